This is an optimization exercise on Yosys and OpenROAD, whose aim is small area, a short achievable clock period and few clock cycles per item, not a production implementation.
At most, simulation tests tie the RTL to the original design; equivalence was not proved.
Runs are listed by start time; runs that overlapped did not see each other's results, and the first one shown may already differ from the original design.
The series may have gaps, and a smaller design here may also do less where the tests do not look.
No functional check of the RTL was part of runs 2 to 6, 12 to 15 and 23 to 31.
Power figures rest on the tool's default switching activity, not on a simulated workload.

**flow/design.v**
```verilog
`default_nettype none
package pix_pkg;
  localparam int pix_w = 8;
  localparam int grad_w = 11;
  localparam int mag_max = 255;
  localparam int kern_mid = 2;
  typedef logic [pix_w-1:0] pix_t;
  typedef struct packed {
    pix_t r;
    pix_t g;
    pix_t b;
  } rgb_t;
  typedef logic [9*pix_w-1:0] win_t;
  typedef struct packed {
    rgb_t rgb;
    pix_t grey;
    logic edge_mode;
  } dec_t;
  typedef struct packed {
    win_t win;
    rgb_t rgb;
    logic edge_mode;
  } win_beat_t;
  typedef struct packed {
    pix_t edge_val;
    rgb_t rgb;
    logic edge_mode;
  } res_t;
endpackage
`default_nettype wire
`default_nettype none
package frame_pkg;
  localparam int frame_cols = 32;
  localparam int frame_rows = 16;
  localparam int col_w = (frame_cols > 1) ? $clog2(frame_cols) : 1;
  localparam int row_w = (frame_rows > 1) ? $clog2(frame_rows) : 1;
endpackage
`default_nettype wire
`default_nettype none
module grey_decode (
  input  logic          clk,
  input  logic          rst_n,
  input  logic          edge_en,
  input  logic          in_valid,
  input  logic          in_sof,
  input  pix_pkg::rgb_t in_rgb,
  output logic          in_ready,
  output logic          dec_valid,
  input  logic          dec_ready,
  output logic          dec_sof,
  output pix_pkg::dec_t dec_data
);
  logic                       accept;
  logic                       frame_mode;
  logic                       beat_mode;
  logic [pix_pkg::pix_w+1:0] grey_sum;
  assign in_ready = !dec_valid || dec_ready;
  assign accept   = in_valid && in_ready;
  assign beat_mode = in_sof ? edge_en : frame_mode;
  assign grey_sum = (pix_pkg::pix_w + 2)'(in_rgb.r)
                  + ((pix_pkg::pix_w + 2)'(in_rgb.g) << 1)
                  + (pix_pkg::pix_w + 2)'(in_rgb.b);
  always_ff @(posedge clk) begin
    if (!rst_n) begin
      dec_valid  <= 1'b0;
      frame_mode <= 1'b0;
    end else begin
      if (in_ready) begin
        dec_valid <= in_valid;
      end
      if (accept && in_sof) begin
        frame_mode <= edge_en;
      end
    end
  end
  always_ff @(posedge clk) begin
    if (accept) begin
      dec_sof            <= in_sof;
      dec_data.rgb       <= in_rgb;
      dec_data.grey      <= grey_sum[pix_pkg::pix_w+1:2];
      dec_data.edge_mode <= beat_mode;
    end
  end
endmodule
`default_nettype wire
`default_nettype none
module line_window (
  input  logic               clk,
  input  logic               rst_n,
  input  logic               dec_valid,
  output logic               dec_ready,
  input  logic               dec_sof,
  input  pix_pkg::dec_t      dec_data,
  output logic               win_valid,
  input  logic               win_ready,
  output logic               win_sof,
  output pix_pkg::win_beat_t win_data
);
  typedef enum logic [1:0] {
    st_stream,
    st_flush,
    st_tail
  } state_t;
  state_t                      state;
  logic [frame_pkg::col_w-1:0] col;
  logic [frame_pkg::row_w-1:0] row;
  pix_pkg::pix_t lb_a [0:frame_pkg::frame_cols-1];
  pix_pkg::pix_t lb_b [0:frame_pkg::frame_cols-1];
  pix_pkg::rgb_t rgb_line [0:frame_pkg::frame_cols-1];
  pix_pkg::rgb_t rgb_d;
  pix_pkg::win_t w;
  pix_pkg::win_t nw;
  pix_pkg::pix_t v0;
  pix_pkg::pix_t v1;
  pix_pkg::pix_t v2;
  logic streaming;
  logic adv_ok;
  logic fire;
  logic beat_edge;
  logic emit;
  logic last_col;
  logic last_row;
  assign streaming = (state == st_stream);
  assign adv_ok    = !win_valid || win_ready;
  assign dec_ready = adv_ok && streaming;
  assign fire      = adv_ok && (dec_valid || !streaming);
  assign beat_edge = !streaming || dec_data.edge_mode;
  assign last_col  = (col == frame_pkg::col_w'(frame_pkg::frame_cols - 1));
  assign last_row  = (row == frame_pkg::row_w'(frame_pkg::frame_rows - 1));
  assign emit = !beat_edge || !streaming || (row > 1) || (row == 1 && col != 0);
  assign v0 = (!streaming || row >= 2) ? lb_b[col] : '0;
  assign v1 = (!streaming || row >= 1) ? lb_a[col] : '0;
  assign v2 = streaming ? dec_data.grey : '0;
  assign nw = {(col == 1) ? 8'h00 : w[63:56], w[55:48], (col == 0) ? 8'h00 : v0,
               (col == 1) ? 8'h00 : w[39:32], w[31:24], (col == 0) ? 8'h00 : v1,
               (col == 1) ? 8'h00 : w[15:8], w[7:0], (col == 0) ? 8'h00 : v2};
  always_ff @(posedge clk) begin
    if (!rst_n) begin
      state     <= st_stream;
      row       <= '0;
      col       <= '0;
      win_valid <= 1'b0;
    end else begin
      if (adv_ok) begin
        win_valid <= fire && emit;
      end
      if (fire) begin
        case (state)
          st_stream: begin
            if (last_col) begin
              col <= '0;
              if (last_row) begin
                row <= '0;
                if (dec_data.edge_mode) begin
                  state <= st_flush;
                end
              end else begin
                row <= row + 1'b1;
              end
            end else begin
              col <= col + 1'b1;
            end
          end
          st_flush: begin
            if (last_col) begin
              col   <= '0;
              state <= st_tail;
            end else begin
              col <= col + 1'b1;
            end
          end
          default: begin
            state <= st_stream;
          end
        endcase
      end
    end
  end
  always_ff @(posedge clk) begin
    if (fire) begin
      lb_b[col]     <= lb_a[col];
      lb_a[col]     <= v2;
      rgb_line[col] <= streaming ? dec_data.rgb : '0;
      rgb_d         <= rgb_line[col];
      w             <= {w[63:56], w[55:48], v0,
                        w[39:32], w[31:24], v1,
                        w[15:8], w[7:0], v2};
      win_sof            <= beat_edge ? (streaming && row == 1 && col == 1) : dec_sof;
      win_data.win       <= beat_edge ? nw : '0;
      win_data.rgb       <= beat_edge ? rgb_d : dec_data.rgb;
      win_data.edge_mode <= beat_edge;
    end
  end
endmodule
`default_nettype wire
`default_nettype none
module sobel_execute (
  input  logic              clk,
  input  logic              rst_n,
  input  logic              win_valid,
  output logic              win_ready,
  input  logic              win_sof,
  input  pix_pkg::win_beat_t win_data,
  output logic              res_valid,
  input  logic              res_ready,
  output logic              res_sof,
  output pix_pkg::res_t     res_data
);
  logic                                s1_valid;
  logic                                s1_sof;
  logic                                s1_mode;
  pix_pkg::rgb_t                       s1_rgb;
  logic signed [pix_pkg::grad_w-1:0]   s1_gx;
  logic signed [pix_pkg::grad_w-1:0]   s1_gy;
  logic signed [pix_pkg::grad_w-1:0]   gx;
  logic signed [pix_pkg::grad_w-1:0]   gy;
  logic [pix_pkg::grad_w-1:0]          abs_x;
  logic [pix_pkg::grad_w-1:0]          abs_y;
  logic [pix_pkg::grad_w:0]            mag_sum;
  logic                                adv1;
  logic                                adv2;
  pix_pkg::pix_t                       p00, p01, p02;
  pix_pkg::pix_t                       p10, p12;
  pix_pkg::pix_t                       p20, p21, p22;
  function automatic logic [pix_pkg::grad_w-1:0] tri_sum(
    input pix_pkg::pix_t a,
    input pix_pkg::pix_t b,
    input pix_pkg::pix_t c
  );
    tri_sum = (pix_pkg::grad_w)'(a)
            + (pix_pkg::grad_w)'(pix_pkg::kern_mid * b)
            + (pix_pkg::grad_w)'(c);
  endfunction
  assign adv2      = !res_valid || res_ready;
  assign adv1      = !s1_valid || adv2;
  assign win_ready = adv1;
  assign p00 = win_data.win[71:64];
  assign p01 = win_data.win[63:56];
  assign p02 = win_data.win[55:48];
  assign p10 = win_data.win[47:40];
  assign p12 = win_data.win[31:24];
  assign p20 = win_data.win[23:16];
  assign p21 = win_data.win[15:8];
  assign p22 = win_data.win[7:0];
  assign gx = $signed(tri_sum(p02, p12, p22))
            - $signed(tri_sum(p00, p10, p20));
  assign gy = $signed(tri_sum(p20, p21, p22))
            - $signed(tri_sum(p00, p01, p02));
  assign abs_x   = s1_gx[pix_pkg::grad_w-1] ? -s1_gx : s1_gx;
  assign abs_y   = s1_gy[pix_pkg::grad_w-1] ? -s1_gy : s1_gy;
  assign mag_sum = {1'b0, abs_x} + {1'b0, abs_y};
  always_ff @(posedge clk) begin
    if (!rst_n) begin
      s1_valid  <= 1'b0;
      res_valid <= 1'b0;
    end else begin
      if (adv1) begin
        s1_valid <= win_valid;
      end
      if (adv2) begin
        res_valid <= s1_valid;
      end
    end
  end
  always_ff @(posedge clk) begin
    if (adv1 && win_valid) begin
      s1_gx   <= gx;
      s1_gy   <= gy;
      s1_rgb  <= win_data.rgb;
      s1_mode <= win_data.edge_mode;
      s1_sof  <= win_sof;
    end
    if (adv2 && s1_valid) begin
      res_data.edge_val  <= (mag_sum > pix_pkg::mag_max) ?
                            pix_pkg::pix_t'(pix_pkg::mag_max) :
                            mag_sum[pix_pkg::pix_w-1:0];
      res_data.rgb       <= s1_rgb;
      res_data.edge_mode <= s1_mode;
      res_sof            <= s1_sof;
    end
  end
endmodule
`default_nettype wire
`default_nettype none
module edge_result (
  input  logic          clk,
  input  logic          rst_n,
  input  logic          res_valid,
  output logic          res_ready,
  input  logic          res_sof,
  input  pix_pkg::res_t res_data,
  output logic          out_valid,
  output logic          out_sof,
  output pix_pkg::rgb_t out_rgb,
  input  logic          out_ready
);
  pix_pkg::rgb_t pick;
  assign res_ready = !out_valid || out_ready;
  always_comb begin
    if (res_data.edge_mode) begin
      pick.r = res_data.edge_val;
      pick.g = res_data.edge_val;
      pick.b = res_data.edge_val;
    end else begin
      pick = res_data.rgb;
    end
  end
  always_ff @(posedge clk) begin
    if (!rst_n) begin
      out_valid <= 1'b0;
    end else if (res_ready) begin
      out_valid <= res_valid;
    end
  end
  always_ff @(posedge clk) begin
    if (res_ready && res_valid) begin
      out_sof <= res_sof;
      out_rgb <= pick;
    end
  end
endmodule
`default_nettype wire
`default_nettype none
module edge_top (
  input  logic       clk,
  input  logic       rst_n,
  input  logic       edge_en,
  input  logic       in_valid,
  input  logic       in_sof,
  input  logic [7:0] in_r,
  input  logic [7:0] in_g,
  input  logic [7:0] in_b,
  output logic       in_ready,
  output logic       out_valid,
  output logic       out_sof,
  output logic [7:0] out_r,
  output logic [7:0] out_g,
  output logic [7:0] out_b,
  input  logic       out_ready
);
  pix_pkg::rgb_t in_rgb;
  pix_pkg::rgb_t out_rgb;
  logic               dec_valid;
  logic               dec_ready;
  logic               dec_sof;
  pix_pkg::dec_t      dec_data;
  logic               win_valid;
  logic               win_ready;
  logic               win_sof;
  pix_pkg::win_beat_t win_data;
  logic               res_valid;
  logic               res_ready;
  logic               res_sof;
  pix_pkg::res_t      res_data;
  assign in_rgb.r = in_r;
  assign in_rgb.g = in_g;
  assign in_rgb.b = in_b;
  assign out_r = out_rgb.r;
  assign out_g = out_rgb.g;
  assign out_b = out_rgb.b;
  grey_decode u_decode (
    .clk       (clk),
    .rst_n     (rst_n),
    .edge_en   (edge_en),
    .in_valid  (in_valid),
    .in_sof    (in_sof),
    .in_rgb    (in_rgb),
    .in_ready  (in_ready),
    .dec_valid (dec_valid),
    .dec_ready (dec_ready),
    .dec_sof   (dec_sof),
    .dec_data  (dec_data)
  );
  line_window u_window (
    .clk       (clk),
    .rst_n     (rst_n),
    .dec_valid (dec_valid),
    .dec_ready (dec_ready),
    .dec_sof   (dec_sof),
    .dec_data  (dec_data),
    .win_valid (win_valid),
    .win_ready (win_ready),
    .win_sof   (win_sof),
    .win_data  (win_data)
  );
  sobel_execute u_sobel (
    .clk       (clk),
    .rst_n     (rst_n),
    .win_valid (win_valid),
    .win_ready (win_ready),
    .win_sof   (win_sof),
    .win_data  (win_data),
    .res_valid (res_valid),
    .res_ready (res_ready),
    .res_sof   (res_sof),
    .res_data  (res_data)
  );
  edge_result u_result (
    .clk       (clk),
    .rst_n     (rst_n),
    .res_valid (res_valid),
    .res_ready (res_ready),
    .res_sof   (res_sof),
    .res_data  (res_data),
    .out_valid (out_valid),
    .out_sof   (out_sof),
    .out_rgb   (out_rgb),
    .out_ready (out_ready)
  );
endmodule
`default_nettype wire
```
**flow/config.mk**
```make
export PLATFORM = sky130hd
export DESIGN_NAME = edge_top
export DESIGN_NICKNAME = edge_top
export VERILOG_FILES = /design/flow/design.v
export SDC_FILE = /design/flow/constraint.sdc
export NUM_CORES = 4
export LEC_CHECK = 0
export CAP_MARGIN = 20
export CORE_MARGIN = 2
export CORE_UTILIZATION = 40
export SLEW_MARGIN = 20
```
**flow/run.sh**
```bash
#!/bin/bash
# synth_recipe.tcl (not shown) runs the flow's synth.tcl, then flattens the netlist and writes it again
# the make line also repeats each setting of config.mk as NAME=value (left out here)
make -C /OpenROAD-flow-scripts/flow DESIGN_CONFIG=/design/flow/config.mk WORK_HOME=/design/flow/orfs CLKGATE_MAP_FILE= SYNTH_SCRIPT=/design/flow/synth_recipe.tcl finish
```
**flow/constraint.sdc**
```tcl
create_clock -name core_clock -period 4.5 [get_ports {clk}]
set_input_delay 0.9000 -clock core_clock [delete_from_list [all_inputs] [get_ports {clk}]]
set_output_delay 0.9000 -clock core_clock [all_outputs]
set_load 0.01 [all_outputs]
```
==> results of run 1 <==
## placed cells by master, fill, tap and decap left out, types with 6 or more instances in the layout
master / count
edfxtp_1: 816
mux4_2: 158
inv_1: 138
nor2_1: 129
clkbuf_16: 88
ha_1: 87
buf_4: 81
o21ai_0: 63
and2_1: 63
nand2_1: 61
clkdlybuf4s50_1: 56
xnor2_1: 49
mux2i_1: 45
fa_1: 45
a21oi_1: 36
nor2b_1: 31
nand3_1: 28
xor2_1: 25
clkinv_1: 23
nor3_1: 20
dfxtp_1: 19
mux2_2: 14
clkbuf_1: 14
clkinv_2: 13
or3_1: 11
a21o_1: 8
bufinv_16: 8
o41ai_1: 7
nand2b_1: 7
buf_12: 7
o21a_1: 6
o21bai_1: 6
o31ai_1: 6
and3_1: 6
nand4_1: 6
## metal layers
layer	vias up	share of wire [%]	routed length (µm)
li1	8104	-	-
met1	9226	42	31600
met2	380	52	38700
met3	92	4.4	3300
met4	0	1.7	1290
met5	-	0	0
## kinds of logic (layout without fill, tap and decap cells)
| kind of cell | after synthesis | in the layout | synth area share, % |
|---|---|---|---|
| compound gates | 174 | 174 | 3.09 |
| xor+xnor | 74 | 74 | 1.82 |
| simple gates | 388 | 388 | 5.36 |
| buf+inv | 205 | 440 | 2.35 |
| fa+ha+maj | 132 | 132 | 5.59 |
| flops | 838 | 838 | 70.1 |
| mux | 217 | 217 | 11.7 |
## state kept, by name, summed over array words and instances (netlist names), 2 cells and up, named ones only
register	count
u_window.lb_a	256
u_window.lb_b	256
u_window.win_data	89
u_window.w	48
u_decode.dec_data	33
u_sobel.res_data	33
u_result.out_rgb	24
u_sobel.s1_rgb	24
u_window.rgb_line	24
u_sobel.s1_gx	11
u_sobel.s1_gy	11
u_window.col	5
u_window.row	4
u_window.state	2
## where the power goes
part           internal (mW)  switching [mW]
registers               9.00          0.0902
clock network           4.06            2.95
logic                  0.881            1.27
total                   13.9            4.32
## critical path, cell delays in order (launching register included)
cell,delay (ns)
edfxtp_1,0.46
ha_1,0.31
a21o_1,0.18
a21oi_1,0.23
nor2b_1,0.08
o21a_1,0.22
nor2_1,0.13
xnor2_1,0.10
fa_1,0.50
inv_1,0.05
fa_1,0.47
inv_1,0.04
ha_1,0.33
and3_1,0.16
a211oi_1,0.36
a21oi_1,0.12
nor2_1,0.14
xnor2_1,0.07
## path summary, 6_finish.rpt
check / startpoint / end / slack [ns] / cells after the start
worst max register to register: u_window.win_data[43]$_SDFFCE_PP0P_ / u_sobel.s1_gy[9]$_DFFE_PP_ / 0.29 / 17
worst min register to register: u_window.w[51]$_DFFE_PP_ / u_window.w[59]$_DFFE_PP_ / 0.41 / 0
worst max-delay path: u_window.win_data[43]$_SDFFCE_PP0P_ / u_sobel.s1_gy[9]$_DFFE_PP_ / 0.29 / 17
worst min-delay path: u_window.w[51]$_DFFE_PP_ / u_window.w[59]$_DFFE_PP_ / 0.41 / 0
## layout make-up
type | count | share of cell area (%)
Timing Repair Buffer | 144 | 3.20
Clock buffer | 102 | 5.51
Tap cell | 1165 | 3.57
Multi-Input combinational cell | 985 | 24.1
Sequential cell | 838 | 61.0
Clock inverter | 55 | 1.29
Inverter | 139 | 1.28
==> flow_summary.toml, run 1 <==
[floorplan]
initial_core_util_pct = 40.3
dieWidth_um = 302
core_region_area_um2 = 88200
rows = 109
dieArea_um2 = 91400
io_pins = 57
die_h_um = 302

[sta]
slew_viol_final = 0
hold_violations = 0
max_freq_ghz = 0.238
slew_headroom_pct = 32.3
finalCriticalPeriod_ns = 4.21
setup-violations-final = 0
rsz0062_at_grt = "false"
setup_tns_ns = 0
fin_ws_ns = 0.290
tightest_slew_ns = 1.02
finalCritPeriodShare_pct = 93.6
hold_ws_ns = 0.415
clock_skew_ns = 0.0347

[placed_design]
placed_cells = 3271
dp_hpwl_um = 48800
dpl-instance-area_um2 = 38100
portBuffers = 56
gp_congestion = 0.839
pre_cts_ws_ns = 0.168

[synth]
ys_warn_count = 4
synth.most_common_cell = "edfxtp_1"
avgSynthCellArea_um2 = 17.5
ys.flop_type = "edfxtp_1"
synth_seq_cells = 838
synth_commonest_cells = "816 x edfxtp_1, 158 x mux4_2, 138 x inv_1"
yosys.area.top_type_share_pct = 68.9
synth_async_sr_flop_share_pct = 0
synth_edf_count = 816
synthTopCellsByArea = "edfxtp_1 69%, mux4_2 10%, ha_1 3.1%"
syn_nets = 2190
postSynthCellCount = 2028
synth_top_area_cell = "edfxtp_1"
synth.distinct_cells = 60
syn-cell-area_um2 = 35600
ys_seq_area_share_pct = 70.1

[grt]
grt_pass1_vias = 18730
grt_overflow = 0
grt_pass1_wl_um = 115000
gr-usage-met3_pct = 2.87
grt_max_degree = 166
grt_usage_pct = 16.8
grt.met1_usage_pct = 21.5
use_met2_pct = 29.6
antenna_found_initial = 1
gr-max-usage-layer = "met2"

[cts]
h-tree-depth = 3
cts_hold_buf = 0
clock_latency_ns = 0.64
path_clk_slew_ns = 0.06
clockRootBuffer = "clkbuf_16"
ctsResizeCount = 0
tritoncts = "done"
cts_made_buffers = 86
clockBufferDepth = 3
post_cts_buffers = 0
clkSinkCount = 838

[finish]
seq_area_um2 = 25000
stdcell_count = 3428
final_area_um2 = 40900
layout-drive-gt1-share_pct = 17.7
multi_input_area_um2 = 9860
fin_nets = 2356
fillCellCount = 7364
antenna-diode-count = 0
fin_util_pct = 46.3
syn_to_final_growth_pct = 14.9

[min_path]
hold_path.class = "register to register"

[worst_setup_path]
worstPathArrival_ns = 4.58
cp-start-kind = "register"
cp-end-kind = "register"
cp_max_fo = 5
critPathKind = "register to register"
worstPathRequired_ns = 4.87

[route]
wl_per_cell_um = 21.9
via_per_inst = 5.19
drc = 0
ant_nets = 0
drt_first_pass_iters = 5
vias = 17802
drt_iter0_drc = 1521
routed_wl_um = 74900

[run]
drv_cap = 0

[power_and_ir_drop]
ir_drop_uv = 287
totalPowerFinal_mw = 18.3
leakagePower_nw = 13.6
power_density_nw_per_um2 = 447

[status]
status = "no timing/DRC/antenna violations"
Testbench counts, summed over its fixed seeds: cycles 34,128, pixels 32,768.
==> run 2, diff against run 1 <==
==> flow/design.v (replaced) <==
`default_nettype none
package pix_pkg;
  localparam int pix_w = 8;
  localparam int grad_w = 11;
  localparam int mag_max = 255;
  localparam int kern_mid = 2;
  typedef logic [pix_w-1:0] pix_t;
  typedef struct packed {
    pix_t r;
    pix_t g;
    pix_t b;
  } rgb_t;
  typedef logic [9*pix_w-1:0] win_t;
  typedef struct packed {
    rgb_t rgb;
    pix_t grey;
    logic edge_mode;
  } dec_t;
  typedef struct packed {
    win_t win;
    rgb_t rgb;
    logic edge_mode;
  } win_beat_t;
  typedef struct packed {
    pix_t edge_val;
    rgb_t rgb;
    logic edge_mode;
  } res_t;
endpackage
`default_nettype wire
`default_nettype none
package frame_pkg;
  localparam int frame_cols = 32;
  localparam int frame_rows = 16;
  localparam int col_w = (frame_cols > 1) ? $clog2(frame_cols) : 1;
  localparam int row_w = (frame_rows > 1) ? $clog2(frame_rows) : 1;
endpackage
`default_nettype wire
`default_nettype none
module edge_top (
  input  logic       clk,
  input  logic       rst_n,
  input  logic       edge_en,
  input  logic       in_valid,
  input  logic       in_sof,
  input  logic [7:0] in_r,
  input  logic [7:0] in_g,
  input  logic [7:0] in_b,
  output logic       in_ready,
  output logic       out_valid,
  output logic       out_sof,
  output logic [7:0] out_r,
  output logic [7:0] out_g,
  output logic [7:0] out_b,
  input  logic       out_ready
);
  localparam int cols = frame_pkg::frame_cols;
  localparam int rows = frame_pkg::frame_rows;
  localparam int npix = cols * rows;
  localparam int depth = 2 * cols;
  localparam int lag = cols + 1;
  localparam int hd_last = npix + lag - 1;
  logic        ir_v;
  logic        ir_sof;
  logic        ir_edge;
  logic [23:0] ir_d;       
  logic        fmode;      
  logic [9:0]  hd;         
  logic [8*depth-1:0] ch;  
  logic        cv;         
  logic        c_sof;
  logic        c_left;
  logic        c_right;
  logic [9:0]  d1, d2, d3;         
  logic signed [8:0]  v1, vp;      
  logic signed [10:0] gsum;        
  logic        q_v;
  logic        q_sof;
  logic [7:0]  qx;         
  logic [7:0]  qy;         
  logic        q_big;      
  logic        q_ny;       
  logic        skid_v;
  logic [24:0] skid_d;
  logic        in_ready_r;
  assign in_ready = in_ready_r;
  logic       in_mode;
  logic [9:0] grey_sum;
  assign in_mode  = in_sof ? edge_en : fmode;
  assign grey_sum = {2'b00, in_r} + {1'b0, in_g, 1'b0} + {2'b00, in_b};
  logic adv;
  logic e_go;
  logic p_go;
  logic sh;
  logic p_v;
  logic out_en;
  assign adv    = !skid_v;
  assign e_go   = adv && ir_v && ir_edge && (!hd[9] || hd == 10'(hd_last));
  assign p_go   = adv && ir_v && !ir_edge && (hd == 10'd0) && !cv && !q_v;
  assign sh     = adv && (hd[9] || (ir_v && ir_edge));
  assign p_v    = (adv && q_v) || p_go;
  assign out_en = !out_valid || out_ready;
  logic       ir_v_n;
  logic       ir_edge_n;
  logic [9:0] hd_n;
  logic       cv_n;
  logic       q_v_n;
  logic       skid_v_n;
  logic       out_v_n;
  always_comb begin
    ir_v_n    = in_ready_r ? in_valid : ir_v;
    ir_edge_n = in_ready_r ? in_mode : ir_edge;
    hd_n      = hd;
    if (sh) begin
      if (hd == 10'(hd_last)) hd_n = {9'd0, e_go};
      else                    hd_n = hd + 10'd1;
    end
    cv_n  = adv ? (sh && hd >= 10'(lag)) : cv;
    q_v_n = adv ? cv : q_v;
    if (out_en) begin
      out_v_n  = skid_v || p_v;
      skid_v_n = 1'b0;
    end else begin
      out_v_n  = 1'b1;
      skid_v_n = skid_v || p_v;
    end
  end
  always_ff @(posedge clk) begin
    if (!rst_n) begin
      ir_v       <= 1'b0;
      hd         <= '0;
      cv         <= 1'b0;
      q_v        <= 1'b0;
      out_valid  <= 1'b0;
      skid_v     <= 1'b0;
      in_ready_r <= 1'b1;
    end else begin
      ir_v       <= ir_v_n;
      hd         <= hd_n;
      cv         <= cv_n;
      q_v        <= q_v_n;
      out_valid  <= out_v_n;
      skid_v     <= skid_v_n;
      in_ready_r <= !ir_v_n
                 || (!skid_v_n && ir_edge_n && (!hd_n[9] || hd_n == 10'(hd_last)))
                 || (!skid_v_n && !ir_edge_n && hd_n == 10'd0 && !cv_n && !q_v_n);
    end
  end
  always_ff @(posedge clk) begin
    if (in_ready_r) begin
      ir_sof  <= in_sof;
      ir_edge <= in_mode;
      ir_d    <= {in_mode ? grey_sum[9:2] : in_r, in_g, in_b};
      if (in_valid && in_sof) begin
        fmode <= edge_en;
      end
    end
  end
  logic [7:0]        ent;
  logic [7:0]        top;
  logic [7:0]        mid;
  logic              top_z;
  logic              bot_z;
  logic              left_n;
  logic [7:0]        tz;
  logic [7:0]        bz;
  assign ent    = ir_d[23:16];
  assign mid    = ch[8*(cols-1) +: 8];
  assign top    = ch[8*(depth-1) +: 8];
  assign top_z  = (hd[9:5] == 5'd1);
  assign bot_z  = (hd[9:5] == 5'(rows));
  assign left_n = (hd[4:0] == 5'd1);
  assign tz     = top_z ? 8'h00 : top;
  assign bz     = bot_z ? 8'h00 : ent;
  always_ff @(posedge clk) begin
    if (sh) begin
      ch      <= {ch[8*(depth-1)-1:0], ent};
      d1      <= {2'b00, tz} + {1'b0, mid, 1'b0} + {2'b00, bz};
      d2      <= d1;
      d3      <= d2;
      v1      <= $signed({1'b0, bz}) - $signed({1'b0, tz});
      vp      <= v1;
      gsum    <= (left_n ? 11'sd0 : 11'(vp)) + (11'(v1) <<< 1);
      c_sof   <= (hd == 10'(lag));
      c_left  <= left_n;
      c_right <= (hd[4:0] == 5'd0);
    end
  end
  logic [9:0]         dr;
  logic [9:0]         dl;
  logic signed [10:0] dx_a;
  logic signed [10:0] dx_b;
  logic [9:0]         ax;
  logic signed [10:0] gy;
  logic [9:0]         ay;
  assign dr   = c_right ? 10'd0 : d1;
  assign dl   = c_left ? 10'd0 : d3;
  assign dx_a = $signed({1'b0, dr}) - $signed({1'b0, dl});
  assign dx_b = $signed({1'b0, dl}) - $signed({1'b0, dr});
  assign ax   = dx_a[10] ? dx_b[9:0] : dx_a[9:0];
  assign gy   = gsum + (c_right ? 11'sd0 : 11'(v1));
  assign ay   = gy[10] ? ~gy[9:0] : gy[9:0];
  always_ff @(posedge clk) begin
    if (adv) begin
      q_sof <= c_sof;
      qx    <= ax[7:0];
      qy    <= ay[7:0];
      q_big <= (ax[9:8] != 2'b00) || (ay[9:8] != 2'b00);
      q_ny  <= gy[10];
    end
  end
  logic [8:0]  msum;
  logic [7:0]  mv;
  logic [24:0] p_data;
  assign msum   = {1'b0, qx} + {1'b0, qy} + {8'd0, q_ny};
  assign mv     = (q_big || msum[8]) ? 8'hff : msum[7:0];
  assign p_data = q_v ? {q_sof, mv, mv, mv} : {ir_sof, ir_d};
  always_ff @(posedge clk) begin
    if (out_en) begin
      {out_sof, out_r, out_g, out_b} <= skid_v ? skid_d : p_data;
    end
    if (!skid_v) begin
      skid_d <= p_data;
    end
  end
endmodule
`default_nettype wire
--- a/flow/config.mk
+++ b/flow/config.mk
@@ -10,2 +10,3 @@
 export CORE_UTILIZATION = 40
+export SETUP_SLACK_MARGIN = 2.4
 export SLEW_MARGIN = 20
==> flow_summary.toml, run 2 <==
[status]
status = "no timing/DRC/antenna violations"

[power_and_ir_drop]
sequentialPowerShare_pct = 50.9
totalPowerFinal_mw = 14.6
netSwitchingPower_mw = 3.37
ir_drop_uv = 275
clkPwrFrac_pct = 38.5
power_density_nw_per_um2 = 478
leakagePower_nw = 10.4
swShare_pct = 23.0
power.internal_mw = 11.3
combPwrFrac_pct = 10.7

[synth]
syn-cell-area_um2 = 24900
synth_top_area_cell = "edfxtp_1"
syn_nets = 1467
ys_warn_count = 1
yosys.area.top_type_share_pct = 77.3
synth.most_common_cell = "edfxtp_1"
ys.flop_type = "edfxtp_1"
synth_edf_count = 642
synth_async_sr_flop_share_pct = 0
postSynthCellCount = 1341
synth_commonest_cells = "642 x edfxtp_1, 73 x ha_1, 65 x inv_1"
synth.distinct_cells = 74
avgSynthCellArea_um2 = 18.6
synth_seq_cells = 684
ys_seq_area_share_pct = 80.7
synthTopCellsByArea = "edfxtp_1 77%, ha_1 3.7%, dfxtp_1 3.4%"

[sta]
hold_ws_ns = 0.411
tightest_slew_ns = 0.763
slew_viol_final = 0
rsz0062_at_grt = "true"
setup_tns_ns = 0
finalCriticalPeriod_ns = 3.14
max_freq_ghz = 0.319
clock_skew_ns = 0.0184
setup-violations-final = 0
slew_headroom_pct = 49.1
finalCritPeriodShare_pct = 69.8
hold_violations = 0

[finish]
fillCellCount = 5072
layout-drive-gt1-share_pct = 27.3
top_register = "ch"
antenna-diode-count = 0
fin_nets = 1683
reg.largest.list = "ch: 512 flops, skid_d: 25 flops, ir_d: 24 flops"
fin_util_pct = 49.6
syn_to_final_growth_pct = 22.8
largest_register_ffs = 512
most-common-layout-cells = "642 x edfxtp_1, 81 x buf_4, 70 x clkbuf_16"
final_common_cell = "edfxtp_1"
final_area_um2 = 30600

[grt]
grt_usage_pct = 13.3
grt_pass1_vias = 12023
antenna_found_initial = 1
grt_max_degree = 96
grt_overflow = 0
grt_pass1_wl_um = 66300

[cts]
clock_latency_ns = 0.61
cts_hold_buf = 0
path_clk_slew_ns = 0.06
clockRootBuffer = "clkbuf_16"
clkSinkCount = 684
clockBufferDepth = 3
tritoncts = "done"
cts_made_buffers = 69
h-tree-depth = 3

[worst_setup_path]
cp_max_fo = 3
worstPathArrival_ns = 3.49
max_stage_delay_ns = 0.46
critPathKind = "register to register"
worstPathRequired_ns = 4.85
path_cells = "nor4b_4 > nor2b_4 > nand2b_4 > inv_4 > fa_2 > ha_4 > inv_2 > fa_2 > nor2b_2 > o21ai_2 > a21boi_2 > o21ai_1 > nand2b_1 > a21o_1 > a21o_1"
cp-end-kind = "register"
cp_slowest_cell = "fa_2"
cp-start-kind = "register"

[placed_design]
gp_congestion = 0.810
dpl-instance-area_um2 = 26900
portBuffers = 56
dp_hpwl_um = 23200

[run]
drv_cap = 0

[floorplan]
die_h_um = 254
dieWidth_um = 254
initial_core_util_pct = 40.4
io_pins = 57
dieArea_um2 = 64400
rows = 91
core_region_area_um2 = 61700

[route]
drc = 0
wl_per_cell_um = 17.3
drt_iter0_drc = 899
via_per_inst = 4.81
vias = 11763
ant_nets = 0
routed_wl_um = 42400
drt_first_pass_iters = 7

[min_path]
hold_path.class = "register to register"
## run 2: through the flow
| step | instances | setup WS, ns |
|---|---|---|
| finish | 2446 | 1.36 |
| global route | 2446 | 1.19 |
| CTS | 2424 | 1.32 |
| detailed placement | 2223 | 0.939 |
| global placement | 2223 | 0.978 |
| floorplan | 1341 | 1.47 |
## run 2: power by group through the flow
stage / sequential [mW] / clock (mW) / combinational (mW)
after CTS: 7.45 / 5.79 / 1.41
after global placement: 7.59 / 0 / 1.14
after global routing: 7.47 / 6.02 / 1.71
final: 7.44 / 5.63 / 1.56
after detailed placement: 7.58 / 0 / 1.16
after floorplan: 7.52 / 0 / 0.848
## run 2: critical path: cells and delay by family (launching register included)
family / cells / cell delay, ns
buffers and inverters: 2 / 0.09
and+or+nand+nor: 5 / 0.85
AOI/OAI and AO/OA: 5 / 0.73
adders and majority gates: 3 / 0.84
DFF: 1 / 0.37
## run 2: path summary, 6_finish.rpt
kind / slack [ns] / end / startpoint / cells after the start
worst max-delay path: 1.36 / d1[9]$_DFFE_PN_ / hd[8]$_SDFF_PN0_ / 15
worst min register to register: 0.41 / ch[211]$_DFFE_PN_ / ch[203]$_DFFE_PN_ / 0
worst min-delay path: 0.41 / ch[211]$_DFFE_PN_ / ch[203]$_DFFE_PN_ / 0
worst max register to register: 1.36 / d1[9]$_DFFE_PN_ / hd[8]$_SDFF_PN0_ / 15
## run 2: area by class of cell
class	count	area, µm²	area share, %
sequential	684	20200	65.8
multi-input combinational	569	5420	17.7
clock buffer	82	1810	5.90
timing repair buffer	165	1480	4.84
tap	837	1050	3.42
clock inverter	41	408	1.33
inverter	67	285	0.932
timing repair inverter	1	16.3	0.0531
## run 2: cells by family after synthesis
logic type | share of synthesized area, %
adders and majority gates | 5.51
DFF | 80.7
AOI/OAI and AO/OA | 4.78
buffers and inverters | 1.43
muxes | 0.677
and+or+nand+nor | 4.60
xor gates and xnor gates | 2.33
## run 2: timing repair
item / in CTS / in global routing
gates cloned: 5 / 0
pin swaps: 63 / 59
setup buffers: 73 / 22
resized for setup: 252 / 80
endpoints found under the setup margin: 589 / 370
## run 2: per-layer routing
metal  GRT usage [%]  routed length, µm  vias to the layer above
met1            18.8              20100                     5959
met4            4.97               1160                        2
met3            3.20               1900                       82
li1                -                  -                     5486
met2            20.1              19200                      234
met5               0                 13                        -
==> run 3, diff against run 2 <==
--- a/flow/config.mk
+++ b/flow/config.mk
@@ -10,3 +10,2 @@
 export CORE_UTILIZATION = 40
-export SETUP_SLACK_MARGIN = 2.4
 export SLEW_MARGIN = 20
==> flow_summary.toml, run 3 <==
[finish]
fin_nets = 1585
reg.largest.list = "ch: 512 flops, skid_d: 25 flops, ir_d: 24 flops"
fillCellCount = 5220
most-common-layout-cells = "642 x edfxtp_1, 73 x ha_1, 70 x clkbuf_16"
antenna-diode-count = 0
layout-drive-gt1-share_pct = 8.92
final_area_um2 = 28900
syn_to_final_growth_pct = 16.0
largest_register_ffs = 512
top_register = "ch"
final_common_cell = "edfxtp_1"

[sta]
rsz0062_at_grt = "false"
setup-violations-final = 0
clock_skew_ns = 0.0310
finalCriticalPeriod_ns = 4.01
max_freq_ghz = 0.250
setup_tns_ns = 0
tightest_slew_ns = 0.908
slew_viol_final = 0
hold_violations = 0
finalCritPeriodShare_pct = 89.0
slew_headroom_pct = 39.5
hold_ws_ns = 0.395

[status]
status = "no timing/DRC/antenna violations"

[synth]
synth.area.mux_share_pct = 0.677
yosys.area.top_type_share_pct = 77.3
synth_compound_area_share_pct = 4.78
synth_commonest_cells = "642 x edfxtp_1, 73 x ha_1, 65 x inv_1"
synth_seq_cells = 684
synth_comb_area_leader = "adder cells"
avgSynthCellArea_um2 = 18.6
synth-simple-area-share_pct = 4.60
synth_top_area_cell = "edfxtp_1"
ys_warn_count = 1
synth.distinct_cells = 74
syn-cell-area_um2 = 24900
syn_nets = 1467
ys_seq_area_share_pct = 80.7
synth_edf_count = 642
synth_async_sr_flop_share_pct = 0
synth-xor-area-share_pct = 2.33
synth_adder_area_share_pct = 5.51
ys.flop_type = "edfxtp_1"
synth.most_common_cell = "edfxtp_1"
synthTopCellsByArea = "edfxtp_1 77%, ha_1 3.7%, dfxtp_1 3.4%"
postSynthCellCount = 1341

[grt]
grt_overflow = 0
antenna_found_initial = 0
grt_pass1_vias = 11443
grt_usage_pct = 12.6
grt_pass1_wl_um = 63000
grt_max_degree = 198

[cts]
cts_made_buffers = 70
ctsResizeCount = 0
clockBufferDepth = 3
clkSinkCount = 684
tritoncts = "done"
path_clk_slew_ns = 0.06
clock_latency_ns = 0.61
clockRootBuffer = "clkbuf_16"
post_cts_buffers = 0
h-tree-depth = 3
cts_hold_buf = 0

[power_and_ir_drop]
totalPowerFinal_mw = 14.4
swShare_pct = 22.3
sequentialPowerShare_pct = 51.8
power.internal_mw = 11.2
clkPwrFrac_pct = 40.6
leakagePower_nw = 9.60
combPwrFrac_pct = 7.6
power_density_nw_per_um2 = 497
ir_drop_uv = 335
netSwitchingPower_mw = 3.21

[floorplan]
dieArea_um2 = 64400
io_pins = 57
rows = 91
die_h_um = 254
initial_core_util_pct = 40.4
dieWidth_um = 254
core_region_area_um2 = 61700

[route]
wl_per_cell_um = 16.6
routed_wl_um = 39000
drt_first_pass_iters = 7
drt_iter0_drc = 912
vias = 11080
drc = 0
ant_nets = 0
via_per_inst = 4.71

[worst_setup_path]
path_buf_inv = 2
max_stage_delay_ns = 0.49
worstPathArrival_ns = 4.35
cp-end-kind = "register"
r2r_cells = 15
critPathTopFamily = "simple AND/OR/NAND/NOR gates"
cp_max_fo = 8
critPathKind = "register to register"
worstPathRequired_ns = 4.85
r2r_setup_slack_ns = 0.49
r2r-end = "d1[9]$_DFFE_PN_"
path_cells = "nor4b_1 > nor2b_1 > nand2b_1 > inv_1 > fa_1 > ha_1 > inv_1 > fa_1 > nor2b_1 > o21ai_0 > a21boi_0 > o21ai_0 > nand2b_1 > a21o_1 > a21o_1"
cp-start-kind = "register"
cp_slowest_cell = "nor4b_1"
worstReg2RegStart = "hd[6]$_SDFF_PN0_"

[placed_design]
dp_hpwl_um = 23800
portBuffers = 56
gp_congestion = 0.825
dpl-instance-area_um2 = 26600

[min_path]
holdPathEnd = "ch[326]$_DFFE_PN_"
hold-path-cell-count = 0
hold_start = "ch[318]$_DFFE_PN_"
hold_path.class = "register to register"

[run]
drv_cap = 0
-- run 3: area by class of cell --
cell class / count / area, µm² / share of cell area [%]
timing repair buffer: 67 / 659 / 2.28
multi-input combinational: 569 / 4460 / 15.4
inverter: 67 / 278 / 0.960
clock inverter: 39 / 531 / 1.83
clock buffer: 88 / 1830 / 6.32
tap: 837 / 1050 / 3.62
sequential: 684 / 20100 / 69.6
-- run 3: worst register-to-register path, stage by stage (launching register included) --
cell and delay [ns]:
dfxtp_1 0.37, nor4b_1 0.49, nor2b_1 0.46, nand2b_1 0.24, inv_1 0.09, fa_1 0.44
ha_1 0.23, inv_1 0.08, fa_1 0.20, nor2b_1 0.05, o21ai_0 0.25, a21boi_0 0.17
o21ai_0 0.19, nand2b_1 0.12, a21o_1 0.20, a21o_1 0.17
-- run 3: through the flow --
stage          worst slack [ns]  util [%]  cells
4_1_cts                   0.519      46.9   2351
3_3_place_gp              0.680      43.0   2224
3_5_place_dp              0.540      43.0   2224
5_1_grt                   0.198      46.9   2351
6_report                  0.494      46.9   2351
2_1_floorplan             0.233         -   1341
-- run 3: how the worst max path moves through the flow --
stage | from | to | slack, ns | cells past startpoint
2_1_floorplan | hd[9]$_SDFF_PN0_ | in_ready_r$_SDFF_PN1_ | 0.23 | 9
3_3_place_gp | hd[9]$_SDFF_PN0_ | d1[9]$_DFFE_PN_ | 0.68 | 15
3_5_place_dp | hd[9]$_SDFF_PN0_ | d1[9]$_DFFE_PN_ | 0.54 | 15
4_1_cts | hd[6]$_SDFF_PN0_ | d1[9]$_DFFE_PN_ | 0.52 | 15
5_1_grt | hd[9]$_SDFF_PN0_ | d1[9]$_DFFE_PN_ | 0.20 | 15
6_report | hd[6]$_SDFF_PN0_ | d1[9]$_DFFE_PN_ | 0.49 | 15
-- run 3: power groups by stage --
stage / registers (mW) / clock network [mW] / logic, mW
floorplan: 7.53 / 0 / 0.773
global placement: 7.58 / 0 / 1.07
detailed placement: 7.58 / 0 / 1.09
CTS: 7.46 / 6.00 / 1.10
global route: 7.48 / 6.26 / 1.23
finish: 7.45 / 5.84 / 1.10
-- run 3: cell families (layout without fill, tap and decap cells) --
kind of cell,after synthesis,after routing
AO/OA/AOI/OAI,179,179
XOR/XNOR,62,62
adder cells (fa/ha/maj),96,96
buffers and inverters,88,261
flip-flops,684,684
multiplexers,15,15
AND/OR/NAND/NOR,217,217
-- run 3: layer usage --
| layer | vias up | part of all wire (%) | GRT usage, % |
|---|---|---|---|
| met2 | 179 | 44 | 18.4 |
| met5 | - | 0 | 0 |
| met3 | 75 | 3.8 | 3.05 |
| li1 | 5300 | - | - |
| met4 | 0 | 2.7 | 4.32 |
| met1 | 5526 | 49 | 18.4 |
==> run 4, diff against run 3 <==
==> flow/design.v (replaced) <==
`default_nettype none
package pix_pkg;
  localparam int pix_w = 8;
  localparam int grad_w = 11;
  localparam int mag_max = 255;
  localparam int kern_mid = 2;
  typedef logic [pix_w-1:0] pix_t;
  typedef struct packed {
    pix_t r;
    pix_t g;
    pix_t b;
  } rgb_t;
  typedef logic [9*pix_w-1:0] win_t;
  typedef struct packed {
    rgb_t rgb;
    pix_t grey;
    logic edge_mode;
  } dec_t;
  typedef struct packed {
    win_t win;
    rgb_t rgb;
    logic edge_mode;
  } win_beat_t;
  typedef struct packed {
    pix_t edge_val;
    rgb_t rgb;
    logic edge_mode;
  } res_t;
endpackage
`default_nettype wire
`default_nettype none
package frame_pkg;
  localparam int frame_cols = 32;
  localparam int frame_rows = 16;
  localparam int col_w = (frame_cols > 1) ? $clog2(frame_cols) : 1;
  localparam int row_w = (frame_rows > 1) ? $clog2(frame_rows) : 1;
endpackage
`default_nettype wire
`default_nettype none
module edge_top (
  input  logic       clk,
  input  logic       rst_n,
  input  logic       edge_en,
  input  logic       in_valid,
  input  logic       in_sof,
  input  logic [7:0] in_r,
  input  logic [7:0] in_g,
  input  logic [7:0] in_b,
  output logic       in_ready,
  output logic       out_valid,
  output logic       out_sof,
  output logic [7:0] out_r,
  output logic [7:0] out_g,
  output logic [7:0] out_b,
  input  logic       out_ready
);
  localparam int cols = frame_pkg::frame_cols;
  localparam int rows = frame_pkg::frame_rows;
  localparam int npix = cols * rows;
  localparam int depth = 2 * cols + 1;
  localparam int lag = cols + 2;
  localparam int hd_last = npix + lag - 1;
  logic        ir_v;
  logic        ir_sof;
  logic        ir_edge;
  logic [23:0] ir_d;       
  logic        fmode;      
  logic [9:0]  hd;
  logic        f_zero, f_tail, f_last, f_valid, f_sof, f_left, f_right;
  logic        f_top, f_bot, f_ptop;
  logic [8*depth-1:0] ch;  
  logic        cv;         
  logic        c_sof;
  logic        c_left;
  logic        c_right;
  logic [9:0]  pt;         
  logic [9:0]  d1, d2, d3;         
  logic signed [8:0]  v1, vp;      
  logic signed [10:0] gsum;        
  logic        g_v;
  logic        g_sof;
  logic signed [10:0] gx;
  logic signed [10:0] gy;
  logic        s_v;
  logic        s_sof;
  logic [9:0]  s_sum;      
  logic        s_big;      
  logic        skid_v;
  logic [24:0] skid_d;
  logic        in_ready_r;
  assign in_ready = in_ready_r;
  logic       in_mode;
  logic [8:0] rb_sum;
  assign in_mode = in_sof ? edge_en : fmode;
  assign rb_sum  = {1'b0, in_r} + {1'b0, in_b};
  logic adv;
  logic e_go;
  logic p_go;
  logic sh;
  logic p_v;
  logic out_en;
  assign adv    = !skid_v;
  assign e_go   = adv && ir_v && ir_edge && (!f_tail || f_last);
  assign p_go   = adv && ir_v && !ir_edge && f_zero && !cv && !g_v && !s_v;
  assign sh     = adv && (f_tail || (ir_v && ir_edge));
  assign p_v    = (adv && s_v) || p_go;
  assign out_en = !out_valid || out_ready;
  logic       ir_v_n;
  logic       ir_edge_n;
  logic [9:0] hd_n;
  logic       cv_n;
  logic       g_v_n;
  logic       s_v_n;
  logic       skid_v_n;
  logic       out_v_n;
  logic       zero_n, tail_n, last_n;
  always_comb begin
    ir_v_n    = in_ready_r ? in_valid : ir_v;
    ir_edge_n = in_ready_r ? in_mode : ir_edge;
    hd_n      = hd;
    if (sh) begin
      if (f_last) hd_n = {9'd0, e_go};
      else        hd_n = hd + 10'd1;
    end
    cv_n  = adv ? (sh && f_valid) : cv;
    g_v_n = adv ? cv : g_v;
    s_v_n = adv ? g_v : s_v;
    if (out_en) begin
      out_v_n  = skid_v || p_v;
      skid_v_n = 1'b0;
    end else begin
      out_v_n  = 1'b1;
      skid_v_n = skid_v || p_v;
    end
    zero_n = (hd_n == 10'd0);
    tail_n = hd_n[9];
    last_n = (hd_n == 10'(hd_last));
  end
  always_ff @(posedge clk) begin
    if (!rst_n) begin
      ir_v       <= 1'b0;
      hd         <= '0;
      f_zero     <= 1'b1;
      f_tail     <= 1'b0;
      f_last     <= 1'b0;
      cv         <= 1'b0;
      g_v        <= 1'b0;
      s_v        <= 1'b0;
      out_valid  <= 1'b0;
      skid_v     <= 1'b0;
      in_ready_r <= 1'b1;
    end else begin
      ir_v       <= ir_v_n;
      hd         <= hd_n;
      f_zero     <= zero_n;
      f_tail     <= tail_n;
      f_last     <= last_n;
      cv         <= cv_n;
      g_v        <= g_v_n;
      s_v        <= s_v_n;
      out_valid  <= out_v_n;
      skid_v     <= skid_v_n;
      in_ready_r <= !ir_v_n
                 || (!skid_v_n && ir_edge_n && (!tail_n || last_n))
                 || (!skid_v_n && !ir_edge_n && zero_n && !cv_n && !g_v_n && !s_v_n);
    end
  end
  always_ff @(posedge clk) begin
    f_valid <= (hd_n >= 10'(lag));
    f_sof   <= (hd_n == 10'(lag));
    f_left  <= (hd_n[4:0] == 5'(lag % cols));
    f_right <= (hd_n[4:0] == 5'((lag - 1) % cols));
    f_top   <= (hd_n >= 10'(lag - 1)) && (hd_n < 10'(lag - 1 + cols));
    f_bot   <= (hd_n >= 10'(npix + lag - 1 - cols)) && (hd_n < 10'(npix + lag - 1));
    f_ptop  <= (hd_n >= 10'(lag - 2)) && (hd_n < 10'(lag - 2 + cols));
  end
  always_ff @(posedge clk) begin
    if (in_ready_r) begin
      ir_sof  <= in_sof;
      ir_edge <= in_mode;
      ir_d    <= {in_mode ? rb_sum[8:1] : in_r, in_g, in_b};
      if (in_valid && in_sof) begin
        fmode <= edge_en;
      end
    end
  end
  logic [8:0] grey_sum;
  logic [7:0] bot;
  logic [7:0] mid;
  logic [7:0] top;
  logic [7:0] nmid;
  logic [7:0] ntop;
  logic [7:0] tz;
  logic [7:0] bz;
  logic [7:0] ntz;
  assign grey_sum = {1'b0, ir_d[23:16]} + {1'b0, ir_d[15:8]};
  assign bot  = ch[0 +: 8];
  assign mid  = ch[8*cols +: 8];
  assign top  = ch[8*(2*cols) +: 8];
  assign nmid = ch[8*(cols-1) +: 8];
  assign ntop = ch[8*(2*cols-1) +: 8];
  assign tz   = f_top ? 8'h00 : top;
  assign bz   = f_bot ? 8'h00 : bot;
  assign ntz  = f_ptop ? 8'h00 : ntop;
  always_ff @(posedge clk) begin
    if (sh) begin
      ch      <= {ch[8*(depth-1)-1:0], grey_sum[8:1]};
      pt      <= {2'b00, ntz} + {1'b0, nmid, 1'b0};
      d1      <= pt + {2'b00, bz};
      d2      <= d1;
      d3      <= d2;
      v1      <= $signed({1'b0, bz}) - $signed({1'b0, tz});
      vp      <= v1;
      gsum    <= (f_left ? 11'sd0 : 11'(vp)) + (11'(v1) <<< 1);
      c_sof   <= f_sof;
      c_left  <= f_left;
      c_right <= f_right;
    end
  end
  logic [9:0] dr;
  logic [9:0] dl;
  assign dr = c_right ? 10'd0 : d1;
  assign dl = c_left ? 10'd0 : d3;
  always_ff @(posedge clk) begin
    if (adv) begin
      g_sof <= c_sof;
      gx    <= $signed({1'b0, dr}) - $signed({1'b0, dl});
      gy    <= gsum + (c_right ? 11'sd0 : 11'(v1));
    end
  end
  logic [9:0] ax;
  logic [9:0] ay;
  assign ax = gx[9:0] ^ {10{gx[10]}};
  assign ay = gy[9:0] ^ {10{gy[10]}};
  always_ff @(posedge clk) begin
    if (adv) begin
      s_sof <= g_sof;
      s_sum <= {2'b00, ax[7:0]} + {2'b00, ay[7:0]} + {9'd0, gx[10]} + {9'd0, gy[10]};
      s_big <= (ax[9:8] != 2'b00) || (ay[9:8] != 2'b00);
    end
  end
  logic [7:0]  mv;
  logic [24:0] p_data;
  assign mv     = (s_big || s_sum[9:8] != 2'b00) ? 8'hff : s_sum[7:0];
  assign p_data = s_v ? {s_sof, mv, mv, mv} : {ir_sof, ir_d};
  always_ff @(posedge clk) begin
    if (out_en) begin
      {out_sof, out_r, out_g, out_b} <= skid_v ? skid_d : p_data;
    end
    if (!skid_v) begin
      skid_d <= p_data;
    end
  end
endmodule
`default_nettype wire
==> flow_summary.toml, run 4 <==
[finish]
top_register = "ch"
fillCellCount = 5460
fin_nets = 1700
final_common_cell = "edfxtp_1"
most-common-layout-cells = "678 x edfxtp_1, 82 x ha_1, 75 x clkbuf_16"
largest_register_ffs = 520
antenna-diode-count = 0
layout-drive-gt1-share_pct = 8.14
final_area_um2 = 30500
reg.largest.list = "ch: 520 flops, skid_d: 25 flops, ir_d: 24 flops"
syn_to_final_growth_pct = 15.5

[placed_design]
dpl-instance-area_um2 = 28100
portBuffers = 56
gp_congestion = 0.816
dp_hpwl_um = 24400
pre_cts_ws_ns = 1.26

[floorplan]
rows = 94
dieArea_um2 = 68100
core_region_area_um2 = 65500
initial_core_util_pct = 40.3
die_h_um = 261
dieWidth_um = 261
io_pins = 57

[worst_setup_path]
cp_max_fo = 8
r2r_cells = 6
worstReg2RegStart = "hd[0]$_SDFF_PN0_"
worstPathArrival_ns = 3.66
critPathKind = "register to register"
worstPathRequired_ns = 4.91
cp-end-kind = "register"
r2r_setup_slack_ns = 1.25
cp-start-kind = "register"
r2r-end = "f_top$_DFF_P_"

[route]
ant_nets = 0
routed_wl_um = 40700
drt_iter0_drc = 1193
via_per_inst = 4.85
vias = 12126
drt_first_pass_iters = 5
drc = 0
wl_per_cell_um = 16.3

[power_and_ir_drop]
power_density_nw_per_um2 = 494
ir_drop_uv = 315
leakagePower_nw = 10.0

[status]
status = "no timing/DRC/antenna violations"

[synth]
ys_seq_area_share_pct = 81.0
ys.flop_type = "edfxtp_1"
avgSynthCellArea_um2 = 18.1
syn_nets = 1581
synth_seq_cells = 730
synth_async_sr_flop_share_pct = 0
synth.most_common_cell = "edfxtp_1"
yosys.area.top_type_share_pct = 77.1
ys_warn_count = 1
syn-cell-area_um2 = 26400
synthTopCellsByArea = "edfxtp_1 77%, dfxtp_1 3.9%, ha_1 3.9%"
synth.distinct_cells = 62
synth_commonest_cells = "678 x edfxtp_1, 82 x ha_1, 69 x o21ai_0"
synth_top_area_cell = "edfxtp_1"
synth_edf_count = 678
postSynthCellCount = 1460

[min_path]
hold-path-cell-count = 0
hold_path.class = "register to register"
hold_start = "ch[171]$_DFFE_PN_"
holdPathEnd = "ch[179]$_DFFE_PN_"

[cts]
post_cts_buffers = 0
ctsResizeCount = 0
h-tree-depth = 3
tritoncts = "done"
clkSinkCount = 730
cts_hold_buf = 0
clock_latency_ns = 0.62
cts_made_buffers = 73
clockRootBuffer = "clkbuf_16"
clockBufferDepth = 3
path_clk_slew_ns = 0.06

[grt]
grt_usage_pct = 12.2
grt_pass1_vias = 11888
grt_overflow = 0
grt_max_degree = 214
grt_pass1_wl_um = 64700
antenna_found_initial = 0

[run]
drv_cap = 0

[sta]
max_freq_ghz = 0.308
tightest_slew_ns = 1.15
clock_skew_ns = 0.0293
hold_ws_ns = 0.393
setup-violations-final = 0
finalCriticalPeriod_ns = 3.25
slew_headroom_pct = 23.6
setup_tns_ns = 0
hold_violations = 0
rsz0062_at_grt = "false"
slew_viol_final = 0
finalCritPeriodShare_pct = 72.1
fin_ws_ns = 1.25
==> run 4: changes by cell type after synthesis, sizes merged, moves of 7 or more <==
cell | before | now
a21oi | 48 | 33
a221o | 9 | 0
a22oi | 7 | 0
dfxtp | 42 | 52
edfxtp | 642 | 678
fa | 23 | 9
ha | 73 | 82
inv | 66 | 56
nor2 | 44 | 29
nor2b | 43 | 65
nor3 | 10 | 26
o21ai | 51 | 69
o22ai | 5 | 26
==> run 4: routing by layer <==
layer  global-route usage, %  share of wire, %  vias to the layer above
met1                    18.0                49                     6016
li1                        -                 -                     5818
met5                       0                 0                        -
met4                    4.94               3.2                        0
met2                    17.3                44                      198
met3                    2.91               4.2                       94
==> run 4: power breakdown <==
group / internal, mW / switching, mW
registers: 7.80 / 0.181
clock network: 3.51 / 2.54
logic: 0.458 / 0.587
total: 11.8 / 3.30
==> run 4: area by class of cell <==
cell class                 instances  area, µm²  share of cell area (%)
sequential                       730      21400                    70.2
multi-input combinational        651       4720                    15.5
clock buffer                      89       1940                    6.36
tap                              864       1080                    3.54
timing repair buffer              67        681                    2.23
clock inverter                    41        468                    1.53
inverter                          56        218                   0.714
==> run 4: how the worst max path moves through the flow <==
stage                       from          endpoint  slack (ns)  depth (start not counted)
2_1_floorplan  skid_v$_SDFF_PN0_  c_left$_DFFE_PN_       -6.03                          4
3_3_place_gp    hd[0]$_SDFF_PN0_     f_top$_DFF_P_        1.25                          6
3_5_place_dp    hd[0]$_SDFF_PN0_     f_top$_DFF_P_        1.26                          6
4_1_cts         hd[0]$_SDFF_PN0_     f_top$_DFF_P_        1.24                          6
5_1_grt         hd[0]$_SDFF_PN0_     f_top$_DFF_P_        1.05                          6
6_report        hd[0]$_SDFF_PN0_     f_top$_DFF_P_        1.25                          6
==> run 4: cells by family after synthesis <==
family	after synthesis	share of synthesized area, %
muxes	7	0.270
DFF	730	81.0
xor gates and xnor gates	65	2.16
adders and majority gates	91	4.57
and+or+nand+nor	276	5.71
AOI/OAI and AO/OA	212	5.13
buffers and inverters	79	1.14
==> run 4: critical path, stage by stage, from the launching register on <==
cell	delay [ns]
dfxtp_1	0.53
ha_1	0.34
nand4_1	0.20
or4_1	0.44
o311ai_1	0.50
nand4_1	0.14
a2111oi_0	0.89
==> run 4: metrics by stage <==
step                std cells  utilization, %  total power, mW
floorplan                1460               -             8.85
global placement         2368            42.9             9.14
detailed placement       2368            42.9             9.17
CTS                      2498            46.6             15.3
global route             2498            46.6             15.7
finish                   2498            46.6             15.1
==> run 5, diff against run 4 <==
--- a/flow/config.mk
+++ b/flow/config.mk
@@ -10,2 +10,3 @@
 export CORE_UTILIZATION = 40
+export SETUP_SLACK_MARGIN = 2.4
 export SLEW_MARGIN = 20
==> flow_summary.toml, run 5 <==
[placed_design]
dp_hpwl_um = 25000
gp_congestion = 0.788
placed_cells = 2372
portBuffers = 56

[finish]
most-common-layout-cells = "678 x edfxtp_1, 105 x buf_4, 77 x clkbuf_16"
largest_register_ffs = 520
syn_to_final_growth_pct = 24.4
final_common_cell = "edfxtp_1"
fin_nets = 1845
reg.largest.list = "ch: 520 flops, skid_d: 25 flops, ir_d: 24 flops"
fillCellCount = 5215
antenna-diode-count = 0
layout-drive-gt1-share_pct = 27.5
stdcell_count = 2645
top_register = "ch"

[run]
drv_cap = 0

[worst_setup_path]
path_buf_inv = 2
critPathKind = "register to register"
worstPathArrival_ns = 2.82
worstPathRequired_ns = 4.85
worstReg2RegStart = "gx[10]$_DFFE_PN_"
path_cells = "buf_6 > xor2_1 > ha_1 > inv_2 > fa_2 > nor2b_4 > o21ai_2 > a21boi_2 > o21ai_2 > nor2b_2 > xnor2_1"
r2r-end = "s_sum[6]$_DFFE_PN_"
r2r_setup_slack_ns = 2.04
max_stage_delay_ns = 0.38
critPathTopFamily = "adder cells"
cp-end-kind = "register"
cp_slowest_cell = "edfxtp_1"
cp_common_cell = "o21ai_2"
cp-start-kind = "register"
r2r_cells = 11
cp_max_fo = 8

[cts]
h-tree-depth = 3
clockRootBuffer = "clkbuf_16"
path_clk_slew_ns = 0.06
clockBufferDepth = 3
clkSinkCount = 730
cts_hold_buf = 0
clock_latency_ns = 0.63
tritoncts = "done"
cts_made_buffers = 75

[route]
drt_first_pass_iters = 7
drc = 0
routed_wl_um = 45200
ant_nets = 0
vias = 12819
wl_per_cell_um = 17.1
drt_iter0_drc = 850
via_per_inst = 4.85

[floorplan]
dieWidth_um = 261
initial_core_util_pct = 40.3
io_pins = 57
rows = 94
die_h_um = 261
core_region_area_um2 = 65500
dieArea_um2 = 68100

[synth]
ys.flop_type = "edfxtp_1"
avgSynthCellArea_um2 = 18.1
synth_top_area_cell = "edfxtp_1"
ys_warn_count = 1
syn_nets = 1581
synth_commonest_cells = "678 x edfxtp_1, 82 x ha_1, 69 x o21ai_0"
synth.distinct_cells = 62
syn-cell-area_um2 = 26400
yosys.area.top_type_share_pct = 77.1
synth_async_sr_flop_share_pct = 0
synth.most_common_cell = "edfxtp_1"
ys_seq_area_share_pct = 81.0
synth_seq_cells = 730
postSynthCellCount = 1460
synthTopCellsByArea = "edfxtp_1 77%, dfxtp_1 3.9%, ha_1 3.9%"
synth_edf_count = 678

[status]
status = "no timing/DRC/antenna violations"

[power_and_ir_drop]
totalPowerFinal_mw = 15.5
ir_drop_uv = 274
leakagePower_nw = 11.1
power_density_nw_per_um2 = 470

[grt]
antenna_found_initial = 4
grt_pass1_wl_um = 69200
grt_max_degree = 75
grt_pass1_vias = 12548
grt_usage_pct = 13.1
grt_overflow = 0

[sta]
finalCritPeriodShare_pct = 54.7
rsz0062_at_grt = "true"
setup-violations-final = 0
slew_viol_final = 0
max_freq_ghz = 0.406
finalCriticalPeriod_ns = 2.46
tightest_slew_ns = 0.679
setup_tns_ns = 0
slew_headroom_pct = 54.8
hold_violations = 0
clock_skew_ns = 0.0316

[min_path]
hold_start = "ch[68]$_DFFE_PN_"
hold-path-cell-count = 0
holdPathEnd = "ch[76]$_DFFE_PN_"
hold_path.class = "register to register"
## run 5: cell types whose count changed in the layout (fill, tap and decap cells not counted), sizes merged, moves of 4 or more
| cell | before | now |
|---|---|---|
| bufbuf | 0 | 5 |
| clkdlybuf4s50 | 56 | 16 |
| buf | 11 | 175 |
| clkbuf | 89 | 100 |
| dlygate4sd2 | 0 | 7 |
| clkinv | 29 | 25 |
## run 5: how the worst max path moves through the flow
stage	end	startpoint	slack (ns)	cells past startpoint
after CTS	s_sum[6]$_DFFE_PN_	gx[10]$_DFFE_PN_	2.02	9
after global placement	ir_d[21]$_DFFE_PP_	in_r[0]	1.46	9
after global routing	s_sum[5]$_DFFE_PN_	gx[10]$_DFFE_PN_	1.94	11
after detailed placement	ir_d[23]$_DFFE_PP_	in_r[0]	1.44	9
final	s_sum[6]$_DFFE_PN_	gx[10]$_DFFE_PN_	2.04	11
after floorplan	c_left$_DFFE_PN_	skid_v$_SDFF_PN0_	-6.03	4
## run 5: area by class of cell
cell class / instances / area (µm²) / area share (%)
flip-flops and latches: 730 / 21500 / 65.3
multi-input cells: 651 / 5750 / 17.5
clock buffers: 96 / 2000 / 6.08
repair buffers: 210 / 1970 / 5.98
well taps: 864 / 1080 / 3.29
clock inverters: 38 / 393 / 1.20
inverters: 56 / 225 / 0.685
## run 5: where the power goes
part           internal (mW)  total [mW]  switching (mW)
Clock                   3.46        6.01            2.55
Sequential              7.79        7.97           0.179
Combinational          0.727        1.48           0.751
Total                   12.0        15.5            3.48
## run 5: what timing repair did
item | CTS | global route
gates resized for setup | 294 | 121
setup buffers | 83 | 50
pin swaps | 66 | 75
gates cloned | 5 | 1
hold endpoints to repair | 0 | 0
setup endpoints to repair | 390 | 231
## run 5: through the flow
| stage | worst slack (ns) | hold WS, ns | utilization (%) | instance area, µm² |
|---|---|---|---|---|
| final | 2.04 | 0.393 | 50.2 | 32900 |
| after global placement | 1.46 | 0.390 | 43.2 | 28300 |
| after CTS | 2.02 | 0.391 | 48.9 | 32000 |
| after detailed placement | 1.44 | 0.389 | 43.2 | 28300 |
| after global routing | 1.94 | 0.405 | 50.2 | 32900 |
| after floorplan | -6.03 | 0.386 | - | 26600 |
## run 5: per-layer routing
layer | global-route usage, % | part of all wire (%)
met5 | 0 | 0
met4 | 5.27 | 3.2
met3 | 2.77 | 4.3
met2 | 19.1 | 46
met1 | 19.3 | 47
## run 5: cells by family after synthesis
group / Yosys count / synth area share (%)
AOI/OAI and AO/OA: 212 / 5.13
xor gates and xnor gates: 65 / 2.16
adders and majority gates: 91 / 4.57
buffers and inverters: 79 / 1.14
DFF: 730 / 81.0
muxes: 7 / 0.270
and+or+nand+nor: 276 / 5.71
==> run 6, diff against run 5 <==
--- a/flow/config.mk
+++ b/flow/config.mk
@@ -9,3 +9,3 @@
 export CORE_MARGIN = 2
-export CORE_UTILIZATION = 40
+export CORE_UTILIZATION = 60
 export SETUP_SLACK_MARGIN = 2.4
==> flow_summary.toml, run 6 <==
[cts]
clkSinkCount = 730
cts_made_buffers = 71
tritoncts = "done"
clockRootBuffer = "clkbuf_16"
clockBufferDepth = 3
cts_hold_buf = 0
h-tree-depth = 3
clock_latency_ns = 0.61
path_clk_slew_ns = 0.06

[power_and_ir_drop]
power_density_nw_per_um2 = 476
leakagePower_nw = 11.0
ir_drop_uv = 471

[sta]
slew_viol_final = 0
finalCriticalPeriod_ns = 2.46
fin_ws_ns = 2.04
finalCritPeriodShare_pct = 54.6
clock_skew_ns = 0.0159
tightest_slew_ns = 0.585
slew_headroom_pct = 61.0
rsz0062_at_grt = "true"
hold_violations = 0
setup-violations-final = 0
max_freq_ghz = 0.407

[synth]
synth_top_area_cell = "edfxtp_1"
postSynthCellCount = 1460
synth.most_common_cell = "edfxtp_1"
synth_commonest_cells = "678 x edfxtp_1, 82 x ha_1, 69 x o21ai_0"
ys_warn_count = 1
yosys.area.top_type_share_pct = 77.1
synth_async_sr_flop_share_pct = 0
synth.distinct_cells = 62
synth_seq_cells = 730
ys.flop_type = "edfxtp_1"
ys_seq_area_share_pct = 81.0
syn-cell-area_um2 = 26400
syn_nets = 1581
synth_edf_count = 678
avgSynthCellArea_um2 = 18.1
synthTopCellsByArea = "edfxtp_1 77%, dfxtp_1 3.9%, ha_1 3.9%"

[placed_design]
portBuffers = 56
pre_cts_ws_ns = 1.42
dpl-instance-area_um2 = 28000
dp_hpwl_um = 23300
gp_congestion = 0.837

[finish]
most-common-layout-cells = "678 x edfxtp_1, 97 x buf_4, 73 x clkbuf_16"
final_common_cell = "edfxtp_1"
final_area_um2 = 32100
fin_nets = 1818
layout-drive-gt1-share_pct = 26.0
reg.largest.list = "ch: 520 flops, skid_d: 25 flops, ir_d: 24 flops"
largest_register_ffs = 520
top_register = "ch"
syn_to_final_growth_pct = 21.7

[floorplan]
dieArea_um2 = 45700
core_region_area_um2 = 43300
die_h_um = 214
dieWidth_um = 214
io_pins = 57
rows = 76
initial_core_util_pct = 61.0

[worst_setup_path]
r2r_setup_slack_ns = 2.04
critPathKind = "register to register"
r2r_cells = 11
r2r-end = "s_sum[6]$_DFFE_PN_"
worstPathArrival_ns = 2.81
cp-end-kind = "register"
crit_path_start = "gx[10]$_DFFE_PN_"
worstPathRequired_ns = 4.86
max_stage_delay_ns = 0.40
path_cells = "buf_6 > xor2_2 > ha_1 > inv_2 > fa_2 > nor2b_2 > o21ai_2 > a21boi_2 > o21ai_2 > nor2b_4 > xnor2_2"
cp_common_cell = "o21ai_2"
cp_max_fo = 6
worstReg2RegStart = "gx[10]$_DFFE_PN_"
cp_slowest_cell = "edfxtp_1"
cp-start-kind = "register"

[grt]
grt_max_degree = 158
grt_usage_pct = 18.8
grt_pass1_vias = 12214
grt_overflow = 0
grt_pass1_wl_um = 64600
antenna_found_initial = 0

[min_path]
hold_path.class = "register to register"
hold-path-cell-count = 0
hold_start = "ch[176]$_DFFE_PN_"
holdPathEnd = "ch[184]$_DFFE_PN_"

[run]
drv_cap = 0

[route]
vias = 12632
drt_iter0_drc = 1054
routed_wl_um = 42800
wl_per_cell_um = 18.3
drc = 0
drt_first_pass_iters = 5
via_per_inst = 5.40
ant_nets = 0

[status]
status = "no timing/DRC/antenna violations"
run 6: changes by cell type in the layout (fill, tap and decap cells not counted), moves of 4 or more:
| cell | previous run | this run |
|---|---|---|
| ha_2 | 7 | 3 |
| o21ai_2 | 17 | 13 |
| clkinv_2 | 9 | 14 |
| clkbuf_16 | 77 | 73 |
| clkbuf_1 | 18 | 12 |
| o21ai_1 | 7 | 11 |
| buf_4 | 105 | 97 |
| ha_1 | 55 | 60 |
| buf_6 | 35 | 22 |
run 6: worst max-delay path by stage:
stage	slack (ns)	end	cells after the start
finish	2.04	s_sum[6]$_DFFE_PN_	11
global route	1.91	s_sum[6]$_DFFE_PN_	11
CTS	2.09	s_sum[9]$_DFFE_PN_	9
detailed placement	1.42	ir_d[23]$_DFFE_PP_	9
global placement	1.48	ir_d[23]$_DFFE_PP_	9
floorplan	-6.03	c_left$_DFFE_PN_	4
run 6: area by class of cell:
cell class / instances / area, µm²
Tap cell: 585 / 732
Sequential cell: 730 / 21500
Timing Repair Buffer: 187 / 1700
Antenna cell: 1 / 2.50
Multi-Input combinational cell: 651 / 5690
Clock inverter: 45 / 473
Fill cell: 2608 / 11100
Inverter: 56 / 220
Clock buffer: 86 / 1870
run 6: logic make-up (layout without fill, tap and decap cells):
kind of cell / after synthesis / count (layout) / synth area share, %
XOR/XNOR: 65 / 65 / 2.16
AND/OR/NAND/NOR: 276 / 276 / 5.71
flip-flops: 730 / 730 / 81.0
other: 0 / 1 / 0
adder cells (fa/ha/maj): 91 / 91 / 4.57
multiplexers: 7 / 7 / 0.270
AO/OA/AOI/OAI: 212 / 212 / 5.13
buffers and inverters: 79 / 374 / 1.14
run 6: through the flow:
step | setup TNS (ns) | utilization [%] | power, mW | instances | hold slack [ns]
after global routing | 0 | 74.3 | 15.9 | 2340 | 0.417
after floorplan | -3585.09 | - | 8.89 | 1460 | 0.386
after global placement | 0 | 64.7 | 9.16 | 2093 | 0.391
final | 0 | 74.3 | 15.3 | 2341 | 0.410
after CTS | 0 | 72.8 | 15.2 | 2315 | 0.412
after detailed placement | 0 | 64.7 | 9.18 | 2093 | 0.397
run 6: layer usage:
metal	global-route usage (%)	wire length [µm]	up-vias
li1	-	-	6051
met1	27.3	19900	6244
met2	28.2	19900	234
met3	3.81	1530	103
met4	8.21	1510	0
met5	0	0	-
run 6: worst max-delay path: cells and delay by family (launching register included):
kind	cells	cell delay, ns
AND/OR/NAND/NOR	2	0.28
flip-flops	1	0.40
AO/OA/AOI/OAI	3	0.36
buffers and inverters	2	0.21
XOR/XNOR	2	0.26
adder cells (fa/ha/maj)	2	0.70
run 6: report_power, final:
group | switching (mW) | internal (mW) | leakage [nW] | total (mW)
combinational | 0.721 | 0.698 | 3.49 | 1.42
clock | 2.46 | 3.46 | 1.15 | 5.92
sequential | 0.168 | 7.79 | 6.35 | 7.96
run 6: what timing repair did:
| item | 4_1_cts | 5_1_grt |
|---|---|---|
| cloned | 5 | 1 |
| setup endpoints to repair | 548 | 320 |
| pin swaps | 67 | 75 |
| setup buffers | 86 | 24 |
| gates resized for setup | 260 | 125 |
==> run 7, diff against run 6 <==
--- a/flow/design.v
+++ b/flow/design.v
@@ -68,3 +68,3 @@
   logic [9:0]  hd;
-  logic        f_zero, f_tail, f_last, f_valid, f_sof, f_left, f_right;
+  logic        f_zero, f_last, f_valid, f_sof, f_left, f_right;
   logic        f_top, f_bot, f_ptop;
@@ -73,3 +73,2 @@
   logic        c_sof;
-  logic        c_left;
   logic        c_right;
@@ -85,4 +84,8 @@
   logic        s_sof;
-  logic [9:0]  s_sum;      
+  logic [5:0]  s_lo;       
+  logic [4:0]  s_hi;       
   logic        s_big;      
+  logic        m_v;
+  logic        m_sof;
+  logic [7:0]  m_val;
   logic        skid_v;
@@ -101,17 +104,18 @@
   logic out_en;
+  logic busy;
+  assign busy   = cv || g_v || s_v || m_v;
   assign adv    = !skid_v;
-  assign e_go   = adv && ir_v && ir_edge && (!f_tail || f_last);
-  assign p_go   = adv && ir_v && !ir_edge && f_zero && !cv && !g_v && !s_v;
-  assign sh     = adv && (f_tail || (ir_v && ir_edge));
-  assign p_v    = (adv && s_v) || p_go;
+  assign e_go   = adv && ir_v && ir_edge && (!hd[9] || f_last);
+  assign p_go   = adv && ir_v && !ir_edge && f_zero && !busy;
+  assign sh     = adv && (hd[9] || (ir_v && ir_edge));
+  assign p_v    = (adv && m_v) || p_go;
   assign out_en = !out_valid || out_ready;
-  logic       ir_v_n;
-  logic       ir_edge_n;
-  logic [9:0] hd_n;
-  logic       cv_n;
-  logic       g_v_n;
-  logic       s_v_n;
-  logic       skid_v_n;
-  logic       out_v_n;
-  logic       zero_n, tail_n, last_n;
+  logic ir_v_n;
+  logic ir_edge_n;
+  logic skid_v_n;
+  logic out_v_n;
+  logic tail_n;
+  logic last_n;
+  logic zero_n;
+  logic busy_n;
   always_comb begin
@@ -119,10 +123,2 @@
     ir_edge_n = in_ready_r ? in_mode : ir_edge;
-    hd_n      = hd;
-    if (sh) begin
-      if (f_last) hd_n = {9'd0, e_go};
-      else        hd_n = hd + 10'd1;
-    end
-    cv_n  = adv ? (sh && f_valid) : cv;
-    g_v_n = adv ? cv : g_v;
-    s_v_n = adv ? g_v : s_v;
     if (out_en) begin
@@ -134,5 +130,12 @@
     end
-    zero_n = (hd_n == 10'd0);
-    tail_n = hd_n[9];
-    last_n = (hd_n == 10'(hd_last));
+    if (sh) begin
+      tail_n = !f_last && (hd[9] || hd[8:0] == 9'h1ff);
+      last_n = !f_last && (hd == 10'(hd_last - 1));
+      zero_n = f_last && !e_go;
+    end else begin
+      tail_n = hd[9];
+      last_n = f_last;
+      zero_n = f_zero;
+    end
+    busy_n = adv ? ((sh && f_valid) || cv || g_v || s_v) : busy;
   end
@@ -141,6 +144,2 @@
       ir_v       <= 1'b0;
-      hd         <= '0;
-      f_zero     <= 1'b1;
-      f_tail     <= 1'b0;
-      f_last     <= 1'b0;
       cv         <= 1'b0;
@@ -148,2 +147,3 @@
       s_v        <= 1'b0;
+      m_v        <= 1'b0;
       out_valid  <= 1'b0;
@@ -153,24 +153,43 @@
       ir_v       <= ir_v_n;
-      hd         <= hd_n;
-      f_zero     <= zero_n;
-      f_tail     <= tail_n;
-      f_last     <= last_n;
-      cv         <= cv_n;
-      g_v        <= g_v_n;
-      s_v        <= s_v_n;
+      if (adv) begin
+        cv  <= sh && f_valid;
+        g_v <= cv;
+        s_v <= g_v;
+        m_v <= s_v;
+      end
       out_valid  <= out_v_n;
       skid_v     <= skid_v_n;
-      in_ready_r <= !ir_v_n
-                 || (!skid_v_n && ir_edge_n && (!tail_n || last_n))
-                 || (!skid_v_n && !ir_edge_n && zero_n && !cv_n && !g_v_n && !s_v_n);
-    end
-  end
-  always_ff @(posedge clk) begin
-    f_valid <= (hd_n >= 10'(lag));
-    f_sof   <= (hd_n == 10'(lag));
-    f_left  <= (hd_n[4:0] == 5'(lag % cols));
-    f_right <= (hd_n[4:0] == 5'((lag - 1) % cols));
-    f_top   <= (hd_n >= 10'(lag - 1)) && (hd_n < 10'(lag - 1 + cols));
-    f_bot   <= (hd_n >= 10'(npix + lag - 1 - cols)) && (hd_n < 10'(npix + lag - 1));
-    f_ptop  <= (hd_n >= 10'(lag - 2)) && (hd_n < 10'(lag - 2 + cols));
+      in_ready_r <= !ir_v_n || (!skid_v_n && (ir_edge_n ? (!tail_n || last_n)
+                                                        : (zero_n && !busy_n)));
+    end
+  end
+  always_ff @(posedge clk) begin
+    if (!rst_n) begin
+      hd     <= '0;
+      f_zero <= 1'b1;
+      f_last <= 1'b0;
+    end else if (sh) begin
+      hd     <= f_last ? {9'd0, e_go} : hd + 10'd1;
+      f_zero <= f_last && !e_go;
+      f_last <= !f_last && (hd == 10'(hd_last - 1));
+    end
+  end
+  always_ff @(posedge clk) begin
+    if (!rst_n) begin
+      f_valid <= 1'b0;
+      f_sof   <= 1'b0;
+      f_left  <= 1'b0;
+      f_right <= 1'b0;
+      f_top   <= 1'b0;
+      f_bot   <= 1'b0;
+      f_ptop  <= 1'b0;
+    end else if (sh) begin
+      f_valid <= !f_last && (hd >= 10'(lag - 1));
+      f_sof   <= !f_last && (hd == 10'(lag - 1));
+      f_left  <= !f_last && (hd[4:0] == 5'((lag - 1) % cols));
+      f_right <= f_last ? e_go : (hd[4:0] == 5'((lag - 2) % cols));
+      f_top   <= f_ptop;
+      f_bot   <= !f_last && (hd >= 10'(npix + lag - 2 - cols)) && (hd < 10'(npix + lag - 2));
+      f_ptop  <= !f_last && (hd >= 10'(lag - 3)) && (hd < 10'(lag - 3 + cols));
+    end
   end
@@ -188,3 +207,2 @@
   logic [7:0] bot;
-  logic [7:0] mid;
   logic [7:0] top;
@@ -197,3 +215,2 @@
   assign bot  = ch[0 +: 8];
-  assign mid  = ch[8*cols +: 8];
   assign top  = ch[8*(2*cols) +: 8];
@@ -210,8 +227,7 @@
       d2      <= d1;
-      d3      <= d2;
+      d3      <= f_left ? 10'd0 : d2;
       v1      <= $signed({1'b0, bz}) - $signed({1'b0, tz});
-      vp      <= v1;
-      gsum    <= (f_left ? 11'sd0 : 11'(vp)) + (11'(v1) <<< 1);
+      vp      <= f_right ? 9'sd0 : v1;
+      gsum    <= 11'(vp) + (11'(v1) <<< 1);
       c_sof   <= f_sof;
-      c_left  <= f_left;
       c_right <= f_right;
@@ -219,6 +235,2 @@
   end
-  logic [9:0] dr;
-  logic [9:0] dl;
-  assign dr = c_right ? 10'd0 : d1;
-  assign dl = c_left ? 10'd0 : d3;
   always_ff @(posedge clk) begin
@@ -226,3 +238,3 @@
       g_sof <= c_sof;
-      gx    <= $signed({1'b0, dr}) - $signed({1'b0, dl});
+      gx    <= $signed({1'b0, c_right ? 10'd0 : d1}) - $signed({1'b0, d3});
       gy    <= gsum + (c_right ? 11'sd0 : 11'(v1));
@@ -237,3 +249,4 @@
       s_sof <= g_sof;
-      s_sum <= {2'b00, ax[7:0]} + {2'b00, ay[7:0]} + {9'd0, gx[10]} + {9'd0, gy[10]};
+      s_lo  <= {2'b00, ax[3:0]} + {2'b00, ay[3:0]} + {5'd0, gx[10]} + {5'd0, gy[10]};
+      s_hi  <= {1'b0, ax[7:4]} + {1'b0, ay[7:4]};
       s_big <= (ax[9:8] != 2'b00) || (ay[9:8] != 2'b00);
@@ -241,6 +254,12 @@
   end
-  logic [7:0]  mv;
+  logic [5:0] m_top;
+  assign m_top = {1'b0, s_hi} + {4'd0, s_lo[5:4]};
+  always_ff @(posedge clk) begin
+    if (adv) begin
+      m_sof <= s_sof;
+      m_val <= (s_big || m_top[5:4] != 2'b00) ? 8'hff : {m_top[3:0], s_lo[3:0]};
+    end
+  end
   logic [24:0] p_data;
-  assign mv     = (s_big || s_sum[9:8] != 2'b00) ? 8'hff : s_sum[7:0];
-  assign p_data = s_v ? {s_sof, mv, mv, mv} : {ir_sof, ir_d};
+  assign p_data = m_v ? {m_sof, m_val, m_val, m_val} : {ir_sof, ir_d};
   always_ff @(posedge clk) begin
--- a/flow/config.mk
+++ b/flow/config.mk
@@ -10,2 +10,4 @@
 export CORE_UTILIZATION = 60
+export CTS_CLUSTER_DIAMETER = 80
+export CTS_CLUSTER_SIZE = 24
 export SETUP_SLACK_MARGIN = 2.4
==> flow_summary.toml, run 7 <==
[status]
status = "no timing/DRC/antenna violations"

[worst_setup_path]
r2r_cells = 10
cp_max_fo = 6
cp-end-kind = "register"
critPathKind = "register to register"
worstPathRequired_ns = 4.83
worstPathArrival_ns = 2.57
cp-start-kind = "register"
worstReg2RegStart = "c_right$_DFFE_PN_"
r2r_setup_slack_ns = 2.25
r2r-end = "gy[10]$_DFFE_PN_"

[synth]
yosys.area.top_type_share_pct = 76.8
synthTopCellsByArea = "edfxtp_1 77%, dfxtp_1 4.0%, ha_1 3.9%"
ys_seq_area_share_pct = 80.8
synth_seq_cells = 740
syn_nets = 1596
ys_warn_count = 1
synth_async_sr_flop_share_pct = 0
synth.most_common_cell = "edfxtp_1"
synth_top_area_cell = "edfxtp_1"
avgSynthCellArea_um2 = 18.2
synth.distinct_cells = 61
ys.flop_type = "edfxtp_1"
syn-cell-area_um2 = 26800
postSynthCellCount = 1471
synth_edf_count = 687
synth_commonest_cells = "687 x edfxtp_1, 84 x ha_1, 77 x nor2b_1"

[floorplan]
die_h_um = 216
initial_core_util_pct = 60.7
dieArea_um2 = 46400
io_pins = 57
dieWidth_um = 216
rows = 77
core_region_area_um2 = 44200

[finish]
most-common-layout-cells = "687 x edfxtp_1, 67 x nand2_1, 64 x ha_1"
seq_area_um2 = 21700
layout-drive-gt1-share_pct = 16.5
final_common_cell = "edfxtp_1"
multi_input_area_um2 = 5440
fillCellCount = 2896
largest_register_ffs = 520
stdcell_count = 2233
reg.largest.list = "ch: 520 flops, skid_d: 25 flops, ir_d: 24 flops"
antenna-diode-count = 0
top_register = "ch"
fin_nets = 1747
syn_to_final_growth_pct = 13.3

[cts]
cts_made_buffers = 39
clockBufferDepth = 3
clockRootBuffer = "clkbuf_16"
clock_latency_ns = 0.58
tritoncts = "done"
h-tree-depth = 2
path_clk_slew_ns = 0.09
clkSinkCount = 740

[grt]
gr-max-usage-layer = "met1"
grt_max_degree = 96
grt_pass1_wl_um = 63300
grt_pass1_vias = 11613
grt_overflow = 0
gr-usage-met3_pct = 2.82
use_met2_pct = 26.6
antenna_found_initial = 1
grt.met1_usage_pct = 27.2
grt_usage_pct = 17.7

[route]
drt_first_pass_iters = 5
via_per_inst = 5.40
drc = 0
wl_per_cell_um = 18.6
drt_iter0_drc = 855
ant_nets = 0
vias = 12069
routed_wl_um = 41400

[min_path]
hold-path-cell-count = 0
holdPathEnd = "ch[351]$_DFFE_PN_"
hold_start = "ch[343]$_DFFE_PN_"
hold_path.class = "register to register"

[sta]
rsz0062_at_grt = "true"
slew_headroom_pct = 44.4
finalCritPeriodShare_pct = 49.9
max_freq_ghz = 0.445
clock_skew_ns = 0.0155
setup-violations-final = 0
tightest_slew_ns = 0.833
hold_violations = 0
setup_tns_ns = 0
slew_viol_final = 0
hold_ws_ns = 0.418
finalCriticalPeriod_ns = 2.25
fin_ws_ns = 2.25

[placed_design]
placed_cells = 2109
dp_hpwl_um = 24200
gp_congestion = 0.835
portBuffers = 56
pre_cts_ws_ns = 1.46

[power_and_ir_drop]
totalPowerFinal_mw = 12.8
leakagePower_nw = 10.0
ir_drop_uv = 354
power_density_nw_per_um2 = 421

[run]
drv_cap = 0
==> run 7: final cells by class <==
type | instances | share of cell area (%)
clock inverters | 11 | 0.317
clock buffers | 49 | 3.47
well taps | 592 | 2.44
inverters | 43 | 0.625
flip-flops and latches | 740 | 71.4
multi-input cells | 665 | 17.9
repair inverters | 2 | 0.0658
repair buffers | 131 | 3.81
==> run 7: timing repair <==
action	in CTS	in global routing
cloned	3	1
resized for setup	169	75
pin swaps	20	63
setup buffers	29	31
setup endpoints to repair	672	320
hold buffers	0	0
==> run 7: worst max-delay path: stages (launching register included) <==
cell and delay (ns):
edfxtp_1 0.42, buf_6 0.16, buf_6 0.11, buf_6 0.12, nor2b_1 0.11, ha_1 0.21
nand3_1 0.11, nor2_2 0.17, and4b_1 0.23, a211o_1 0.24, xnor2_1 0.12
==> run 7: where the power goes <==
| group | internal (mW) | total, mW | switching, mW |
|---|---|---|---|
| logic | 0.490 | 1.08 | 0.588 |
| registers | 7.87 | 8.01 | 0.142 |
| clock network | 1.69 | 3.73 | 2.04 |
| total | 10.1 | 12.8 | 2.77 |
==> run 7: how the worst max path moves through the flow <==
stage | from | to | slack, ns
final | c_right$_DFFE_PN_ | gy[10]$_DFFE_PN_ | 2.25
after global routing | c_right$_DFFE_PN_ | gy[10]$_DFFE_PN_ | 2.16
after CTS | c_right$_DFFE_PN_ | gx[10]$_DFFE_PN_ | 2.30
after detailed placement | skid_v$_SDFF_PN0_ | in_ready_r$_SDFF_PN1_ | 1.46
after global placement | skid_v$_SDFF_PN0_ | in_ready_r$_SDFF_PN1_ | 1.53
after floorplan | ir_v$_SDFF_PN0_ | hd[3]$_SDFFE_PN0N_ | 1.55
==> run 7: logic make-up (layout without fill, tap and decap cells) <==
family                   after synthesis  in the layout  share of synthesized area [%]
AO/OA/AOI/OAI                        174            174                           4.22
buffers and inverters                 66            236                          0.974
multiplexers                          33             33                           1.24
flip-flops                           740            740                           80.8
adder cells (fa/ha/maj)               95             95                           4.74
AND/OR/NAND/NOR                      285            285                           5.48
XOR/XNOR                              78             78                           2.54
==> run 7: layer usage <==
| metal | routed length [µm] | part of all wire [%] |
|---|---|---|
| met1 | 20400 | 49 |
| met2 | 18900 | 46 |
| met3 | 1230 | 3.0 |
| met4 | 991 | 2.4 |
| met5 | 0 | 0 |
==> run 7: stage by stage <==
stage               area (µm²)  utilization [%]
global placement         28300             64.0
detailed placement       28300             64.0
CTS                      29900             67.5
global route             30400             68.8
floorplan                27000                -
finish                   30400             68.8
Testbench counts for the RTL of run 7, summed over its fixed seeds: cycles 34,199, pixels 32,768.
==> run 8, diff against run 7 <==
--- a/flow/config.mk
+++ b/flow/config.mk
@@ -10,4 +10,2 @@
 export CORE_UTILIZATION = 60
-export CTS_CLUSTER_DIAMETER = 80
-export CTS_CLUSTER_SIZE = 24
 export SETUP_SLACK_MARGIN = 2.4
==> flow_summary.toml, run 8 <==
[status]
status = "no timing/DRC/antenna violations"

[floorplan]
dieArea_um2 = 46400
die_h_um = 216
initial_core_util_pct = 60.7
dieWidth_um = 216
core_region_area_um2 = 44200
rows = 77
io_pins = 57

[min_path]
hold_start = "ch[381]$_DFFE_PN_"
hold-path-cell-count = 0
hold_path.class = "register to register"
holdPathEnd = "ch[389]$_DFFE_PN_"

[worst_setup_path]
cp-start-kind = "register"
worstReg2RegStart = "c_right$_DFFE_PN_"
critPathKind = "register to register"
max_stage_delay_ns = 0.42
worstPathArrival_ns = 2.50
cp_slowest_cell = "edfxtp_1"
critPathTopFamily = "compound AO/OA/AOI/OAI gates"
worstPathRequired_ns = 4.84
r2r_setup_slack_ns = 2.34
path_cells = "buf_6 > nand2b_4 > inv_4 > ha_4 > nor2b_4 > o2111ai_2 > nand3_2 > o41a_1 > xor2_1"
path_buf_inv = 2
cp-end-kind = "register"
r2r-end = "gx[7]$_DFFE_PN_"
r2r_cells = 9
cp_max_fo = 6

[sta]
setup-violations-final = 0
max_freq_ghz = 0.464
slew_headroom_pct = 55.7
finalCritPeriodShare_pct = 47.9
setup_tns_ns = 0
clock_skew_ns = 0.0157
tightest_slew_ns = 0.662
slew_viol_final = 0
rsz0062_at_grt = "true"
fin_ws_ns = 2.34
finalCriticalPeriod_ns = 2.16
hold_ws_ns = 0.403
hold_violations = 0

[finish]
fin_util_pct = 71.8
fin_nets = 1776
largest_register_ffs = 520
reg.largest.list = "ch: 520 flops, skid_d: 25 flops, ir_d: 24 flops"
stdcell_count = 2300
top_register = "ch"
antenna-diode-count = 0
multi_input_area_um2 = 5590
fillCellCount = 2746
layout-drive-gt1-share_pct = 19.5
final_common_cell = "edfxtp_1"
most-common-layout-cells = "687 x edfxtp_1, 73 x clkbuf_16, 68 x nand2_1"
syn_to_final_growth_pct = 18.3
seq_area_um2 = 21700

[power_and_ir_drop]
leakagePower_nw = 10.7
ir_drop_uv = 389
power_density_nw_per_um2 = 474

[synth]
synth_async_sr_flop_share_pct = 0
avgSynthCellArea_um2 = 18.2
syn-cell-area_um2 = 26800
ys.flop_type = "edfxtp_1"
yosys.area.top_type_share_pct = 76.8
postSynthCellCount = 1471
ys_warn_count = 1
synth_commonest_cells = "687 x edfxtp_1, 84 x ha_1, 77 x nor2b_1"
synthTopCellsByArea = "edfxtp_1 77%, dfxtp_1 4.0%, ha_1 3.9%"
synth_edf_count = 687
syn_nets = 1596
synth_seq_cells = 740
ys_seq_area_share_pct = 80.8
synth.distinct_cells = 61
synth_top_area_cell = "edfxtp_1"
synth.most_common_cell = "edfxtp_1"

[route]
vias = 12373
ant_nets = 0
drt_iter0_drc = 854
via_per_inst = 5.38
wl_per_cell_um = 18.7
routed_wl_um = 43100
drc = 0
drt_first_pass_iters = 5

[cts]
h-tree-depth = 3
cts_hold_buf = 0
clockBufferDepth = 3
clock_latency_ns = 0.61
path_clk_slew_ns = 0.07
cts_made_buffers = 71
clkSinkCount = 740
tritoncts = "done"
clockRootBuffer = "clkbuf_16"

[placed_design]
placed_cells = 2109
gp_congestion = 0.835
pre_cts_ws_ns = 1.46
dp_hpwl_um = 24200
portBuffers = 56

[grt]
grt_usage_pct = 18.7
grt_pass1_vias = 12080
antenna_found_initial = 2
grt_overflow = 0
grt_max_degree = 96
grt_pass1_wl_um = 66200

[run]
drv_cap = 0
==> run 8: cells by family after synthesis <==
logic type / share of synthesized area [%]
flops: 80.8
compound gates: 4.22
fa+ha+maj: 4.74
mux: 1.24
buf+inv: 0.974
simple gates: 5.48
xor+xnor: 2.54
==> run 8: worst reg2reg max path, cell delays in order, from the launching register on <==
cell	delay [ns]
edfxtp_1	0.42
buf_6	0.17
nand2b_4	0.15
inv_4	0.06
ha_4	0.18
nor2b_4	0.13
o2111ai_2	0.19
nand3_2	0.11
o41a_1	0.34
xor2_1	0.15
==> run 8: layout make-up <==
type	instances	share of cell area, %
clock buffers	90	6.14
clock inverters	40	1.29
inverters	43	0.575
multi-input cells	666	17.6
flip-flops and latches	740	68.3
well taps	592	2.33
repair buffers	128	3.67
repair inverters	1	0.0355
==> run 8: metrics by stage <==
step | area [µm²] | total power [mW]
after detailed placement | 28300 | 9.13
final | 31800 | 15.1
after global routing | 31800 | 15.6
after global placement | 28300 | 9.11
after CTS | 31100 | 15.1
after floorplan | 27000 | 8.80
==> run 8: report_power, final <==
part	internal (mW)	switching [mW]	leakage (nW)
registers	7.88	0.144	6.44
logic	0.504	0.601	3.06
clock network	3.49	2.44	1.16
total	11.9	3.19	10.7
==> run 8: repair_timing <==
action	4_1_cts	5_1_grt
endpoints found under the setup margin	671	283
cloned	3	1
pin swaps	26	64
setup buffers	32	25
resized for setup	186	95
hold endpoints to repair	0	0
==> run 8: metal layers <==
metal | up-vias | track usage, % | part of all wire, %
met5 | - | 0 | 0
met3 | 78 | 3.72 | 3.6
li1 | 5933 | - | -
met1 | 6151 | 28.2 | 48
met4 | 0 | 6.28 | 2.3
met2 | 211 | 27.8 | 46
==> run 8: how the worst max path moves through the flow <==
stage	from	to	slack (ns)	cells after the start
final	c_right$_DFFE_PN_	gx[7]$_DFFE_PN_	2.34	9
after global routing	c_right$_DFFE_PN_	gx[7]$_DFFE_PN_	2.26	9
after CTS	c_right$_DFFE_PN_	gx[7]$_DFFE_PN_	2.28	9
after detailed placement	skid_v$_SDFF_PN0_	in_ready_r$_SDFF_PN1_	1.46	5
after global placement	skid_v$_SDFF_PN0_	in_ready_r$_SDFF_PN1_	1.53	5
after floorplan	ir_v$_SDFF_PN0_	hd[3]$_SDFFE_PN0N_	1.55	8
==> run 9, diff against run 8 <==
--- a/flow/config.mk
+++ b/flow/config.mk
@@ -10,2 +10,4 @@
 export CORE_UTILIZATION = 60
+export CTS_BUF_LIST = sky130_fd_sc_hd__clkbuf_8
+export CTS_CLUSTER_SIZE = 14
 export SETUP_SLACK_MARGIN = 2.4
==> flow_summary.toml, run 9 <==
[status]
status = "no timing/DRC/antenna violations"

[sta]
clock_skew_ns = 0.0378
finalCritPeriodShare_pct = 48.0
max_freq_ghz = 0.463
hold_violations = 0
hold_ws_ns = 0.399
slew_headroom_pct = 54.5
slew_viol_final = 0
setup_tns_ns = 0
rsz0062_at_grt = "true"
tightest_slew_ns = 0.680
finalCriticalPeriod_ns = 2.16
setup-violations-final = 0

[floorplan]
core_region_area_um2 = 44200
initial_core_util_pct = 60.7
dieArea_um2 = 46400
io_pins = 57
rows = 77
die_h_um = 216
dieWidth_um = 216

[route]
vias = 12524
via_per_inst = 5.26
ant_nets = 0
routed_wl_um = 42500
wl_per_cell_um = 17.9
drt_first_pass_iters = 5
drc = 0
drt_iter0_drc = 871

[cts]
clockBufferDepth = 3
tritoncts = "done"
clockRootBuffer = "clkbuf_8"
cts_made_buffers = 109
clkSinkCount = 740
cts_hold_buf = 0
h-tree-depth = 3
path_clk_slew_ns = 0.06
clock_latency_ns = 0.71

[worst_setup_path]
cp_max_fo = 1
worstPathArrival_ns = 1.26
cp-end-kind = "output port"
worstPathRequired_ns = 3.60
r2r_setup_slack_ns = 2.34
cp-start-kind = "register"
critPathKind = "register to output port"
path_buf_inv = 1
critPathTopFamily = "flip-flops"
max_stage_delay_ns = 0.41
cp_slowest_cell = "edfxtp_1"
path_cells = "buf_6"

[synth]
synth.most_common_cell = "edfxtp_1"
synth_top_area_cell = "edfxtp_1"
postSynthCellCount = 1471
ys.flop_type = "edfxtp_1"
avgSynthCellArea_um2 = 18.2
yosys.area.top_type_share_pct = 76.8
ys_seq_area_share_pct = 80.8
syn-cell-area_um2 = 26800
ys_warn_count = 1
synth_seq_cells = 740
synth_commonest_cells = "687 x edfxtp_1, 84 x ha_1, 77 x nor2b_1"
synth.distinct_cells = 61
synth_async_sr_flop_share_pct = 0
synth_edf_count = 687
synthTopCellsByArea = "edfxtp_1 77%, dfxtp_1 4.0%, ha_1 3.9%"
syn_nets = 1596

[grt]
grt_max_degree = 96
grt_overflow = 0
antenna_found_initial = 3
grt_usage_pct = 18.5
grt_pass1_vias = 12411
grt_pass1_wl_um = 65900

[power_and_ir_drop]
combPwrFrac_pct = 7.6
power_density_nw_per_um2 = 450
clkPwrFrac_pct = 35.7
power.internal_mw = 11.0
swShare_pct = 22.4
sequentialPowerShare_pct = 56.6
leakagePower_nw = 10.7
netSwitchingPower_mw = 3.18
ir_drop_uv = 382
totalPowerFinal_mw = 14.2

[run]
drv_cap = 0

[finish]
final_common_cell = "edfxtp_1"
fillCellCount = 2795
largest_register_ffs = 520
fin_nets = 1817
stdcell_count = 2379
most-common-layout-cells = "687 x edfxtp_1, 115 x clkbuf_8, 74 x inv_1"
syn_to_final_growth_pct = 17.3
top_register = "ch"
reg.largest.list = "ch: 520 flops, skid_d: 25 flops, ir_d: 24 flops"
fin_util_pct = 71.2
layout-drive-gt1-share_pct = 20.5

[placed_design]
portBuffers = 56
dp_hpwl_um = 24200
gp_congestion = 0.835
placed_cells = 2109

[min_path]
hold_path.class = "register to register"
[run 9: cell counts after synthesis]
No cell type changed its count.
[run 9: worst paths after layout]
check / start / end / cells past startpoint
hold reg to reg: ch[424]$_DFFE_PN_ / ch[432]$_DFFE_PN_ / 0
setup reg to reg: c_right$_DFFE_PN_ / gy[10]$_DFFE_PN_ / 9
setup / recovery: out_r[1]$_DFFE_PP_ / out_r[1] / 1
hold / removal: ch[424]$_DFFE_PN_ / ch[432]$_DFFE_PN_ / 0
[run 9: power by group through the flow]
stage | logic [mW] | registers [mW] | clock network [mW]
5_1_grt | 1.20 | 8.05 | 5.51
6_report | 1.08 | 8.03 | 5.06
3_3_place_gp | 0.930 | 8.18 | 0
2_1_floorplan | 0.675 | 8.13 | 0
3_5_place_dp | 0.950 | 8.18 | 0
4_1_cts | 1.00 | 8.03 | 5.23
[run 9: logic make-up (layout without fill, tap and decap cells)]
logic type	count (synthesis)	in the layout	synth area share, %
fa+ha+maj	95	95	4.74
xor+xnor	78	78	2.54
buf+inv	66	381	0.974
other cells	0	1	0
mux	33	33	1.24
simple gates	285	285	5.48
compound gates	174	174	4.22
flops	740	740	80.8
[run 9: layout make-up]
cell class                 instances  area, µm²  share of cell area [%]
timing repair inverter             1       11.3                  0.0357
sequential                       740      21700                    68.9
clock inverter                    90        513                    1.63
multi-input combinational        665       5550                    17.6
timing repair buffer             132       1200                    3.80
inverter                          43        193                   0.612
tap                              592        741                    2.35
clock buffer                     115       1580                    5.02
antenna                            1       2.50                 0.00794
[run 9: metal layers]
metal / GRT usage (%) / share of wire (%) / up-vias
li1: - / - / 6042
met1: 27.2 / 49 / 6198
met2: 27.5 / 46 / 197
met3: 4.10 / 3.5 / 87
met4: 6.97 / 2.3 / 0
met5: 0 / 0 / -
[run 9: timing repair]
| item | CTS | global route |
|---|---|---|
| setup buffers | 33 | 28 |
| pin swaps | 26 | 62 |
| gates resized for setup | 174 | 91 |
| setup endpoints to repair | 667 | 494 |
| gates cloned | 3 | 0 |
[run 9: per-stage QoR]
| step | setup slack (ns) | cell area, µm² |
|---|---|---|
| after floorplan | 1.55 | 27000 |
| after global placement | 1.53 | 28300 |
| after detailed placement | 1.46 | 28300 |
| after CTS | 2.25 | 30800 |
| after global routing | 2.24 | 31500 |
| final | 2.34 | 31500 |
==> run 10, diff against run 9 <==
--- a/flow/config.mk
+++ b/flow/config.mk
@@ -9,3 +9,3 @@
 export CORE_MARGIN = 2
-export CORE_UTILIZATION = 60
+export CORE_UTILIZATION = 70
 export CTS_BUF_LIST = sky130_fd_sc_hd__clkbuf_8
==> flow_summary.toml, run 10 <==
[status]
status = "no timing/DRC/antenna violations"

[floorplan]
core_region_area_um2 = 37800
rows = 71
die_h_um = 200
io_pins = 57
initial_core_util_pct = 71.1
dieWidth_um = 200
dieArea_um2 = 39900

[worst_setup_path]
max_stage_delay_ns = 0.43
cp_max_fo = 8
worstPathRequired_ns = 4.90
cp-start-kind = "register"
worstPathArrival_ns = 2.58
critPathKind = "register to register"
cp-end-kind = "register"
cp_slowest_cell = "edfxtp_1"
path_cells = "buf_12 > buf_6 > nor2b_2 > ha_1 > a21o_1 > a21oi_2 > nand2_1 > o221a_2 > xor2_1"

[synth]
yosys.area.top_type_share_pct = 76.8
synthTopCellsByArea = "edfxtp_1 77%, dfxtp_1 4.0%, ha_1 3.9%"
syn-cell-area_um2 = 26800
ys_warn_count = 1
synth_async_sr_flop_share_pct = 0
ys_seq_area_share_pct = 80.8
syn_nets = 1596
avgSynthCellArea_um2 = 18.2
synth_edf_count = 687
ys.flop_type = "edfxtp_1"
synth_commonest_cells = "687 x edfxtp_1, 84 x ha_1, 77 x nor2b_1"
synth.most_common_cell = "edfxtp_1"
postSynthCellCount = 1471
synth_top_area_cell = "edfxtp_1"
synth_seq_cells = 740
synth.distinct_cells = 61

[power_and_ir_drop]
clkPwrFrac_pct = 34.9
sequentialPowerShare_pct = 57.4
ir_drop_uv = 381
totalPowerFinal_mw = 14.0
netSwitchingPower_mw = 3.21
combPwrFrac_pct = 7.8
swShare_pct = 22.9
power.internal_mw = 10.8
power_density_nw_per_um2 = 454
leakagePower_nw = 10.4

[route]
drc = 0
routed_wl_um = 44300
wl_per_cell_um = 19.6
ant_nets = 0
drt_iter0_drc = 929
via_per_inst = 5.57
vias = 12600
drt_first_pass_iters = 6

[sta]
fin_ws_ns = 2.32
tightest_slew_ns = 0.672
finalCriticalPeriod_ns = 2.18
setup_tns_ns = 0
setup-violations-final = 0
slew_viol_final = 0
finalCritPeriodShare_pct = 48.5
max_freq_ghz = 0.459
hold_ws_ns = 0.403
slew_headroom_pct = 55.2
hold_violations = 0
rsz0062_at_grt = "true"
clock_skew_ns = 0.0354

[finish]
fin_util_pct = 81.8
layout-drive-gt1-share_pct = 18.6
largest_register_ffs = 520
stdcell_count = 2261
top_register = "ch"
final_area_um2 = 30900
most-common-layout-cells = "687 x edfxtp_1, 112 x clkbuf_8, 69 x inv_1"
fin_nets = 1790
final_common_cell = "edfxtp_1"
syn_to_final_growth_pct = 15.0
reg.largest.list = "ch: 520 flops, skid_d: 25 flops, ir_d: 24 flops"

[grt]
antenna_found_initial = 1
grt_usage_pct = 22.5
grt_pass1_vias = 12380
grt_overflow = 0
grt_max_degree = 101
grt_pass1_wl_um = 66100

[cts]
path_clk_slew_ns = 0.06
cts_hold_buf = 0
clockRootBuffer = "clkbuf_8"
clockBufferDepth = 3
cts_made_buffers = 107
clkSinkCount = 740
clock_latency_ns = 0.68
h-tree-depth = 3
tritoncts = "done"

[placed_design]
gp_congestion = 0.782
dp_hpwl_um = 25200
placed_cells = 2027
portBuffers = 56
pre_cts_ws_ns = 1.58
dpl-instance-area_um2 = 28200

[min_path]
hold_path.class = "register to register"

[run]
drv_cap = 0
## run 10: cell counts after synthesis
Identical to the previous run, type by type.
## run 10: logic make-up (layout without fill, tap and decap cells)
family          Yosys count  after routing  share of synthesized area, %
simple gates            285            285                          5.48
flops                   740            740                          80.8
other cells               0              1                             0
xor+xnor                 78             78                          2.54
fa+ha+maj                95             95                          4.74
buf+inv                  66            344                         0.974
mux                      33             33                          1.24
compound gates          174            174                          4.22
## run 10: repair_timing
action,in CTS,in global routing
setup endpoints to repair,485,68
setup buffers,25,13
gates cloned,2,0
gates resized for setup,169,69
pin swaps,24,41
## run 10: final cells by class
cell class | count | area (µm²)
Sequential cell | 740 | 21700
Fill cell | 1773 | 6880
Multi-Input combinational cell | 665 | 5440
Clock buffer | 112 | 1540
Timing Repair Buffer | 106 | 926
Tap cell | 511 | 639
Clock inverter | 81 | 417
Inverter | 43 | 178
Timing Repair inverter | 2 | 20.0
Antenna cell | 1 | 2.50
## run 10: critical path: cells and delay by family, from the launching register on
kind | cells | cell delay (ns)
xor gates and xnor gates | 1 | 0.15
and+or+nand+nor | 2 | 0.18
adders and majority gates | 1 | 0.26
DFF | 1 | 0.43
buffers and inverters | 2 | 0.30
AOI/OAI and AO/OA | 3 | 0.61
## run 10: power by group through the flow
stage	Clock, mW	Sequential, mW	Combinational, mW
after floorplan	0	8.13	0.675
after global placement	0	8.18	0.935
after detailed placement	0	8.19	0.969
after CTS	4.95	8.04	1.02
after global routing	5.25	8.06	1.20
final	4.88	8.04	1.09
## run 10: worst paths after layout
path                            cells past startpoint  slack [ns]                 to               from
worst max register to register                      9        2.32    gx[9]$_DFFE_PN_  c_right$_DFFE_PN_
worst min-delay path                                0        0.40  ch[454]$_DFFE_PN_  ch[446]$_DFFE_PN_
worst min register to register                      0        0.40  ch[454]$_DFFE_PN_  ch[446]$_DFFE_PN_
worst max-delay path                                9        2.32    gx[9]$_DFFE_PN_  c_right$_DFFE_PN_
## run 10: per-layer routing
| metal | vias to the layer above | track usage (%) | share of wire [%] |
|---|---|---|---|
| met5 | - | 0 | 0.029 |
| met4 | 2 | 9.19 | 2.6 |
| met3 | 82 | 4.23 | 4.9 |
| met2 | 323 | 35.1 | 48 |
| met1 | 6221 | 32.0 | 45 |
| li1 | 5972 | - | - |
==> run 11, diff against run 10 <==
--- a/flow/config.mk
+++ b/flow/config.mk
@@ -9,5 +9,5 @@
 export CORE_MARGIN = 2
-export CORE_UTILIZATION = 70
+export CORE_UTILIZATION = 60
 export CTS_BUF_LIST = sky130_fd_sc_hd__clkbuf_8
-export CTS_CLUSTER_SIZE = 14
+export CTS_CLUSTER_SIZE = 20
 export SETUP_SLACK_MARGIN = 2.4
==> flow_summary.toml, run 11 <==
[power_and_ir_drop]
leakagePower_nw = 10.7
swShare_pct = 22.4
clkPwrFrac_pct = 35.7
netSwitchingPower_mw = 3.17
sequentialPowerShare_pct = 56.7
ir_drop_uv = 353
combPwrFrac_pct = 7.6
power.internal_mw = 11.0
power_density_nw_per_um2 = 451
totalPowerFinal_mw = 14.2

[cts]
tritoncts = "done"
clkSinkCount = 740
cts_made_buffers = 109
h-tree-depth = 3
clock_latency_ns = 0.71
path_clk_slew_ns = 0.06
clockBufferDepth = 3
clockRootBuffer = "clkbuf_8"

[synth]
ys_seq_area_share_pct = 80.8
yosys.area.top_type_share_pct = 76.8
syn_nets = 1596
synth_async_sr_flop_share_pct = 0
synth_commonest_cells = "687 x edfxtp_1, 84 x ha_1, 77 x nor2b_1"
synth_top_area_cell = "edfxtp_1"
synth.most_common_cell = "edfxtp_1"
syn-cell-area_um2 = 26800
ys.flop_type = "edfxtp_1"
ys_warn_count = 1
synth.distinct_cells = 61
synthTopCellsByArea = "edfxtp_1 77%, dfxtp_1 4.0%, ha_1 3.9%"
synth_seq_cells = 740
synth_edf_count = 687
avgSynthCellArea_um2 = 18.2
postSynthCellCount = 1471

[route]
drt_iter0_drc = 869
drt_first_pass_iters = 5
ant_nets = 0
drc = 0
wl_per_cell_um = 18.0
vias = 12526
via_per_inst = 5.28
routed_wl_um = 42700

[finish]
largest_register_ffs = 520
layout-drive-gt1-share_pct = 20.1
final_common_cell = "edfxtp_1"
most-common-layout-cells = "687 x edfxtp_1, 115 x clkbuf_8, 74 x inv_1"
stdcell_count = 2372
top_register = "ch"
reg.largest.list = "ch: 520 flops, skid_d: 25 flops, ir_d: 24 flops"
syn_to_final_growth_pct = 17.0
antenna-diode-count = 0
fin_nets = 1811
fin_util_pct = 71.0
final_area_um2 = 31400

[sta]
clock_skew_ns = 0.0360
slew_headroom_pct = 45.4
rsz0062_at_grt = "true"
setup-violations-final = 0
finalCriticalPeriod_ns = 2.19
setup_tns_ns = 0
slew_viol_final = 0
hold_ws_ns = 0.400
fin_ws_ns = 2.31
tightest_slew_ns = 0.819
finalCritPeriodShare_pct = 48.6
hold_violations = 0
max_freq_ghz = 0.458

[worst_setup_path]
r2r_cells = 9
cp_max_fo = 3
worstPathRequired_ns = 4.93
critPathKind = "register to register"
path_cells = "buf_6 > nand2b_4 > ha_4 > fa_2 > nor2b_4 > o21ai_2 > nand2b_1 > a31oi_2 > o21a_1"
cp_slowest_cell = "edfxtp_1"
path_buf_inv = 1
critPathTopFamily = "adder cells"
max_stage_delay_ns = 0.42
cp-start-kind = "register"
cp-end-kind = "register"
path_depth = 9
worstPathArrival_ns = 2.62

[floorplan]
dieWidth_um = 216
dieArea_um2 = 46400
initial_core_util_pct = 60.7
rows = 77
die_h_um = 216
io_pins = 57
core_region_area_um2 = 44200

[grt]
grt_max_degree = 94
antenna_found_initial = 1
grt_pass1_wl_um = 66400
grt_pass1_vias = 12402
grt_usage_pct = 18.7
grt_overflow = 0

[placed_design]
pre_cts_ws_ns = 1.46
dpl-instance-area_um2 = 28300
portBuffers = 56
placed_cells = 2109
dp_hpwl_um = 24200
gp_congestion = 0.835

[status]
status = "no timing/DRC/antenna violations"

[min_path]
hold_path.class = "register to register"
hold-path-cell-count = 0

[run]
drv_cap = 0
==> run 11: timing repair <==
| item | CTS | global route |
|---|---|---|
| hold buffers | 0 | 0 |
| pin swaps | 23 | 51 |
| gates cloned | 4 | 0 |
| setup buffers | 28 | 26 |
| resized for setup | 174 | 80 |
| endpoints found under the setup margin | 668 | 81 |
==> run 11: final cells by class <==
class	count	area, µm²
clock buffer	115	1580
clock inverter	90	513
fill	2800	12800
inverter	43	185
multi-input combinational	665	5520
sequential	740	21700
tap	592	741
timing repair buffer	125	1130
timing repair inverter	2	17.5
==> run 11: metal layers <==
metal | part of all wire [%] | routed length [µm] | global-route usage, %
met4 | 2.2 | 954 | 6.67
met5 | 0 | 0 | 0
met2 | 45 | 19400 | 27.7
met3 | 3.8 | 1610 | 4.13
met1 | 49 | 20700 | 27.7
==> run 11: final timing paths <==
check | from | to | slack (ns)
worst max-delay path | c_right$_DFFE_PN_ | gx[10]$_DFFE_PN_ | 2.31
worst min-delay path | ch[424]$_DFFE_PN_ | ch[432]$_DFFE_PN_ | 0.40
worst max register to register | c_right$_DFFE_PN_ | gx[10]$_DFFE_PN_ | 2.31
worst min register to register | ch[424]$_DFFE_PN_ | ch[432]$_DFFE_PN_ | 0.40
==> run 11: cell families after synthesis <==
group / after synthesis / synth area share (%)
muxes: 33 / 1.24
and+or+nand+nor: 285 / 5.48
adders and majority gates: 95 / 4.74
DFF: 740 / 80.8
AOI/OAI and AO/OA: 174 / 4.22
xor gates and xnor gates: 78 / 2.54
buffers and inverters: 66 / 0.974
==> run 11: power groups by stage <==
stage / Combinational (mW) / Clock [mW] / Sequential [mW]
floorplan: 0.675 / 0 / 8.13
global placement: 0.930 / 0 / 8.18
detailed placement: 0.950 / 0 / 8.18
CTS: 1.00 / 5.23 / 8.03
global route: 1.19 / 5.51 / 8.05
finish: 1.07 / 5.06 / 8.03
==> run 12, diff against run 11 <==
--- a/flow/design.v
+++ b/flow/design.v
@@ -70,3 +70,6 @@
   logic        f_top, f_bot, f_ptop;
-  logic [8*depth-1:0] ch;  
+  localparam int ring = depth - 1;
+  logic [7:0]        ch0;
+  logic [8*ring-1:0] rg;
+  logic [4:0]        rot;
   logic        cv;         
@@ -102,2 +105,3 @@
   logic sh;
+  logic al;
   logic p_v;
@@ -107,5 +111,6 @@
   assign adv    = !skid_v;
-  assign e_go   = adv && ir_v && ir_edge && (!hd[9] || f_last);
+  assign al     = (rot == 5'd0) || f_zero;
+  assign e_go   = adv && al && ir_v && ir_edge && (!hd[9] || f_last);
   assign p_go   = adv && ir_v && !ir_edge && f_zero && !busy;
-  assign sh     = adv && (hd[9] || (ir_v && ir_edge));
+  assign sh     = adv && al && (hd[9] || (ir_v && ir_edge));
   assign p_v    = (adv && m_v) || p_go;
@@ -120,2 +125,3 @@
   logic busy_n;
+  logic al_n;
   always_comb begin
@@ -140,2 +146,3 @@
     busy_n = adv ? ((sh && f_valid) || cv || g_v || s_v) : busy;
+    al_n   = sh || (rot == 5'(cols - 1)) || zero_n;
   end
@@ -161,3 +168,3 @@
       skid_v     <= skid_v_n;
-      in_ready_r <= !ir_v_n || (!skid_v_n && (ir_edge_n ? (!tail_n || last_n)
+      in_ready_r <= !ir_v_n || (!skid_v_n && (ir_edge_n ? (al_n && (!tail_n || last_n))
                                                         : (zero_n && !busy_n)));
@@ -214,6 +221,6 @@
   assign grey_sum = {1'b0, ir_d[23:16]} + {1'b0, ir_d[15:8]};
-  assign bot  = ch[0 +: 8];
-  assign top  = ch[8*(2*cols) +: 8];
-  assign nmid = ch[8*(cols-1) +: 8];
-  assign ntop = ch[8*(2*cols-1) +: 8];
+  assign bot  = ch0;
+  assign top  = rg[8*(2*cols-1) +: 8];
+  assign nmid = rg[8*(cols-2) +: 8];
+  assign ntop = rg[8*(2*cols-2) +: 8];
   assign tz   = f_top ? 8'h00 : top;
@@ -222,4 +229,7 @@
   always_ff @(posedge clk) begin
+    rot <= sh ? 5'd0 : rot + 5'd1;
+    rg  <= {rg[8*(2*cols-1)-1:8*cols], sh ? rg[8*(cols-1) +: 8] : rg[8*(2*cols-1) +: 8],
+            rg[8*(cols-1)-1:0],        sh ? ch0 : rg[8*(cols-1) +: 8]};
     if (sh) begin
-      ch      <= {ch[8*(depth-1)-1:0], grey_sum[8:1]};
+      ch0     <= grey_sum[8:1];
       pt      <= {2'b00, ntz} + {1'b0, nmid, 1'b0};
--- a/flow/config.mk
+++ b/flow/config.mk
@@ -10,4 +10,2 @@
 export CORE_UTILIZATION = 60
-export CTS_BUF_LIST = sky130_fd_sc_hd__clkbuf_8
-export CTS_CLUSTER_SIZE = 20
 export SETUP_SLACK_MARGIN = 2.4
==> flow_summary.toml, run 12 <==
[status]
status = "no timing/DRC/antenna violations"

[sta]
rsz0062_at_grt = "true"
tightest_slew_ns = 0.634
setup-violations-final = 0
slew_viol_final = 0
finalCriticalPeriod_ns = 2.37
max_freq_ghz = 0.421
setup_tns_ns = 0
clock_skew_ns = 0.0175
hold_violations = 0
finalCritPeriodShare_pct = 52.7
slew_headroom_pct = 57.6

[worst_setup_path]
r2r_cells = 9
r2r-end = "gy[10]$_DFFE_PN_"
cp-start-kind = "register"
worstPathArrival_ns = 2.71
critPathTopFamily = "simple AND/OR/NAND/NOR gates"
path_buf_inv = 2
max_stage_delay_ns = 0.43
worstReg2RegStart = "c_right$_DFFE_PN_"
path_cells = "buf_6 > buf_6 > nor2b_1 > ha_1 > or2_4 > a21oi_2 > a31oi_2 > or4_1 > and3_4"
cp_slowest_cell = "edfxtp_1"
cp_max_fo = 7
cp_common_cell = "buf_6"
cp-end-kind = "register"
r2r_setup_slack_ns = 2.13
worstPathRequired_ns = 4.83
critPathKind = "register to register"

[grt]
antenna_found_initial = 0
grt.met1_usage_pct = 26.1
grt_max_degree = 59
use_met2_pct = 31.8
grt_overflow = 0
grt_pass1_vias = 11428
gr-max-usage-layer = "met2"
grt_usage_pct = 19.5
gr-usage-met3_pct = 4.00
grt_pass1_wl_um = 58700

[power_and_ir_drop]
power.internal_mw = 11.3
power_density_nw_per_um2 = 545
clkPwrFrac_pct = 40.1
netSwitchingPower_mw = 3.24
swShare_pct = 22.3
combPwrFrac_pct = 8.4
leakagePower_nw = 10.6
ir_drop_uv = 467
sequentialPowerShare_pct = 51.5

[finish]
top_register = "rg"
largest_register_ffs = 512
fin_util_pct = 72.9
final_common_cell = "dfxtp_1"
reg.largest.list = "rg: 512 flops, skid_d: 25 flops, ir_d: 24 flops"
fin_nets = 1865
most-common-layout-cells = "565 x dfxtp_1, 175 x edfxtp_1, 115 x nand2_1"
syn_to_final_growth_pct = 19.9
layout-drive-gt1-share_pct = 17.4

[placed_design]
dp_hpwl_um = 22100
portBuffers = 56
gp_congestion = 0.799

[min_path]
hold_start = "rg[407]$_DFF_P_"
hold_path.class = "register to register"
hold-path-cell-count = 0
holdPathEnd = "rg[415]$_DFF_P_"

[synth]
synth_top_area_cell = "dfxtp_1"
yosys.area.top_type_share_pct = 51.2
synth_async_sr_flop_share_pct = 0
synth.distinct_cells = 60
synth.most_common_cell = "dfxtp_1"
synth_seq_cells = 745
synthTopCellsByArea = "dfxtp_1 51%, edfxtp_1 24%, ha_1 4.9%"
syn_nets = 1704
avgSynthCellArea_um2 = 14.1
ys_warn_count = 1
syn-cell-area_um2 = 22300
synth_commonest_cells = "570 x dfxtp_1, 175 x edfxtp_1, 116 x nand2_1"
synth_edf_count = 175
ys.flop_type = "dfxtp_1"
postSynthCellCount = 1576
ys_seq_area_share_pct = 74.8

[cts]
clkSinkCount = 745
clockRootBuffer = "clkbuf_16"
clockBufferDepth = 3
cts_made_buffers = 70
path_clk_slew_ns = 0.07
tritoncts = "done"
h-tree-depth = 3
clock_latency_ns = 0.59

[route]
via_per_inst = 5.01
routed_wl_um = 37300
drt_iter0_drc = 488
ant_nets = 0
drt_first_pass_iters = 5
drc = 0
vias = 11335
wl_per_cell_um = 16.5

[floorplan]
dieWidth_um = 197
dieArea_um2 = 38700
die_h_um = 197
io_pins = 57
core_region_area_um2 = 36600
initial_core_util_pct = 60.8
rows = 70

[run]
drv_cap = 0
## run 12: changes by cell type after synthesis, sizes merged, moves of 4 or more
cell / change
o21ai: +8
nand2: +46
o41ai: +4
nand2b: +4
a21o: -7
xnor2: +10
edfxtp: -512
inv: +25
dfxtp: +517
xor2: -13
nor3: +4
nor2: +8
## run 12: power groups by stage
| stage | clock, mW | combinational, mW | sequential [mW] |
|---|---|---|---|
| floorplan | 0 | 0.754 | 7.57 |
| global placement | 0 | 1.01 | 7.63 |
| detailed placement | 0 | 1.03 | 7.64 |
| CTS | 5.97 | 1.12 | 7.49 |
| global route | 6.23 | 1.37 | 7.52 |
| finish | 5.83 | 1.23 | 7.49 |
## run 12: cell families (layout without fill, tap and decap cells)
kind of cell / Yosys count / count (layout) / synth area share (%)
and+or+nand+nor: 358 / 358 / 8.22
buffers and inverters: 93 / 308 / 1.64
muxes: 32 / 32 / 1.45
AOI/OAI and AO/OA: 175 / 175 / 5.02
other: 0 / 2 / 0
xor gates and xnor gates: 75 / 75 / 2.95
DFF: 745 / 745 / 74.8
adders and majority gates: 98 / 98 / 5.88
## run 12: how the worst max path moves through the flow
stage	start	to	slack, ns	depth (start not counted)
2_1_floorplan	c_right$_DFFE_PN_	gy[10]$_DFFE_PN_	2.14	10
3_3_place_gp	in_r[0]	ir_d[21]$_DFFE_PP_	1.65	8
3_5_place_dp	in_r[0]	ir_d[21]$_DFFE_PP_	1.64	8
4_1_cts	v1[0]$_DFFE_PN_	gy[10]$_DFFE_PN_	2.16	9
5_1_grt	c_right$_DFFE_PN_	gy[10]$_DFFE_PN_	2.04	9
6_report	c_right$_DFFE_PN_	gy[10]$_DFFE_PN_	2.13	9
## run 12: repair_timing
item	CTS	global route
endpoints found under the setup margin	173	129
pin swaps	16	56
gates cloned	0	3
resized for setup	148	98
setup buffers	24	23
hold buffers	0	0
## run 12: layout make-up
class                   count  area [µm²]
flip-flops and latches    745       16700
well taps                 468         586
multi-input cells         738        5850
clock inverters            25         285
inverters                  68         278
repair inverters            2        16.3
diodes                      2        5.00
fillers                  2362        9920
clock buffers             101        2060
repair buffers            112         931
## run 12: metrics by stage
step,area (µm²),setup slack [ns],hold WS (ns),cells,power (mW)
after floorplan,22400,2.14,0.310,1576,8.32
after global placement,23500,1.65,0.310,2083,8.64
after detailed placement,23500,1.64,0.312,2083,8.67
after CTS,26100,2.16,0.318,2233,14.6
after global routing,26700,2.04,0.324,2259,15.1
final,26700,2.13,0.322,2261,14.5
## run 12: per-layer routing
layer  vias up  wire [µm]
met2       158      18000
met5         -          0
li1       5678          -
met4         0        665
met3        53       1300
met1      5446      17300
==> run 13, diff against run 12 <==
--- a/flow/config.mk
+++ b/flow/config.mk
@@ -10,2 +10,4 @@
 export CORE_UTILIZATION = 60
+export CTS_BUF_LIST = sky130_fd_sc_hd__clkbuf_8
+export CTS_CLUSTER_SIZE = 14
 export SETUP_SLACK_MARGIN = 2.4
==> flow_summary.toml, run 13 <==
[sta]
setup-violations-final = 0
clock_skew_ns = 0.0348
finalCritPeriodShare_pct = 51.4
slew_viol_final = 0
setup_tns_ns = 0
slew_headroom_pct = 54.4
rsz0062_at_grt = "true"
tightest_slew_ns = 0.683
hold_violations = 0
max_freq_ghz = 0.433
finalCriticalPeriod_ns = 2.31

[route]
ant_nets = 0
drt_iter0_drc = 479
wl_per_cell_um = 15.4
drc = 0
vias = 11520
drt_first_pass_iters = 4
via_per_inst = 4.93
routed_wl_um = 36000

[floorplan]
rows = 70
core_region_area_um2 = 36600
initial_core_util_pct = 60.8
dieWidth_um = 197
io_pins = 57
die_h_um = 197
dieArea_um2 = 38700

[grt]
grt_overflow = 0
grt_pass1_vias = 11660
grt_pass1_wl_um = 57700
grt_max_degree = 59
grt_usage_pct = 19.0
antenna_found_initial = 0

[worst_setup_path]
worstPathRequired_ns = 4.92
path_buf_inv = 1
max_stage_delay_ns = 0.46
cp-end-kind = "register"
cp_max_fo = 6
worstPathArrival_ns = 2.74
critPathTopFamily = "simple AND/OR/NAND/NOR gates"
cp-start-kind = "register"
r2r_setup_slack_ns = 2.19
worstReg2RegStart = "c_right$_DFFE_PN_"
cp_slowest_cell = "edfxtp_1"
r2r-end = "gy[10]$_DFFE_PN_"
critPathKind = "register to register"
r2r_cells = 8
path_cells = "buf_6 > nor2b_1 > ha_1 > or2_4 > a21oi_2 > a31oi_2 > or4_1 > and3_1"

[finish]
top_register = "rg"
syn_to_final_growth_pct = 19.9
fin_util_pct = 72.9
final_common_cell = "dfxtp_1"
final_area_um2 = 26700
reg.largest.list = "rg: 512 flops, skid_d: 25 flops, ir_d: 24 flops"
fin_nets = 1906
most-common-layout-cells = "563 x dfxtp_1, 175 x edfxtp_1, 128 x clkbuf_8"
largest_register_ffs = 512
fillCellCount = 2417
layout-drive-gt1-share_pct = 19.9

[synth]
synth_compound_area_share_pct = 5.02
yosys.area.top_type_share_pct = 51.2
synth_commonest_cells = "570 x dfxtp_1, 175 x edfxtp_1, 116 x nand2_1"
synth_comb_area_leader = "simple AND/OR/NAND/NOR gates"
synth.distinct_cells = 60
synth_async_sr_flop_share_pct = 0
avgSynthCellArea_um2 = 14.1
synth_seq_cells = 745
synth-xor-area-share_pct = 2.95
ys.flop_type = "dfxtp_1"
synth.most_common_cell = "dfxtp_1"
ys_warn_count = 1
synth_adder_area_share_pct = 5.88
synth_top_area_cell = "dfxtp_1"
syn_nets = 1704
synth-simple-area-share_pct = 8.22
ys_seq_area_share_pct = 74.8
postSynthCellCount = 1576
syn-cell-area_um2 = 22300
synthTopCellsByArea = "dfxtp_1 51%, edfxtp_1 24%, ha_1 4.9%"
synth.area.mux_share_pct = 1.45
synth_edf_count = 175

[run]
drv_cap = 0

[placed_design]
dp_hpwl_um = 22100
portBuffers = 56
dpl-instance-area_um2 = 23500
gp_congestion = 0.799

[cts]
h-tree-depth = 3
clockBufferDepth = 3
cts_made_buffers = 106
cts_hold_buf = 0
clock_latency_ns = 0.69
path_clk_slew_ns = 0.07
tritoncts = "done"
clockRootBuffer = "clkbuf_8"
clkSinkCount = 745

[power_and_ir_drop]
leakagePower_nw = 10.8
ir_drop_uv = 483
power_density_nw_per_um2 = 531

[status]
status = "no timing/DRC/antenna violations"

[min_path]
holdPathEnd = "rg[369]$_DFF_P_"
hold_start = "rg[361]$_DFF_P_"
hold-path-cell-count = 0
hold_path.class = "register to register"
run 13: cell counts after synthesis:
No cell type changed its count.
run 13: worst max path at each step:
stage / startpoint / to / depth (start not counted)
after floorplan: c_right$_DFFE_PN_ / gy[10]$_DFFE_PN_ / 10
after global placement: in_r[0] / ir_d[21]$_DFFE_PP_ / 8
after detailed placement: in_r[0] / ir_d[21]$_DFFE_PP_ / 8
after CTS: v1[4]$_DFFE_PN_ / gy[10]$_DFFE_PN_ / 7
after global routing: c_right$_DFFE_PN_ / gx[10]$_DFFE_PN_ / 10
final: c_right$_DFFE_PN_ / gy[10]$_DFFE_PN_ / 8
run 13: report_power, final:
part | switching, mW | internal [mW] | total, mW | leakage [nW]
registers | 0.184 | 7.30 | 7.48 | 6.35
logic | 0.612 | 0.600 | 1.21 | 3.14
clock network | 2.47 | 3.01 | 5.48 | 1.32
run 13: repair_timing:
action	4_1_cts	5_1_grt
endpoints found under the setup margin	171	114
pin swaps	24	48
setup buffers	32	20
gates resized for setup	169	83
cloned	0	2
run 13: area by class of cell:
| class | instances | area, µm² | area share [%] |
|---|---|---|---|
| clock buffer | 127 | 1750 | 6.55 |
| sequential | 745 | 16700 | 62.5 |
| timing repair buffer | 118 | 981 | 3.67 |
| tap | 468 | 586 | 2.19 |
| antenna | 2 | 5.00 | 0.0187 |
| timing repair inverter | 1 | 8.76 | 0.0328 |
| inverter | 68 | 274 | 1.03 |
| multi-input combinational | 738 | 5860 | 22.0 |
| clock inverter | 71 | 552 | 2.07 |
run 13: logic make-up (layout without fill, tap and decap cells):
group	after synthesis	count (layout)
flip-flops	745	745
AND/OR/NAND/NOR	358	358
AO/OA/AOI/OAI	175	175
adder cells (fa/ha/maj)	98	98
buffers and inverters	93	385
XOR/XNOR	75	75
multiplexers	32	32
other	0	2
run 13: routing by layer:
layer	vias to the layer above	global-route usage [%]	wire length (µm)
met5	-	0	0
met1	5495	25.9	17100
met3	64	4.41	1340
met2	172	29.4	16800
met4	0	8.10	792
li1	5789	-	-
run 13: worst register-to-register path: stages, from the launching register on:
cell and delay (ns):
edfxtp_1 0.46, buf_6 0.17, nor2b_1 0.11, ha_1 0.26
or2_4 0.25, a21oi_2 0.15, a31oi_2 0.06, or4_1 0.41
and3_1 0.18
run 13: metrics by stage:
step	setup slack (ns)	power (mW)	std cells	hold WS, ns
floorplan	2.14	8.32	1576	0.310
global placement	1.65	8.64	2083	0.310
detailed placement	1.64	8.67	2083	0.312
CTS	2.17	14.3	2313	0.304
global route	2.08	14.8	2336	0.307
finish	2.19	14.2	2338	0.312
==> run 14, diff against run 13 <==
--- a/flow/config.mk
+++ b/flow/config.mk
@@ -12,3 +12,3 @@
 export CTS_CLUSTER_SIZE = 14
-export SETUP_SLACK_MARGIN = 2.4
+export SETUP_SLACK_MARGIN = 2.6
 export SLEW_MARGIN = 20
==> flow_summary.toml, run 14 <==
[status]
status = "no timing/DRC/antenna violations"

[worst_setup_path]
cp-start-kind = "register"
critPathKind = "register to register"
cp_max_fo = 6
max_stage_delay_ns = 0.45
path_cells = "nor2b_1 > ha_2 > and2_1 > o21ai_1 > a31oi_2 > or4_1 > and3_1"
cp-end-kind = "register"
worstPathRequired_ns = 4.92
worstPathArrival_ns = 2.70
cp_slowest_cell = "edfxtp_1"

[sta]
setup-violations-final = 0
setup_tns_ns = 0
slew_headroom_pct = 53.8
slew_viol_final = 0
hold_violations = 0
finalCritPeriodShare_pct = 50.7
hold_ws_ns = 0.314
finalCriticalPeriod_ns = 2.28
max_freq_ghz = 0.438
rsz0062_at_grt = "true"
fin_ws_ns = 2.22
clock_skew_ns = 0.0202
tightest_slew_ns = 0.691

[grt]
grt_pass1_wl_um = 59900
gr-usage-met3_pct = 4.47
use_met2_pct = 31.3
antenna_found_initial = 1
gr-max-usage-layer = "met2"
grt_overflow = 0
grt_usage_pct = 19.8
grt_pass1_vias = 11765
grt_max_degree = 41
grt.met1_usage_pct = 26.6

[floorplan]
die_h_um = 197
rows = 70
initial_core_util_pct = 60.8
io_pins = 57
dieWidth_um = 197
core_region_area_um2 = 36600
dieArea_um2 = 38700

[route]
routed_wl_um = 37800
drt_iter0_drc = 376
wl_per_cell_um = 16.1
drc = 0
vias = 11736
drt_first_pass_iters = 6
via_per_inst = 4.98
ant_nets = 0

[finish]
largest_register_ffs = 512
syn_to_final_growth_pct = 22.3
most-common-layout-cells = "560 x dfxtp_1, 175 x edfxtp_1, 132 x clkbuf_8"
layout-drive-gt1-share_pct = 23.7
fin_nets = 1930
antenna-diode-count = 0
multi_input_area_um2 = 6110
reg.largest.list = "rg: 512 flops, skid_d: 25 flops, ir_d: 24 flops"
fillCellCount = 2317
final_common_cell = "dfxtp_1"
top_register = "rg"
stdcell_count = 2356
seq_area_um2 = 16700

[run]
drv_cap = 0

[cts]
path_clk_slew_ns = 0.06
cts_made_buffers = 107
clockBufferDepth = 3
tritoncts = "done"
h-tree-depth = 3
clkSinkCount = 745
clockRootBuffer = "clkbuf_8"
clock_latency_ns = 0.68

[synth]
synth.distinct_cells = 60
synth_top_area_cell = "dfxtp_1"
ys.flop_type = "dfxtp_1"
syn_nets = 1704
synth_commonest_cells = "570 x dfxtp_1, 175 x edfxtp_1, 116 x nand2_1"
postSynthCellCount = 1576
avgSynthCellArea_um2 = 14.1
ys_seq_area_share_pct = 74.8
ys_warn_count = 1
synth_edf_count = 175
synth_seq_cells = 745
yosys.area.top_type_share_pct = 51.2
synth_async_sr_flop_share_pct = 0
synthTopCellsByArea = "dfxtp_1 51%, edfxtp_1 24%, ha_1 4.9%"
syn-cell-area_um2 = 22300
synth.most_common_cell = "dfxtp_1"

[placed_design]
gp_congestion = 0.788
placed_cells = 2082
portBuffers = 56
dp_hpwl_um = 22300
pre_cts_ws_ns = 1.56

[min_path]
hold_path.class = "register to register"

[power_and_ir_drop]
power_density_nw_per_um2 = 524
ir_drop_uv = 448
totalPowerFinal_mw = 14.3
leakagePower_nw = 11.1
-- run 14: changes by cell type in the layout (fill, tap and decap cells not counted), sizes merged --
cell	delta
bufinv	-1
dlymetal6s2s	+4
diode	-2
clkinv	-2
clkbuf	+6
clkdlybuf4s15	+2
inv	-5
clkdlybuf4s50	-8
buf	+19
dlygate4sd2	+2
clkinvlp	+2
bufbuf	+1
-- run 14: through the flow --
step / util (%) / area, µm²
4_1_cts: 72.6 / 26600
3_5_place_dp: 64.5 / 23600
3_3_place_gp: 64.5 / 23600
5_1_grt: 74.4 / 27200
6_report: 74.4 / 27200
2_1_floorplan: - / 22600
-- run 14: path summary, 6_finish.rpt --
path                           from                to  slack (ns)  depth (start not counted)
setup / recovery  c_right$_DFFE_PN_  gy[10]$_DFFE_PN_        2.22                          7
hold / removal       rg[42]$_DFF_P_    rg[50]$_DFF_P_        0.31                          0
setup reg to reg  c_right$_DFFE_PN_  gy[10]$_DFFE_PN_        2.22                          7
hold reg to reg      rg[42]$_DFF_P_    rg[50]$_DFF_P_        0.31                          0
-- run 14: cells by family (layout without fill, tap and decap cells) --
| kind of cell | after synthesis | after routing | synth area share [%] |
|---|---|---|---|
| and+or+nand+nor | 358 | 358 | 8.22 |
| DFF | 745 | 745 | 74.8 |
| AOI/OAI and AO/OA | 175 | 175 | 5.02 |
| muxes | 32 | 32 | 1.45 |
| adders and majority gates | 98 | 98 | 5.88 |
| buffers and inverters | 93 | 405 | 1.64 |
| xor gates and xnor gates | 75 | 75 | 2.95 |
-- run 14: critical path, delay by kind of cell (launching register included) --
kind,cells,cell delay [ns]
DFF,1,0.45
adders and majority gates,1,0.34
AOI/OAI and AO/OA,2,0.32
and+or+nand+nor,4,0.91
-- run 14: where the power goes --
group / total, mW / switching (mW) / internal, mW
logic: 1.37 / 0.681 / 0.688
registers: 7.49 / 0.186 / 7.30
clock network: 5.41 / 2.41 / 3.00
-- run 14: per-layer routing --
| metal | up-vias | wire (µm) | share of wire, % |
|---|---|---|---|
| met2 | 213 | 17700 | 47 |
| met1 | 5612 | 17600 | 47 |
| met5 | - | 0 | 0 |
| met3 | 65 | 1680 | 4.4 |
| li1 | 5846 | - | - |
| met4 | 0 | 868 | 2.3 |
-- run 14: layout make-up --
class                      instances  area share, %
sequential                       745           61.3
multi-input combinational        738           22.4
clock buffer                     132           6.67
timing repair buffer             139           4.69
tap                              468           2.15
clock inverter                    63           1.68
inverter                          68           1.04
timing repair inverter             3          0.101
-- run 14: timing repair --
action / in CTS / in global routing
setup buffers: 51 / 21
hold endpoints to repair: 0 / 0
gates resized for setup: 214 / 104
setup endpoints to repair: 207 / 159
hold buffers: 0 / 0
gates cloned: 3 / 4
pin swaps: 50 / 58
==> run 15, diff against run 14 <==
--- a/flow/config.mk
+++ b/flow/config.mk
@@ -7,2 +7,3 @@
 export LEC_CHECK = 0
+export ABC_CLOCK_PERIOD_IN_PS = 1800
 export CAP_MARGIN = 20
@@ -12,3 +13,3 @@
 export CTS_CLUSTER_SIZE = 14
-export SETUP_SLACK_MARGIN = 2.6
+export SETUP_SLACK_MARGIN = 2.4
 export SLEW_MARGIN = 20
==> flow_summary.toml, run 15 <==
[route]
via_per_inst = 4.93
drc = 0
routed_wl_um = 36000
wl_per_cell_um = 15.4
drt_iter0_drc = 479
ant_nets = 0
vias = 11520
drt_first_pass_iters = 4

[synth]
syn_nets = 1704
syn-cell-area_um2 = 22300
synth_compound_area_share_pct = 5.02
synth.distinct_cells = 60
synth_async_sr_flop_share_pct = 0
synth_comb_area_leader = "simple AND/OR/NAND/NOR gates"
synth.most_common_cell = "dfxtp_1"
synth_seq_cells = 745
synth_commonest_cells = "570 x dfxtp_1, 175 x edfxtp_1, 116 x nand2_1"
postSynthCellCount = 1576
synth_edf_count = 175
ys_warn_count = 1
synth_adder_area_share_pct = 5.88
ys_seq_area_share_pct = 74.8
synth-xor-area-share_pct = 2.95
ys.flop_type = "dfxtp_1"
synth_top_area_cell = "dfxtp_1"
synthTopCellsByArea = "dfxtp_1 51%, edfxtp_1 24%, ha_1 4.9%"
synth-simple-area-share_pct = 8.22
avgSynthCellArea_um2 = 14.1
yosys.area.top_type_share_pct = 51.2
synth.area.mux_share_pct = 1.45

[finish]
final_common_cell = "dfxtp_1"
largest_register_ffs = 512
syn_to_final_growth_pct = 19.9
most-common-layout-cells = "563 x dfxtp_1, 175 x edfxtp_1, 128 x clkbuf_8"
stdcell_count = 2338
layout-drive-gt1-share_pct = 19.9
top_register = "rg"
fin_nets = 1906
reg.largest.list = "rg: 512 flops, skid_d: 25 flops, ir_d: 24 flops"

[sta]
setup-violations-final = 0
slew_headroom_pct = 54.4
slew_viol_final = 0
finalCriticalPeriod_ns = 2.31
rsz0062_at_grt = "true"
hold_violations = 0
max_freq_ghz = 0.433
tightest_slew_ns = 0.683
clock_skew_ns = 0.0348
setup_tns_ns = 0
finalCritPeriodShare_pct = 51.4

[placed_design]
gp_congestion = 0.799
placed_cells = 2083
portBuffers = 56
dp_hpwl_um = 22100

[grt]
grt_pass1_wl_um = 57700
grt_max_degree = 59
grt_pass1_vias = 11660
grt_overflow = 0
grt_usage_pct = 19.0
antenna_found_initial = 0

[power_and_ir_drop]
ir_drop_uv = 483
totalPowerFinal_mw = 14.2
leakagePower_nw = 10.8
power_density_nw_per_um2 = 531

[floorplan]
rows = 70
dieArea_um2 = 38700
dieWidth_um = 197
die_h_um = 197
io_pins = 57
core_region_area_um2 = 36600
initial_core_util_pct = 60.8

[cts]
clkSinkCount = 745
clock_latency_ns = 0.69
clockBufferDepth = 3
path_clk_slew_ns = 0.07
cts_hold_buf = 0
clockRootBuffer = "clkbuf_8"
h-tree-depth = 3
cts_made_buffers = 106
tritoncts = "done"

[status]
status = "no timing/DRC/antenna violations"

[min_path]
hold_path.class = "register to register"
hold-path-cell-count = 0

[worst_setup_path]
worstPathRequired_ns = 4.92
r2r_cells = 8
cp_max_fo = 6
critPathKind = "register to register"
worstPathArrival_ns = 2.74
cp-start-kind = "register"
cp-end-kind = "register"

[run]
drv_cap = 0
-- run 15: kinds of logic (layout without fill, tap and decap cells) --
family	Yosys count	after routing
AO/OA/AOI/OAI	175	175
XOR/XNOR	75	75
adder cells (fa/ha/maj)	98	98
buffers and inverters	93	385
flip-flops	745	745
multiplexers	32	32
other	0	2
AND/OR/NAND/NOR	358	358
-- run 15: worst paths after layout --
check | start | to | slack [ns]
setup / recovery | c_right$_DFFE_PN_ | gy[10]$_DFFE_PN_ | 2.19
hold reg to reg | rg[361]$_DFF_P_ | rg[369]$_DFF_P_ | 0.31
setup reg to reg | c_right$_DFFE_PN_ | gy[10]$_DFFE_PN_ | 2.19
hold / removal | rg[361]$_DFF_P_ | rg[369]$_DFF_P_ | 0.31
-- run 15: metal layers --
metal | vias up | wire (µm) | track usage [%]
li1 | 5789 | - | -
met1 | 5495 | 17100 | 25.9
met2 | 172 | 16800 | 29.4
met3 | 64 | 1340 | 4.41
met4 | 0 | 792 | 8.10
met5 | - | 0 | 0
-- run 15: timing repair --
item,4_1_cts,5_1_grt
pin swaps,24,48
setup endpoints to repair,171,114
cloned,0,2
setup buffers,32,20
gates resized for setup,169,83
-- run 15: report_power, final --
group	total (mW)	switching (mW)	internal, mW	leakage [nW]
combinational	1.21	0.612	0.600	3.14
clock	5.48	2.47	3.01	1.32
sequential	7.48	0.184	7.30	6.35
-- run 15: area by class of cell --
class                   instances  area, µm²
well taps                     468        586
multi-input cells             738       5860
inverters                      68        274
clock inverters                71        552
repair buffers                118        981
fillers                      2417       9910
repair inverters                1       8.76
diodes                          2       5.00
flip-flops and latches        745      16700
clock buffers                 127       1750
-- run 15: worst max-delay path, cell delays in order (launching register included) --
cell	delay (ns)
edfxtp_1	0.46
buf_6	0.17
nor2b_1	0.11
ha_1	0.26
or2_4	0.25
a21oi_2	0.15
a31oi_2	0.06
or4_1	0.41
and3_1	0.18
-- run 15: per-stage QoR --
step / utilization (%) / worst slack, ns / hold slack [ns] / cell area [µm²]
2_1_floorplan: - / 2.14 / 0.310 / 22400
3_3_place_gp: 64.1 / 1.65 / 0.310 / 23500
3_5_place_dp: 64.1 / 1.64 / 0.312 / 23500
4_1_cts: 71.4 / 2.17 / 0.304 / 26100
5_1_grt: 72.9 / 2.08 / 0.307 / 26700
6_report: 72.9 / 2.19 / 0.312 / 26700
==> run 16, diff against run 15 <==
--- a/flow/design.v
+++ b/flow/design.v
@@ -69,3 +69,3 @@
   logic        f_zero, f_last, f_valid, f_sof, f_left, f_right;
-  logic        f_top, f_bot, f_ptop;
+  logic        f_top, f_ptop;
   localparam int ring = depth - 1;
@@ -76,3 +76,4 @@
   logic        c_sof;
-  logic        c_right;
+  logic        c_right;    
+  logic        c_right_y;  
   logic [9:0]  pt;         
@@ -190,3 +191,2 @@
       f_top   <= 1'b0;
-      f_bot   <= 1'b0;
       f_ptop  <= 1'b0;
@@ -198,3 +198,2 @@
       f_top   <= f_ptop;
-      f_bot   <= !f_last && (hd >= 10'(npix + lag - 2 - cols)) && (hd < 10'(npix + lag - 2));
       f_ptop  <= !f_last && (hd >= 10'(lag - 3)) && (hd < 10'(lag - 3 + cols));
@@ -218,3 +217,2 @@
   logic [7:0] tz;
-  logic [7:0] bz;
   logic [7:0] ntz;
@@ -226,3 +224,2 @@
   assign tz   = f_top ? 8'h00 : top;
-  assign bz   = f_bot ? 8'h00 : bot;
   assign ntz  = f_ptop ? 8'h00 : ntop;
@@ -233,8 +230,8 @@
     if (sh) begin
-      ch0     <= grey_sum[8:1];
+      ch0     <= (hd[9] && !f_last) ? 8'h00 : grey_sum[8:1];
       pt      <= {2'b00, ntz} + {1'b0, nmid, 1'b0};
-      d1      <= pt + {2'b00, bz};
+      d1      <= pt + {2'b00, bot};
       d2      <= d1;
       d3      <= f_left ? 10'd0 : d2;
-      v1      <= $signed({1'b0, bz}) - $signed({1'b0, tz});
+      v1      <= $signed({1'b0, bot}) - $signed({1'b0, tz});
       vp      <= f_right ? 9'sd0 : v1;
@@ -246,2 +243,9 @@
   always_ff @(posedge clk) begin
+    if (!rst_n) begin
+      c_right_y <= 1'b0;
+    end else if (sh) begin
+      c_right_y <= f_right;
+    end
+  end
+  always_ff @(posedge clk) begin
     if (adv) begin
@@ -249,3 +253,3 @@
       gx    <= $signed({1'b0, c_right ? 10'd0 : d1}) - $signed({1'b0, d3});
-      gy    <= gsum + (c_right ? 11'sd0 : 11'(v1));
+      gy    <= gsum + (c_right_y ? 11'sd0 : 11'(v1));
     end
--- a/flow/config.mk
+++ b/flow/config.mk
@@ -7,3 +7,2 @@
 export LEC_CHECK = 0
-export ABC_CLOCK_PERIOD_IN_PS = 1800
 export CAP_MARGIN = 20
==> flow_summary.toml, run 16 <==
[status]
status = "no timing/DRC/antenna violations"

[synth]
synth_seq_cells = 745
synth_async_sr_flop_share_pct = 0
postSynthCellCount = 1552
synth_commonest_cells = "570 x dfxtp_1, 175 x edfxtp_1, 120 x nand2_1"
yosys.area.top_type_share_pct = 51.8
ys_seq_area_share_pct = 75.6
ys_warn_count = 1
ys.flop_type = "dfxtp_1"
synth.distinct_cells = 57
synth_edf_count = 175
synthTopCellsByArea = "dfxtp_1 52%, edfxtp_1 24%, ha_1 4.9%"
avgSynthCellArea_um2 = 14.2
synth.most_common_cell = "dfxtp_1"
synth_top_area_cell = "dfxtp_1"
syn_nets = 1680
syn-cell-area_um2 = 22000

[grt]
grt_pass1_wl_um = 54400
grt_max_degree = 59
grt_usage_pct = 18.1
grt_overflow = 0
antenna_found_initial = 0
grt_pass1_vias = 11134

[finish]
most-common-layout-cells = "562 x dfxtp_1, 175 x edfxtp_1, 138 x clkbuf_8"
layout-drive-gt1-share_pct = 18.6
seq_area_um2 = 16700
fin_util_pct = 72.0
fin_nets = 1874
antenna-diode-count = 0
syn_to_final_growth_pct = 18.7
largest_register_ffs = 512
final_common_cell = "dfxtp_1"
multi_input_area_um2 = 5360
reg.largest.list = "rg: 512 flops, skid_d: 25 flops, ir_d: 24 flops"
top_register = "rg"
fillCellCount = 2436

[cts]
clock_latency_ns = 0.67
h-tree-depth = 3
path_clk_slew_ns = 0.07
clkSinkCount = 745
clockRootBuffer = "clkbuf_8"
cts_hold_buf = 0
tritoncts = "done"
clockBufferDepth = 3
cts_made_buffers = 105

[power_and_ir_drop]
leakagePower_nw = 10.7
totalPowerFinal_mw = 14.0
power_density_nw_per_um2 = 536
ir_drop_uv = 475

[placed_design]
portBuffers = 56
gp_congestion = 0.817
pre_cts_ws_ns = 1.53
dp_hpwl_um = 21000

[floorplan]
io_pins = 57
dieArea_um2 = 38300
die_h_um = 196
rows = 70
dieWidth_um = 196
core_region_area_um2 = 36300
initial_core_util_pct = 60.6

[sta]
finalCritPeriodShare_pct = 50.7
setup_tns_ns = 0
rsz0062_at_grt = "true"
max_freq_ghz = 0.438
fin_ws_ns = 2.22
tightest_slew_ns = 0.756
finalCriticalPeriod_ns = 2.28
setup-violations-final = 0
hold_violations = 0
slew_headroom_pct = 49.6
slew_viol_final = 0
clock_skew_ns = 0.0369

[route]
drt_first_pass_iters = 4
via_per_inst = 4.86
routed_wl_um = 34300
ant_nets = 0
wl_per_cell_um = 14.9
drt_iter0_drc = 417
vias = 11186
drc = 0

[worst_setup_path]
worstPathRequired_ns = 4.91
critPathTopFamily = "simple AND/OR/NAND/NOR gates"
max_stage_delay_ns = 0.43
path_buf_inv = 1
path_cells = "nor2b_4 > ha_4 > inv_2 > fa_2 > nor2b_1 > o21a_1 > o21ai_2 > a21oi_2 > or4_1 > and3_1"
cp-start-kind = "register"
cp_slowest_cell = "edfxtp_1"
worstPathArrival_ns = 2.69
cp_max_fo = 2
cp-end-kind = "register"
critPathKind = "register to register"

[run]
drv_cap = 0

[min_path]
hold_path.class = "register to register"
==> run 16: repair_timing <==
item,4_1_cts,5_1_grt
pin swaps,27,51
gates resized for setup,168,49
gates cloned,0,3
endpoints found under the setup margin,173,142
setup buffers,23,23
==> run 16: kinds of logic after synthesis <==
kind of cell / synth area share, %
multiplexers: 1.48
buffers and inverters: 1.72
XOR/XNOR: 3.14
AND/OR/NAND/NOR: 7.39
adder cells (fa/ha/maj): 5.94
flip-flops: 75.6
AO/OA/AOI/OAI: 4.70
==> run 16: worst reg2reg max path, cell delays in order, from the launching register on <==
cell,delay (ns)
edfxtp_1,0.43
nor2b_4,0.16
ha_4,0.15
inv_2,0.05
fa_2,0.20
nor2b_1,0.05
o21a_1,0.18
o21ai_2,0.16
a21oi_2,0.08
or4_1,0.39
and3_1,0.17
==> run 16: final timing paths <==
kind	start	slack [ns]	end	cells after the start
worst min register to register	rg[453]$_DFF_P_	0.32	rg[461]$_DFF_P_	0
worst max register to register	v1[0]$_DFFE_PN_	2.22	gy[10]$_DFFE_PN_	10
worst min-delay path	rg[453]$_DFF_P_	0.32	rg[461]$_DFF_P_	0
worst max-delay path	v1[0]$_DFFE_PN_	2.22	gy[10]$_DFFE_PN_	10
==> run 16: per-layer routing <==
| metal | vias to the layer above | track usage (%) | share of wire (%) |
|---|---|---|---|
| met5 | - | 0 | 0 |
| met4 | 0 | 7.58 | 2.3 |
| met3 | 53 | 3.96 | 3.3 |
| met2 | 167 | 28.9 | 47 |
| met1 | 5316 | 24.2 | 47 |
| li1 | 5650 | - | - |
==> run 16: per-stage QoR <==
step,cell area (µm²),hold slack (ns),instances
final,26200,0.315,2301
after global routing,26200,0.321,2301
after CTS,25800,0.315,2275
after detailed placement,23200,0.312,2058
after global placement,23200,0.310,2058
after floorplan,22200,0.310,1552
==> run 16: area by class of cell <==
cell class / count / share of cell area (%)
Timing Repair inverter: 1 / 0.0430
Clock buffer: 138 / 7.26
Tap cell: 468 / 2.24
Sequential cell: 745 / 63.8
Inverter: 71 / 1.13
Timing Repair Buffer: 111 / 3.50
Clock inverter: 56 / 1.58
Multi-Input combinational cell: 711 / 20.5
==> run 16: where the power goes <==
part | total, mW | internal, mW | switching [mW]
logic | 1.12 | 0.546 | 0.572
clock network | 5.44 | 3.02 | 2.42
registers | 7.48 | 7.29 | 0.182
total | 14.0 | 10.9 | 3.17
Testbench counts for the RTL of run 16, summed over its fixed seeds: cycles 34,199, pixels 32,768.
==> run 17, diff against run 16 <==
--- a/flow/config.mk
+++ b/flow/config.mk
@@ -10,4 +10,2 @@
 export CORE_UTILIZATION = 60
-export CTS_BUF_LIST = sky130_fd_sc_hd__clkbuf_8
-export CTS_CLUSTER_SIZE = 14
 export SETUP_SLACK_MARGIN = 2.4
==> flow_summary.toml, run 17 <==
[cts]
clockRootBuffer = "clkbuf_16"
cts_made_buffers = 71
clockBufferDepth = 3
h-tree-depth = 3
cts_hold_buf = 0
path_clk_slew_ns = 0.06
tritoncts = "done"
clkSinkCount = 745
clock_latency_ns = 0.59

[floorplan]
io_pins = 57
dieArea_um2 = 38300
core_region_area_um2 = 36300
die_h_um = 196
dieWidth_um = 196
rows = 70
initial_core_util_pct = 60.6

[synth]
ys_warn_count = 1
synth_edf_count = 175
syn_nets = 1680
synth_commonest_cells = "570 x dfxtp_1, 175 x edfxtp_1, 120 x nand2_1"
postSynthCellCount = 1552
avgSynthCellArea_um2 = 14.2
ys.flop_type = "dfxtp_1"
synth.most_common_cell = "dfxtp_1"
yosys.area.top_type_share_pct = 51.8
synth.distinct_cells = 57
synth_top_area_cell = "dfxtp_1"
synth_seq_cells = 745
synth_async_sr_flop_share_pct = 0
syn-cell-area_um2 = 22000
ys_seq_area_share_pct = 75.6
synthTopCellsByArea = "dfxtp_1 52%, edfxtp_1 24%, ha_1 4.9%"

[worst_setup_path]
cp-start-kind = "register"
cp_slowest_cell = "edfxtp_1"
cp-end-kind = "register"
cp_max_fo = 2
path_buf_inv = 1
path_cells = "nor2b_4 > ha_4 > inv_2 > fa_2 > nor2b_1 > o21a_1 > o21ai_2 > a21oi_2 > or4_1 > and3_1"
worstPathArrival_ns = 2.59
max_stage_delay_ns = 0.42
critPathKind = "register to register"
critPathTopFamily = "simple AND/OR/NAND/NOR gates"
worstPathRequired_ns = 4.83

[finish]
seq_area_um2 = 16700
largest_register_ffs = 512
multi_input_area_um2 = 5380
fillCellCount = 2364
syn_to_final_growth_pct = 19.2
reg.largest.list = "rg: 512 flops, skid_d: 25 flops, ir_d: 24 flops"
most-common-layout-cells = "562 x dfxtp_1, 175 x edfxtp_1, 120 x nand2_1"
final_common_cell = "dfxtp_1"
layout-drive-gt1-share_pct = 16.7
final_area_um2 = 26300
stdcell_count = 2234
antenna-diode-count = 0
top_register = "rg"
fin_nets = 1835

[power_and_ir_drop]
power_density_nw_per_um2 = 556
leakagePower_nw = 10.5
netSwitchingPower_mw = 3.23
sequentialPowerShare_pct = 51.2
totalPowerFinal_mw = 14.6
combPwrFrac_pct = 7.6
swShare_pct = 22.1
power.internal_mw = 11.4
ir_drop_uv = 522
clkPwrFrac_pct = 41.1

[route]
drc = 0
drt_first_pass_iters = 4
vias = 10991
wl_per_cell_um = 15.9
routed_wl_um = 35400
via_per_inst = 4.92
ant_nets = 0
drt_iter0_drc = 412

[sta]
clock_skew_ns = 0.0224
max_freq_ghz = 0.443
setup_tns_ns = 0
finalCritPeriodShare_pct = 50.1
rsz0062_at_grt = "true"
tightest_slew_ns = 0.783
slew_headroom_pct = 47.8
hold_violations = 0
finalCriticalPeriod_ns = 2.26
slew_viol_final = 0
setup-violations-final = 0

[grt]
grt_max_degree = 59
grt_pass1_vias = 11010
antenna_found_initial = 0
grt_overflow = 0
grt_pass1_wl_um = 55900
grt_usage_pct = 18.7

[placed_design]
placed_cells = 2058
dpl-instance-area_um2 = 23200
gp_congestion = 0.817
portBuffers = 56
dp_hpwl_um = 21000

[run]
drv_cap = 0

[status]
status = "no timing/DRC/antenna violations"

[min_path]
hold_path.class = "register to register"
## run 17: cell counts after synthesis
No cell type changed its count.
## run 17: worst paths after layout
path,startpoint,end,slack [ns],depth (start not counted)
worst max-delay path,v1[0]$_DFFE_PN_,gy[10]$_DFFE_PN_,2.24,10
worst min-delay path,rg[304]$_DFF_P_,rg[312]$_DFF_P_,0.32,0
worst max register to register,v1[0]$_DFFE_PN_,gy[10]$_DFFE_PN_,2.24,10
worst min register to register,rg[304]$_DFF_P_,rg[312]$_DFF_P_,0.32,0
## run 17: repair_timing
item                                    CTS  global route
gates cloned                              0             3
resized for setup                       167            49
endpoints found under the setup margin  172           117
pin swaps                                28            46
setup buffers                            23            18
## run 17: worst reg2reg max path, delay by kind of cell (launching register included)
kind	cells	cell delay (ns)
AND/OR/NAND/NOR	4	0.77
flip-flops	1	0.42
AO/OA/AOI/OAI	3	0.42
adder cells (fa/ha/maj)	2	0.35
buffers and inverters	1	0.05
## run 17: area by class of cell
| class | count | share of cell area, % |
|---|---|---|
| clock buffer | 99 | 7.95 |
| clock inverter | 33 | 1.33 |
| multi-input combinational | 711 | 20.5 |
| timing repair buffer | 106 | 3.32 |
| sequential | 745 | 63.5 |
| tap | 468 | 2.23 |
| timing repair inverter | 1 | 0.0429 |
| inverter | 71 | 1.13 |
## run 17: power groups by stage
| stage | combinational, mW | clock, mW | sequential [mW] |
|---|---|---|---|
| 2_1_floorplan | 0.743 | 0 | 7.56 |
| 3_3_place_gp | 0.981 | 0 | 7.62 |
| 3_5_place_dp | 0.999 | 0 | 7.63 |
| 4_1_cts | 1.05 | 6.17 | 7.48 |
| 5_1_grt | 1.26 | 6.42 | 7.51 |
| 6_report | 1.11 | 6.00 | 7.48 |
## run 17: stage by stage
stage,worst slack [ns],utilization (%),hold WS (ns)
floorplan,2.21,-,0.310
global placement,1.58,63.9,0.310
detailed placement,1.53,63.9,0.312
CTS,2.21,71.2,0.316
global route,2.15,72.3,0.321
finish,2.24,72.3,0.316
## run 17: layer usage
layer  global-route usage, %  share of wire, %
met5                       0                 0
met4                    7.24               2.7
met3                    3.44               3.4
met2                    30.8                48
met1                    25.0                46
## run 17: logic make-up after synthesis
kind of cell / after synthesis / share of synthesized area [%]
AO/OA/AOI/OAI: 171 / 4.70
XOR/XNOR: 79 / 3.14
adder cells (fa/ha/maj): 98 / 5.94
buffers and inverters: 96 / 1.72
flip-flops: 745 / 75.6
multiplexers: 32 / 1.48
AND/OR/NAND/NOR: 331 / 7.39
==> run 18, diff against run 17 <==
--- a/flow/config.mk
+++ b/flow/config.mk
@@ -10,2 +10,4 @@
 export CORE_UTILIZATION = 60
+export CTS_CLUSTER_DIAMETER = 80
+export CTS_CLUSTER_SIZE = 24
 export SETUP_SLACK_MARGIN = 2.4
==> flow_summary.toml, run 18 <==
[floorplan]
die_h_um = 196
core_region_area_um2 = 36300
rows = 70
io_pins = 57
dieArea_um2 = 38300
initial_core_util_pct = 60.6
dieWidth_um = 196

[synth]
synth_commonest_cells = "570 x dfxtp_1, 175 x edfxtp_1, 120 x nand2_1"
synth_top_area_cell = "dfxtp_1"
avgSynthCellArea_um2 = 14.2
syn-cell-area_um2 = 22000
yosys.area.top_type_share_pct = 51.8
synth_edf_count = 175
synth_async_sr_flop_share_pct = 0
syn_nets = 1680
ys.flop_type = "dfxtp_1"
synth.distinct_cells = 57
synthTopCellsByArea = "dfxtp_1 52%, edfxtp_1 24%, ha_1 4.9%"
ys_seq_area_share_pct = 75.6
synth.most_common_cell = "dfxtp_1"
postSynthCellCount = 1552
synth_seq_cells = 745
ys_warn_count = 1

[min_path]
hold_start = "rg[490]$_DFF_P_"
hold_path.class = "register to register"
hold-path-cell-count = 0

[sta]
rsz0062_at_grt = "true"
hold_ws_ns = 0.314
tightest_slew_ns = 0.772
setup_tns_ns = 0
setup-violations-final = 0
slew_viol_final = 0
finalCritPeriodShare_pct = 50.8
slew_headroom_pct = 48.6
max_freq_ghz = 0.437
finalCriticalPeriod_ns = 2.29
hold_violations = 0
fin_ws_ns = 2.21
clock_skew_ns = 0.0226

[route]
wl_per_cell_um = 15.4
vias = 10744
drt_first_pass_iters = 4
drc = 0
routed_wl_um = 33500
ant_nets = 0
via_per_inst = 4.94
drt_iter0_drc = 452

[worst_setup_path]
critPathKind = "register to register"
cp-end-kind = "register"
worstReg2RegStart = "v1[0]$_DFFE_PN_"
crit_path_start = "v1[0]$_DFFE_PN_"
worstPathRequired_ns = 4.83
cp-start-kind = "register"
worstPathArrival_ns = 2.62
r2r_cells = 10
cp_max_fo = 2

[finish]
antenna-diode-count = 0
stdcell_count = 2174
fin_nets = 1815
largest_register_ffs = 512
top_register = "rg"
syn_to_final_growth_pct = 13.9
layout-drive-gt1-share_pct = 14.0
final_common_cell = "dfxtp_1"
reg.largest.list = "rg: 512 flops, skid_d: 25 flops, ir_d: 24 flops"
fillCellCount = 2525
most-common-layout-cells = "562 x dfxtp_1, 175 x edfxtp_1, 120 x nand2_1"
final_area_um2 = 25100

[power_and_ir_drop]
power_density_nw_per_um2 = 491
leakagePower_nw = 9.97
ir_drop_uv = 415

[placed_design]
dp_hpwl_um = 21000
dpl-instance-area_um2 = 23200
portBuffers = 56
gp_congestion = 0.817
placed_cells = 2058
pre_cts_ws_ns = 1.53

[cts]
h-tree-depth = 2
clockBufferDepth = 3
clock_latency_ns = 0.58
tritoncts = "done"
cts_made_buffers = 39
path_clk_slew_ns = 0.10
clockRootBuffer = "clkbuf_16"
clkSinkCount = 745

[grt]
antenna_found_initial = 1
grt_max_degree = 59
grt_pass1_vias = 10399
grt_pass1_wl_um = 52600
grt_overflow = 0
grt_usage_pct = 17.5

[status]
status = "no timing/DRC/antenna violations"

[run]
drv_cap = 0
## run 18: metrics by stage
stage	utilization, %	total power [mW]
floorplan	-	8.30
global placement	63.9	8.60
detailed placement	63.9	8.63
CTS	67.8	12.4
global route	69.1	12.9
finish	69.1	12.3
## run 18: per-layer routing
| layer | global-route usage, % | share of wire [%] |
|---|---|---|
| met1 | 24.4 | 49 |
| met2 | 28.0 | 46 |
| met3 | 4.06 | 3.8 |
| met4 | 4.10 | 1.5 |
| met5 | 0 | 0 |
## run 18: cell families (layout without fill, tap and decap cells)
group	Yosys count	in the layout	share of synthesized area [%]
adder cells (fa/ha/maj)	98	98	5.94
buffers and inverters	96	250	1.72
AND/OR/NAND/NOR	331	331	7.39
flip-flops	745	745	75.6
multiplexers	32	32	1.48
AO/OA/AOI/OAI	171	171	4.70
XOR/XNOR	79	79	3.14
## run 18: power breakdown
group          internal (mW)  switching [mW]
sequential              7.28           0.179
clock                   1.71            2.02
combinational          0.557           0.578
total                   9.55            2.77
## run 18: area by class of cell
class | count | area, µm² | share of cell area, %
flip-flops and latches | 745 | 16700 | 66.5
multi-input cells | 711 | 5400 | 21.5
clock buffers | 50 | 1060 | 4.22
repair buffers | 118 | 961 | 3.83
well taps | 468 | 586 | 2.33
inverters | 71 | 297 | 1.18
clock inverters | 10 | 111 | 0.444
repair inverters | 1 | 11.3 | 0.0449
## run 18: path summary, 6_finish.rpt
| check | to | slack (ns) |
|---|---|---|
| hold reg to reg | rg[498]$_DFF_P_ | 0.31 |
| hold / removal | rg[498]$_DFF_P_ | 0.31 |
| setup / recovery | gy[10]$_DFFE_PN_ | 2.21 |
| setup reg to reg | gy[10]$_DFFE_PN_ | 2.21 |
## run 18: critical path, stage by stage (launching register included)
cell and delay, ns:
edfxtp_1 0.44, nor2b_4 0.16, ha_4 0.15, inv_2 0.05
fa_2 0.20, nor2b_1 0.05, o21a_1 0.19, o21ai_2 0.15
a21oi_2 0.09, or4_1 0.40, and3_1 0.17
## run 18: timing repair
action	in CTS	in global routing
gates cloned	0	3
resized for setup	169	52
pin swaps	25	47
hold buffers	0	0
endpoints found under the hold margin	0	0
endpoints found under the setup margin	172	121
setup buffers	24	29
==> run 19, diff against run 18 <==
--- a/flow/config.mk
+++ b/flow/config.mk
@@ -7,2 +7,3 @@
 export LEC_CHECK = 0
+export ABC_AREA = 1
 export CAP_MARGIN = 20
==> flow_summary.toml, run 19 <==
[synth]
yosys.area.top_type_share_pct = 51.4
avgSynthCellArea_um2 = 12.8
syn_nets = 1856
synth.most_common_cell = "dfxtp_1"
syn-cell-area_um2 = 22200
ys.flop_type = "dfxtp_1"
postSynthCellCount = 1728
synth.distinct_cells = 42
ys_seq_area_share_pct = 75.1
ys_warn_count = 1
synth_commonest_cells = "570 x dfxtp_1, 263 x nand2_1, 175 x edfxtp_1"
synth_edf_count = 175
synth_async_sr_flop_share_pct = 0
synthTopCellsByArea = "dfxtp_1 51%, edfxtp_1 24%, ha_1 4.9%"
synth_top_area_cell = "dfxtp_1"
synth_seq_cells = 745

[finish]
final_common_cell = "dfxtp_1"
top_register = "rg"
syn_to_final_growth_pct = 11.2
reg.largest.list = "rg: 512 flops, skid_d: 25 flops, ir_d: 24 flops"
fin_util_pct = 67.6
antenna-diode-count = 0
stdcell_count = 2312
seq_area_um2 = 16700
fillCellCount = 2651
layout-drive-gt1-share_pct = 8.79
final_area_um2 = 24700
fin_nets = 1956
most-common-layout-cells = "567 x dfxtp_1, 258 x nand2_1, 175 x edfxtp_1"
multi_input_area_um2 = 5000
largest_register_ffs = 512

[route]
routed_wl_um = 34400
drt_iter0_drc = 513
vias = 11293
via_per_inst = 4.88
wl_per_cell_um = 14.9
drt_first_pass_iters = 5
drc = 0
ant_nets = 0

[power_and_ir_drop]
totalPowerFinal_mw = 12.3
ir_drop_uv = 465
leakagePower_nw = 10.4
power_density_nw_per_um2 = 499

[worst_setup_path]
cp_max_fo = 3
cp-end-kind = "register"
worstPathRequired_ns = 4.83
worstPathArrival_ns = 2.41
cp-start-kind = "register"
critPathKind = "register to register"

[run]
drv_cap = 0

[cts]
cts_made_buffers = 39
clkSinkCount = 745
clock_latency_ns = 0.58
h-tree-depth = 2
cts_hold_buf = 0
path_clk_slew_ns = 0.09
clockRootBuffer = "clkbuf_16"
tritoncts = "done"
clockBufferDepth = 3

[sta]
hold_ws_ns = 0.319
setup-violations-final = 0
setup_tns_ns = 0
slew_headroom_pct = 56.6
finalCriticalPeriod_ns = 2.08
slew_viol_final = 0
clock_skew_ns = 0.0192
fin_ws_ns = 2.42
hold_violations = 0
finalCritPeriodShare_pct = 46.2
rsz0062_at_grt = "true"
max_freq_ghz = 0.481
tightest_slew_ns = 0.649

[placed_design]
dp_hpwl_um = 22400
gp_congestion = 0.790
placed_cells = 2236
pre_cts_ws_ns = 1.53
portBuffers = 56
dpl-instance-area_um2 = 23300

[grt]
grt.met1_usage_pct = 24.9
grt_overflow = 0
gr-usage-met3_pct = 2.84
antenna_found_initial = 0
grt_pass1_wl_um = 55100
gr-max-usage-layer = "met2"
use_met2_pct = 29.6
grt_pass1_vias = 11007
grt_usage_pct = 18.2
grt_max_degree = 56

[floorplan]
core_region_area_um2 = 36500
dieArea_um2 = 38600
die_h_um = 196
initial_core_util_pct = 60.8
dieWidth_um = 196
io_pins = 57
rows = 70

[status]
status = "no timing/DRC/antenna violations"

[min_path]
hold_path.class = "register to register"
-- run 19: changes by cell type after synthesis, moves of 20 or more --
| cell | previous run | this run |
|---|---|---|
| nand3_1 | 7 | 49 |
| inv_1 | 70 | 163 |
| nand2b_1 | 20 | 0 |
| xnor2_1 | 42 | 22 |
| mux2i_1 | 29 | 0 |
| o21ai_0 | 61 | 40 |
| nor2b_1 | 59 | 0 |
| a21oi_1 | 45 | 85 |
| nand2_1 | 120 | 263 |
| nor2_1 | 62 | 97 |
-- run 19: cell type report --
| cell class | instances | share of cell area, % |
|---|---|---|
| inverter | 167 | 2.68 |
| clock inverter | 9 | 0.461 |
| timing repair buffer | 81 | 2.60 |
| sequential | 745 | 67.5 |
| multi-input combinational | 794 | 20.3 |
| clock buffer | 48 | 4.09 |
| tap | 468 | 2.37 |
-- run 19: cells by family (layout without fill, tap and decap cells) --
family	after synthesis	after routing	share of synthesized area (%)
flip-flops	745	745	75.1
adder cells (fa/ha/maj)	98	98	5.89
AND/OR/NAND/NOR	455	455	8.57
buffers and inverters	189	305	3.34
XOR/XNOR	74	74	2.92
AO/OA/AOI/OAI	167	167	4.22
-- run 19: worst max-delay path: stages (launching register included) --
cell,delay [ns]
edfxtp_1,0.42
buf_6,0.14
inv_4,0.05
nand2_4,0.05
ha_4,0.17
fa_2,0.34
nand3b_1,0.20
nand3_2,0.11
a21oi_2,0.07
nor2_1,0.11
nor2_1,0.05
xnor2_1,0.12
-- run 19: path summary, 6_finish.rpt --
kind / from / end / slack [ns] / depth (start not counted)
max: c_right$_DFFE_PN_ / gx[8]$_DFFE_PN_ / 2.42 / 11
min: rg[485]$_DFF_P_ / rg[493]$_DFF_P_ / 0.32 / 0
max reg2reg: c_right$_DFFE_PN_ / gx[8]$_DFFE_PN_ / 2.42 / 11
min reg2reg: rg[485]$_DFF_P_ / rg[493]$_DFF_P_ / 0.32 / 0
-- run 19: power breakdown --
group	internal [mW]	switching, mW
logic	0.504	0.647
registers	7.31	0.164
clock network	1.65	2.04
total	9.46	2.85
-- run 19: per-layer routing --
layer	wire length [µm]	part of all wire, %
met4	830	2.4
met5	0	0
met1	16300	47
met2	16000	46
met3	1300	3.8
-- run 19: timing repair --
item,CTS,global route
endpoints found under the hold margin,0,0
setup endpoints to repair,152,76
resized for setup,125,47
setup buffers,14,5
pin swaps,7,14
==> run 20, diff against run 19 <==
--- a/flow/config.mk
+++ b/flow/config.mk
@@ -7,3 +7,2 @@
 export LEC_CHECK = 0
-export ABC_AREA = 1
 export CAP_MARGIN = 20
@@ -11,4 +10,4 @@
 export CORE_UTILIZATION = 60
-export CTS_CLUSTER_DIAMETER = 80
-export CTS_CLUSTER_SIZE = 24
+export CTS_CLUSTER_DIAMETER = 100
+export CTS_CLUSTER_SIZE = 32
 export SETUP_SLACK_MARGIN = 2.4
==> flow_summary.toml, run 20 <==
[floorplan]
dieWidth_um = 196
core_region_area_um2 = 36300
initial_core_util_pct = 60.6
rows = 70
die_h_um = 196
dieArea_um2 = 38300
io_pins = 57

[synth]
synth.most_common_cell = "dfxtp_1"
syn_nets = 1680
synth_async_sr_flop_share_pct = 0
postSynthCellCount = 1552
synth_top_area_cell = "dfxtp_1"
synth_edf_count = 175
synth_commonest_cells = "570 x dfxtp_1, 175 x edfxtp_1, 120 x nand2_1"
synth_seq_cells = 745
yosys.area.top_type_share_pct = 51.8
synth.distinct_cells = 57
avgSynthCellArea_um2 = 14.2
ys_seq_area_share_pct = 75.6
synthTopCellsByArea = "dfxtp_1 52%, edfxtp_1 24%, ha_1 4.9%"
ys_warn_count = 1
syn-cell-area_um2 = 22000
ys.flop_type = "dfxtp_1"

[sta]
finalCritPeriodShare_pct = 51.0
slew_headroom_pct = 48.8
setup_tns_ns = 0
max_freq_ghz = 0.436
clock_skew_ns = 0.0189
hold_violations = 0
hold_ws_ns = 0.317
finalCriticalPeriod_ns = 2.29
fin_ws_ns = 2.21
rsz0062_at_grt = "true"
slew_viol_final = 0
tightest_slew_ns = 0.768
setup-violations-final = 0

[route]
via_per_inst = 4.93
drt_first_pass_iters = 5
routed_wl_um = 32500
drt_iter0_drc = 419
vias = 10543
drc = 0
ant_nets = 0
wl_per_cell_um = 15.2

[min_path]
hold_path.class = "register to register"

[finish]
final_area_um2 = 24500
largest_register_ffs = 512
reg.largest.list = "rg: 512 flops, skid_d: 25 flops, ir_d: 24 flops"
syn_to_final_growth_pct = 11.2
seq_area_um2 = 16700
fin_nets = 1786
fin_util_pct = 67.4
layout-drive-gt1-share_pct = 11.8
most-common-layout-cells = "564 x dfxtp_1, 175 x edfxtp_1, 120 x nand2_1"
top_register = "rg"
final_common_cell = "dfxtp_1"
stdcell_count = 2139
multi_input_area_um2 = 5360
fillCellCount = 2600

[cts]
cts_hold_buf = 0
clockBufferDepth = 3
clock_latency_ns = 0.61
path_clk_slew_ns = 0.12
h-tree-depth = 1
tritoncts = "done"
clkSinkCount = 745
cts_made_buffers = 27
clockRootBuffer = "clkbuf_16"

[worst_setup_path]
cp_max_fo = 2
crit_path_end = "gy[10]$_DFFE_PN_"
cp_slowest_cell = "edfxtp_1"
r2r-end = "gy[10]$_DFFE_PN_"
path_buf_inv = 1
cp-end-kind = "register"
critPathKind = "register to register"
path_depth = 10
worstPathRequired_ns = 4.87
worstPathArrival_ns = 2.66
r2r_setup_slack_ns = 2.21
path_cells = "nor2b_4 > ha_4 > inv_2 > fa_2 > nor2b_1 > o21a_1 > o21ai_2 > a21oi_2 > or4_1 > and3_1"
worstReg2RegStart = "v1[0]$_DFFE_PN_"
critPathTopFamily = "simple AND/OR/NAND/NOR gates"
crit_path_start = "v1[0]$_DFFE_PN_"
r2r_cells = 10
cp-start-kind = "register"
max_stage_delay_ns = 0.45

[grt]
antenna_found_initial = 0
grt_usage_pct = 16.8
grt_pass1_vias = 10216
grt_pass1_wl_um = 51500
grt_max_degree = 59
grt_overflow = 0

[power_and_ir_drop]
swShare_pct = 22.3
power_density_nw_per_um2 = 471
ir_drop_uv = 416
clkPwrFrac_pct = 25.8
combPwrFrac_pct = 9.5
totalPowerFinal_mw = 11.5
sequentialPowerShare_pct = 64.7
power.internal_mw = 8.97
leakagePower_nw = 9.66
netSwitchingPower_mw = 2.57

[run]
drv_cap = 0

[placed_design]
dpl-instance-area_um2 = 23200
gp_congestion = 0.817
pre_cts_ws_ns = 1.53
dp_hpwl_um = 21000
placed_cells = 2058
portBuffers = 56

[status]
status = "no timing/DRC/antenna violations"
==> run 20: cell count changes after synthesis, sizes merged, moves of 30 or more <==
cell | before | now
nand2 | 266 | 120
inv | 167 | 70
nor2b | 0 | 60
nand3 | 50 | 7
a21oi | 85 | 45
nor2 | 100 | 62
mux2i | 0 | 30
==> run 20: power by group through the flow <==
| stage | registers [mW] | logic, mW | clock network (mW) |
|---|---|---|---|
| floorplan | 7.56 | 0.743 | 0 |
| global placement | 7.62 | 0.981 | 0 |
| detailed placement | 7.63 | 0.999 | 0 |
| CTS | 7.47 | 1.05 | 3.08 |
| global route | 7.50 | 1.24 | 3.30 |
| finish | 7.46 | 1.10 | 2.98 |
==> run 20: worst min path at each step <==
stage / startpoint / end / slack (ns) / cells past startpoint
global placement: rg[46]$_DFF_P_ / rg[54]$_DFF_P_ / 0.31 / 0
CTS: rg[416]$_DFF_P_ / rg[424]$_DFF_P_ / 0.32 / 0
finish: rg[16]$_DFF_P_ / rg[24]$_DFF_P_ / 0.32 / 0
global route: rg[16]$_DFF_P_ / rg[24]$_DFF_P_ / 0.32 / 0
floorplan: rg[92]$_DFF_P_ / rg[100]$_DFF_P_ / 0.31 / 0
detailed placement: rg[301]$_DFF_P_ / rg[309]$_DFF_P_ / 0.31 / 0
==> run 20: routing by layer <==
| metal | part of all wire (%) | track usage [%] | up-vias |
|---|---|---|---|
| met4 | 1.7 | 3.08 | 0 |
| met2 | 46 | 28.1 | 94 |
| met3 | 2.6 | 2.42 | 32 |
| met5 | 0 | 0 | - |
| met1 | 49 | 24.0 | 5018 |
| li1 | - | - | 5399 |
==> run 20: worst register-to-register path, stage by stage, from the launching register on <==
cell	delay (ns)
edfxtp_1	0.45
nor2b_4	0.16
ha_4	0.15
inv_2	0.05
fa_2	0.20
nor2b_1	0.05
o21a_1	0.19
o21ai_2	0.15
a21oi_2	0.09
or4_1	0.41
and3_1	0.17
==> run 20: area by class of cell <==
| cell class | instances | share of cell area [%] |
|---|---|---|
| multi-input cells | 711 | 21.9 |
| inverters | 71 | 1.15 |
| diodes | 1 | 0.0102 |
| well taps | 468 | 2.39 |
| clock inverters | 3 | 0.184 |
| flip-flops and latches | 745 | 68.1 |
| clock buffers | 38 | 2.93 |
| repair buffers | 102 | 3.36 |
==> run 20: logic make-up (layout without fill, tap and decap cells) <==
family          after synthesis  in the layout  synth area share (%)
compound gates              171            171                  4.70
xor+xnor                     79             79                  3.14
fa+ha+maj                    98             98                  5.94
buf+inv                      96            214                  1.72
flops                       745            745                  75.6
mux                          32             32                  1.48
other cells                   0              1                     0
simple gates                331            331                  7.39
==> run 20: repair_timing <==
item                       4_1_cts  5_1_grt
setup buffers                   24       14
setup endpoints to repair      173      130
cloned                           0        1
resized for setup              167       49
pin swaps                       25       45
==> run 21, diff against run 20 <==
--- a/flow/config.mk
+++ b/flow/config.mk
@@ -7,7 +7,8 @@
 export LEC_CHECK = 0
+export ABC_AREA = 1
 export CAP_MARGIN = 20
 export CORE_MARGIN = 2
-export CORE_UTILIZATION = 60
-export CTS_CLUSTER_DIAMETER = 100
-export CTS_CLUSTER_SIZE = 32
+export CORE_UTILIZATION = 70
+export CTS_CLUSTER_DIAMETER = 80
+export CTS_CLUSTER_SIZE = 24
 export SETUP_SLACK_MARGIN = 2.4
==> flow_summary.toml, run 21 <==
[power_and_ir_drop]
totalPowerFinal_mw = 12.2
sequentialPowerShare_pct = 61.2
netSwitchingPower_mw = 2.85
power.internal_mw = 9.40
swShare_pct = 23.2
leakagePower_nw = 10.4
clkPwrFrac_pct = 29.0
power_density_nw_per_um2 = 494
ir_drop_uv = 583
combPwrFrac_pct = 9.8

[synth]
ys_seq_area_share_pct = 75.1
synth_top_area_cell = "dfxtp_1"
syn-cell-area_um2 = 22200
synth_edf_count = 175
yosys.area.top_type_share_pct = 51.4
synth_commonest_cells = "570 x dfxtp_1, 263 x nand2_1, 175 x edfxtp_1"
ys_warn_count = 1
synth.distinct_cells = 42
postSynthCellCount = 1728
synth_seq_cells = 745
avgSynthCellArea_um2 = 12.8
synthTopCellsByArea = "dfxtp_1 51%, edfxtp_1 24%, ha_1 4.9%"
ys.flop_type = "dfxtp_1"
syn_nets = 1856
synth_async_sr_flop_share_pct = 0
synth.most_common_cell = "dfxtp_1"

[sta]
hold_violations = 0
slew_viol_final = 0
finalCritPeriodShare_pct = 46.5
rsz0062_at_grt = "true"
slew_headroom_pct = 57.2
setup_tns_ns = 0
setup-violations-final = 0
max_freq_ghz = 0.477
finalCriticalPeriod_ns = 2.09
clock_skew_ns = 0.0230
tightest_slew_ns = 0.639

[worst_setup_path]
cp-start-kind = "register"
worstPathArrival_ns = 2.39
path_cells = "buf_4 > buf_4 > xor2_1 > ha_1 > inv_1 > fa_2 > o21ai_2 > xor2_1"
cp-end-kind = "register"
cp_slowest_cell = "edfxtp_1"
worstPathRequired_ns = 4.80
max_stage_delay_ns = 0.48
critPathTopFamily = "adder cells"
cp_max_fo = 4
worstReg2RegStart = "gx[10]$_DFFE_PN_"
critPathKind = "register to register"
path_buf_inv = 3
crit_path_start = "gx[10]$_DFFE_PN_"

[finish]
antenna-diode-count = 0
most-common-layout-cells = "566 x dfxtp_1, 257 x nand2_1, 175 x edfxtp_1"
final_common_cell = "dfxtp_1"
seq_area_um2 = 16700
syn_to_final_growth_pct = 11.6
fillCellCount = 1721
largest_register_ffs = 512
fin_util_pct = 78.9
multi_input_area_um2 = 5130
top_register = "rg"
layout-drive-gt1-share_pct = 9.53
reg.largest.list = "rg: 512 flops, skid_d: 25 flops, ir_d: 24 flops"
fin_nets = 1960

[route]
vias = 11790
drt_first_pass_iters = 5
routed_wl_um = 39500
ant_nets = 0
wl_per_cell_um = 17.6
drc = 0
drt_iter0_drc = 729
via_per_inst = 5.24

[min_path]
hold_path.class = "register to register"
hold_start = "rg[221]$_DFF_P_"

[grt]
grt_overflow = 0
antenna_found_initial = 0
grt_max_degree = 96
grt_usage_pct = 24.2
grt_pass1_wl_um = 62600
grt_pass1_vias = 12023

[cts]
path_clk_slew_ns = 0.10
clockBufferDepth = 3
cts_hold_buf = 0
tritoncts = "done"
cts_made_buffers = 37
clock_latency_ns = 0.56
clockRootBuffer = "clkbuf_16"
h-tree-depth = 2
clkSinkCount = 745

[run]
drv_cap = 0

[placed_design]
dp_hpwl_um = 23500
portBuffers = 56
gp_congestion = 0.869

[floorplan]
io_pins = 57
core_region_area_um2 = 31400
initial_core_util_pct = 70.7
rows = 65
die_h_um = 182
dieWidth_um = 182
dieArea_um2 = 33200

[status]
status = "no timing/DRC/antenna violations"
[run 21: final cells by class]
type                       instances  share of cell area (%)
tap                              402                    2.03
inverter                         167                    2.61
timing repair buffer              87                    3.15
multi-input combinational        794                    20.7
sequential                       745                    67.3
clock buffer                      49                    3.92
clock inverter                     4                   0.298
[run 21: final timing paths]
path / to / cells past startpoint / slack, ns
setup / recovery: s_lo[4]$_DFFE_PN_ / 8 / 2.41
setup reg to reg: s_lo[4]$_DFFE_PN_ / 8 / 2.41
hold reg to reg: rg[229]$_DFF_P_ / 0 / 0.33
hold / removal: rg[229]$_DFF_P_ / 0 / 0.33
[run 21: power by group through the flow]
stage | combinational [mW] | clock, mW | sequential, mW
2_1_floorplan | 0.769 | 0 | 7.58
3_3_place_gp | 1.02 | 0 | 7.63
3_5_place_dp | 1.05 | 0 | 7.64
4_1_cts | 1.13 | 3.60 | 7.50
5_1_grt | 1.36 | 3.84 | 7.53
6_report | 1.20 | 3.55 | 7.49
[run 21: cells by family (layout without fill, tap and decap cells)]
group / count (synthesis) / count (layout) / share of synthesized area, %
AOI/OAI and AO/OA: 167 / 167 / 4.22
xor gates and xnor gates: 74 / 74 / 2.92
adders and majority gates: 98 / 98 / 5.89
buffers and inverters: 189 / 307 / 3.34
DFF: 745 / 745 / 75.1
and+or+nand+nor: 455 / 455 / 8.57
[run 21: timing repair]
item	CTS	global route
endpoints found under the setup margin	144	148
pin swaps	12	18
resized for setup	83	86
setup buffers	18	9
[run 21: metal layers]
metal	vias to the layer above	track usage (%)	share of wire (%)
li1	5814	-	-
met1	5625	31.7	43
met2	278	41.8	50
met3	73	3.27	3.9
met4	0	8.26	3.1
met5	-	0	0
[run 21: through the flow]
step                hold slack [ns]  area, µm²  setup slack (ns)  std cells
floorplan                     0.310      22300              2.35       1728
global placement              0.310      23200              1.55       2168
detailed placement            0.312      23200              1.56       2168
CTS                           0.328      24500              2.39       2239
global route                  0.333      24800              2.26       2248
finish                        0.325      24800              2.41       2248
==> run 22, diff against run 21 <==
--- a/flow/config.mk
+++ b/flow/config.mk
@@ -10,5 +10,5 @@
 export CORE_MARGIN = 2
-export CORE_UTILIZATION = 70
-export CTS_CLUSTER_DIAMETER = 80
-export CTS_CLUSTER_SIZE = 24
+export CORE_UTILIZATION = 60
+export CTS_CLUSTER_DIAMETER = 100
+export CTS_CLUSTER_SIZE = 32
 export SETUP_SLACK_MARGIN = 2.4
==> flow_summary.toml, run 22 <==
[synth]
synth_async_sr_flop_share_pct = 0
synth_adder_area_share_pct = 5.89
syn_nets = 1856
synthTopCellsByArea = "dfxtp_1 51%, edfxtp_1 24%, ha_1 4.9%"
synth_comb_area_leader = "simple AND/OR/NAND/NOR gates"
synth.most_common_cell = "dfxtp_1"
synth_compound_area_share_pct = 4.22
ys_warn_count = 1
ys.flop_type = "dfxtp_1"
postSynthCellCount = 1728
synth_commonest_cells = "570 x dfxtp_1, 263 x nand2_1, 175 x edfxtp_1"
yosys.area.top_type_share_pct = 51.4
avgSynthCellArea_um2 = 12.8
synth.distinct_cells = 42
synth.area.mux_share_pct = 0
ys_seq_area_share_pct = 75.1
synth_top_area_cell = "dfxtp_1"
syn-cell-area_um2 = 22200
synth-xor-area-share_pct = 2.92
synth_edf_count = 175
synth_seq_cells = 745
synth-simple-area-share_pct = 8.57

[power_and_ir_drop]
clkPwrFrac_pct = 26.3
power.internal_mw = 9.02
power_density_nw_per_um2 = 481
totalPowerFinal_mw = 11.7
combPwrFrac_pct = 9.8
leakagePower_nw = 10.2
netSwitchingPower_mw = 2.68
sequentialPowerShare_pct = 63.9
swShare_pct = 22.9
ir_drop_uv = 493

[min_path]
hold_path.class = "register to register"
hold-path-cell-count = 0

[finish]
multi_input_area_um2 = 4980
fillCellCount = 2700
largest_register_ffs = 512
final_common_cell = "dfxtp_1"
seq_area_um2 = 16700
syn_to_final_growth_pct = 9.63
fin_nets = 1944
reg.largest.list = "rg: 512 flops, skid_d: 25 flops, ir_d: 24 flops"
antenna-diode-count = 0
layout-drive-gt1-share_pct = 7.94
most-common-layout-cells = "566 x dfxtp_1, 259 x nand2_1, 175 x edfxtp_1"
top_register = "rg"

[cts]
cts_made_buffers = 27
clockRootBuffer = "clkbuf_16"
path_clk_slew_ns = 0.12
cts_hold_buf = 0
clkSinkCount = 745
clock_latency_ns = 0.61
h-tree-depth = 1
tritoncts = "done"
clockBufferDepth = 3

[placed_design]
dp_hpwl_um = 22400
portBuffers = 56
gp_congestion = 0.790

[sta]
tightest_slew_ns = 0.639
rsz0062_at_grt = "true"
clock_skew_ns = 0.0237
max_freq_ghz = 0.477
slew_headroom_pct = 57.2
setup_tns_ns = 0
finalCritPeriodShare_pct = 46.6
slew_viol_final = 0
hold_violations = 0
setup-violations-final = 0
finalCriticalPeriod_ns = 2.10

[worst_setup_path]
r2r_cells = 7
critPathKind = "register to output port"
cp-end-kind = "output port"
worstPathArrival_ns = 1.20
cp-start-kind = "register"
worstPathRequired_ns = 3.60
max_stage_delay_ns = 0.44
path_cells = "buf_6"
critPathTopFamily = "flip-flops"
cp_max_fo = 1
r2r_setup_slack_ns = 2.41
path_depth = 1
path_buf_inv = 1
cp_slowest_cell = "edfxtp_1"

[status]
status = "no timing/DRC/antenna violations"

[route]
drt_iter0_drc = 493
ant_nets = 0
vias = 11223
routed_wl_um = 34300
wl_per_cell_um = 15.0
via_per_inst = 4.89
drc = 0
drt_first_pass_iters = 5

[grt]
antenna_found_initial = 1
grt_pass1_vias = 10937
grt_pass1_wl_um = 55100
grt_overflow = 0
grt_usage_pct = 17.9
grt_max_degree = 56

[floorplan]
rows = 70
io_pins = 57
initial_core_util_pct = 60.8
die_h_um = 196
dieArea_um2 = 38600
core_region_area_um2 = 36500
dieWidth_um = 196

[run]
drv_cap = 0
[run 22: cell counts after synthesis]
No cell type changed its count.
[run 22: routing by layer]
layer  track usage [%]  vias up  routed length (µm)
met2              30.0      171               15900
met5                 0        -                   0
li1                  -     5779                   -
met4              4.55        0                 718
met3              2.62       41                1280
met1              24.8     5232               16400
[run 22: logic make-up after synthesis]
| group | Yosys count |
|---|---|
| compound gates | 167 |
| fa+ha+maj | 98 |
| simple gates | 455 |
| flops | 745 |
| xor+xnor | 74 |
| buf+inv | 189 |
[run 22: repair_timing]
item / CTS / global route
pin swaps: 9 / 10
gates resized for setup: 132 / 44
endpoints found under the setup margin: 155 / 86
cloned: 0 / 0
setup buffers: 15 / 4
[run 22: worst reg2reg max path: cells and delay by family, from the launching register on]
family          cells  cell delay [ns]
flops               1             0.53
xor+xnor            2             0.31
buf+inv             1             0.18
compound gates      2             0.26
fa+ha+maj           2             0.59
[run 22: stage by stage]
stage                     setup slack, ns  util [%]  instance area, µm²  instances  hold slack, ns
after global routing                 2.29      66.6               24300       2294           0.334
after global placement               1.53      63.9               23300       2236           0.309
after floorplan                      2.35         -               22300       1728           0.310
after CTS                            2.36      66.1               24200       2290           0.326
after detailed placement             1.53      63.9               23300       2236           0.312
final                                2.40      66.6               24300       2294           0.327
[run 22: cell type report]
class | count | share of cell area, %
Sequential cell | 745 | 68.5
Multi-Input combinational cell | 794 | 20.5
Clock buffer | 36 | 3.09
Inverter | 167 | 2.73
Timing Repair Buffer | 81 | 2.65
Tap cell | 468 | 2.41
Clock inverter | 3 | 0.154
[run 22: final timing paths]
check / start / endpoint
max reg2reg: gx[10]$_DFFE_PN_ / s_lo[4]$_DFFE_PN_
max: out_r[4]$_DFFE_PP_ / out_r[4]
min: rg[423]$_DFF_P_ / rg[431]$_DFF_P_
min reg2reg: rg[423]$_DFF_P_ / rg[431]$_DFF_P_
[run 22: power by group through the flow]
| stage | clock network, mW | registers [mW] | logic (mW) |
|---|---|---|---|
| final | 3.07 | 7.48 | 1.15 |
| after global routing | 3.37 | 7.52 | 1.32 |
| after CTS | 3.17 | 7.48 | 1.11 |
| after detailed placement | 0 | 7.64 | 1.06 |
| after global placement | 0 | 7.63 | 1.04 |
| after floorplan | 0 | 7.58 | 0.769 |
==> run 23, diff against run 22 <==
--- a/flow/design.v
+++ b/flow/design.v
@@ -91,5 +91,2 @@
   logic        s_big;      
-  logic        m_v;
-  logic        m_sof;
-  logic [7:0]  m_val;
   logic        skid_v;
@@ -110,3 +107,3 @@
   logic busy;
-  assign busy   = cv || g_v || s_v || m_v;
+  assign busy   = cv || g_v || s_v;
   assign adv    = !skid_v;
@@ -116,3 +113,3 @@
   assign sh     = adv && al && (hd[9] || (ir_v && ir_edge));
-  assign p_v    = (adv && m_v) || p_go;
+  assign p_v    = (adv && s_v) || p_go;
   assign out_en = !out_valid || out_ready;
@@ -146,3 +143,3 @@
     end
-    busy_n = adv ? ((sh && f_valid) || cv || g_v || s_v) : busy;
+    busy_n = adv ? ((sh && f_valid) || cv || g_v) : busy;
     al_n   = sh || (rot == 5'(cols - 1)) || zero_n;
@@ -155,3 +152,2 @@
       s_v        <= 1'b0;
-      m_v        <= 1'b0;
       out_valid  <= 1'b0;
@@ -165,3 +161,2 @@
         s_v <= g_v;
-        m_v <= s_v;
       end
@@ -268,12 +263,8 @@
   end
-  logic [5:0] m_top;
-  assign m_top = {1'b0, s_hi} + {4'd0, s_lo[5:4]};
-  always_ff @(posedge clk) begin
-    if (adv) begin
-      m_sof <= s_sof;
-      m_val <= (s_big || m_top[5:4] != 2'b00) ? 8'hff : {m_top[3:0], s_lo[3:0]};
-    end
-  end
+  logic [5:0]  m_top;
+  logic [7:0]  m_val;
   logic [24:0] p_data;
-  assign p_data = m_v ? {m_sof, m_val, m_val, m_val} : {ir_sof, ir_d};
+  assign m_top  = {1'b0, s_hi} + {4'd0, s_lo[5:4]};
+  assign m_val  = (s_big || m_top[5:4] != 2'b00) ? 8'hff : {m_top[3:0], s_lo[3:0]};
+  assign p_data = s_v ? {s_sof, m_val, m_val, m_val} : {ir_sof, ir_d};
   always_ff @(posedge clk) begin
--- a/flow/config.mk
+++ b/flow/config.mk
@@ -11,4 +11,4 @@
 export CORE_UTILIZATION = 60
-export CTS_CLUSTER_DIAMETER = 100
-export CTS_CLUSTER_SIZE = 32
+export CTS_CLUSTER_DIAMETER = 80
+export CTS_CLUSTER_SIZE = 24
 export SETUP_SLACK_MARGIN = 2.4
==> flow_summary.toml, run 23 <==
[status]
status = "no timing/DRC/antenna violations"

[finish]
fin_nets = 1920
antenna-diode-count = 0
largest_register_ffs = 512
syn_to_final_growth_pct = 12.1
final_common_cell = "dfxtp_1"
fillCellCount = 2510
reg.largest.list = "rg: 512 flops, skid_d: 25 flops, ir_d: 24 flops"
top_register = "rg"
layout-drive-gt1-share_pct = 10.3
most-common-layout-cells = "566 x dfxtp_1, 217 x nand2_1, 166 x edfxtp_1"

[floorplan]
rows = 69
io_pins = 57
dieWidth_um = 195
core_region_area_um2 = 35700
dieArea_um2 = 37900
initial_core_util_pct = 61.2
die_h_um = 195

[synth]
synth_edf_count = 166
ys_warn_count = 1
avgSynthCellArea_um2 = 13.0
synth_async_sr_flop_share_pct = 0
synthTopCellsByArea = "dfxtp_1 52%, edfxtp_1 23%, ha_1 5.0%"
synth.most_common_cell = "dfxtp_1"
yosys.area.top_type_share_pct = 52.2
ys_seq_area_share_pct = 75.1
ys.flop_type = "dfxtp_1"
synth_top_area_cell = "dfxtp_1"
synth_seq_cells = 735
postSynthCellCount = 1682
syn-cell-area_um2 = 21800
synth_commonest_cells = "569 x dfxtp_1, 232 x nand2_1, 166 x edfxtp_1"
syn_nets = 1810
synth.distinct_cells = 40

[power_and_ir_drop]
power_density_nw_per_um2 = 498
ir_drop_uv = 461
leakagePower_nw = 10.3

[sta]
finalCriticalPeriod_ns = 2.11
setup-violations-final = 0
hold_ws_ns = 0.325
rsz0062_at_grt = "true"
max_freq_ghz = 0.475
fin_ws_ns = 2.39
slew_headroom_pct = 45.3
clock_skew_ns = 0.0230
hold_violations = 0
slew_viol_final = 0
tightest_slew_ns = 0.819
finalCritPeriodShare_pct = 46.8
setup_tns_ns = 0

[grt]
antenna_found_initial = 0
grt_usage_pct = 18.9
grt_pass1_vias = 11183
grt_pass1_wl_um = 57100
grt_overflow = 0
grt_max_degree = 45

[route]
drt_first_pass_iters = 5
wl_per_cell_um = 15.3
via_per_inst = 4.88
drc = 0
ant_nets = 0
drt_iter0_drc = 431
routed_wl_um = 34900
vias = 11098

[cts]
h-tree-depth = 2
clockBufferDepth = 3
cts_hold_buf = 0
clockRootBuffer = "clkbuf_16"
path_clk_slew_ns = 0.09
cts_made_buffers = 38
clkSinkCount = 735
tritoncts = "done"
clock_latency_ns = 0.57

[worst_setup_path]
worstPathRequired_ns = 4.81
worstPathArrival_ns = 2.42
cp_max_fo = 7
critPathKind = "register to register"
cp-start-kind = "register"
cp-end-kind = "register"

[placed_design]
dp_hpwl_um = 22400
pre_cts_ws_ns = 1.56
portBuffers = 56
gp_congestion = 0.844

[run]
drv_cap = 0

[min_path]
hold_path.class = "register to register"
-- run 23: cell types whose count changed after synthesis, moves of 3 or more --
cell / before / now
nand2_1: 263 / 232
a22oi_1: 9 / 26
nand3_1: 49 / 32
edfxtp_1: 175 / 166
o21ai_1: 2 / 11
inv_1: 163 / 156
clkbuf_1: 12 / 8
nor2_1: 97 / 101
a21oi_1: 85 / 82
o21ai_0: 40 / 37
-- run 23: metal layers --
metal	track usage, %	routed length (µm)	up-vias
li1	-	-	5716
met1	26.2	16800	5182
met2	31.1	16200	145
met3	3.26	1100	55
met4	5.16	742	0
met5	0	0	-
-- run 23: final cells by class --
cell class	count	area, µm²	share of cell area [%]
sequential	735	16400	67.0
timing repair buffer	90	723	2.96
tap	461	577	2.36
clock buffer	51	1030	4.21
inverter	159	612	2.50
clock inverter	9	100	0.409
multi-input combinational	768	5040	20.6
-- run 23: critical path: stages (launching register included) --
cell      delay [ns]
edfxtp_1        0.34
ha_2            0.18
inv_2           0.04
fa_2            0.37
nor2_4          0.11
nor2_2          0.05
nor2_2          0.15
nand2_4         0.13
buf_6           0.16
o21ai_4         0.25
nand2_2         0.09
-- run 23: report_power, final --
group	total, mW	internal [mW]	switching (mW)	leakage [nW]
logic	1.18	0.526	0.656	3.51
clock network	3.64	1.66	1.99	0.551
registers	7.37	7.20	0.175	6.28
-- run 23: kinds of logic (layout without fill, tap and decap cells) --
kind of cell,count (synthesis),after routing,synth area share (%)
buffers and inverters,179,309,3.23
AND/OR/NAND/NOR,409,409,7.79
AO/OA/AOI/OAI,188,188,4.99
XOR/XNOR,73,73,2.93
flip-flops,735,735,75.1
adder cells (fa/ha/maj),98,98,6.00
-- run 23: through the flow --
stage	instance area, µm²	utilization, %	power (mW)	instances
6_report	24500	68.6	12.2	2273
5_1_grt	24500	68.6	12.7	2273
4_1_cts	24300	68.2	12.3	2263
3_5_place_dp	23000	64.4	8.57	2187
3_3_place_gp	23000	64.4	8.53	2187
2_1_floorplan	21900	-	8.22	1682
-- run 23: path summary, 6_finish.rpt --
path / to / cells after the start / from / slack, ns
setup / recovery: out_r[7]$_DFFE_PP_ / 10 / s_lo[4]$_DFFE_PN_ / 2.39
hold / removal: rg[97]$_DFF_P_ / 0 / rg[89]$_DFF_P_ / 0.32
setup reg to reg: out_r[7]$_DFFE_PP_ / 10 / s_lo[4]$_DFFE_PN_ / 2.39
hold reg to reg: rg[97]$_DFF_P_ / 0 / rg[89]$_DFF_P_ / 0.32
-- run 23: what timing repair did --
item / CTS / global route
endpoints found under the setup margin: 80 / 79
resized for setup: 120 / 69
setup buffers: 16 / 10
pin swaps: 11 / 18
==> run 24, diff against run 23 <==
--- a/flow/config.mk
+++ b/flow/config.mk
@@ -11,4 +11,4 @@
 export CORE_UTILIZATION = 60
-export CTS_CLUSTER_DIAMETER = 80
-export CTS_CLUSTER_SIZE = 24
+export CTS_CLUSTER_DIAMETER = 100
+export CTS_CLUSTER_SIZE = 32
 export SETUP_SLACK_MARGIN = 2.4
==> flow_summary.toml, run 24 <==
[finish]
most-common-layout-cells = "565 x dfxtp_1, 228 x nand2_1, 166 x edfxtp_1"
antenna-diode-count = 0
reg.largest.list = "rg: 512 flops, skid_d: 25 flops, ir_d: 24 flops"
stdcell_count = 2248
fillCellCount = 2564
syn_to_final_growth_pct = 10.1
top_register = "rg"
final_common_cell = "dfxtp_1"
fin_util_pct = 67.4
fin_nets = 1904
layout-drive-gt1-share_pct = 8.56
largest_register_ffs = 512
multi_input_area_um2 = 5020
final_area_um2 = 24000
seq_area_um2 = 16400

[sta]
tightest_slew_ns = 0.861
finalCriticalPeriod_ns = 2.13
rsz0062_at_grt = "true"
slew_viol_final = 0
slew_headroom_pct = 42.5
fin_ws_ns = 2.37
hold_violations = 0
finalCritPeriodShare_pct = 47.3
setup_tns_ns = 0
hold_ws_ns = 0.304
max_freq_ghz = 0.469
setup-violations-final = 0
clock_skew_ns = 0.0316

[route]
top_layer = "met4"
via_per_inst = 4.87
drt_iter0_drc = 492
ant_nets = 0
routed_wl_um = 34200
wl_met3_um = 860
drt_first_pass_iters = 5
wl_per_cell_um = 15.2
wl_met2_um = 16000
vias = 10938
drc = 0
wirelength_met1_um = 16700

[power_and_ir_drop]
netSwitchingPower_mw = 2.66
leakagePower_nw = 10.1
clkPwrFrac_pct = 25.9
totalPowerFinal_mw = 11.5
combPwrFrac_pct = 10.1
power_density_nw_per_um2 = 479
sequentialPowerShare_pct = 64.0
swShare_pct = 23.1
ir_drop_uv = 477
power.internal_mw = 8.85

[synth]
synth_top_area_cell = "dfxtp_1"
synth.area.mux_share_pct = 0
syn_nets = 1810
synth.distinct_cells = 40
postSynthCellCount = 1682
synth_async_sr_flop_share_pct = 0
ys_seq_area_share_pct = 75.1
avgSynthCellArea_um2 = 13.0
synth_seq_cells = 735
synth_commonest_cells = "569 x dfxtp_1, 232 x nand2_1, 166 x edfxtp_1"
yosys.area.top_type_share_pct = 52.2
synth_comb_area_leader = "simple AND/OR/NAND/NOR gates"
synthTopCellsByArea = "dfxtp_1 52%, edfxtp_1 23%, ha_1 5.0%"
ys_warn_count = 1
syn-cell-area_um2 = 21800
synth_edf_count = 166
ys.flop_type = "dfxtp_1"
synth-simple-area-share_pct = 7.79
synth_compound_area_share_pct = 4.99
synth_adder_area_share_pct = 6.00
synth-xor-area-share_pct = 2.93
synth.most_common_cell = "dfxtp_1"

[cts]
cts_hold_buf = 0
clockBufferDepth = 3
clkSinkCount = 735
tritoncts = "done"
cts_made_buffers = 27
clockRootBuffer = "clkbuf_16"
clock_latency_ns = 0.59
h-tree-depth = 1
path_clk_slew_ns = 0.12

[worst_setup_path]
worstPathArrival_ns = 1.23
max_stage_delay_ns = 0.45
path_cells = "buf_2"
cp-start-kind = "register"
critPathTopFamily = "flip-flops"
path_buf_inv = 1
cp_slowest_cell = "edfxtp_1"
crit_path_end = "out_b[7]"
worstPathRequired_ns = 3.60
crit_path_start = "out_b[7]$_DFFE_PP_"
worstReg2RegStart = "gy[10]$_DFFE_PN_"
cp_max_fo = 1
path_depth = 1
r2r-end = "s_hi[2]$_DFFE_PN_"
r2r_cells = 8
critPathKind = "register to output port"
cp-end-kind = "output port"
r2r_setup_slack_ns = 2.40

[placed_design]
dp_hpwl_um = 22400
pre_cts_ws_ns = 1.56
portBuffers = 56
placed_cells = 2187
dpl-instance-area_um2 = 23000
gp_congestion = 0.844

[floorplan]
rows = 69
io_pins = 57
dieWidth_um = 195
dieArea_um2 = 37900
core_region_area_um2 = 35700
initial_core_util_pct = 61.2
die_h_um = 195

[grt]
grt_max_degree = 45
grt_pass1_vias = 10965
grt_usage_pct = 18.3
antenna_found_initial = 0
grt_pass1_wl_um = 55800
grt_overflow = 0

[run]
drv_cap = 0

[status]
status = "no timing/DRC/antenna violations"

[min_path]
hold-path-cell-count = 0
hold_path.class = "register to register"
-- run 24: changes by cell type in the layout (fill, tap and decap cells not counted), sizes merged, moves of 2 or more --
| cell | before | now |
|---|---|---|
| clkinv | 4 | 2 |
| clkbuf | 59 | 38 |
| inv | 164 | 160 |
| clkdlybuf4s15 | 2 | 0 |
| buf | 52 | 55 |
-- run 24: logic make-up (layout without fill, tap and decap cells) --
| group | count (synthesis) | after routing |
|---|---|---|
| compound gates | 188 | 188 |
| xor+xnor | 73 | 73 |
| fa+ha+maj | 98 | 98 |
| buf+inv | 179 | 284 |
| flops | 735 | 735 |
| simple gates | 409 | 409 |
-- run 24: worst min path at each step --
stage                               start              end  slack (ns)
after global placement     rg[50]$_DFF_P_   rg[58]$_DFF_P_        0.31
final                     rg[273]$_DFF_P_  rg[281]$_DFF_P_        0.30
after detailed placement  rg[135]$_DFF_P_  rg[143]$_DFF_P_        0.31
after CTS                 rg[345]$_DFF_P_  rg[353]$_DFF_P_        0.31
after floorplan            rg[92]$_DFF_P_  rg[100]$_DFF_P_        0.31
after global routing      rg[345]$_DFF_P_  rg[353]$_DFF_P_        0.30
-- run 24: power by group through the flow --
stage                     Clock, mW  Combinational [mW]  Sequential (mW)
after detailed placement          0                1.05             7.52
final                          2.98                1.16             7.38
after floorplan                   0               0.763             7.46
after global placement            0                1.02             7.51
after CTS                      3.07                1.11             7.38
after global routing           3.27                1.32             7.42
-- run 24: timing repair --
| item | in CTS | in global routing |
|---|---|---|
| setup buffers | 14 | 7 |
| gates resized for setup | 141 | 41 |
| gates cloned | 0 | 0 |
| pin swaps | 11 | 16 |
| endpoints found under the setup margin | 78 | 75 |
-- run 24: metal layers --
layer | vias to the layer above | track usage, %
li1 | 5662 | -
met1 | 5128 | 25.5
met2 | 101 | 30.9
met3 | 47 | 2.46
met4 | 0 | 4.07
met5 | - | 0
-- run 24: cell type report --
cell class | count | share of cell area (%)
Clock inverter | 3 | 0.229
Sequential cell | 735 | 68.2
Clock buffer | 37 | 2.97
Timing Repair Buffer | 85 | 2.75
Inverter | 159 | 2.55
Multi-Input combinational cell | 768 | 20.9
Tap cell | 461 | 2.40
==> run 25, diff against run 24 <==
--- a/flow/config.mk
+++ b/flow/config.mk
@@ -10,5 +10,5 @@
 export CORE_MARGIN = 2
-export CORE_UTILIZATION = 60
-export CTS_CLUSTER_DIAMETER = 100
-export CTS_CLUSTER_SIZE = 32
+export CORE_UTILIZATION = 55
+export CTS_CLUSTER_DIAMETER = 90
+export CTS_CLUSTER_SIZE = 28
 export SETUP_SLACK_MARGIN = 2.4
==> flow_summary.toml, run 25 <==
[grt]
grt_overflow = 0
use_met2_pct = 25.9
gr-usage-met3_pct = 2.27
grt_pass1_vias = 10576
gr-max-usage-layer = "met2"
antenna_found_initial = 1
grt.met1_usage_pct = 23.2
grt_pass1_wl_um = 53400
grt_max_degree = 45
grt_usage_pct = 16.1

[worst_setup_path]
worstPathArrival_ns = 2.45
cp-start-kind = "register"
cp_max_fo = 7
cp-end-kind = "register"
worstPathRequired_ns = 4.85
max_stage_delay_ns = 0.34
cp_common_cell = "nor2_1"
critPathKind = "register to register"
cp_slowest_cell = "edfxtp_1"
path_cells = "ha_2 > inv_2 > fa_2 > nor2_2 > nor2_1 > nor2_1 > nand2_2 > o21ai_2 > nand2_1"

[finish]
top_register = "rg"
syn_to_final_growth_pct = 11.3
antenna-diode-count = 0
seq_area_um2 = 16400
reg.largest.list = "rg: 512 flops, skid_d: 25 flops, ir_d: 24 flops"
most-common-layout-cells = "565 x dfxtp_1, 222 x nand2_1, 166 x edfxtp_1"
largest_register_ffs = 512
fin_nets = 1910
final_common_cell = "dfxtp_1"
layout-drive-gt1-share_pct = 9.81
fillCellCount = 3092
multi_input_area_um2 = 5050

[synth]
synth.most_common_cell = "dfxtp_1"
syn-cell-area_um2 = 21800
avgSynthCellArea_um2 = 13.0
ys_warn_count = 1
yosys.area.top_type_share_pct = 52.2
syn_nets = 1810
ys.flop_type = "dfxtp_1"
synth_top_area_cell = "dfxtp_1"
synth_commonest_cells = "569 x dfxtp_1, 232 x nand2_1, 166 x edfxtp_1"
synth_seq_cells = 735
synth.distinct_cells = 40
synthTopCellsByArea = "dfxtp_1 52%, edfxtp_1 23%, ha_1 5.0%"
ys_seq_area_share_pct = 75.1
synth_edf_count = 166
synth_async_sr_flop_share_pct = 0
postSynthCellCount = 1682

[route]
drt_iter0_drc = 427
wl_per_cell_um = 14.1
vias = 10992
drc = 0
ant_nets = 0
via_per_inst = 4.75
routed_wl_um = 32700
drt_first_pass_iters = 5

[cts]
clock_latency_ns = 0.61
cts_hold_buf = 0
clkSinkCount = 735
clockBufferDepth = 3
h-tree-depth = 1
cts_made_buffers = 31
tritoncts = "done"
clockRootBuffer = "clkbuf_16"
path_clk_slew_ns = 0.10

[floorplan]
die_h_um = 203
initial_core_util_pct = 56.1
rows = 72
dieArea_um2 = 41300
io_pins = 57
dieWidth_um = 203
core_region_area_um2 = 38900

[status]
status = "no timing/DRC/antenna violations"

[sta]
hold_violations = 0
finalCritPeriodShare_pct = 46.7
hold_ws_ns = 0.317
slew_headroom_pct = 44.9
tightest_slew_ns = 0.824
rsz0062_at_grt = "true"
slew_viol_final = 0
max_freq_ghz = 0.476
clock_skew_ns = 0.0272
setup_tns_ns = 0
finalCriticalPeriod_ns = 2.10
setup-violations-final = 0

[power_and_ir_drop]
leakagePower_nw = 10.2
power_density_nw_per_um2 = 482
ir_drop_uv = 443

[min_path]
hold_path.class = "register to register"

[placed_design]
dp_hpwl_um = 22200
portBuffers = 56
gp_congestion = 0.846

[run]
drv_cap = 0
==> run 25: area by class of cell <==
type / instances / share of cell area, %
Multi-Input combinational cell: 768 / 20.8
Inverter: 159 / 2.53
Clock inverter: 6 / 0.247
Clock buffer: 40 / 3.42
Sequential cell: 735 / 67.4
Timing Repair Buffer: 87 / 2.92
Tap cell: 518 / 2.67
==> run 25: timing repair <==
item | CTS | global route
gates resized for setup | 138 | 57
pin swaps | 17 | 17
gates cloned | 0 | 0
setup endpoints to repair | 78 | 109
setup buffers | 13 | 9
==> run 25: cells by family after synthesis <==
logic type                 synth area share, %
xor gates and xnor gates                  2.93
buffers and inverters                     3.23
AOI/OAI and AO/OA                         4.99
DFF                                       75.1
adders and majority gates                 6.00
and+or+nand+nor                           7.79
==> run 25: per-stage QoR <==
stage	cells	total power, mW	area (µm²)	utilization (%)	worst slack [ns]
after floorplan	1682	8.22	21900	-	2.35
after global placement	2245	8.54	23100	59.3	1.57
after detailed placement	2245	8.57	23100	59.3	1.58
after CTS	2304	11.8	24000	61.8	2.31
after global routing	2313	12.3	24300	62.4	2.29
final	2313	11.7	24300	62.4	2.40
==> run 25: power breakdown <==
| group | internal, mW | switching, mW |
|---|---|---|
| sequential | 7.20 | 0.162 |
| combinational | 0.533 | 0.645 |
| clock | 1.33 | 1.85 |
==> run 25: routing by layer <==
layer / up-vias / wire (µm) / share of wire, %
met4: 0 / 588 / 1.8
met1: 5128 / 16400 / 50
met2: 123 / 14600 / 45
met5: - / 0 / 0
met3: 46 / 1070 / 3.3
li1: 5695 / - / -
==> run 25: critical path, delay by kind of cell (launching register included) <==
family | cells | cell delay [ns]
compound gates | 1 | 0.33
fa+ha+maj | 2 | 0.52
buf+inv | 1 | 0.04
flops | 1 | 0.34
simple gates | 5 | 0.60
==> run 25: worst paths after layout <==
check                                       start                 end  slack, ns  depth (start not counted)
worst max-delay path            s_lo[4]$_DFFE_PN_  out_g[7]$_DFFE_PP_       2.40                          9
worst min-delay path              rg[116]$_DFF_P_     rg[124]$_DFF_P_       0.32                          0
worst max register to register  s_lo[4]$_DFFE_PN_  out_g[7]$_DFFE_PP_       2.40                          9
worst min register to register    rg[116]$_DFF_P_     rg[124]$_DFF_P_       0.32                          0
==> run 26, diff against run 25 <==
--- a/flow/config.mk
+++ b/flow/config.mk
@@ -10,6 +10,6 @@
 export CORE_MARGIN = 2
-export CORE_UTILIZATION = 55
-export CTS_CLUSTER_DIAMETER = 90
-export CTS_CLUSTER_SIZE = 28
-export SETUP_SLACK_MARGIN = 2.4
+export CORE_UTILIZATION = 60
+export CTS_CLUSTER_DIAMETER = 100
+export CTS_CLUSTER_SIZE = 32
+export SETUP_SLACK_MARGIN = 2.5
 export SLEW_MARGIN = 20
==> flow_summary.toml, run 26 <==
[status]
status = "no timing/DRC/antenna violations"

[run]
drv_cap = 0

[placed_design]
gp_congestion = 0.829
dp_hpwl_um = 21400
portBuffers = 56
placed_cells = 2182
dpl-instance-area_um2 = 23000

[synth]
synth_top_area_cell = "dfxtp_1"
syn_nets = 1810
synth_async_sr_flop_share_pct = 0
synth_seq_cells = 735
ys_seq_area_share_pct = 75.1
synth_edf_count = 166
avgSynthCellArea_um2 = 13.0
synth_commonest_cells = "569 x dfxtp_1, 232 x nand2_1, 166 x edfxtp_1"
ys_warn_count = 1
postSynthCellCount = 1682
syn-cell-area_um2 = 21800
synthTopCellsByArea = "dfxtp_1 52%, edfxtp_1 23%, ha_1 5.0%"
synth.most_common_cell = "dfxtp_1"
synth.distinct_cells = 40
ys.flop_type = "dfxtp_1"
yosys.area.top_type_share_pct = 52.2

[finish]
reg.largest.list = "rg: 512 flops, skid_d: 25 flops, ir_d: 24 flops"
syn_to_final_growth_pct = 12.6
stdcell_count = 2275
fin_nets = 1931
antenna-diode-count = 0
fin_util_pct = 68.9
largest_register_ffs = 512
top_register = "rg"
layout-drive-gt1-share_pct = 13.0
final_common_cell = "dfxtp_1"
final_area_um2 = 24600
most-common-layout-cells = "564 x dfxtp_1, 206 x nand2_1, 166 x edfxtp_1"

[sta]
clock_skew_ns = 0.0166
finalCritPeriodShare_pct = 47.8
finalCriticalPeriod_ns = 2.15
setup_tns_ns = 0
hold_violations = 0
slew_headroom_pct = 55.6
setup-violations-final = 0
max_freq_ghz = 0.464
tightest_slew_ns = 0.663
slew_viol_final = 0
rsz0062_at_grt = "true"

[floorplan]
die_h_um = 195
dieWidth_um = 195
io_pins = 57
core_region_area_um2 = 35700
initial_core_util_pct = 61.2
dieArea_um2 = 37900
rows = 69

[cts]
clockBufferDepth = 3
h-tree-depth = 1
clockRootBuffer = "clkbuf_16"
path_clk_slew_ns = 0.12
clkSinkCount = 735
tritoncts = "done"
cts_made_buffers = 26
clock_latency_ns = 0.61

[worst_setup_path]
worstReg2RegStart = "s_hi[0]$_DFFE_PN_"
max_stage_delay_ns = 0.37
path_cells = "ha_2 > inv_2 > fa_2 > nor2_4 > nor2_1 > nor2_1 > nand2_2 > buf_12 > o21ai_4 > nand2_1"
cp-end-kind = "register"
cp_slowest_cell = "edfxtp_1"
cp-start-kind = "register"
r2r_setup_slack_ns = 2.35
cp_common_cell = "nor2_1"
cp_max_fo = 6
worstPathArrival_ns = 2.51
r2r_cells = 10
r2r-end = "out_g[7]$_DFFE_PP_"
critPathKind = "register to register"
worstPathRequired_ns = 4.86

[power_and_ir_drop]
swShare_pct = 23.0
ir_drop_uv = 484
combPwrFrac_pct = 11.0
netSwitchingPower_mw = 2.66
leakagePower_nw = 10.3
clkPwrFrac_pct = 25.1
power.internal_mw = 8.88
power_density_nw_per_um2 = 470
sequentialPowerShare_pct = 63.9

[grt]
grt_overflow = 0
use_met2_pct = 29.6
gr-usage-met3_pct = 2.97
gr-max-usage-layer = "met2"
grt_usage_pct = 18.1
grt_max_degree = 49
grt_pass1_vias = 10755
grt_pass1_wl_um = 55000
antenna_found_initial = 1
grt.met1_usage_pct = 25.9

[min_path]
holdPathEnd = "rg[468]$_DFF_P_"
hold_path.class = "register to register"
hold-path-cell-count = 0
hold_start = "rg[460]$_DFF_P_"

[route]
ant_nets = 0
drt_first_pass_iters = 5
wl_per_cell_um = 15.0
drt_iter0_drc = 536
drc = 0
via_per_inst = 4.87
routed_wl_um = 34200
vias = 11085
[run 26: changes by cell type in the layout (fill, tap and decap cells not counted), sizes merged]
| cell | delta |
|---|---|
| buf | +22 |
| bufbuf | +1 |
| clkdlybuf4s50 | -2 |
| clkinv | +1 |
| dlymetal6s2s | +1 |
| inv | -6 |
| nand3 | +2 |
[run 26: area by class of cell]
| cell class | count | area [µm²] |
|---|---|---|
| tap | 461 | 577 |
| clock buffer | 38 | 696 |
| timing repair buffer | 111 | 991 |
| inverter | 159 | 619 |
| clock inverter | 1 | 30.0 |
| multi-input combinational | 770 | 5270 |
| sequential | 735 | 16400 |
| fill | 2552 | 11100 |
[run 26: timing repair]
action	CTS	global route
setup buffers	31	17
pin swaps	35	31
gates cloned	4	2
resized for setup	176	85
hold buffers	0	0
endpoints found under the setup margin	216	211
[run 26: cells by family (layout without fill, tap and decap cells)]
group	count (synthesis)	in the layout	synth area share, %
AOI/OAI and AO/OA	188	188	4.99
xor gates and xnor gates	73	73	2.93
adders and majority gates	98	98	6.00
buffers and inverters	179	309	3.23
DFF	735	735	75.1
and+or+nand+nor	409	411	7.79
[run 26: critical path: cells and delay by family (launching register included)]
kind	cells	cell delay [ns]
compound gates	1	0.26
simple gates	5	0.52
buf+inv	2	0.21
flops	1	0.37
fa+ha+maj	2	0.55
[run 26: how the worst max path moves through the flow]
stage / slack, ns / to / start
after global routing: 2.28 / out_g[7]$_DFFE_PP_ / s_hi[0]$_DFFE_PN_
after CTS: 2.36 / out_b[7]$_DFFE_PP_ / s_hi[0]$_DFFE_PN_
after global placement: 1.57 / ir_d[21]$_DFFE_PP_ / in_r[1]
final: 2.35 / out_g[7]$_DFFE_PP_ / s_hi[0]$_DFFE_PN_
after floorplan: 2.35 / ir_d[21]$_DFFE_PP_ / in_r[1]
after detailed placement: 1.55 / ir_d[21]$_DFFE_PP_ / in_r[1]
[run 26: metrics by stage]
step	power, mW	worst slack (ns)	hold slack, ns
2_1_floorplan	8.23	2.35	0.310
3_3_place_gp	8.54	1.57	0.310
3_5_place_dp	8.55	1.55	0.312
4_1_cts	11.5	2.36	0.324
5_1_grt	12.1	2.28	0.326
6_report	11.5	2.35	0.320
[run 26: metal layers]
layer	share of wire (%)	wire, µm
met2	45	15600
met4	2.0	686
met5	0	0
met3	3.6	1240
met1	49	16700
[run 26: power by group through the flow]
stage               clock network (mW)  registers (mW)  logic (mW)
floorplan                            0            7.46       0.772
global placement                     0            7.51        1.03
detailed placement                   0            7.52        1.04
CTS                               2.97            7.38        1.16
global route                      3.20            7.42        1.44
finish                            2.89            7.37        1.27
==> run 27, diff against run 26 <==
--- a/flow/config.mk
+++ b/flow/config.mk
@@ -10,6 +10,6 @@
 export CORE_MARGIN = 2
-export CORE_UTILIZATION = 60
+export CORE_UTILIZATION = 65
 export CTS_CLUSTER_DIAMETER = 100
 export CTS_CLUSTER_SIZE = 32
-export SETUP_SLACK_MARGIN = 2.5
+export SETUP_SLACK_MARGIN = 2.4
 export SLEW_MARGIN = 20
==> flow_summary.toml, run 27 <==
[floorplan]
dieWidth_um = 187
dieArea_um2 = 35000
core_region_area_um2 = 33300
initial_core_util_pct = 65.6
io_pins = 57
die_h_um = 187
rows = 67

[synth]
avgSynthCellArea_um2 = 13.0
synth.most_common_cell = "dfxtp_1"
synth-xor-area-share_pct = 2.93
ys_seq_area_share_pct = 75.1
synthTopCellsByArea = "dfxtp_1 52%, edfxtp_1 23%, ha_1 5.0%"
synth_commonest_cells = "569 x dfxtp_1, 232 x nand2_1, 166 x edfxtp_1"
syn_nets = 1810
synth_async_sr_flop_share_pct = 0
syn-cell-area_um2 = 21800
synth_edf_count = 166
synth_adder_area_share_pct = 6.00
synth_seq_cells = 735
synth_top_area_cell = "dfxtp_1"
synth.distinct_cells = 40
ys_warn_count = 1
postSynthCellCount = 1682
synth.area.mux_share_pct = 0
ys.flop_type = "dfxtp_1"
yosys.area.top_type_share_pct = 52.2
synth_comb_area_leader = "simple AND/OR/NAND/NOR gates"
synth_compound_area_share_pct = 4.99
synth-simple-area-share_pct = 7.79

[grt]
grt_pass1_vias = 11022
grt_pass1_wl_um = 56800
grt_usage_pct = 20.4
antenna_found_initial = 1
grt_overflow = 0
grt_max_degree = 52

[sta]
hold_violations = 0
fin_ws_ns = 2.37
clock_skew_ns = 0.0236
tightest_slew_ns = 0.889
slew_headroom_pct = 40.7
max_freq_ghz = 0.469
rsz0062_at_grt = "true"
finalCriticalPeriod_ns = 2.13
slew_viol_final = 0
setup_tns_ns = 0
hold_ws_ns = 0.326
finalCritPeriodShare_pct = 47.4
setup-violations-final = 0

[placed_design]
portBuffers = 56
placed_cells = 2172
gp_congestion = 0.833
dp_hpwl_um = 22600
pre_cts_ws_ns = 1.53
dpl-instance-area_um2 = 22900

[worst_setup_path]
cp_max_fo = 3
r2r_setup_slack_ns = 2.37
worstPathRequired_ns = 4.87
cp-start-kind = "register"
path_buf_inv = 1
cp-end-kind = "register"
worstPathArrival_ns = 2.50
max_stage_delay_ns = 0.46
path_cells = "inv_2 > nand2_4 > ha_4 > fa_2 > nand3b_1 > nand3_2 > a21oi_4 > nor2_2 > nor2_2 > xnor2_1"
critPathKind = "register to register"
r2r_cells = 10
r2r-end = "gx[8]$_DFFE_PN_"
worstReg2RegStart = "c_right$_DFFE_PN_"
critPathTopFamily = "adder cells"
cp_slowest_cell = "edfxtp_1"
cp_common_cell = "nor2_2"

[finish]
layout-drive-gt1-share_pct = 9.45
antenna-diode-count = 0
fin_nets = 1908
reg.largest.list = "rg: 512 flops, skid_d: 25 flops, ir_d: 24 flops"
largest_register_ffs = 512
fin_util_pct = 72.3
most-common-layout-cells = "564 x dfxtp_1, 215 x nand2_1, 166 x edfxtp_1"
final_area_um2 = 24100
fillCellCount = 2232
multi_input_area_um2 = 5080
seq_area_um2 = 16400
syn_to_final_growth_pct = 10.2
final_common_cell = "dfxtp_1"
stdcell_count = 2237
top_register = "rg"

[cts]
clockRootBuffer = "clkbuf_16"
clockBufferDepth = 3
clock_latency_ns = 0.61
cts_hold_buf = 0
cts_made_buffers = 26
h-tree-depth = 1
path_clk_slew_ns = 0.12
tritoncts = "done"
clkSinkCount = 735

[min_path]
hold-path-cell-count = 0
holdPathEnd = "rg[415]$_DFF_P_"
hold_start = "rg[407]$_DFF_P_"
hold_path.class = "register to register"

[route]
routed_wl_um = 35700
drc = 0
ant_nets = 0
vias = 11161
via_per_inst = 4.99
drt_iter0_drc = 618
drt_first_pass_iters = 7
wl_per_cell_um = 15.9

[power_and_ir_drop]
ir_drop_uv = 512
power_density_nw_per_um2 = 476
leakagePower_nw = 10.1
totalPowerFinal_mw = 11.4

[run]
drv_cap = 0

[status]
status = "no timing/DRC/antenna violations"
==> run 27: cell counts after synthesis <==
Identical to the previous run, type by type.
==> run 27: logic make-up (layout without fill, tap and decap cells) <==
family / Yosys count / in the layout
AOI/OAI and AO/OA: 188 / 188
xor gates and xnor gates: 73 / 73
adders and majority gates: 98 / 98
buffers and inverters: 179 / 286
DFF: 735 / 735
and+or+nand+nor: 409 / 409
==> run 27: area by class of cell <==
cell class / instances / share of cell area [%]
Clock buffer: 36 / 2.86
Timing Repair Buffer: 90 / 2.90
Clock inverter: 1 / 0.125
Multi-Input combinational cell: 768 / 21.1
Sequential cell: 735 / 68.1
Tap cell: 448 / 2.33
Inverter: 159 / 2.54
==> run 27: worst reg2reg max path: stages, from the launching register on <==
cell	delay, ns
edfxtp_1	0.46
inv_2	0.12
nand2_4	0.07
ha_4	0.18
fa_2	0.40
nand3b_1	0.19
nand3_2	0.12
a21oi_4	0.07
nor2_2	0.13
nor2_2	0.06
xnor2_1	0.12
==> run 27: repair_timing <==
action	4_1_cts	5_1_grt
pin swaps	14	26
hold endpoints to repair	0	0
resized for setup	141	59
setup endpoints to repair	85	120
setup buffers	13	15
==> run 27: how the worst max path moves through the flow <==
| stage | from | endpoint | slack (ns) | depth (start not counted) |
|---|---|---|---|---|
| 2_1_floorplan | in_r[1] | ir_d[21]$_DFFE_PP_ | 2.35 | 9 |
| 4_1_cts | in_ready_r$_SDFF_PN1_ | in_ready | 2.31 | 1 |
| 3_3_place_gp | in_r[1] | ir_d[21]$_DFFE_PP_ | 1.56 | 10 |
| 5_1_grt | c_right$_DFFE_PN_ | gx[8]$_DFFE_PN_ | 2.29 | 10 |
| 3_5_place_dp | in_r[1] | ir_d[21]$_DFFE_PP_ | 1.53 | 10 |
| 6_report | c_right$_DFFE_PN_ | gx[8]$_DFFE_PN_ | 2.37 | 10 |
==> run 27: report_power, final <==
part / switching [mW] / internal (mW)
clock network: 1.81 / 1.09
logic: 0.657 / 0.510
registers: 0.178 / 7.20
total: 2.65 / 8.80
==> run 27: layer usage <==
layer | global-route usage (%) | vias to the layer above | part of all wire, %
met5 | 0 | - | 0
met1 | 28.1 | 5269 | 45
met2 | 34.9 | 179 | 49
li1 | - | 5668 | -
met4 | 5.10 | 0 | 2.5
met3 | 2.36 | 45 | 3.5
==> run 28, diff against run 27 <==
--- a/flow/config.mk
+++ b/flow/config.mk
@@ -10,6 +10,6 @@
 export CORE_MARGIN = 2
-export CORE_UTILIZATION = 65
+export CORE_UTILIZATION = 60
 export CTS_CLUSTER_DIAMETER = 100
 export CTS_CLUSTER_SIZE = 32
-export SETUP_SLACK_MARGIN = 2.4
+export SETUP_SLACK_MARGIN = 2.3
 export SLEW_MARGIN = 20
==> flow_summary.toml, run 28 <==
[status]
status = "no timing/DRC/antenna violations"

[worst_setup_path]
cp-start-kind = "register"
cp_max_fo = 7
critPathKind = "register to register"
path_buf_inv = 1
worstPathRequired_ns = 4.88
cp_slowest_cell = "edfxtp_1"
max_stage_delay_ns = 0.40
worstPathArrival_ns = 2.54
cp-end-kind = "register"
critPathTopFamily = "adder cells"
path_cells = "buf_6 > xor2_2 > ha_1 > ha_1 > nand2_1 > nor2_1 > a211oi_2 > nor2_1 > o21a_1"

[route]
drt_first_pass_iters = 5
wl_per_cell_um = 15.9
drt_iter0_drc = 556
via_per_inst = 5.00
ant_nets = 0
drc = 0
vias = 11244
routed_wl_um = 35800

[synth]
yosys.area.top_type_share_pct = 52.2
ys_seq_area_share_pct = 75.1
synth_edf_count = 166
synth.distinct_cells = 40
synth_comb_area_leader = "simple AND/OR/NAND/NOR gates"
synth_seq_cells = 735
synth_commonest_cells = "569 x dfxtp_1, 232 x nand2_1, 166 x edfxtp_1"
ys.flop_type = "dfxtp_1"
synth.most_common_cell = "dfxtp_1"
synth_async_sr_flop_share_pct = 0
syn_nets = 1810
synth.area.mux_share_pct = 0
ys_warn_count = 1
postSynthCellCount = 1682
synth-simple-area-share_pct = 7.79
synth_compound_area_share_pct = 4.99
synth_adder_area_share_pct = 6.00
synth-xor-area-share_pct = 2.93
avgSynthCellArea_um2 = 13.0
syn-cell-area_um2 = 21800
synthTopCellsByArea = "dfxtp_1 52%, edfxtp_1 23%, ha_1 5.0%"
synth_top_area_cell = "dfxtp_1"

[finish]
fin_nets = 1901
syn_to_final_growth_pct = 9.95
reg.largest.list = "rg: 512 flops, skid_d: 25 flops, ir_d: 24 flops"
largest_register_ffs = 512
layout-drive-gt1-share_pct = 6.38
top_register = "rg"
antenna-diode-count = 0
final_common_cell = "dfxtp_1"
most-common-layout-cells = "566 x dfxtp_1, 227 x nand2_1, 166 x edfxtp_1"

[cts]
clock_latency_ns = 0.59
clkSinkCount = 735
h-tree-depth = 1
clockRootBuffer = "clkbuf_16"
cts_hold_buf = 0
tritoncts = "done"
cts_made_buffers = 27
clockBufferDepth = 3
path_clk_slew_ns = 0.12

[floorplan]
dieWidth_um = 195
io_pins = 57
rows = 69
dieArea_um2 = 37900
initial_core_util_pct = 61.2
die_h_um = 195
core_region_area_um2 = 35700

[placed_design]
gp_congestion = 0.867
dp_hpwl_um = 23700
portBuffers = 56

[sta]
max_freq_ghz = 0.462
slew_headroom_pct = 40.8
clock_skew_ns = 0.0274
hold_violations = 0
finalCritPeriodShare_pct = 48.1
finalCriticalPeriod_ns = 2.16
hold_ws_ns = 0.305
setup-violations-final = 0
rsz0062_at_grt = "true"
setup_tns_ns = 0
slew_viol_final = 0
tightest_slew_ns = 0.886

[power_and_ir_drop]
ir_drop_uv = 441
power_density_nw_per_um2 = 480
leakagePower_nw = 10.1
clkPwrFrac_pct = 26.0
netSwitchingPower_mw = 2.67
power.internal_mw = 8.84
swShare_pct = 23.2
combPwrFrac_pct = 10.0
sequentialPowerShare_pct = 64.0

[grt]
grt_pass1_wl_um = 57700
grt_usage_pct = 19.3
grt_overflow = 0
grt_pass1_vias = 11222
grt_max_degree = 54
antenna_found_initial = 0

[run]
drv_cap = 0

[min_path]
hold_path.class = "register to register"
==> run 28: path summary, 6_finish.rpt <==
kind	end	slack [ns]	cells after the start	from
min	rg[120]$_DFF_P_	0.30	0	rg[112]$_DFF_P_
min reg2reg	rg[120]$_DFF_P_	0.30	0	rg[112]$_DFF_P_
max reg2reg	s_lo[5]$_DFFE_PN_	2.34	9	gy[10]$_DFFE_PN_
max	s_lo[5]$_DFFE_PN_	2.34	9	gy[10]$_DFFE_PN_
==> run 28: metrics by stage <==
step           power, mW  instance area [µm²]  std cells  utilization [%]  setup slack (ns)
3_5_place_dp        8.56                22900       2184             64.3              1.59
5_1_grt             12.0                24000       2247             67.3              2.25
3_3_place_gp        8.54                22900       2184             64.3              1.65
4_1_cts             11.6                23900       2237             66.9              2.24
2_1_floorplan       8.20                21800       1682                -              2.30
6_report            11.5                24000       2247             67.3              2.34
==> run 28: logic make-up after synthesis <==
logic type | Yosys count
AO/OA/AOI/OAI | 188
XOR/XNOR | 73
adder cells (fa/ha/maj) | 98
buffers and inverters | 179
flip-flops | 735
AND/OR/NAND/NOR | 409
==> run 28: per-layer routing <==
metal | vias up | track usage (%) | wire length, µm
li1 | 5671 | - | -
met1 | 5271 | 26.3 | 16700
met2 | 231 | 31.7 | 16200
met3 | 71 | 3.44 | 1690
met4 | 0 | 6.24 | 1140
met5 | - | 0 | 0
==> run 28: power by group through the flow <==
stage	Sequential (mW)	Combinational, mW	Clock (mW)
after floorplan	7.46	0.745	0
after global placement	7.52	1.02	0
after detailed placement	7.52	1.04	0
after CTS	7.37	1.11	3.09
after global routing	7.41	1.30	3.31
final	7.37	1.15	2.99
==> run 28: area by class of cell <==
cell class	instances	area, µm²
Sequential cell	735	16400
Fill cell	2679	11700
Multi-Input combinational cell	771	4910
Clock buffer	39	721
Timing Repair Buffer	79	714
Inverter	159	623
Tap cell	461	577
Clock inverter	3	58.8
==> run 28: timing repair <==
| item | 4_1_cts | 5_1_grt |
|---|---|---|
| pin swaps | 8 | 15 |
| setup buffers | 9 | 9 |
| setup endpoints to repair | 166 | 103 |
| cloned | 2 | 1 |
| hold endpoints to repair | 0 | 0 |
| resized for setup | 81 | 40 |
==> run 29, diff against run 28 <==
--- a/flow/design.v
+++ b/flow/design.v
@@ -69,2 +69,5 @@
   logic        f_zero, f_last, f_valid, f_sof, f_left, f_right;
+  assign f_sof   = (hd == 10'(lag));
+  assign f_left  = (hd[4:0] == 5'(lag % cols));
+  assign f_right = (hd[4:0] == 5'((lag - 1) % cols));
   logic        f_top, f_ptop;
@@ -73,3 +76,3 @@
   logic [8*ring-1:0] rg;
-  logic [4:0]        rot;
+  logic [5:0]        rot;
   logic        cv;         
@@ -109,3 +112,3 @@
   assign adv    = !skid_v;
-  assign al     = (rot == 5'd0) || f_zero;
+  assign al     = (rot == 6'd0) || f_zero;
   assign e_go   = adv && al && ir_v && ir_edge && (!hd[9] || f_last);
@@ -144,3 +147,3 @@
     busy_n = adv ? ((sh && f_valid) || cv || g_v) : busy;
-    al_n   = sh || (rot == 5'(cols - 1)) || zero_n;
+    al_n   = sh || (rot == 6'(ring - 1)) || zero_n;
   end
@@ -182,5 +185,2 @@
       f_valid <= 1'b0;
-      f_sof   <= 1'b0;
-      f_left  <= 1'b0;
-      f_right <= 1'b0;
       f_top   <= 1'b0;
@@ -189,5 +189,2 @@
       f_valid <= !f_last && (hd >= 10'(lag - 1));
-      f_sof   <= !f_last && (hd == 10'(lag - 1));
-      f_left  <= !f_last && (hd[4:0] == 5'((lag - 1) % cols));
-      f_right <= f_last ? e_go : (hd[4:0] == 5'((lag - 2) % cols));
       f_top   <= f_ptop;
@@ -221,5 +218,4 @@
   always_ff @(posedge clk) begin
-    rot <= sh ? 5'd0 : rot + 5'd1;
-    rg  <= {rg[8*(2*cols-1)-1:8*cols], sh ? rg[8*(cols-1) +: 8] : rg[8*(2*cols-1) +: 8],
-            rg[8*(cols-1)-1:0],        sh ? ch0 : rg[8*(cols-1) +: 8]};
+    rot <= sh ? 6'd0 : rot + 6'd1;
+    rg  <= {rg[8*(ring-1)-1:0], sh ? ch0 : rg[8*(ring-1) +: 8]};
     if (sh) begin
--- a/flow/config.mk
+++ b/flow/config.mk
@@ -11,5 +11,5 @@
 export CORE_UTILIZATION = 60
-export CTS_CLUSTER_DIAMETER = 100
-export CTS_CLUSTER_SIZE = 32
-export SETUP_SLACK_MARGIN = 2.3
+export CTS_CLUSTER_DIAMETER = 90
+export CTS_CLUSTER_SIZE = 28
+export SETUP_SLACK_MARGIN = 2.4
 export SLEW_MARGIN = 20
==> flow_summary.toml, run 29 <==
[synth]
syn-cell-area_um2 = 21800
synth_async_sr_flop_share_pct = 0
synth_top_area_cell = "dfxtp_1"
avgSynthCellArea_um2 = 13.0
yosys.area.top_type_share_pct = 52.2
ys.flop_type = "dfxtp_1"
syn_nets = 1802
synth_seq_cells = 733
synth_edf_count = 166
synthTopCellsByArea = "dfxtp_1 52%, edfxtp_1 23%, ha_1 5.0%"
ys_seq_area_share_pct = 75.1
synth_commonest_cells = "567 x dfxtp_1, 228 x nand2_1, 181 x inv_1"
ys_warn_count = 1
synth.most_common_cell = "dfxtp_1"
synth.distinct_cells = 48
postSynthCellCount = 1674

[route]
via_per_inst = 4.85
drt_first_pass_iters = 23
vias = 10950
drt_iter0_drc = 453
wl_per_cell_um = 14.5
ant_nets = 0
routed_wl_um = 32800
drc = 0

[floorplan]
dieWidth_um = 194
die_h_um = 194
rows = 69
io_pins = 57
core_region_area_um2 = 35700
dieArea_um2 = 37800
initial_core_util_pct = 61.0

[power_and_ir_drop]
leakagePower_nw = 10.2
power_density_nw_per_um2 = 486
ir_drop_uv = 481

[worst_setup_path]
critPathKind = "register to register"
crit_path_start = "gy[10]$_DFFE_PN_"
worstReg2RegStart = "gy[10]$_DFFE_PN_"
crit_path_end = "s_lo[4]$_DFFE_PN_"
r2r-end = "s_lo[4]$_DFFE_PN_"
cp-end-kind = "register"
r2r_setup_slack_ns = 2.37
worstPathRequired_ns = 4.87
worstPathArrival_ns = 2.50
cp_max_fo = 7
r2r_cells = 7
cp-start-kind = "register"

[finish]
layout-drive-gt1-share_pct = 9.47
top_register = "rg"
reg.largest.list = "rg: 512 flops, skid_d: 25 flops, ir_d: 24 flops"
final_common_cell = "dfxtp_1"
most-common-layout-cells = "562 x dfxtp_1, 220 x nand2_1, 178 x inv_1"
largest_register_ffs = 512
stdcell_count = 2256
antenna-diode-count = 0
syn_to_final_growth_pct = 10.8
fin_nets = 1911

[placed_design]
portBuffers = 56
gp_congestion = 0.838
placed_cells = 2183
dp_hpwl_um = 21800

[grt]
grt_usage_pct = 17.6
grt_max_degree = 42
grt_overflow = 0
grt_pass1_wl_um = 53600
grt_pass1_vias = 10608
antenna_found_initial = 0

[sta]
hold_violations = 0
setup-violations-final = 0
tightest_slew_ns = 0.836
clock_skew_ns = 0.0353
setup_tns_ns = 0
max_freq_ghz = 0.470
slew_viol_final = 0
finalCriticalPeriod_ns = 2.13
slew_headroom_pct = 44.2
finalCritPeriodShare_pct = 47.3
rsz0062_at_grt = "true"

[cts]
clockRootBuffer = "clkbuf_16"
cts_made_buffers = 30
path_clk_slew_ns = 0.10
tritoncts = "done"
clock_latency_ns = 0.63
clockBufferDepth = 3
h-tree-depth = 1
cts_hold_buf = 0
clkSinkCount = 733

[run]
drv_cap = 0

[min_path]
hold_path.class = "register to register"

[status]
status = "no timing/DRC/antenna violations"
[run 29: changes by cell type in the layout (fill, tap and decap cells not counted), sizes merged, moves of 4 or more]
cell and change:
a21oi -6, buf +37, clkbuf -6, clkdlybuf4s15 -17, inv +25, nand2 -4
nor2 -17, o21bai -5
[run 29: worst max-delay path, stage by stage (launching register included)]
cell,delay [ns]
edfxtp_1,0.55
buf_6,0.20
xor2_1,0.14
ha_1,0.28
ha_1,0.33
nand2_1,0.07
o21a_1,0.19
xor2_1,0.13
[run 29: per-layer routing]
metal | share of wire, % | vias to the layer above | global-route usage (%)
met4 | 2.4 | 0 | 4.79
met1 | 48 | 5096 | 24.7
met3 | 3.3 | 55 | 2.71
met5 | 0 | - | 0
met2 | 46 | 141 | 28.9
li1 | - | 5658 | -
[run 29: report_power, final]
group	switching [mW]	internal, mW	leakage (nW)	total, mW
registers	0.172	7.17	6.25	7.34
clock network	1.84	1.26	0.408	3.10
logic	0.707	0.568	3.52	1.28
total	2.72	8.99	10.2	11.7
[run 29: area by class of cell]
class                           instances  area (µm²)
Clock inverter                          3        55.1
Fill cell                            2599       11500
Tap cell                              461         577
Inverter                              184         707
Clock buffer                           41         792
Multi-Input combinational cell        743        4920
Sequential cell                       733       16300
Timing Repair Buffer                   91         716
[run 29: stage by stage]
step	power, mW	cell area (µm²)	setup WS (ns)	utilization (%)	hold slack [ns]
floorplan	8.29	21800	2.34	-	0.310
global placement	8.61	22900	1.70	64.2	0.309
detailed placement	8.64	22900	1.67	64.2	0.312
CTS	11.8	23800	2.36	66.8	0.322
global route	12.3	24100	2.27	67.6	0.333
finish	11.7	24100	2.37	67.6	0.323
[run 29: worst min path at each step]
stage                    startpoint              end  cells past startpoint
floorplan            rg[92]$_DFF_P_  rg[100]$_DFF_P_                      0
global route        rg[248]$_DFF_P_  rg[256]$_DFF_P_                      0
CTS                 rg[481]$_DFF_P_  rg[489]$_DFF_P_                      0
global placement    rg[289]$_DFF_P_  rg[297]$_DFF_P_                      0
detailed placement   rg[16]$_DFF_P_   rg[24]$_DFF_P_                      0
finish              rg[481]$_DFF_P_  rg[489]$_DFF_P_                      0
[run 29: cell families (layout without fill, tap and decap cells)]
kind of cell / count (synthesis) / in the layout / share of synthesized area, %
xor+xnor: 73 / 73 / 2.94
flops: 733 / 733 / 75.1
compound gates: 179 / 179 / 4.81
simple gates: 392 / 393 / 7.62
buf+inv: 199 / 319 / 3.56
fa+ha+maj: 98 / 98 / 6.01
[run 29: timing repair]
item / in CTS / in global routing
gates cloned: 1 / 0
pin swaps: 13 / 25
setup endpoints to repair: 157 / 105
setup buffers: 12 / 16
resized for setup: 142 / 48
==> run 30, diff against run 29 <==
--- a/flow/design.v
+++ b/flow/design.v
@@ -69,5 +69,2 @@
   logic        f_zero, f_last, f_valid, f_sof, f_left, f_right;
-  assign f_sof   = (hd == 10'(lag));
-  assign f_left  = (hd[4:0] == 5'(lag % cols));
-  assign f_right = (hd[4:0] == 5'((lag - 1) % cols));
   logic        f_top, f_ptop;
@@ -76,3 +73,3 @@
   logic [8*ring-1:0] rg;
-  logic [5:0]        rot;
+  logic [4:0]        rot;
   logic        cv;         
@@ -112,3 +109,3 @@
   assign adv    = !skid_v;
-  assign al     = (rot == 6'd0) || f_zero;
+  assign al     = (rot == 5'd0) || f_zero;
   assign e_go   = adv && al && ir_v && ir_edge && (!hd[9] || f_last);
@@ -147,3 +144,3 @@
     busy_n = adv ? ((sh && f_valid) || cv || g_v) : busy;
-    al_n   = sh || (rot == 6'(ring - 1)) || zero_n;
+    al_n   = sh || (rot == 5'(cols - 1)) || zero_n;
   end
@@ -185,2 +182,5 @@
       f_valid <= 1'b0;
+      f_sof   <= 1'b0;
+      f_left  <= 1'b0;
+      f_right <= 1'b0;
       f_top   <= 1'b0;
@@ -189,2 +189,5 @@
       f_valid <= !f_last && (hd >= 10'(lag - 1));
+      f_sof   <= !f_last && (hd == 10'(lag - 1));
+      f_left  <= !f_last && (hd[4:0] == 5'((lag - 1) % cols));
+      f_right <= f_last ? e_go : (hd[4:0] == 5'((lag - 2) % cols));
       f_top   <= f_ptop;
@@ -218,4 +221,5 @@
   always_ff @(posedge clk) begin
-    rot <= sh ? 6'd0 : rot + 6'd1;
-    rg  <= {rg[8*(ring-1)-1:0], sh ? ch0 : rg[8*(ring-1) +: 8]};
+    rot <= sh ? 5'd0 : rot + 5'd1;
+    rg  <= {rg[8*(2*cols-1)-1:8*cols], sh ? rg[8*(cols-1) +: 8] : rg[8*(2*cols-1) +: 8],
+            rg[8*(cols-1)-1:0],        sh ? ch0 : rg[8*(cols-1) +: 8]};
     if (sh) begin
--- a/flow/config.mk
+++ b/flow/config.mk
@@ -11,4 +11,5 @@
 export CORE_UTILIZATION = 60
-export CTS_CLUSTER_DIAMETER = 90
-export CTS_CLUSTER_SIZE = 28
+export CTS_BUF_LIST = sky130_fd_sc_hd__clkbuf_8 sky130_fd_sc_hd__clkbuf_16
+export CTS_CLUSTER_DIAMETER = 80
+export CTS_CLUSTER_SIZE = 24
 export SETUP_SLACK_MARGIN = 2.4
==> flow_summary.toml, run 30 <==
[status]
status = "no timing/DRC/antenna violations"

[placed_design]
portBuffers = 56
gp_congestion = 0.844
placed_cells = 2187
dp_hpwl_um = 22400

[worst_setup_path]
cp_common_cell = "nor2_2"
max_stage_delay_ns = 0.37
critPathTopFamily = "adder cells"
cp-start-kind = "register"
cp-end-kind = "register"
worstPathRequired_ns = 4.81
cp_slowest_cell = "fa_2"
path_cells = "ha_2 > inv_2 > fa_2 > nor2_4 > nor2_2 > nor2_2 > nand2_4 > buf_6 > o21ai_4 > nand2_2"
cp_max_fo = 7
critPathKind = "register to register"
path_buf_inv = 2
worstPathArrival_ns = 2.42

[finish]
layout-drive-gt1-share_pct = 10.3
largest_register_ffs = 512
reg.largest.list = "rg: 512 flops, skid_d: 25 flops, ir_d: 24 flops"
syn_to_final_growth_pct = 12.1
most-common-layout-cells = "566 x dfxtp_1, 217 x nand2_1, 166 x edfxtp_1"
fin_util_pct = 68.6
final_common_cell = "dfxtp_1"
antenna-diode-count = 0
fillCellCount = 2510
top_register = "rg"
stdcell_count = 2273
fin_nets = 1920

[min_path]
hold_path.class = "register to register"

[sta]
hold_violations = 0
clock_skew_ns = 0.0249
tightest_slew_ns = 0.818
finalCritPeriodShare_pct = 46.8
setup_tns_ns = 0
max_freq_ghz = 0.475
slew_viol_final = 0
rsz0062_at_grt = "true"
finalCriticalPeriod_ns = 2.11
setup-violations-final = 0
slew_headroom_pct = 45.4

[power_and_ir_drop]
sequentialPowerShare_pct = 60.6
netSwitchingPower_mw = 2.82
leakagePower_nw = 10.4
combPwrFrac_pct = 9.7
power_density_nw_per_um2 = 498
swShare_pct = 23.2
power.internal_mw = 9.35
ir_drop_uv = 461
clkPwrFrac_pct = 29.7

[synth]
synth_edf_count = 166
synth_top_area_cell = "dfxtp_1"
synthTopCellsByArea = "dfxtp_1 52%, edfxtp_1 23%, ha_1 5.0%"
syn_nets = 1810
postSynthCellCount = 1682
synth_commonest_cells = "569 x dfxtp_1, 232 x nand2_1, 166 x edfxtp_1"
ys_seq_area_share_pct = 75.1
ys_warn_count = 1
synth_async_sr_flop_share_pct = 0
synth_seq_cells = 735
syn-cell-area_um2 = 21800
synth.most_common_cell = "dfxtp_1"
yosys.area.top_type_share_pct = 52.2
avgSynthCellArea_um2 = 13.0
ys.flop_type = "dfxtp_1"
synth.distinct_cells = 40

[grt]
grt_usage_pct = 18.9
grt_pass1_wl_um = 57100
grt_pass1_vias = 11184
grt_max_degree = 45
grt_overflow = 0
antenna_found_initial = 0

[cts]
clockBufferDepth = 3
h-tree-depth = 2
tritoncts = "done"
cts_made_buffers = 38
path_clk_slew_ns = 0.09
clkSinkCount = 735
clockRootBuffer = "clkbuf_16"
cts_hold_buf = 0
clock_latency_ns = 0.57

[floorplan]
core_region_area_um2 = 35700
die_h_um = 195
dieWidth_um = 195
io_pins = 57
dieArea_um2 = 37900
initial_core_util_pct = 61.2
rows = 69

[run]
drv_cap = 0

[route]
drt_first_pass_iters = 5
ant_nets = 0
drc = 0
routed_wl_um = 34900
via_per_inst = 4.90
drt_iter0_drc = 458
vias = 11128
wl_per_cell_um = 15.4
[run 30: final cells by class]
type,instances,area [µm²],share of cell area [%]
sequential,735,16400,67.0
multi-input combinational,768,5040,20.6
clock buffer,40,990,4.05
timing repair buffer,90,723,2.96
inverter,159,612,2.50
tap,461,577,2.36
clock inverter,20,141,0.578
[run 30: path summary, 6_finish.rpt]
kind,startpoint,end,slack [ns],cells past startpoint
hold reg to reg,rg[274]$_DFF_P_,rg[282]$_DFF_P_,0.33,0
hold / removal,rg[274]$_DFF_P_,rg[282]$_DFF_P_,0.33,0
setup / recovery,s_lo[4]$_DFFE_PN_,out_r[7]$_DFFE_PP_,2.39,10
setup reg to reg,s_lo[4]$_DFFE_PN_,out_r[7]$_DFFE_PP_,2.39,10
[run 30: cell families (layout without fill, tap and decap cells)]
family	Yosys count	in the layout	synth area share [%]
simple gates	409	409	7.79
xor+xnor	73	73	2.93
compound gates	188	188	4.99
fa+ha+maj	98	98	6.00
flops	735	735	75.1
buf+inv	179	309	3.23
[run 30: metal layers]
| metal | vias up | track usage, % | wire, µm |
|---|---|---|---|
| met5 | - | 0 | 0 |
| met4 | 0 | 5.16 | 719 |
| met3 | 53 | 3.26 | 1130 |
| met2 | 155 | 31.1 | 16300 |
| met1 | 5206 | 26.1 | 16800 |
| li1 | 5714 | - | - |
[run 30: through the flow]
| step | instance area (µm²) | setup WS, ns | power (mW) | hold slack, ns |
|---|---|---|---|---|
| detailed placement | 23000 | 1.56 | 8.57 | 0.312 |
| global placement | 23000 | 1.56 | 8.53 | 0.310 |
| global route | 24500 | 2.29 | 12.7 | 0.327 |
| finish | 24500 | 2.39 | 12.2 | 0.325 |
| floorplan | 21900 | 2.35 | 8.22 | 0.310 |
| CTS | 24300 | 2.36 | 12.3 | 0.325 |
[run 30: power by group through the flow]
stage                     Sequential (mW)  Combinational [mW]  Clock, mW
after floorplan                      7.46               0.763          0
after global placement               7.51                1.02          0
after detailed placement             7.52                1.05          0
after CTS                            7.38                1.13       3.74
after global routing                 7.41                1.35       3.95
final                                7.37                1.18       3.62
[run 30: timing repair]
item / CTS / global route
resized for setup: 119 / 69
setup endpoints to repair: 80 / 79
setup buffers: 16 / 10
pin swaps: 11 / 18
==> run 31, diff against run 30 <==
--- a/flow/config.mk
+++ b/flow/config.mk
@@ -11,5 +11,4 @@
 export CORE_UTILIZATION = 60
-export CTS_BUF_LIST = sky130_fd_sc_hd__clkbuf_8 sky130_fd_sc_hd__clkbuf_16
-export CTS_CLUSTER_DIAMETER = 80
-export CTS_CLUSTER_SIZE = 24
+export CTS_CLUSTER_DIAMETER = 100
+export CTS_CLUSTER_SIZE = 30
 export SETUP_SLACK_MARGIN = 2.4
==> flow_summary.toml, run 31 <==
[status]
status = "no timing/DRC/antenna violations"

[synth]
synth_async_sr_flop_share_pct = 0
synth.most_common_cell = "dfxtp_1"
synth_commonest_cells = "569 x dfxtp_1, 232 x nand2_1, 166 x edfxtp_1"
synth_top_area_cell = "dfxtp_1"
yosys.area.top_type_share_pct = 52.2
syn_nets = 1810
postSynthCellCount = 1682
syn-cell-area_um2 = 21800
ys_warn_count = 1
ys.flop_type = "dfxtp_1"
avgSynthCellArea_um2 = 13.0
synthTopCellsByArea = "dfxtp_1 52%, edfxtp_1 23%, ha_1 5.0%"
ys_seq_area_share_pct = 75.1
synth_edf_count = 166
synth.distinct_cells = 40
synth_seq_cells = 735

[floorplan]
dieWidth_um = 195
initial_core_util_pct = 61.2
die_h_um = 195
io_pins = 57
dieArea_um2 = 37900
core_region_area_um2 = 35700
rows = 69

[worst_setup_path]
critPathKind = "register to register"
worstPathArrival_ns = 2.45
worstPathRequired_ns = 4.84
cp_max_fo = 4
cp-start-kind = "register"
cp-end-kind = "register"

[finish]
top_register = "rg"
fin_nets = 1907
final_common_cell = "dfxtp_1"
stdcell_count = 2252
final_area_um2 = 24200
largest_register_ffs = 512
most-common-layout-cells = "565 x dfxtp_1, 212 x nand2_1, 166 x edfxtp_1"
layout-drive-gt1-share_pct = 9.72
antenna-diode-count = 0
syn_to_final_growth_pct = 10.7
reg.largest.list = "rg: 512 flops, skid_d: 25 flops, ir_d: 24 flops"

[min_path]
hold_path.class = "register to register"

[grt]
grt_pass1_vias = 11002
grt_pass1_wl_um = 55900
grt_overflow = 0
grt_max_degree = 45
antenna_found_initial = 0
grt_usage_pct = 18.4

[route]
via_per_inst = 4.87
wl_per_cell_um = 15.1
drt_iter0_drc = 509
drc = 0
ant_nets = 0
vias = 10971
drt_first_pass_iters = 5
routed_wl_um = 34100

[placed_design]
dpl-instance-area_um2 = 23000
placed_cells = 2187
gp_congestion = 0.844
portBuffers = 56
dp_hpwl_um = 22400
pre_cts_ws_ns = 1.56

[cts]
cts_made_buffers = 28
path_clk_slew_ns = 0.11
clockBufferDepth = 3
clock_latency_ns = 0.59
h-tree-depth = 1
clkSinkCount = 735
clockRootBuffer = "clkbuf_16"
tritoncts = "done"
cts_hold_buf = 0

[sta]
hold_ws_ns = 0.318
slew_headroom_pct = 37.2
finalCritPeriodShare_pct = 46.9
hold_violations = 0
setup_tns_ns = 0
tightest_slew_ns = 0.941
max_freq_ghz = 0.474
rsz0062_at_grt = "true"
clock_skew_ns = 0.0186
finalCriticalPeriod_ns = 2.11
setup-violations-final = 0
fin_ws_ns = 2.39
slew_viol_final = 0

[power_and_ir_drop]
ir_drop_uv = 426
power_density_nw_per_um2 = 479
leakagePower_nw = 10.2

[run]
drv_cap = 0
[run 31: cell counts after synthesis]
No cell type changed its count.
[run 31: final timing paths]
kind | start | end | slack (ns) | cells after the start
max | s_hi[0]$_DFFE_PN_ | out_r[7]$_DFFE_PP_ | 2.39 | 10
min reg2reg | rg[274]$_DFF_P_ | rg[282]$_DFF_P_ | 0.32 | 0
min | rg[274]$_DFF_P_ | rg[282]$_DFF_P_ | 0.32 | 0
max reg2reg | s_hi[0]$_DFFE_PN_ | out_r[7]$_DFFE_PP_ | 2.39 | 10
[run 31: through the flow]
stage | utilization (%) | power [mW]
floorplan | - | 8.22
global route | 67.7 | 12.1
global placement | 64.4 | 8.53
finish | 67.7 | 11.6
CTS | 67.1 | 11.6
detailed placement | 64.4 | 8.57
[run 31: where the power goes]
group          internal, mW  switching, mW  total (mW)
Sequential             7.20          0.180        7.38
Combinational         0.529          0.653        1.18
Clock                  1.21           1.80        3.01
[run 31: routing by layer]
layer	GRT usage [%]	wire length, µm
met1	25.8	16600
met2	30.8	15800
met3	2.27	1030
met4	4.30	567
met5	0	0
[run 31: logic make-up after synthesis]
kind of cell             share of synthesized area [%]
adder cells (fa/ha/maj)                           6.00
flip-flops                                        75.1
buffers and inverters                             3.23
XOR/XNOR                                          2.93
AO/OA/AOI/OAI                                     4.99
AND/OR/NAND/NOR                                   7.79
[run 31: area by class of cell]
class / instances / area [µm²]
clock buffer: 41 / 771
clock inverter: 1 / 16.3
fill: 2562 / 11500
inverter: 159 / 612
multi-input combinational: 768 / 5080
sequential: 735 / 16400
tap: 461 / 577
timing repair buffer: 87 / 709
[run 31: critical path, stage by stage, from the launching register on]
cell,delay [ns]
edfxtp_1,0.35
ha_2,0.18
inv_2,0.04
fa_2,0.37
nor2_4,0.11
nor2_2,0.05
nor2_2,0.15
nand2_4,0.11
buf_12,0.16
o21ai_4,0.25
nand2_2,0.09
[run 31: timing repair]
item	4_1_cts	5_1_grt
setup buffers	17	6
pin swaps	11	18
endpoints found under the setup margin	81	90
gates resized for setup	144	62
==> run 32, diff against run 31 <==
--- a/flow/design.v
+++ b/flow/design.v
@@ -91,2 +91,5 @@
   logic        s_big;      
+  logic        m_v;
+  logic        m_sof;
+  logic [7:0]  m_val;
   logic        skid_v;
@@ -107,3 +110,3 @@
   logic busy;
-  assign busy   = cv || g_v || s_v;
+  assign busy   = cv || g_v || s_v || m_v;
   assign adv    = !skid_v;
@@ -113,3 +116,3 @@
   assign sh     = adv && al && (hd[9] || (ir_v && ir_edge));
-  assign p_v    = (adv && s_v) || p_go;
+  assign p_v    = (adv && m_v) || p_go;
   assign out_en = !out_valid || out_ready;
@@ -143,3 +146,3 @@
     end
-    busy_n = adv ? ((sh && f_valid) || cv || g_v) : busy;
+    busy_n = adv ? ((sh && f_valid) || cv || g_v || s_v) : busy;
     al_n   = sh || (rot == 5'(cols - 1)) || zero_n;
@@ -152,2 +155,3 @@
       s_v        <= 1'b0;
+      m_v        <= 1'b0;
       out_valid  <= 1'b0;
@@ -161,2 +165,3 @@
         s_v <= g_v;
+        m_v <= s_v;
       end
@@ -263,8 +268,12 @@
   end
-  logic [5:0]  m_top;
-  logic [7:0]  m_val;
+  logic [5:0] m_top;
+  assign m_top = {1'b0, s_hi} + {4'd0, s_lo[5:4]};
+  always_ff @(posedge clk) begin
+    if (adv) begin
+      m_sof <= s_sof;
+      m_val <= (s_big || m_top[5:4] != 2'b00) ? 8'hff : {m_top[3:0], s_lo[3:0]};
+    end
+  end
   logic [24:0] p_data;
-  assign m_top  = {1'b0, s_hi} + {4'd0, s_lo[5:4]};
-  assign m_val  = (s_big || m_top[5:4] != 2'b00) ? 8'hff : {m_top[3:0], s_lo[3:0]};
-  assign p_data = s_v ? {s_sof, m_val, m_val, m_val} : {ir_sof, ir_d};
+  assign p_data = m_v ? {m_sof, m_val, m_val, m_val} : {ir_sof, ir_d};
   always_ff @(posedge clk) begin
--- a/flow/config.mk
+++ b/flow/config.mk
@@ -12,3 +12,4 @@
 export CTS_CLUSTER_DIAMETER = 100
-export CTS_CLUSTER_SIZE = 30
+export CTS_CLUSTER_SIZE = 32
+export GPL_TIMING_DRIVEN = 0
 export SETUP_SLACK_MARGIN = 2.4
==> flow_summary.toml, run 32 <==
[sta]
rsz0062_at_grt = "true"
setup_tns_ns = 0
clock_skew_ns = 0.0292
slew_headroom_pct = 56.1
fin_ws_ns = 2.38
finalCriticalPeriod_ns = 2.12
tightest_slew_ns = 0.656
hold_ws_ns = 0.309
setup-violations-final = 0
hold_violations = 0
slew_viol_final = 0
max_freq_ghz = 0.473
finalCritPeriodShare_pct = 47.0

[grt]
grt_pass1_vias = 11015
grt_usage_pct = 18.4
grt.met1_usage_pct = 25.1
gr-max-usage-layer = "met2"
grt_overflow = 0
grt_max_degree = 89
grt_pass1_wl_um = 56100
use_met2_pct = 31.1
antenna_found_initial = 0
gr-usage-met3_pct = 2.60

[floorplan]
io_pins = 57
die_h_um = 196
dieWidth_um = 196
core_region_area_um2 = 36500
rows = 70
initial_core_util_pct = 60.8
dieArea_um2 = 38600

[cts]
clkSinkCount = 745
path_clk_slew_ns = 0.12
cts_hold_buf = 0
tritoncts = "done"
clockRootBuffer = "clkbuf_16"
clockBufferDepth = 3
cts_made_buffers = 27
h-tree-depth = 1
clock_latency_ns = 0.62

[finish]
final_area_um2 = 24500
most-common-layout-cells = "568 x dfxtp_1, 259 x nand2_1, 175 x edfxtp_1"
antenna-diode-count = 0
fin_nets = 1965
top_register = "rg"
fillCellCount = 2695
syn_to_final_growth_pct = 10.3
final_common_cell = "dfxtp_1"
reg.largest.list = "rg: 512 flops, skid_d: 25 flops, ir_d: 24 flops"
largest_register_ffs = 512
layout-drive-gt1-share_pct = 8.93

[synth]
postSynthCellCount = 1728
syn-cell-area_um2 = 22200
synth_seq_cells = 745
synth_commonest_cells = "570 x dfxtp_1, 263 x nand2_1, 175 x edfxtp_1"
synth.most_common_cell = "dfxtp_1"
yosys.area.top_type_share_pct = 51.4
synth_edf_count = 175
synth_top_area_cell = "dfxtp_1"
synthTopCellsByArea = "dfxtp_1 51%, edfxtp_1 24%, ha_1 4.9%"
syn_nets = 1856
avgSynthCellArea_um2 = 12.8
ys.flop_type = "dfxtp_1"
ys_warn_count = 1
ys_seq_area_share_pct = 75.1
synth.distinct_cells = 42
synth_async_sr_flop_share_pct = 0

[route]
drt_iter0_drc = 631
via_per_inst = 4.88
routed_wl_um = 35100
drt_first_pass_iters = 5
ant_nets = 0
drc = 0
wl_per_cell_um = 15.1
vias = 11290

[worst_setup_path]
path_cells = "buf_6"
cp-end-kind = "output port"
cp_max_fo = 1
worstPathRequired_ns = 3.60
path_buf_inv = 1
critPathTopFamily = "flip-flops"
max_stage_delay_ns = 0.45
r2r_setup_slack_ns = 2.39
worstPathArrival_ns = 1.22
critPathKind = "register to output port"
cp-start-kind = "register"
cp_slowest_cell = "edfxtp_1"

[placed_design]
dpl-instance-area_um2 = 23400
gp_congestion = 0.833
pre_cts_ws_ns = 1.53
dp_hpwl_um = 22900
portBuffers = 55

[run]
drv_cap = 0

[power_and_ir_drop]
ir_drop_uv = 506
totalPowerFinal_mw = 11.6
power_density_nw_per_um2 = 476
leakagePower_nw = 10.3

[status]
status = "no timing/DRC/antenna violations"

[min_path]
hold_path.class = "register to register"
-- run 32: cell types whose count changed after synthesis, sizes merged, moves of 3 or more --
| cell | delta |
|---|---|
| nand2 | +32 |
| a22oi | -17 |
| nand3 | +17 |
| edfxtp | +9 |
| inv | +8 |
| o21ai | -5 |
| clkbuf | +4 |
| nor2 | -4 |
| a21oi | +3 |
-- run 32: report_power, final --
| group | total [mW] | internal, mW | switching, mW |
|---|---|---|---|
| clock network | 3.00 | 1.14 | 1.86 |
| registers | 7.48 | 7.31 | 0.165 |
| logic | 1.17 | 0.516 | 0.652 |
-- run 32: logic make-up (layout without fill, tap and decap cells) --
logic type,count (synthesis),count (layout),share of synthesized area [%]
adders and majority gates,98,98,5.89
AOI/OAI and AO/OA,167,167,4.22
xor gates and xnor gates,74,74,2.92
and+or+nand+nor,455,455,8.57
buffers and inverters,189,308,3.34
DFF,745,745,75.1
-- run 32: path summary, 6_finish.rpt --
kind              cells past startpoint               start                end
hold / removal                        0     rg[486]$_DFF_P_    rg[494]$_DFF_P_
hold reg to reg                       0     rg[486]$_DFF_P_    rg[494]$_DFF_P_
setup / recovery                      1  out_r[4]$_DFFE_PP_           out_r[4]
setup reg to reg                      8    gx[10]$_DFFE_PN_  s_lo[5]$_DFFE_PN_
-- run 32: layout make-up --
type	instances	area, µm²	share of cell area, %
plain buffers	22	159	0.649
well taps	468	586	2.39
repair buffers	80	616	2.51
inverters	167	647	2.64
multi-input cells	794	5040	20.6
flip-flops and latches	745	16700	68.1
clock buffers	36	709	2.90
clock inverters	3	53.8	0.220
-- run 32: what timing repair did --
item / in CTS / in global routing
setup buffers: 19 / 5
setup endpoints to repair: 136 / 32
pin swaps: 9 / 14
gates resized for setup: 141 / 41
-- run 32: routing by layer --
| layer | up-vias | wire length [µm] |
|---|---|---|
| li1 | 5810 | - |
| met1 | 5279 | 16600 |
| met5 | - | 0 |
| met4 | 0 | 992 |
| met2 | 141 | 16400 |
| met3 | 60 | 999 |
-- run 32: worst register-to-register path: stages, from the launching register on --
cell	delay [ns]
edfxtp_1	0.41
buf_6	0.15
buf_4	0.16
xor2_2	0.15
ha_1	0.29
ha_1	0.34
inv_1	0.14
nor2_1	0.07
o21a_1	0.16
-- run 32: stage by stage --
stage	std cells	utilization [%]
floorplan	1728	-
global placement	2251	64.1
detailed placement	2252	64.1
CTS	2310	66.5
global route	2315	67.0
finish	2315	67.0
Testbench counts for the RTL of run 32, summed over its fixed seeds: cycles 34,199, pixels 32,768.
==> run 33, diff against run 32 <==
--- a/flow/config.mk
+++ b/flow/config.mk
@@ -13,4 +13,4 @@
 export CTS_CLUSTER_SIZE = 32
-export GPL_TIMING_DRIVEN = 0
 export SETUP_SLACK_MARGIN = 2.4
 export SLEW_MARGIN = 20
+export TNS_END_PERCENT = 30
==> flow_summary.toml, run 33 <==
[floorplan]
core_region_area_um2 = 36500
dieArea_um2 = 38600
rows = 70
die_h_um = 196
initial_core_util_pct = 60.8
dieWidth_um = 196
io_pins = 57

[sta]
max_freq_ghz = 0.463
rsz0062_at_grt = "true"
slew_viol_final = 0
hold_violations = 0
tightest_slew_ns = 0.689
setup_tns_ns = 0
finalCritPeriodShare_pct = 48.0
slew_headroom_pct = 54.0
clock_skew_ns = 0.0377
setup-violations-final = 0
finalCriticalPeriod_ns = 2.16
hold_ws_ns = 0.305

[finish]
reg.largest.list = "rg: 512 flops, skid_d: 25 flops, ir_d: 24 flops"
final_area_um2 = 24400
largest_register_ffs = 512
syn_to_final_growth_pct = 9.73
most-common-layout-cells = "565 x dfxtp_1, 259 x nand2_1, 175 x edfxtp_1"
final_common_cell = "dfxtp_1"
layout-drive-gt1-share_pct = 7.92
top_register = "rg"
fin_nets = 1948

[grt]
grt_overflow = 0
antenna_found_initial = 1
grt_usage_pct = 18.1
grt_pass1_wl_um = 55600
grt_pass1_vias = 10907
grt_max_degree = 96

[worst_setup_path]
crit_path_end = "s_hi[2]$_DFFE_PN_"
r2r_cells = 8
cp_max_fo = 6
cp_common_cell = "buf_4"
cp-start-kind = "register"
cp_slowest_cell = "edfxtp_1"
worstPathArrival_ns = 2.52
critPathKind = "register to register"
max_stage_delay_ns = 0.51
r2r_setup_slack_ns = 2.34
crit_path_start = "gx[10]$_DFFE_PN_"
path_cells = "buf_4 > buf_6 > buf_4 > xor2_1 > ha_1 > inv_1 > fa_1 > xnor2_1"
r2r-end = "s_hi[2]$_DFFE_PN_"
worstReg2RegStart = "gx[10]$_DFFE_PN_"
cp-end-kind = "register"
worstPathRequired_ns = 4.86

[synth]
synth-xor-area-share_pct = 2.92
synth_top_area_cell = "dfxtp_1"
ys.flop_type = "dfxtp_1"
ys_seq_area_share_pct = 75.1
postSynthCellCount = 1728
yosys.area.top_type_share_pct = 51.4
syn-cell-area_um2 = 22200
avgSynthCellArea_um2 = 12.8
synth_compound_area_share_pct = 4.22
synth_adder_area_share_pct = 5.89
synth-simple-area-share_pct = 8.57
synthTopCellsByArea = "dfxtp_1 51%, edfxtp_1 24%, ha_1 4.9%"
ys_warn_count = 1
synth_comb_area_leader = "simple AND/OR/NAND/NOR gates"
synth.distinct_cells = 42
synth_async_sr_flop_share_pct = 0
syn_nets = 1856
synth_commonest_cells = "570 x dfxtp_1, 263 x nand2_1, 175 x edfxtp_1"
synth.most_common_cell = "dfxtp_1"
synth_seq_cells = 745
synth.area.mux_share_pct = 0
synth_edf_count = 175

[cts]
clockRootBuffer = "clkbuf_16"
h-tree-depth = 1
cts_hold_buf = 0
path_clk_slew_ns = 0.12
clock_latency_ns = 0.61
clkSinkCount = 745
cts_made_buffers = 27
clockBufferDepth = 3
tritoncts = "done"

[power_and_ir_drop]
power_density_nw_per_um2 = 478
totalPowerFinal_mw = 11.6
ir_drop_uv = 458
leakagePower_nw = 10.3

[route]
wl_per_cell_um = 15.1
drc = 0
routed_wl_um = 34800
via_per_inst = 4.85
vias = 11148
drt_first_pass_iters = 6
drt_iter0_drc = 586
ant_nets = 0

[placed_design]
dp_hpwl_um = 22400
dpl-instance-area_um2 = 23300
portBuffers = 56
gp_congestion = 0.866

[min_path]
hold_path.class = "register to register"

[run]
drv_cap = 0

[status]
status = "no timing/DRC/antenna violations"
run 33: cell counts after synthesis:
Identical to the previous run, type by type.
run 33: cell families (layout without fill, tap and decap cells):
family / count (synthesis) / count (layout)
compound gates: 167 / 167
xor+xnor: 74 / 74
flops: 745 / 745
other cells: 0 / 1
simple gates: 455 / 455
buf+inv: 189 / 292
fa+ha+maj: 98 / 98
run 33: layer usage:
layer / routed length, µm / vias up / global-route usage [%]
met3: 1160 / 50 / 2.33
li1: - / 5786 / -
met4: 832 / 0 / 4.97
met5: 0 / - / 0
met2: 15900 / 132 / 29.2
met1: 16900 / 5180 / 26.0
run 33: repair_timing:
| action | in CTS | in global routing |
|---|---|---|
| cloned | 1 | 0 |
| endpoints found under the setup margin | 138 | 135 |
| gates resized for setup | 125 | 46 |
| hold endpoints to repair | 0 | 0 |
| pin swaps | 2 | 13 |
| setup buffers | 8 | 16 |
run 33: worst min-delay path by stage:
stage               slack [ns]               to            start  depth (start not counted)
CTS                       0.30  rg[502]$_DFF_P_  rg[494]$_DFF_P_                          0
finish                    0.31  rg[502]$_DFF_P_  rg[494]$_DFF_P_                          0
detailed placement        0.31  rg[485]$_DFF_P_  rg[477]$_DFF_P_                          0
global placement          0.31  rg[176]$_DFF_P_  rg[168]$_DFF_P_                          0
floorplan                 0.31  rg[100]$_DFF_P_   rg[92]$_DFF_P_                          0
global route              0.31  rg[502]$_DFF_P_  rg[494]$_DFF_P_                          0
run 33: where the power goes:
| group | internal, mW | switching [mW] | leakage [nW] |
|---|---|---|---|
| logic | 0.497 | 0.629 | 3.58 |
| registers | 7.31 | 0.173 | 6.36 |
| clock network | 1.19 | 1.84 | 0.374 |
| total | 9.00 | 2.64 | 10.3 |
run 33: cell type report:
cell class	instances	area, µm²
Antenna cell	1	2.50
Clock buffer	36	709
Clock inverter	4	61.3
Fill cell	2737	12200
Inverter	167	631
Multi-Input combinational cell	794	4970
Sequential cell	745	16700
Tap cell	468	586
Timing Repair Buffer	85	728
run 33: worst max-delay path, delay by kind of cell, from the launching register on:
kind       cells  cell delay (ns)
flops          1             0.51
xor+xnor       2             0.32
buf+inv        4             0.51
fa+ha+maj      2             0.59
run 33: through the flow:
stage / setup slack [ns] / utilization, % / instances
global placement: 1.67 / 63.7 / 2234
CTS: 2.28 / 65.9 / 2283
global route: 2.24 / 66.7 / 2300
floorplan: 2.30 / - / 1728
finish: 2.34 / 66.7 / 2300
detailed placement: 1.63 / 63.7 / 2234
==> run 34, diff against run 33 <==
--- a/flow/config.mk
+++ b/flow/config.mk
@@ -8,3 +8,3 @@
 export ABC_AREA = 1
-export CAP_MARGIN = 20
+export CAP_MARGIN = 10
 export CORE_MARGIN = 2
@@ -14,3 +14,2 @@
 export SETUP_SLACK_MARGIN = 2.4
-export SLEW_MARGIN = 20
-export TNS_END_PERCENT = 30
+export SLEW_MARGIN = 10
==> flow_summary.toml, run 34 <==
[synth]
yosys.area.top_type_share_pct = 51.4
synthTopCellsByArea = "dfxtp_1 51%, edfxtp_1 24%, ha_1 4.9%"
synth_top_area_cell = "dfxtp_1"
ys_warn_count = 1
syn-cell-area_um2 = 22200
synth_edf_count = 175
postSynthCellCount = 1728
syn_nets = 1856
ys.flop_type = "dfxtp_1"
synth.distinct_cells = 42
avgSynthCellArea_um2 = 12.8
synth_seq_cells = 745
synth.most_common_cell = "dfxtp_1"
ys_seq_area_share_pct = 75.1
synth_async_sr_flop_share_pct = 0
synth_commonest_cells = "570 x dfxtp_1, 263 x nand2_1, 175 x edfxtp_1"

[cts]
cts_made_buffers = 27
path_clk_slew_ns = 0.12
clkSinkCount = 745
clockBufferDepth = 3
tritoncts = "done"
clock_latency_ns = 0.61
h-tree-depth = 1
clockRootBuffer = "clkbuf_16"

[placed_design]
dp_hpwl_um = 22400
portBuffers = 56
gp_congestion = 0.790

[power_and_ir_drop]
totalPowerFinal_mw = 11.7
ir_drop_uv = 493
leakagePower_nw = 10.2
power_density_nw_per_um2 = 481

[sta]
slew_headroom_pct = 57.2
hold_violations = 0
clock_skew_ns = 0.0237
slew_viol_final = 0
finalCritPeriodShare_pct = 46.6
setup-violations-final = 0
tightest_slew_ns = 0.639
max_freq_ghz = 0.477
setup_tns_ns = 0
rsz0062_at_grt = "true"
finalCriticalPeriod_ns = 2.10

[finish]
layout-drive-gt1-share_pct = 7.94
reg.largest.list = "rg: 512 flops, skid_d: 25 flops, ir_d: 24 flops"
fin_nets = 1944
final_common_cell = "dfxtp_1"
largest_register_ffs = 512
antenna-diode-count = 0
top_register = "rg"
most-common-layout-cells = "566 x dfxtp_1, 259 x nand2_1, 175 x edfxtp_1"
syn_to_final_growth_pct = 9.63
fillCellCount = 2700

[floorplan]
io_pins = 57
die_h_um = 196
rows = 70
dieWidth_um = 196
core_region_area_um2 = 36500
dieArea_um2 = 38600
initial_core_util_pct = 60.8

[worst_setup_path]
cp-end-kind = "output port"
max_stage_delay_ns = 0.44
critPathTopFamily = "flip-flops"
worstPathRequired_ns = 3.60
critPathKind = "register to output port"
path_buf_inv = 1
cp-start-kind = "register"
path_cells = "buf_6"
worstPathArrival_ns = 1.20
cp_max_fo = 1
cp_slowest_cell = "edfxtp_1"

[grt]
grt_overflow = 0
grt_pass1_wl_um = 55100
grt_pass1_vias = 10937
grt_usage_pct = 17.9
antenna_found_initial = 1
grt_max_degree = 56

[route]
wl_met2_um = 15900
vias = 11223
drt_first_pass_iters = 5
ant_nets = 0
drt_iter0_drc = 493
wl_per_cell_um = 15.0
top_layer = "met4"
via_per_inst = 4.89
routed_wl_um = 34300
wirelength_met1_um = 16400
drc = 0
wl_met3_um = 1280

[run]
drv_cap = 0

[min_path]
hold_path.class = "register to register"

[status]
status = "no timing/DRC/antenna violations"
-- run 34: cell counts after synthesis --
Identical to the previous run, type by type.
-- run 34: path summary, 6_finish.rpt --
kind	depth (start not counted)	from	slack [ns]	endpoint
setup / recovery	1	out_r[4]$_DFFE_PP_	2.40	out_r[4]
setup reg to reg	7	gx[10]$_DFFE_PN_	2.41	s_lo[4]$_DFFE_PN_
hold / removal	0	rg[423]$_DFF_P_	0.33	rg[431]$_DFF_P_
hold reg to reg	0	rg[423]$_DFF_P_	0.33	rg[431]$_DFF_P_
-- run 34: routing by layer --
layer | up-vias | track usage, %
li1 | 5779 | -
met2 | 171 | 30.0
met3 | 41 | 2.62
met1 | 5232 | 24.8
met5 | - | 0
met4 | 0 | 4.55
-- run 34: layout make-up --
type | instances | area [µm²] | area share (%)
Sequential cell | 745 | 16700 | 68.5
Multi-Input combinational cell | 794 | 4980 | 20.5
Clock buffer | 36 | 752 | 3.09
Inverter | 167 | 664 | 2.73
Timing Repair Buffer | 81 | 646 | 2.65
Tap cell | 468 | 586 | 2.41
Clock inverter | 3 | 37.5 | 0.154
-- run 34: stage by stage --
step,hold WS [ns],cells,utilization (%),area (µm²),setup WS (ns)
floorplan,0.310,1728,-,22300,2.35
global placement,0.309,2236,63.9,23300,1.53
detailed placement,0.312,2236,63.9,23300,1.53
CTS,0.326,2290,66.1,24200,2.36
global route,0.334,2294,66.6,24300,2.29
finish,0.327,2294,66.6,24300,2.40
-- run 34: timing repair --
action / in CTS / in global routing
pin swaps: 9 / 10
gates resized for setup: 132 / 44
endpoints found under the setup margin: 155 / 86
hold buffers: 0 / 0
setup buffers: 15 / 4
-- run 34: cells by family after synthesis --
| family | count (synthesis) | synth area share (%) |
|---|---|---|
| compound gates | 167 | 4.22 |
| xor+xnor | 74 | 2.92 |
| fa+ha+maj | 98 | 5.89 |
| buf+inv | 189 | 3.34 |
| flops | 745 | 75.1 |
| simple gates | 455 | 8.57 |
-- run 34: power by group --
part           total (mW)  switching (mW)  internal, mW
registers            7.48           0.165          7.31
clock network        3.07            1.87          1.20
logic                1.15           0.647         0.505

re-timing with driven ports:
Ports are ideal in the flow. The routed layouts listed here were re-timed in OpenROAD. Step 1 (the two cells are an assumption about what drives the block):
set clk [get_ports {clk}]
set_driving_cell -lib_cell sky130_fd_sc_hd__clkbuf_16 $clk
set_driving_cell -lib_cell sky130_fd_sc_hd__buf_2 [delete_from_list [all_inputs] $clk]
Step 2 moves the port delays by t, midway between the first and last clock arrival at a register: inputs arrive t later, outputs are due t later. That takes back most of the time a late clock gives input paths. Slacks: ideal / step 1 / step 2; pairs: ideal / step 1.
run	t (ns)	setup WS [ns]	worst setup path after step 2	clock arrival spread, ns	worst register clock-pin slew, ns
run 1	0.689	0.290 / 0.290 / 0.290	register to register	0.038 / 0.037	0.06 / 0.06
run 2	0.659	1.361 / 1.361 / 1.361	register to register	0.023 / 0.023	0.07 / 0.07
run 3	0.663	0.494 / 0.494 / 0.494	register to register	0.031 / 0.031	0.06 / 0.06
run 4	0.669	1.254 / 1.254 / 1.254	register to register	0.032 / 0.032	0.06 / 0.06
run 5	0.672	2.038 / 2.038 / 1.680	input to register	0.032 / 0.033	0.06 / 0.06
run 6	0.665	2.045 / 2.045 / 1.718	input to register	0.018 / 0.018	0.07 / 0.07
run 7	0.628	2.255 / 2.255 / 1.792	input to register	0.020 / 0.020	0.09 / 0.09
run 8	0.654	2.343 / 2.343 / 1.792	input to register	0.018 / 0.018	0.07 / 0.07
run 9	0.745	2.340 / 2.287 / 1.681	input to register	0.042 / 0.042	0.07 / 0.07
run 10	0.711	2.320 / 2.320 / 1.743	input to register	0.039 / 0.038	0.08 / 0.08
run 11	0.740	2.315 / 2.290 / 1.686	input to register	0.040 / 0.040	0.07 / 0.07
run 12	0.634	2.127 / 2.127 / 1.818	input to register	0.021 / 0.020	0.07 / 0.07
run 13	0.723	2.188 / 2.188 / 1.744	input to register	0.036 / 0.036	0.07 / 0.07
run 14	0.720	2.218 / 2.218 / 1.957	input to register	0.027 / 0.028	0.07 / 0.07
run 15	0.723	2.188 / 2.188 / 1.744	input to register	0.036 / 0.036	0.07 / 0.07
run 16	0.703	2.218 / 2.218 / 1.763	input to register	0.041 / 0.040	0.07 / 0.07
run 17	0.633	2.244 / 2.244 / 1.843	input to register	0.027 / 0.027	0.07 / 0.07
run 18	0.617	2.213 / 2.213 / 1.846	input to register	0.026 / 0.027	0.10 / 0.10
run 19	0.623	2.421 / 2.398 / 1.878	input to register	0.023 / 0.023	0.10 / 0.10
run 20	0.641	2.207 / 2.207 / 1.841	input to register	0.033 / 0.033	0.12 / 0.12
run 21	0.601	2.405 / 2.389 / 1.912	input to register	0.025 / 0.025	0.10 / 0.10
run 22	0.659	2.404 / 2.347 / 1.838	input to register	0.028 / 0.027	0.12 / 0.12
run 23	0.608	2.393 / 2.393 / 1.864	input to register	0.023 / 0.024	0.09 / 0.09
run 24	0.640	2.370 / 2.317 / 1.863	input to register	0.057 / 0.058	0.12 / 0.12
run 25	0.653	2.397 / 2.359 / 1.842	input to register	0.032 / 0.031	0.11 / 0.11
run 26	0.653	2.347 / 2.347 / 1.913	input to register	0.023 / 0.023	0.12 / 0.12
run 27	0.646	2.367 / 2.367 / 1.874	input to register	0.029 / 0.028	0.12 / 0.12
run 28	0.639	2.338 / 2.293 / 1.795	input to register	0.045 / 0.045	0.12 / 0.12
run 29	0.666	2.370 / 2.366 / 1.858	input to register	0.038 / 0.038	0.11 / 0.11
run 30	0.609	2.393 / 2.393 / 1.862	input to register	0.026 / 0.026	0.10 / 0.10
run 31	0.635	2.388 / 2.344 / 1.853	input to register	0.021 / 0.021	0.11 / 0.11
run 32	0.653	2.384 / 2.329 / 1.848	input to register	0.040 / 0.039	0.12 / 0.12
run 33	0.639	2.339 / 2.339 / 1.750	input to register	0.041 / 0.040	0.12 / 0.12
run 34	0.659	2.404 / 2.347 / 1.838	input to register	0.028 / 0.027	0.12 / 0.12
After both steps setup and hold are still met in every run listed. For run 9, which loses most, drivers alone change the setup slack by -0.053 ns; drivers and shift together by -0.659 ns.
